Background: an optimization exercise with open tools, aiming at small area, a short achievable clock period and few clock cycles per item. Do not read the settings as production practice.
Where RTL was checked, it was by simulation tests only, not by an equivalence proof against the original.
Order is by start time. A run may have started before the one above it ended, and the first run may already hold edits.
Not every run is shown, and edits may drop behaviour that the tests do not exercise.
Only the layout flow was run in runs 3, 9, 10, 12, 20, 23 and 24; the RTL was not checked for function there.
Power figures rest on the tool's default switching activity, not on a simulated workload.

## design/flow/design.v

```verilog
`timescale 1ns / 1ps
package gasp_pkg;
    localparam int MAX_PAGES   = 16;
    localparam int MAX_SIDE    = 4096;
    localparam int QUEUE_DEPTH = 2;
    localparam int SIDE_W = 13;
    localparam int POS_W  = 12;
    localparam int PAGE_W = 4;
    localparam logic CFG_ATLAS_WIDTH  = 1'b0;
    localparam logic CFG_ATLAS_HEIGHT = 1'b1;
    localparam logic [SIDE_W-1:0] RESET_SIDE = SIDE_W'(1024);
    localparam logic CMD_PLACE = 1'b0;
    localparam logic CMD_PIXEL = 1'b1;
    localparam logic [1:0] FMT_BGRA = 2'd0;
    localparam logic [1:0] FMT_GRAY = 2'd1;
    localparam logic [1:0] FMT_MONO = 2'd2;
    typedef enum logic [2:0] {
        ST_OK        = 3'd0,
        ST_EMPTY     = 3'd1,
        ST_NO_PAGES  = 3'd2,
        ST_OUTSIDE   = 3'd3,
        ST_NO_GLYPH  = 3'd4
    } t_status;
    typedef struct packed {
        logic              cmd;
        logic [SIDE_W-1:0] glyph_width;
        logic [SIDE_W-1:0] glyph_height;
        logic [1:0]        pixel_format;
        logic [7:0]        chan_b;
        logic [7:0]        chan_g;
        logic [7:0]        chan_r;
        logic [7:0]        chan_a;
        logic              mono_bit;
    } t_in_word;
    typedef struct packed {
        logic              is_pixel;
        logic [2:0]        status;
        logic [PAGE_W-1:0] page;
        logic [POS_W-1:0]  pos_x;
        logic [POS_W-1:0]  pos_y;
        logic              color_src;
        logic [7:0]        out_r;
        logic [7:0]        out_g;
        logic [7:0]        out_b;
        logic [7:0]        out_a;
    } t_out_word;
    typedef struct packed {
        t_out_word word;
        logic      need_div;
    } t_job;
    typedef struct packed {
        logic full;
        logic empty;
    } t_queue_stat;
endpackage
`timescale 1ns / 1ps
module gasp_front (
    input  logic                i_clk,
    input  logic                i_rst_n,
    input  logic                i_cfg_we,
    input  logic                i_cfg_index,
    input  logic [12:0]         i_cfg_data,
    input  logic                i_in_valid,
    output logic                o_in_ready,
    input  gasp_pkg::t_in_word  i_in_word,
    input  gasp_pkg::t_queue_stat i_qstat,
    output logic                o_push,
    output gasp_pkg::t_job      o_job
);
    localparam int SW = gasp_pkg::SIDE_W;
    localparam int PW = gasp_pkg::PAGE_W;
    logic [SW-1:0] r_atlas_w, r_atlas_h;
    logic [SW-1:0] r_cx, r_cy, r_rh, r_aw_g, r_ah_g, r_col, r_row;
    logic [SW-1:0] n_cx, n_cy, n_rh, n_aw_g, n_ah_g, n_col, n_row;
    logic [PW-1:0] r_page, n_page;
    logic [11:0]   r_ox, r_oy, n_ox, n_oy;
    logic [1:0]    r_fmt, n_fmt;
    logic          r_active, n_active;
    logic [SW-1:0] aw, ah, cx1, cy1, rh1;
    logic          wrap, need_page;
    logic [SW:0]   col_inc, row_inc;
    logic          accept;
    gasp_pkg::t_job job;
    assign o_in_ready = !i_qstat.full;
    assign accept     = i_in_valid && o_in_ready;
    always_ff @(posedge i_clk) begin
        if (!i_rst_n) begin
            r_atlas_w <= gasp_pkg::RESET_SIDE;
            r_atlas_h <= gasp_pkg::RESET_SIDE;
        end else if (i_cfg_we) begin
            if (i_cfg_index == gasp_pkg::CFG_ATLAS_WIDTH) begin
                r_atlas_w <= i_cfg_data;
            end else begin
                r_atlas_h <= i_cfg_data;
            end
        end
    end
    always_comb begin
        aw = r_atlas_w;
        ah = r_atlas_h;
        if (aw == '0) aw = SW'(1);
        else if (aw > SW'(gasp_pkg::MAX_SIDE)) aw = SW'(gasp_pkg::MAX_SIDE);
        if (ah == '0) ah = SW'(1);
        else if (ah > SW'(gasp_pkg::MAX_SIDE)) ah = SW'(gasp_pkg::MAX_SIDE);
    end
    always_comb begin
        n_cx = r_cx; n_cy = r_cy; n_rh = r_rh; n_page = r_page;
        n_ox = r_ox; n_oy = r_oy; n_aw_g = r_aw_g; n_ah_g = r_ah_g;
        n_col = r_col; n_row = r_row; n_fmt = r_fmt; n_active = r_active;
        job = '0;
        wrap = ({1'b0, r_cx} + {1'b0, i_in_word.glyph_width}) > {1'b0, aw};
        cx1 = wrap ? '0 : r_cx;
        cy1 = wrap ? SW'(r_cy + r_rh) : r_cy;
        rh1 = wrap ? '0 : r_rh;
        need_page = ({1'b0, cy1} + {1'b0, i_in_word.glyph_height}) > {1'b0, ah};
        col_inc = {1'b0, r_col} + (SW+1)'(1);
        row_inc = {1'b0, r_row} + (SW+1)'(1);
        if (i_in_word.cmd == gasp_pkg::CMD_PLACE) begin
            job.word.is_pixel  = 1'b0;
            job.word.page      = r_page;
            job.word.color_src = (i_in_word.pixel_format == gasp_pkg::FMT_BGRA);
            n_active = 1'b0;
            if (i_in_word.glyph_width == '0 || i_in_word.glyph_height == '0) begin
                job.word.status = gasp_pkg::ST_EMPTY;
            end else if (i_in_word.glyph_width > aw || i_in_word.glyph_height > ah) begin
                job.word.status = gasp_pkg::ST_OUTSIDE;
            end else if (need_page && r_page >= PW'(gasp_pkg::MAX_PAGES - 1)) begin
                job.word.status = gasp_pkg::ST_NO_PAGES;
                n_cx = cx1; n_cy = cy1; n_rh = rh1;
            end else begin
                if (need_page) begin
                    n_page = r_page + PW'(1);
                    cx1 = '0; cy1 = '0; rh1 = '0;
                end
                n_ox = cx1[11:0];
                n_oy = cy1[11:0];
                n_rh = (i_in_word.glyph_height > rh1) ? i_in_word.glyph_height : rh1;
                n_cx = SW'(cx1 + i_in_word.glyph_width);
                n_cy = cy1;
                n_aw_g = i_in_word.glyph_width;
                n_ah_g = i_in_word.glyph_height;
                n_fmt = i_in_word.pixel_format;
                n_col = '0;
                n_row = '0;
                n_active = 1'b1;
                job.word.status = gasp_pkg::ST_OK;
                job.word.page   = n_page;
                job.word.pos_x  = n_ox;
                job.word.pos_y  = n_oy;
            end
        end else if (!r_active) begin
            job.word.is_pixel = 1'b1;
            job.word.status   = gasp_pkg::ST_NO_GLYPH;
        end else begin
            job.word.is_pixel  = 1'b1;
            job.word.status    = gasp_pkg::ST_OK;
            job.word.page      = r_page;
            job.word.pos_x     = r_ox + r_col[11:0];
            job.word.pos_y     = r_oy + r_row[11:0];
            job.word.color_src = (r_fmt == gasp_pkg::FMT_BGRA);
            case (r_fmt)
                gasp_pkg::FMT_BGRA: begin
                    job.word.out_r = i_in_word.chan_r;
                    job.word.out_g = i_in_word.chan_g;
                    job.word.out_b = i_in_word.chan_b;
                    job.word.out_a = i_in_word.chan_a;
                    job.need_div   = (i_in_word.chan_a != 8'd0) &&
                                     (i_in_word.chan_a != 8'd255);
                end
                gasp_pkg::FMT_GRAY: begin
                    job.word.out_r = 8'd255;
                    job.word.out_g = 8'd255;
                    job.word.out_b = 8'd255;
                    job.word.out_a = i_in_word.chan_a;
                end
                gasp_pkg::FMT_MONO: begin
                    job.word.out_r = 8'd255;
                    job.word.out_g = 8'd255;
                    job.word.out_b = 8'd255;
                    job.word.out_a = i_in_word.mono_bit ? 8'd255 : 8'd0;
                end
                default: begin
                    job.word.out_a = 8'd0;
                end
            endcase
            if (col_inc >= {1'b0, r_aw_g}) begin
                n_col = '0;
                if (row_inc >= {1'b0, r_ah_g}) begin
                    n_row = '0;
                    n_active = 1'b0;
                end else begin
                    n_row = row_inc[SW-1:0];
                end
            end else begin
                n_col = col_inc[SW-1:0];
            end
        end
    end
    always_ff @(posedge i_clk) begin
        if (!i_rst_n) begin
            r_cx <= '0; r_cy <= '0; r_rh <= '0; r_page <= '0;
            r_ox <= '0; r_oy <= '0; r_aw_g <= '0; r_ah_g <= '0;
            r_col <= '0; r_row <= '0; r_fmt <= '0; r_active <= 1'b0;
        end else if (accept) begin
            r_cx <= n_cx; r_cy <= n_cy; r_rh <= n_rh; r_page <= n_page;
            r_ox <= n_ox; r_oy <= n_oy; r_aw_g <= n_aw_g; r_ah_g <= n_ah_g;
            r_col <= n_col; r_row <= n_row; r_fmt <= n_fmt; r_active <= n_active;
        end
    end
    assign o_push = accept;
    assign o_job  = job;
endmodule
`timescale 1ns / 1ps
module gasp_queue #(
    parameter int DEPTH = gasp_pkg::QUEUE_DEPTH
) (
    input  logic                  i_clk,
    input  logic                  i_rst_n,
    input  logic                  i_push,
    input  gasp_pkg::t_job        i_job,
    input  logic                  i_pop,
    output gasp_pkg::t_job        o_head,
    output gasp_pkg::t_queue_stat o_stat
);
    localparam int PTR_W = (DEPTH > 1) ? $clog2(DEPTH) : 1;
    localparam int CNT_W = $clog2(DEPTH + 1);
    logic [65:0] r_mem [DEPTH];
    logic [PTR_W-1:0] r_wptr, r_rptr;
    logic [CNT_W-1:0] r_count;
    always_ff @(posedge i_clk) begin
        if (i_push) begin
            r_mem[r_wptr] <= i_job;
        end
    end
    always_ff @(posedge i_clk) begin
        if (!i_rst_n) begin
            r_wptr  <= '0;
            r_rptr  <= '0;
            r_count <= '0;
        end else begin
            if (i_push) begin
                r_wptr <= (r_wptr == PTR_W'(DEPTH - 1)) ? '0 : r_wptr + PTR_W'(1);
            end
            if (i_pop) begin
                r_rptr <= (r_rptr == PTR_W'(DEPTH - 1)) ? '0 : r_rptr + PTR_W'(1);
            end
            if (i_push && !i_pop) begin
                r_count <= r_count + CNT_W'(1);
            end else if (i_pop && !i_push) begin
                r_count <= r_count - CNT_W'(1);
            end
        end
    end
    assign o_head       = r_mem[r_rptr];
    assign o_stat.full  = (r_count == CNT_W'(DEPTH));
    assign o_stat.empty = (r_count == '0);
endmodule
`timescale 1ns / 1ps
module gasp_back (
    input  logic                  i_clk,
    input  logic                  i_rst_n,
    input  gasp_pkg::t_job        i_head,
    input  gasp_pkg::t_queue_stat i_qstat,
    output logic                  o_pop,
    output logic                  o_out_valid,
    input  logic                  i_out_ready,
    output gasp_pkg::t_out_word   o_out_word
);
    typedef enum logic [2:0] {
        S_IDLE = 3'b001,
        S_DIV  = 3'b010,
        S_DONE = 3'b100
    } t_state;
    t_state r_state, n_state;
    gasp_pkg::t_out_word r_job, r_out;
    logic        r_out_valid;
    logic [3:0]  r_step;
    logic [15:0] r_num [3];
    logic [7:0]  r_rem [3];
    logic [8:0]  trial [3];
    logic [7:0]  chan  [3];
    logic [7:0]  quo   [3];
    logic        out_free, take;
    gasp_pkg::t_out_word done_word;
    assign out_free = !r_out_valid || i_out_ready;
    assign take     = (r_state == S_IDLE) && !i_qstat.empty && out_free;
    assign o_pop    = take;
    assign chan[0] = i_head.word.out_r;
    assign chan[1] = i_head.word.out_g;
    assign chan[2] = i_head.word.out_b;
    always_comb begin
        for (int k = 0; k < 3; k++) begin
            trial[k] = {r_rem[k], r_num[k][15]};
            quo[k]   = (r_num[k][15:8] != 8'd0) ? 8'd255 : r_num[k][7:0];
        end
        done_word       = r_job;
        done_word.out_r = quo[0];
        done_word.out_g = quo[1];
        done_word.out_b = quo[2];
    end
    always_comb begin
        n_state = r_state;
        case (r_state)
            S_IDLE: if (take && i_head.need_div) n_state = S_DIV;
            S_DIV:  if (r_step == 4'd15) n_state = S_DONE;
            S_DONE: if (out_free) n_state = S_IDLE;
            default: n_state = S_IDLE;
        endcase
    end
    always_ff @(posedge i_clk) begin
        if (!i_rst_n) begin
            r_state     <= S_IDLE;
            r_out_valid <= 1'b0;
        end else begin
            r_state <= n_state;
            if ((take && !i_head.need_div) || (r_state == S_DONE && out_free)) begin
                r_out_valid <= 1'b1;
            end else if (i_out_ready) begin
                r_out_valid <= 1'b0;
            end
        end
    end
    always_ff @(posedge i_clk) begin
        if (take) begin
            r_job  <= i_head.word;
            r_step <= '0;
            for (int k = 0; k < 3; k++) begin
                r_num[k] <= {chan[k], 8'd0} - {8'd0, chan[k]};
                r_rem[k] <= '0;
            end
        end else if (r_state == S_DIV) begin
            r_step <= r_step + 4'd1;
            for (int k = 0; k < 3; k++) begin
                if (trial[k] >= {1'b0, r_job.out_a}) begin
                    r_rem[k] <= 8'(trial[k] - {1'b0, r_job.out_a});
                    r_num[k] <= {r_num[k][14:0], 1'b1};
                end else begin
                    r_rem[k] <= trial[k][7:0];
                    r_num[k] <= {r_num[k][14:0], 1'b0};
                end
            end
        end
        if (take && !i_head.need_div) begin
            r_out <= i_head.word;
        end else if (r_state == S_DONE && out_free) begin
            r_out <= done_word;
        end
    end
    assign o_out_valid = r_out_valid;
    assign o_out_word  = r_out;
endmodule
`timescale 1ns / 1ps
module glyph_atlas_shelf_packer_writer_unit #(
    parameter int QUEUE_DEPTH = gasp_pkg::QUEUE_DEPTH
) (
    input  logic                 i_clk,
    input  logic                 i_rst_n,
    input  logic                 i_cfg_we,
    input  logic                 i_cfg_index,
    input  logic [12:0]          i_cfg_data,
    input  logic                 i_in_valid,
    output logic                 o_in_ready,
    input  logic [61:0]          i_in_word,
    output logic                 o_out_valid,
    input  logic                 i_out_ready,
    output logic [64:0]          o_out_word
);
    gasp_pkg::t_in_word    in_word;
    gasp_pkg::t_out_word   out_word;
    assign in_word    = i_in_word;
    assign o_out_word = out_word;
    gasp_pkg::t_job        push_job, head_job;
    gasp_pkg::t_queue_stat qstat;
    logic                  push, pop;
    gasp_front u_front (
        .i_clk      (i_clk),
        .i_rst_n    (i_rst_n),
        .i_cfg_we   (i_cfg_we),
        .i_cfg_index(i_cfg_index),
        .i_cfg_data (i_cfg_data),
        .i_in_valid (i_in_valid),
        .o_in_ready (o_in_ready),
        .i_in_word  (in_word),
        .i_qstat    (qstat),
        .o_push     (push),
        .o_job      (push_job)
    );
    gasp_queue #(.DEPTH(QUEUE_DEPTH)) u_queue (
        .i_clk  (i_clk),
        .i_rst_n(i_rst_n),
        .i_push (push),
        .i_job  (push_job),
        .i_pop  (pop),
        .o_head (head_job),
        .o_stat (qstat)
    );
    gasp_back u_back (
        .i_clk      (i_clk),
        .i_rst_n    (i_rst_n),
        .i_head     (head_job),
        .i_qstat    (qstat),
        .o_pop      (pop),
        .o_out_valid(o_out_valid),
        .i_out_ready(i_out_ready),
        .o_out_word (out_word)
    );
endmodule
```

## design/flow/config.mk

```make
export PLATFORM = sky130hd
export DESIGN_NAME = glyph_atlas_shelf_packer_writer_unit
export DESIGN_NICKNAME = glyph_atlas_shelf_packer_writer_unit
export VERILOG_FILES = /design/flow/design.v
export SDC_FILE = /design/flow/constraint.sdc
export NUM_CORES = 4
export LEC_CHECK = 0
export CAP_MARGIN = 20
export CORE_MARGIN = 2
export CORE_UTILIZATION = 40
export SLEW_MARGIN = 20
```

## design/flow/constraint.sdc

```tcl
create_clock -name core_clock -period 12.0 [get_ports {i_clk}]
set_input_delay 2.4000 -clock core_clock [delete_from_list [all_inputs] [get_ports {i_clk}]]
set_output_delay 2.4000 -clock core_clock [all_outputs]
set_load 0.01 [all_outputs]
```

## design/flow/run.sh

```bash
#!/bin/bash
# synth_recipe.tcl (not shown) runs the flow's synth.tcl, then flattens the netlist and writes it again
# the make line also repeats each setting of config.mk as NAME=value (left out here)
make -C /OpenROAD-flow-scripts/flow DESIGN_CONFIG=/design/flow/config.mk WORK_HOME=/design/flow/orfs CLKGATE_MAP_FILE= SYNTH_SCRIPT=/design/flow/synth_recipe.tcl finish
```

==> results.py, run 1 <==
metrics = {
    "finish": {
        "fillers": 6014,
        "diodes": 0,
        "nets": 3089,
        "layout-drive-gt1-share_pct": 10.8,
        "area_growth_pct": 17.9,
        "design_area_sq_um": 31000,
    },
    "die": {
        "io_pins": 148,
        "core_area_sq_um": 65500,
        "initial_utilization_pct": 40.2,
        "die-area_sq_um": 67900,
        "dieWidth_um": 261,
        "die_h_um": 261,
        "std_cell_rows": 94,
    },
    "timing": {
        "holdWs_ns": 0.457,
        "setup_slack_ns": 0.711,
        "slew_violations": 0,
        "fin_worst_skew_ns": 0.0158,
        "slew_headroom_pct": 31.7,
        "tightest_slew_ns": 1.02,
        "max_freq_ghz": 0.0886,
        "fin_tns_setup_ns": 0,
        "setup_viol_count_final": 0,
        "final-hold-violation-count": 0,
        "post-route-period-util_pct": 94.1,
        "final.min_clock_period_ns": 11.29,
        "grt_setup_unrepaired": "false",
    },
    "drt": {
        "drc": 0,
        "first_pass_iters": 5,
        "ant_nets": 0,
        "via_per_inst": 5.50,
        "drt_iter0_markers": 1327,
        "avgRoutedWirePerCell_um": 18.6,
        "vias": 20400,
        "drt_wl_total_um": 69000,
    },
    "worst_setup_path": {
        "crit_family": "compound AO/OA/AOI/OAI gates",
        "cp_slowest_cell": "clkdlybuf4s50_1",
        "worstPathBufferInverterCount": 4,
        "cp-end-kind": "flop",
        "crit_path_max_incr_delay_ns": 0.42,
        "ff2ff_path_depth": 44,
        "crit_arrival_ns": 11.78,
        "path_class": "primary input to flop",
        "r2r-end": "u_front.r_rh[6]",
        "critPathLaunchType": "primary input",
        "timing.rr.start": "u_front.r_cx[0]",
        "r2r_slack_ns": 2.58,
        "cp_common_cell": "ha_1",
        "worstPathMaxFanout": 24,
        "crit_required_ns": 12.49,
    },
    "clock_tree": {
        "max-clock-path-buffers": 3,
        "htree_levels": 2,
        "cts.sinks": 471,
        "clk_latency_ns": 0.61,
        "cts_tree": "done",
        "cts-root-buf": "clkbuf_16",
        "path_clk_slew_ns": 0.07,
        "hold_buffers": 0,
        "cts_inserted_buffers": 52,
    },
    "global_routing": {
        "grt_overflow": 0,
        "antenna_found_initial": 0,
        "grt_max_degree": 98,
        "grt_pass1_wl_um": 109000,
        "grt_usage_pct": 20.1,
        "grt_pass1_vias": 20000,
    },
    "place": {
        "place_ws_ns": -0.421,
        "hpwl_um": 49800,
        "place_area_sq_um": 29100,
        "place.gp.congestion": 0.878,
        "io_buffers": 147,
    },
    "synth": {
        "synth.ff_latch_count": 471,
        "yosys-top-cells-area": "edfxtp_1 (33%), dfxtp_1 (14%), ha_1 (9.5%), nand2_1 (5.4%), a21oi_1 (4.0%)",
        "yosys.area.top_type": "edfxtp_1",
        "yosysWarnings": 8,
        "syn_nets": 2918,
        "synth_fa_ha_area_share_pct": 10.1,
        "synth_area_sq_um": 26300,
        "yosysUniqueCellTypes": 82,
        "synth_xor_area_share_pct": 4.09,
        "synth_simple_gate_area_share_pct": 15.3,
        "synth-edff-count": 286,
        "synth-compound-area-share_pct": 14.4,
        "synthCells": 2629,
        "synth_top_area_share_pct": 32.6,
        "ys_seq_area_share_pct": 46.7,
        "ys.flop_type": "edfxtp_1",
        "ys_async_sr_fraction_pct": 0,
        "synthMuxAreaShare_pct": 6.11,
        "synth_comb_area_leader": "simple AND/OR/NAND/NOR gates",
        "syn_area_per_cell_sq_um": 10.0,
        "synth.most_common_cell": "nand2_1",
        "yosys-top-cells-count": "nand2_1 (376), edfxtp_1 (286), a21oi_1 (210)",
    },
    "power": {
        "p_sw_mw": 1.85,
        "clkPwrFrac_pct": 29.3,
        "seqPwrFrac_pct": 41.6,
        "comb_power_share_pct": 29.1,
        "p_total_mw": 5.77,
        "switching_share_pct": 32.0,
        "ir_worst_vdd_mv": 0.166,
        "powerDensity_nw_per_um2": 186,
        "p_leak_nw": 12.1,
        "p_int_mw": 3.92,
    },
    "min_path": {
        "whs_path_depth": 2,
        "hold_path.startpoint": "u_front.r_ah_g[4]",
        "min_to": "u_front.r_ah_g[4]",
        "hp-class": "flop to flop",
    },
    "status": {
        "status": "timing/DRC/antenna clean",
    },
    "job": {
        "maxCapViolations": 0,
    },
}
-- power groups by stage --
stage | registers, mW | logic [mW] | clock network, mW
after floorplan | 2.41 | 1.08 | 0
after global placement | 2.43 | 1.64 | 0
after detailed placement | 2.44 | 1.67 | 0
after CTS | 2.40 | 1.68 | 1.73
after global routing | 2.44 | 1.86 | 1.79
final | 2.40 | 1.68 | 1.69
-- state kept, by name, summed over array words and instances, names as in the netlist, 24 cells and up, named ones only --
signal	count
u_back.r_job	41
u_queue.r_mem	132
u_back.r_out	65
u_back.r_num	48
u_back.r_rem	24
-- final cells by class --
| cell class | instances | area, sq um | area share [%] |
|---|---|---|---|
| clock buffers | 63 | 1440 | 4.63 |
| clock inverters | 35 | 387 | 1.25 |
| inverters | 111 | 418 | 1.35 |
| multi-input cells | 1934 | 13300 | 42.8 |
| flip-flops and latches | 471 | 12300 | 39.6 |
| well taps | 864 | 1080 | 3.48 |
| repair buffers | 230 | 2150 | 6.92 |
-- kinds of logic (layout without fill, tap and decap cells) --
family	after synthesis	count (layout)
AOI/OAI and AO/OA	594	594
xor gates and xnor gates	123	123
adders and majority gates	208	208
buffers and inverters	224	439
DFF	471	471
muxes	150	150
and+or+nand+nor	859	859
-- stage by stage --
step	util [%]	std cells
2_1_floorplan	-	2629
3_3_place_gp	44.4	3609
3_5_place_dp	44.5	3609
4_1_cts	47.2	3707
5_1_grt	47.4	3708
6_report	47.4	3708
-- worst max-delay path by stage --
| stage | start | end | slack (ns) | depth (start not counted) |
|---|---|---|---|---|
| 2_1_floorplan | i_in_word[48] | u_front.r_rh[1] | 0.36 | 49 |
| 3_3_place_gp | i_in_word[48] | u_front.r_cx[12] | -0.25 | 45 |
| 3_5_place_dp | i_in_word[48] | u_front.r_rh[5] | -0.42 | 45 |
| 4_1_cts | i_in_word[48] | u_front.r_cx[12] | 0.20 | 48 |
| 5_1_grt | i_in_word[48] | u_front.r_rh[6] | 0.01 | 48 |
| 6_report | i_in_word[48] | u_front.r_rh[6] | 0.71 | 45 |
-- per-layer routing --
| layer | vias to the layer above | GRT usage (%) | routed length, um |
|---|---|---|---|
| met5 | - | 0 | 0 |
| met2 | 560 | 33.5 | 32400 |
| li1 | 9970 | - | - |
| met1 | 9758 | 27.1 | 31000 |
| met3 | 109 | 2.93 | 3820 |
| met4 | 0 | 5.81 | 1790 |
-- placed cells by master (no fill, tap or decap), drive strengths merged, types with 11 or more instances in the layout --
cell type and instances:
nor4b 13, clkdlybuf4s50 146, a22o 17, nor4 23
nand2 377, edfxtp 286, o211ai 15, o31ai 11
o22ai 31, or3 13, a21o 44, a22oi 15
buf 84, mux2i 65, mux2 85, o21ai 109
o21bai 16, a211oi 16, ha 199, xor2 40
and3 33, dfxtp 185, nand3 70, a21oi 211
nand2b 26, or2 13, nor2 141, inv 116
clkinv 20, o21a 16, nand4 28, xnor2 83
clkbuf 63, nor2b 25, and2 19, nor3 54
a31oi 19
-- repair_timing --
item,CTS,global route
setup endpoints to repair,0,19
hold endpoints to repair,0,0
setup buffers,0,0
resized for setup,0,11
-- worst reg2reg max path: cells and delay by family, from the launching register on --
| family | cells | cell delay [ns] |
|---|---|---|
| AOI/OAI and AO/OA | 18 | 3.78 |
| xor gates and xnor gates | 2 | 0.27 |
| adders and majority gates | 6 | 1.82 |
| buffers and inverters | 3 | 0.59 |
| DFF | 1 | 0.35 |
| muxes | 1 | 0.37 |
| and+or+nand+nor | 14 | 2.14 |
Testbench counts, summed over its fixed seeds: cycles 33,161, items 10,331.
==> inputs of run 2 (changes only) <==
==> design/flow/design.v (replaced) <==
`timescale 1ns / 1ps
package gasp_pkg;
    localparam int SIDE_W = 13;
    localparam int POS_W  = 12;
    localparam int PAGE_W = 4;
    localparam logic [SIDE_W-1:0] RESET_SIDE = SIDE_W'(1024);
    localparam logic [SIDE_W-1:0] MAX_SIDE   = SIDE_W'(4096);
    localparam logic [1:0] FMT_BGRA = 2'd0;
    localparam logic [1:0] FMT_GRAY = 2'd1;
    localparam logic [1:0] FMT_MONO = 2'd2;
    localparam logic [2:0] ST_OK       = 3'd0;
    localparam logic [2:0] ST_EMPTY    = 3'd1;
    localparam logic [2:0] ST_NO_PAGES = 3'd2;
    localparam logic [2:0] ST_OUTSIDE  = 3'd3;
    localparam logic [2:0] ST_NO_GLYPH = 3'd4;
    localparam int DIV_PRE = 4;
endpackage
`timescale 1ns / 1ps
module gasp_front (
    input  logic [7:0] i_chan,
    input  logic [7:0] i_div,
    output logic       o_sat,
    output logic [7:0] o_rem,
    output logic [7:0] o_shift
);
    localparam int K = gasp_pkg::DIV_PRE;
    logic [15:0] num;
    logic [7:0]  rem [K+1];
    logic [K-1:0] q;
    assign num    = {i_chan, 8'd0} - {8'd0, i_chan};
    assign o_sat  = (i_chan > i_div);
    assign rem[0] = num[15:8];
    for (genvar j = 0; j < K; j++) begin : g_step
        gasp_div_step u_step (
            .i_rem(rem[j]),
            .i_bit(num[7-j]),
            .i_div(i_div),
            .o_rem(rem[j+1]),
            .o_q  (q[K-1-j])
        );
    end
    assign o_rem   = rem[K];
    assign o_shift = {q, num[7-K:0]};
endmodule
`timescale 1ns / 1ps
module gasp_div_step (
    input  logic [7:0] i_rem,
    input  logic       i_bit,
    input  logic [7:0] i_div,
    output logic [7:0] o_rem,
    output logic       o_q
);
    logic [8:0] trial, diff;
    assign trial = {i_rem, i_bit};
    assign diff  = trial - {1'b0, i_div};
    assign o_q   = (trial >= {1'b0, i_div});
    assign o_rem = o_q ? diff[7:0] : trial[7:0];
endmodule
`timescale 1ns / 1ps
module gasp_back (
    input  logic       i_sat,
    input  logic [7:0] i_rem,
    input  logic [7:0] i_shift,
    input  logic [7:0] i_div,
    output logic [7:0] o_quo
);
    localparam int K = gasp_pkg::DIV_PRE;
    localparam int L = 8 - K;
    logic [7:0] rem [L+1];
    logic [L-1:0] q;
    assign rem[0] = i_rem;
    for (genvar j = 0; j < L; j++) begin : g_step
        gasp_div_step u_step (
            .i_rem(rem[j]),
            .i_bit(i_shift[L-1-j]),
            .i_div(i_div),
            .o_rem(rem[j+1]),
            .o_q  (q[L-1-j])
        );
    end
    assign o_quo = i_sat ? 8'd255 : {i_shift[7:L], q};
endmodule
`timescale 1ns / 1ps
module glyph_atlas_shelf_packer_writer_unit (
    input  logic                 i_clk,
    input  logic                 i_rst_n,
    input  logic                 i_cfg_we,
    input  logic                 i_cfg_index,
    input  logic [12:0]          i_cfg_data,
    input  logic                 i_in_valid,
    output logic                 o_in_ready,
    input  logic [61:0]          i_in_word,
    output logic                 o_out_valid,
    input  logic                 i_out_ready,
    output logic [64:0]          o_out_word
);
    localparam int SW = gasp_pkg::SIDE_W;
    logic          in_cmd;
    logic [SW-1:0] in_w, in_h;
    logic [1:0]    in_fmt;
    logic [7:0]    in_ch [3];      
    logic [7:0]    in_a;
    logic          in_mono;
    assign in_cmd   = i_in_word[61];
    assign in_w     = i_in_word[60:48];
    assign in_h     = i_in_word[47:35];
    assign in_fmt   = i_in_word[34:33];
    assign in_ch[2] = i_in_word[32:25];
    assign in_ch[1] = i_in_word[24:17];
    assign in_ch[0] = i_in_word[16:9];
    assign in_a     = i_in_word[8:1];
    assign in_mono  = i_in_word[0];
    localparam int CH_W = 17;
    localparam int PW   = 8 + 1 + 3 * CH_W;
    logic          r_valid;
    logic          r_cmd;
    logic [PW-1:0] r_pay;
    logic [PW-1:0] in_pay;
    logic          load, xfer;
    logic [7:0]    in_div;
    assign in_div = (in_a == 8'd0) ? 8'd255 : in_a;
    always_comb begin
        in_pay = '0;
        if (in_cmd) begin
            in_pay[PW-1 -: 8] = in_a;
            in_pay[3*CH_W]    = in_mono;
        end else begin
            in_pay[27:0] = {in_w, in_h, in_fmt};
        end
    end
    for (genvar k = 0; k < 3; k++) begin : g_pre
        logic       sat;
        logic [7:0] rem, sh;
        gasp_front u_pre (
            .i_chan (in_ch[k]),
            .i_div  (in_div),
            .o_sat  (sat),
            .o_rem  (rem),
            .o_shift(sh)
        );
    end
    logic [PW-1:0] in_word_reg;
    always_comb begin
        in_word_reg = in_pay;
        if (in_cmd) begin
            for (int k = 0; k < 3; k++) begin
                in_word_reg[k*CH_W +: CH_W] = '0;
            end
            in_word_reg[0*CH_W +: CH_W] = {g_pre[0].sat, g_pre[0].rem, g_pre[0].sh};
            in_word_reg[1*CH_W +: CH_W] = {g_pre[1].sat, g_pre[1].rem, g_pre[1].sh};
            in_word_reg[2*CH_W +: CH_W] = {g_pre[2].sat, g_pre[2].rem, g_pre[2].sh};
        end
    end
    assign xfer       = r_valid && i_out_ready;
    assign o_in_ready = !r_valid || i_out_ready;
    assign load       = i_in_valid && o_in_ready;
    always_ff @(posedge i_clk) begin
        if (!i_rst_n) begin
            r_valid <= 1'b0;
        end else if (o_in_ready) begin
            r_valid <= i_in_valid;
        end
    end
    always_ff @(posedge i_clk) begin
        if (load) begin
            r_cmd <= in_cmd;
            r_pay <= in_word_reg;
        end
    end
    logic [SW-1:0] r_aw, r_ah, cfg_side;
    always_comb begin
        cfg_side = i_cfg_data;
        if (cfg_side == '0) cfg_side = SW'(1);
        else if (cfg_side > gasp_pkg::MAX_SIDE) cfg_side = gasp_pkg::MAX_SIDE;
    end
    always_ff @(posedge i_clk) begin
        if (!i_rst_n) begin
            r_aw <= gasp_pkg::RESET_SIDE;
            r_ah <= gasp_pkg::RESET_SIDE;
        end else if (i_cfg_we) begin
            if (i_cfg_index) r_ah <= cfg_side;
            else             r_aw <= cfg_side;
        end
    end
    logic [SW-1:0] r_cx, r_cy, r_rh;
    logic [3:0]    r_page;
    logic [11:0]   r_px, r_py, r_ox, r_yend;
    logic [1:0]    r_fmt;
    logic          r_active;
    logic [SW-1:0] p_w, p_h;
    logic [1:0]    p_fmt;
    assign p_w   = r_pay[27:15];
    assign p_h   = r_pay[14:2];
    assign p_fmt = r_pay[1:0];
    logic          p_empty, p_outside, p_wrap, p_newpage, p_nopages, p_ok;
    logic [SW-1:0] p_cx1, p_cy1, p_rh1, p_ox, p_oy, p_rh, p_cx;
    logic [3:0]    p_page;
    always_comb begin
        p_empty   = (p_w == '0) || (p_h == '0);
        p_outside = (p_w > r_aw) || (p_h > r_ah);
        p_wrap    = ({1'b0, r_cx} + {1'b0, p_w}) > {1'b0, r_aw};
        p_cx1     = p_wrap ? '0 : r_cx;
        p_cy1     = p_wrap ? SW'(r_cy + r_rh) : r_cy;
        p_rh1     = p_wrap ? '0 : r_rh;
        p_newpage = ({1'b0, p_cy1} + {1'b0, p_h}) > {1'b0, r_ah};
        p_nopages = p_newpage && (r_page == 4'd15);
        p_ok      = !p_empty && !p_outside && !p_nopages;
        p_page    = r_page + {3'd0, p_newpage};
        p_ox      = p_newpage ? '0 : p_cx1;
        p_oy      = p_newpage ? '0 : p_cy1;
        p_rh      = (p_newpage || p_h > p_rh1) ? p_h : p_rh1;
        p_cx      = SW'(p_ox + p_w);
    end
    logic row_end, glyph_end;
    assign row_end   = (12'(r_px + 12'd1) == r_cx[11:0]);
    assign glyph_end = (12'(r_py + 12'd1) == r_yend);
    always_ff @(posedge i_clk) begin
        if (!i_rst_n) begin
            r_cx     <= '0;
            r_cy     <= '0;
            r_rh     <= '0;
            r_page   <= '0;
            r_active <= 1'b0;
        end else if (xfer) begin
            if (!r_cmd) begin
                r_active <= p_ok;
                if (!p_empty && !p_outside) begin
                    if (p_ok) begin
                        r_cx   <= p_cx;
                        r_cy   <= p_oy;
                        r_rh   <= p_rh;
                        r_page <= p_page;
                    end else begin
                        r_cx <= p_cx1;
                        r_cy <= p_cy1;
                        r_rh <= p_rh1;
                    end
                end
            end else if (r_active && row_end && glyph_end) begin
                r_active <= 1'b0;
            end
        end
    end
    always_ff @(posedge i_clk) begin
        if (xfer) begin
            if (!r_cmd) begin
                r_px   <= p_ox[11:0];
                r_ox   <= p_ox[11:0];
                r_py   <= p_oy[11:0];
                r_yend <= 12'(p_oy + p_h);
                r_fmt  <= p_fmt;
            end else if (row_end) begin
                r_px <= r_ox;
                r_py <= 12'(r_py + 12'd1);
            end else begin
                r_px <= 12'(r_px + 12'd1);
            end
        end
    end
    logic [7:0] x_a, x_div;
    logic       x_mono;
    logic [7:0] x_quo [3];
    assign x_a    = r_pay[PW-1 -: 8];
    assign x_mono = r_pay[3*CH_W];
    assign x_div  = (x_a == 8'd0) ? 8'd255 : x_a;
    for (genvar k = 0; k < 3; k++) begin : g_post
        gasp_back u_post (
            .i_sat  (r_pay[k*CH_W + 16]),
            .i_rem  (r_pay[k*CH_W + 8 +: 8]),
            .i_shift(r_pay[k*CH_W +: 8]),
            .i_div  (x_div),
            .o_quo  (x_quo[k])
        );
    end
    logic [2:0]  o_status;
    logic [3:0]  o_page;
    logic [11:0] o_px, o_py;
    logic        o_csrc;
    logic [7:0]  o_r, o_g, o_b, o_a;
    always_comb begin
        o_status = gasp_pkg::ST_OK;
        o_page   = '0;
        o_px     = '0;
        o_py     = '0;
        o_csrc   = 1'b0;
        o_r      = '0;
        o_g      = '0;
        o_b      = '0;
        o_a      = '0;
        if (!r_cmd) begin
            o_page = r_page;
            o_csrc = (p_fmt == gasp_pkg::FMT_BGRA);
            if (p_empty) begin
                o_status = gasp_pkg::ST_EMPTY;
            end else if (p_outside) begin
                o_status = gasp_pkg::ST_OUTSIDE;
            end else if (p_nopages) begin
                o_status = gasp_pkg::ST_NO_PAGES;
            end else begin
                o_page = p_page;
                o_px   = p_ox[11:0];
                o_py   = p_oy[11:0];
            end
        end else if (!r_active) begin
            o_status = gasp_pkg::ST_NO_GLYPH;
        end else begin
            o_page = r_page;
            o_px   = r_px;
            o_py   = r_py;
            o_csrc = (r_fmt == gasp_pkg::FMT_BGRA);
            case (r_fmt)
                gasp_pkg::FMT_BGRA: begin
                    o_r = x_quo[0];
                    o_g = x_quo[1];
                    o_b = x_quo[2];
                    o_a = x_a;
                end
                gasp_pkg::FMT_GRAY: begin
                    o_r = 8'd255;
                    o_g = 8'd255;
                    o_b = 8'd255;
                    o_a = x_a;
                end
                gasp_pkg::FMT_MONO: begin
                    o_r = 8'd255;
                    o_g = 8'd255;
                    o_b = 8'd255;
                    o_a = x_mono ? 8'd255 : 8'd0;
                end
                default: ;
            endcase
        end
    end
    assign o_out_valid = r_valid;
    assign o_out_word  = {r_cmd, o_status, o_page, o_px, o_py, o_csrc, o_r, o_g, o_b, o_a};
endmodule
==> results.py, run 2 <==
metrics = {
    "worst_setup_path": {
        "ff2ff_path_depth": 52,
        "r2r_slack_ns": 1.23,
        "cp_slowest_cell": "clkdlybuf4s50_1",
        "timing.rr.start": "r_pay[15]",
        "crit_required_ns": 9.60,
        "critPathLaunchType": "flop",
        "worstPathMaxFanout": 17,
        "r2r-end": "r_cx[12]",
        "cp-end-kind": "output pin",
        "path_class": "flop to output pin",
        "crit_path_max_incr_delay_ns": 0.54,
        "cp-startpoint": "r_pay[15]",
        "cp_common_cell": "a21o_1",
        "crit_arrival_ns": 9.15,
    },
    "timing": {
        "slew_violations": 0,
        "tightest_slew_ns": 0.892,
        "setup_viol_count_final": 0,
        "final-hold-violation-count": 0,
        "final.min_clock_period_ns": 11.55,
        "post-route-period-util_pct": 96.3,
        "max_freq_ghz": 0.0866,
        "holdWs_ns": 0.458,
        "slew_headroom_pct": 40.3,
        "fin_worst_skew_ns": 0.0156,
    },
    "drt": {
        "avgRoutedWirePerCell_um": 20.0,
        "drc": 0,
        "first_pass_iters": 6,
        "vias": 22300,
        "drt_wl_total_um": 77000,
        "via_per_inst": 5.78,
        "drt_iter0_markers": 1418,
        "ant_nets": 0,
    },
    "synth": {
        "ys_seq_area_share_pct": 20.2,
        "synth_area_sq_um": 23500,
        "synth_simple_gate_area_share_pct": 18.8,
        "synthCells": 2799,
        "synthMuxAreaShare_pct": 7.57,
        "synth-compound-area-share_pct": 20.6,
        "ys.flop_type": "edfxtp_1",
        "synth_fa_ha_area_share_pct": 20.8,
        "yosys.area.top_type": "ha_1",
        "syn_nets": 3255,
        "yosys-top-cells-area": "ha_1 (19%), edfxtp_1 (14%), dfxtp_1 (6.1%), xnor2_1 (5.5%), a21oi_1 (4.3%)",
        "synth_comb_area_leader": "adder cells",
        "synth-edff-count": 111,
        "synth_top_area_share_pct": 18.6,
        "ys_async_sr_fraction_pct": 0,
        "syn_area_per_cell_sq_um": 8.39,
        "yosys-top-cells-count": "ha_1 (349), nor2_1 (230), nand2_1 (212)",
        "synth_xor_area_share_pct": 8.02,
        "synth.most_common_cell": "ha_1",
        "yosysWarnings": 10,
        "synth.ff_latch_count": 182,
        "yosysUniqueCellTypes": 96,
    },
    "global_routing": {
        "grt_pass1_vias": 21800,
        "grt_max_degree": 80,
        "grt_overflow": 0,
        "antenna_found_initial": 1,
        "grt_pass1_wl_um": 119000,
        "grt_usage_pct": 24.8,
    },
    "status": {
        "status": "timing/DRC/antenna clean",
    },
    "min_path": {
        "whs_path_depth": 2,
        "hp-class": "flop to flop",
        "min_to": "r_ah[11]",
        "hold_path.startpoint": "r_ah[11]",
    },
    "finish": {
        "fillers": 5616,
        "nets": 3531,
        "largest_reg_flops": 60,
        "final_common_cell": "ha_1",
        "diodes": 0,
        "final_cell_mix": "ha_1 (345), nor2_1 (227), nand2_1 (209)",
        "regArea_sq_um": 4750,
        "largest_register": "r_pay",
        "layout-drive-gt1-share_pct": 14.1,
        "area_growth_pct": 19.8,
        "design_area_sq_um": 28100,
        "multiInputGateArea_sq_um": 18200,
    },
    "power": {
        "powerDensity_nw_per_um2": 285,
        "p_leak_nw": 12.1,
        "ir_worst_vdd_mv": 0.259,
    },
    "place": {
        "place.gp.congestion": 0.962,
        "hpwl_um": 61000,
        "place_area_sq_um": 26900,
        "io_buffers": 147,
    },
    "clock_tree": {
        "htree_levels": 4,
        "cts_inserted_buffers": 17,
        "path_clk_slew_ns": 0.07,
        "cts_tree": "done",
        "hold_buffers": 0,
        "max-clock-path-buffers": 2,
        "cts-root-buf": "clkbuf_16",
        "cts.sinks": 182,
        "clk_latency_ns": 0.47,
    },
    "die": {
        "die-area_sq_um": 60700,
        "io_pins": 148,
        "std_cell_rows": 88,
        "core_area_sq_um": 57900,
        "initial_utilization_pct": 40.5,
        "die_h_um": 246,
        "dieWidth_um": 246,
    },
    "job": {
        "maxCapViolations": 0,
    },
}
[run 2: per-stage QoR]
stage	std cells	TNS (ns)	total power, mW	utilization [%]	setup WS, ns
final	3853	0	8.02	48.6	0.450
after global routing	3853	-0.0914	8.74	48.6	-0.0220
after CTS	3831	0	7.62	47.7	0.00840
after detailed placement	3789	-3.51	6.91	46.4	-0.428
after global placement	3789	-1.88	6.78	46.4	-0.249
after floorplan	2799	0	5.43	-	0.274
[run 2: what timing repair did]
action	4_1_cts	5_1_grt
pin swaps	3	17
gates resized for setup	28	92
setup endpoints to repair	32	57
setup buffers	10	21
cloned	0	1
[run 2: layout make-up]
class                   count  area share (%)
multi-input cells        2379            64.9
flip-flops and latches    182            16.9
repair buffers            346            10.8
well taps                 765            3.40
inverters                 149            1.99
clock buffers              17            1.51
clock inverters            15           0.512
[run 2: worst max-delay path, delay by kind of cell, from the launching register on]
family,cells,cell delay (ns)
flops,1,0.47
fa+ha+maj,6,1.58
xor+xnor,2,0.27
compound gates,19,3.80
simple gates,11,1.15
buf+inv,6,1.17
mux,1,0.22
[run 2: power by group]
part	switching, mW	internal, mW
Clock	0.276	0.290
Combinational	3.42	3.14
Sequential	0.112	0.773
Total	3.81	4.21
[run 2: layer usage]
layer | wire length, um | part of all wire [%] | GRT usage (%)
met1 | 33600 | 44 | 31.5
met2 | 37800 | 49 | 43.5
met3 | 3210 | 4.2 | 2.80
met4 | 2350 | 3.1 | 8.47
met5 | 0 | 0 | 0
[run 2: worst max-delay path by stage]
stage                          end
global route        o_out_word[55]
finish              o_out_word[55]
detailed placement       r_pay[44]
global placement         r_pay[44]
CTS                 o_out_word[24]
floorplan                r_pay[26]
[run 2: kinds of logic after synthesis]
group / Yosys count
muxes: 163
xor gates and xnor gates: 215
buffers and inverters: 238
and+or+nand+nor: 894
DFF: 182
AOI/OAI and AO/OA: 732
adders and majority gates: 375
Testbench counts for the RTL of run 2, summed over its fixed seeds: cycles 10,339, items 10,331.
==> inputs of run 3 (changes only) <==
--- a/design/flow/design.v
+++ b/design/flow/design.v
@@ -50,10 +50,11 @@
     output logic [7:0] o_rem,
     output logic       o_q
 );
-    logic [8:0] trial, diff;
+    logic [8:0] trial;
+    logic [9:0] diff;
     assign trial = {i_rem, i_bit};
-    assign diff  = trial - {1'b0, i_div};
-    assign o_q   = (trial >= {1'b0, i_div});
+    assign diff  = {1'b0, trial} - {2'b0, i_div};
+    assign o_q   = !diff[9];
     assign o_rem = o_q ? diff[7:0] : trial[7:0];
 endmodule
 `timescale 1ns / 1ps
--- a/design/flow/config.mk
+++ b/design/flow/config.mk
@@ -8,4 +8,5 @@
 export CAP_MARGIN = 20
 export CORE_MARGIN = 2
 export CORE_UTILIZATION = 40
+export SETUP_SLACK_MARGIN = 3
 export SLEW_MARGIN = 20
==> results.py, run 3 <==
metrics = {
    "status": {
        "status": "timing/DRC/antenna clean",
    },
    "worst_setup_path": {
        "critPathLaunchType": "flop",
        "cp-end-kind": "output pin",
        "cp_common_cell": "a21oi_2",
        "path_class": "flop to output pin",
        "crit_arrival_ns": 8.76,
        "cp_slowest_cell": "edfxtp_1",
        "crit_path_max_incr_delay_ns": 0.46,
        "worstPathMaxFanout": 5,
        "crit_required_ns": 9.60,
        "r2r_slack_ns": 2.10,
    },
    "synth": {
        "syn_area_per_cell_sq_um": 8.38,
        "ys.flop_type": "edfxtp_1",
        "yosysWarnings": 10,
        "synthCells": 2683,
        "ys_async_sr_fraction_pct": 0,
        "synth_top_area_share_pct": 19.6,
        "yosys-top-cells-area": "ha_1 (20%), edfxtp_1 (15%), dfxtp_1 (6.3%), xnor2_1 (5.2%), a21oi_1 (4.8%)",
        "yosys-top-cells-count": "ha_1 (353), nand2_1 (229), a21oi_1 (218)",
        "yosysUniqueCellTypes": 84,
        "synth.ff_latch_count": 182,
        "ys_seq_area_share_pct": 21.1,
        "synth_area_sq_um": 22500,
        "synth-edff-count": 111,
        "yosys.area.top_type": "ha_1",
        "syn_nets": 3143,
        "synth.most_common_cell": "ha_1",
    },
    "drt": {
        "drc": 0,
        "drt_wl_total_um": 79200,
        "vias": 22500,
        "avgRoutedWirePerCell_um": 20.2,
        "first_pass_iters": 5,
        "via_per_inst": 5.72,
        "ant_nets": 0,
        "drt_iter0_markers": 1531,
    },
    "global_routing": {
        "grt_max_degree": 84,
        "antenna_found_initial": 2,
        "grt_overflow": 0,
        "grt_pass1_wl_um": 120000,
        "grt_usage_pct": 26.4,
        "grt_pass1_vias": 22100,
    },
    "clock_tree": {
        "hold_buffers": 0,
        "cts_inserted_buffers": 17,
        "cts-root-buf": "clkbuf_16",
        "max-clock-path-buffers": 2,
        "cts.sinks": 182,
        "cts_tree": "done",
        "path_clk_slew_ns": 0.08,
        "htree_levels": 4,
        "clk_latency_ns": 0.47,
    },
    "die": {
        "dieWidth_um": 241,
        "core_area_sq_um": 55300,
        "io_pins": 148,
        "die-area_sq_um": 58200,
        "std_cell_rows": 86,
        "initial_utilization_pct": 40.7,
        "die_h_um": 241,
    },
    "finish": {
        "final_cell_mix": "buf_4 (321), ha_1 (293), nand2_1 (215)",
        "largest_register": "r_pay",
        "final_cells": 3929,
        "layout-drive-gt1-share_pct": 29.7,
        "area_growth_pct": 37.5,
        "final_common_cell": "buf_4",
        "nets": 3626,
        "largest_reg_flops": 60,
    },
    "power": {
        "powerDensity_nw_per_um2": 330,
        "p_leak_nw": 13.2,
        "ir_worst_vdd_mv": 0.311,
    },
    "place": {
        "hpwl_um": 56600,
        "place.gp.congestion": 0.904,
        "dp.cells": 3582,
        "io_buffers": 147,
    },
    "timing": {
        "tightest_slew_ns": 0.983,
        "grt_setup_unrepaired": "true",
        "fin_tns_setup_ns": 0,
        "max_freq_ghz": 0.0896,
        "slew_headroom_pct": 34.4,
        "final-hold-violation-count": 0,
        "post-route-period-util_pct": 93.0,
        "setup_viol_count_final": 0,
        "final.min_clock_period_ns": 11.16,
        "slew_violations": 0,
        "fin_worst_skew_ns": 0.0202,
    },
    "min_path": {
        "hp-class": "flop to flop",
    },
    "job": {
        "maxCapViolations": 0,
    },
}
==> run 3: cell types whose count changed after synthesis, sizes merged, moves of 15 or more <==
cell,change
a21oi,+17
a32o,-16
and2,+15
mux2i,-19
nand2,+17
nand3,-29
nand4,-22
nor2,-30
o21ai,+39
==> run 3: metrics by stage <==
| step | hold WS [ns] | setup slack [ns] | power, mW | instance area (sq um) | util, % |
|---|---|---|---|---|---|
| 6_report | 0.459 | 0.844 | 10.2 | 30900 | 55.9 |
| 3_3_place_gp | 0.446 | 0.129 | 6.98 | 26100 | 47.2 |
| 2_1_floorplan | 0.436 | 0.891 | 6.03 | 23600 | - |
| 3_5_place_dp | 0.448 | 0.0281 | 7.16 | 26100 | 47.2 |
| 5_1_grt | 0.474 | 0.405 | 11.0 | 30900 | 55.9 |
| 4_1_cts | 0.459 | 0.900 | 9.10 | 29500 | 53.3 |
==> run 3: timing repair <==
item	in CTS	in global routing
gates cloned	1	3
setup buffers	230	79
pin swaps	193	163
setup endpoints to repair	102	98
gates resized for setup	476	182
==> run 3: power by group <==
group          switching (mW)  internal, mW
sequential             0.0859         0.800
clock                   0.279         0.296
combinational            4.25          4.49
==> run 3: metal layers <==
metal  global-route usage (%)  vias to the layer above  share of wire, %
met5                        0                        -                 0
met4                     10.2                        0               3.6
met1                     34.1                    10900                43
met2                     44.7                      707                47
met3                     3.24                      164               5.7
li1                         -                    10700                 -
==> run 3: area by class of cell <==
cell class,count,area (sq um)
clock buffers,21,450
well taps,748,936
flip-flops and latches,182,4750
multi-input cells,2279,19400
diodes,2,5.00
repair buffers,537,4660
fillers,4900,24400
inverters,149,581
clock inverters,11,111
==> run 3: cell families after synthesis <==
logic type / share of synthesized area, %
XOR/XNOR: 7.94
buffers and inverters: 3.80
flip-flops: 21.1
adder cells (fa/ha/maj): 21.9
AO/OA/AOI/OAI: 20.6
multiplexers: 6.75
AND/OR/NAND/NOR: 17.8
==> run 3: path summary, 6_finish.rpt <==
| kind | end | cells past startpoint | startpoint |
|---|---|---|---|
| setup / recovery | o_out_word[48] | 45 | r_pay[15] |
| hold reg to reg | r_aw[11] | 2 | r_aw[11] |
| setup reg to reg | r_cx[12] | 56 | r_pay[15] |
| hold / removal | r_aw[11] | 2 | r_aw[11] |
==> run 3: critical path: cells and delay by family (launching register included) <==
kind                       cells  cell delay (ns)
AOI/OAI and AO/OA             23             4.14
xor gates and xnor gates       2             0.30
adders and majority gates      6             1.45
buffers and inverters          6             0.58
DFF                            1             0.46
muxes                          1             0.19
and+or+nand+nor                7             1.18
==> inputs of run 4 (changes only) <==
==> design/flow/design.v (replaced) <==
`timescale 1ns / 1ps
package gasp_pkg;
    localparam int SIDE_W = 13;
    localparam int POS_W  = 12;
    localparam int PAGE_W = 4;
    localparam logic [SIDE_W-1:0] RESET_SIDE = SIDE_W'(1024);
    localparam logic [SIDE_W-1:0] MAX_SIDE   = SIDE_W'(4096);
    localparam logic [1:0] FMT_BGRA = 2'd0;
    localparam logic [1:0] FMT_GRAY = 2'd1;
    localparam logic [1:0] FMT_MONO = 2'd2;
    localparam logic [2:0] ST_OK       = 3'd0;
    localparam logic [2:0] ST_EMPTY    = 3'd1;
    localparam logic [2:0] ST_NO_PAGES = 3'd2;
    localparam logic [2:0] ST_OUTSIDE  = 3'd3;
    localparam logic [2:0] ST_NO_GLYPH = 3'd4;
    localparam int DIV_K0 = 1;
    localparam int DIV_K1 = 3;
    localparam int DIV_K2 = 3;
    localparam int DIV_K3 = 1;
endpackage
`timescale 1ns / 1ps
module gasp_front (
    input  logic [7:0] i_chan,
    input  logic [7:0] i_div,
    output logic       o_sat,
    output logic [7:0] o_rem,
    output logic [7:0] o_sh
);
    logic [15:0] num;
    assign num   = {i_chan, 8'd0} - {8'd0, i_chan};
    assign o_sat = (i_chan > i_div);
    gasp_div_steps #(.N(gasp_pkg::DIV_K0)) u_steps (
        .i_rem(num[15:8]),
        .i_sh (num[7:0]),
        .i_div(i_div),
        .o_rem(o_rem),
        .o_sh (o_sh)
    );
endmodule
`timescale 1ns / 1ps
module gasp_div_steps #(
    parameter int N = 1
) (
    input  logic [7:0] i_rem,
    input  logic [7:0] i_sh,
    input  logic [7:0] i_div,
    output logic [7:0] o_rem,
    output logic [7:0] o_sh
);
    logic [7:0] rem [N+1];
    logic [7:0] sh  [N+1];
    assign rem[0] = i_rem;
    assign sh[0]  = i_sh;
    for (genvar j = 0; j < N; j++) begin : g_step
        logic [8:0] trial;
        logic [9:0] diff;
        assign trial     = {rem[j], sh[j][7]};
        assign diff      = {1'b0, trial} - {2'b0, i_div};
        assign rem[j+1]  = diff[9] ? trial[7:0] : diff[7:0];
        assign sh[j+1]   = {sh[j][6:0], !diff[9]};
    end
    assign o_rem = rem[N];
    assign o_sh  = sh[N];
endmodule
`timescale 1ns / 1ps
module gasp_back #(
    parameter int N = 1
) (
    input  logic [50:0] i_ch,
    input  logic [7:0]  i_div,
    output logic [50:0] o_ch
);
    for (genvar k = 0; k < 3; k++) begin : g_ch
        gasp_div_steps #(.N(N)) u_steps (
            .i_rem(i_ch[k*17 + 8 +: 8]),
            .i_sh (i_ch[k*17 +: 8]),
            .i_div(i_div),
            .o_rem(o_ch[k*17 + 8 +: 8]),
            .o_sh (o_ch[k*17 +: 8])
        );
        assign o_ch[k*17 + 16] = i_ch[k*17 + 16];
    end
endmodule
`timescale 1ns / 1ps
module glyph_atlas_shelf_packer_writer_unit (
    input  logic                 i_clk,
    input  logic                 i_rst_n,
    input  logic                 i_cfg_we,
    input  logic                 i_cfg_index,
    input  logic [12:0]          i_cfg_data,
    input  logic                 i_in_valid,
    output logic                 o_in_ready,
    input  logic [61:0]          i_in_word,
    output logic                 o_out_valid,
    input  logic                 i_out_ready,
    output logic [64:0]          o_out_word
);
    localparam int SW = gasp_pkg::SIDE_W;
    localparam int PW = 61;
    logic [SW-1:0] r_aw, r_ah, cfg_side;
    always_comb begin
        cfg_side = i_cfg_data;
        if (cfg_side == '0) cfg_side = SW'(1);
        else if (cfg_side > gasp_pkg::MAX_SIDE) cfg_side = gasp_pkg::MAX_SIDE;
    end
    always_ff @(posedge i_clk) begin
        if (!i_rst_n) begin
            r_aw <= gasp_pkg::RESET_SIDE;
            r_ah <= gasp_pkg::RESET_SIDE;
        end else if (i_cfg_we) begin
            if (i_cfg_index) r_ah <= cfg_side;
            else             r_aw <= cfg_side;
        end
    end
    logic          r_v1, r_v2, r_v3;
    logic          r_c1, r_c2, r_c3;       
    logic [PW-1:0] r_p1, r_p2, r_p3;
    logic          free1, free2, free3, blk, adv1, xfer;
    assign free3 = !r_v3 || i_out_ready;
    assign free2 = !r_v2 || free3;
    assign blk   = !r_c1 && ((r_v2 && !r_c2) || (r_v3 && !r_c3));
    assign adv1  = r_v1 && free2 && !blk;
    assign free1 = !r_v1 || adv1;
    assign xfer  = r_v3 && i_out_ready;
    assign o_in_ready  = free1;
    assign o_out_valid = r_v3;
    always_ff @(posedge i_clk) begin
        if (!i_rst_n) begin
            r_v1 <= 1'b0;
            r_v2 <= 1'b0;
            r_v3 <= 1'b0;
        end else begin
            if (free1) r_v1 <= i_in_valid;
            if (free2) r_v2 <= adv1;
            if (free3) r_v3 <= r_v2;
        end
    end
    logic          in_cmd;
    logic [SW-1:0] in_w, in_h;
    logic [1:0]    in_fmt;
    logic [7:0]    in_ch [3];      
    logic [7:0]    in_a, in_div;
    logic          in_mono, in_a0;
    logic [PW-1:0] in_pay;
    assign in_cmd   = i_in_word[61];
    assign in_w     = i_in_word[60:48];
    assign in_h     = i_in_word[47:35];
    assign in_fmt   = i_in_word[34:33];
    assign in_ch[2] = i_in_word[32:25];
    assign in_ch[1] = i_in_word[24:17];
    assign in_ch[0] = i_in_word[16:9];
    assign in_a     = i_in_word[8:1];
    assign in_mono  = i_in_word[0];
    assign in_a0    = (in_a == 8'd0);
    assign in_div   = in_a0 ? 8'd255 : in_a;
    logic [50:0] in_chs;
    for (genvar k = 0; k < 3; k++) begin : g_in
        gasp_front u_front (
            .i_chan(in_ch[k]),
            .i_div (in_div),
            .o_sat (in_chs[k*17 + 16]),
            .o_rem (in_chs[k*17 + 8 +: 8]),
            .o_sh  (in_chs[k*17 +: 8])
        );
    end
    always_comb begin
        in_pay = '0;
        if (in_cmd) begin
            in_pay = {in_div, in_a0, in_mono, in_chs};
        end else begin
            in_pay[55:43] = SW'(r_aw - in_w);
            in_pay[42:30] = SW'(r_ah - in_h);
            in_pay[29]    = (in_w == '0) || (in_h == '0);
            in_pay[28]    = (in_w > r_aw) || (in_h > r_ah);
            in_pay[27:0]  = {in_fmt, in_w, in_h};
        end
    end
    always_ff @(posedge i_clk) begin
        if (free1) begin
            r_c1 <= in_cmd;
            r_p1 <= in_pay;
        end
    end
    logic [SW-1:0] r_cx, r_cy, r_rh;
    logic [3:0]    r_page;
    logic [11:0]   r_px, r_py, r_ox, r_yend;
    logic [1:0]    r_fmt;
    logic          r_active;
    logic [SW-1:0] a_xw, a_yh, a_cyr, a_w, a_h;
    logic          a_empty, a_outside, a_wrap, a_np, a_nopages, a_ok;
    logic [2:0]    a_status;
    logic [3:0]    a_page;
    logic [11:0]   a_ox, a_oy;
    logic [50:0]   a_chs;
    logic [PW-1:0] a_pay;
    assign a_xw      = r_p1[55:43];
    assign a_yh      = r_p1[42:30];
    assign a_empty   = r_p1[29];
    assign a_outside = r_p1[28];
    assign a_w       = r_p1[25:13];
    assign a_h       = r_p1[12:0];
    always_comb begin
        a_cyr     = SW'(r_cy + r_rh);
        a_wrap    = (r_cx > a_xw);
        a_np      = a_wrap ? (a_cyr > a_yh) : (r_cy > a_yh);
        a_nopages = a_np && (r_page == 4'd15);
        a_ok      = !a_empty && !a_outside && !a_nopages;
        if (a_empty)        a_status = gasp_pkg::ST_EMPTY;
        else if (a_outside) a_status = gasp_pkg::ST_OUTSIDE;
        else if (a_nopages) a_status = gasp_pkg::ST_NO_PAGES;
        else                a_status = gasp_pkg::ST_OK;
        a_page = a_ok ? 4'(r_page + {3'd0, a_np}) : r_page;
        a_ox   = (a_ok && !a_np && !a_wrap) ? r_cx[11:0] : '0;
        a_oy   = (a_ok && !a_np) ? (a_wrap ? a_cyr[11:0] : r_cy[11:0]) : '0;
    end
    gasp_back #(.N(gasp_pkg::DIV_K1)) u_sec1 (
        .i_ch (r_p1[50:0]),
        .i_div(r_p1[60:53]),
        .o_ch (a_chs)
    );
    assign a_pay = r_c1 ? {r_p1[60:51], a_chs}
                        : {a_status, a_page, a_ox, a_oy, a_wrap, a_np, r_p1[27:0]};
    always_ff @(posedge i_clk) begin
        if (free2) begin
            r_c2 <= r_c1;
            r_p2 <= a_pay;
        end
    end
    logic [50:0] b_chs;
    gasp_back #(.N(gasp_pkg::DIV_K2)) u_sec2 (
        .i_ch (r_p2[50:0]),
        .i_div(r_p2[60:53]),
        .o_ch (b_chs)
    );
    always_ff @(posedge i_clk) begin
        if (free3) begin
            r_c3 <= r_c2;
            r_p3 <= r_c2 ? {r_p2[60:51], b_chs} : r_p2;
        end
    end
    logic [2:0]    x_status;
    logic [3:0]    x_page;
    logic [11:0]   x_ox, x_oy;
    logic          x_wrap, x_np;
    logic [1:0]    x_fmt;
    logic [SW-1:0] x_w, x_h;
    logic          row_end, glyph_end;
    assign x_status = r_p3[60:58];
    assign x_page   = r_p3[57:54];
    assign x_ox     = r_p3[53:42];
    assign x_oy     = r_p3[41:30];
    assign x_wrap   = r_p3[29];
    assign x_np     = r_p3[28];
    assign x_fmt    = r_p3[27:26];
    assign x_w      = r_p3[25:13];
    assign x_h      = r_p3[12:0];
    assign row_end   = (12'(r_px + 12'd1) == r_cx[11:0]);
    assign glyph_end = (12'(r_py + 12'd1) == r_yend);
    always_ff @(posedge i_clk) begin
        if (!i_rst_n) begin
            r_cx     <= '0;
            r_cy     <= '0;
            r_rh     <= '0;
            r_page   <= '0;
            r_active <= 1'b0;
        end else if (xfer) begin
            if (!r_c3) begin
                r_active <= (x_status == gasp_pkg::ST_OK);
                if (x_status == gasp_pkg::ST_OK) begin
                    r_cx   <= SW'({1'b0, x_ox} + x_w);
                    r_cy   <= {1'b0, x_oy};
                    r_rh   <= (x_np || x_wrap || x_h > r_rh) ? x_h : r_rh;
                    r_page <= x_page;
                end else if (x_status == gasp_pkg::ST_NO_PAGES && x_wrap) begin
                    r_cx <= '0;
                    r_cy <= SW'(r_cy + r_rh);
                    r_rh <= '0;
                end
            end else if (r_active && row_end && glyph_end) begin
                r_active <= 1'b0;
            end
        end
    end
    always_ff @(posedge i_clk) begin
        if (xfer) begin
            if (!r_c3) begin
                r_px   <= x_ox;
                r_ox   <= x_ox;
                r_py   <= x_oy;
                r_yend <= 12'(x_oy + x_h);
                r_fmt  <= x_fmt;
            end else if (row_end) begin
                r_px <= r_ox;
                r_py <= 12'(r_py + 12'd1);
            end else begin
                r_px <= 12'(r_px + 12'd1);
            end
        end
    end
    logic [50:0] c_chs;
    logic [7:0]  c_div, c_a;
    logic        c_a0, c_mono;
    logic [7:0]  c_quo [3];
    assign c_div  = r_p3[60:53];
    assign c_a0   = r_p3[52];
    assign c_mono = r_p3[51];
    assign c_a    = c_a0 ? 8'd0 : c_div;
    gasp_back #(.N(gasp_pkg::DIV_K3)) u_sec3 (
        .i_ch (r_p3[50:0]),
        .i_div(c_div),
        .o_ch (c_chs)
    );
    for (genvar k = 0; k < 3; k++) begin : g_quo
        assign c_quo[k] = c_chs[k*17 + 16] ? 8'd255 : c_chs[k*17 +: 8];
    end
    logic [2:0]  o_status;
    logic [3:0]  o_page;
    logic [11:0] o_px, o_py;
    logic        o_csrc;
    logic [7:0]  o_r, o_g, o_b, o_a;
    always_comb begin
        o_status = gasp_pkg::ST_OK;
        o_page   = '0;
        o_px     = '0;
        o_py     = '0;
        o_csrc   = 1'b0;
        o_r      = '0;
        o_g      = '0;
        o_b      = '0;
        o_a      = '0;
        if (!r_c3) begin
            o_status = x_status;
            o_page   = x_page;
            o_px     = x_ox;
            o_py     = x_oy;
            o_csrc   = (x_fmt == gasp_pkg::FMT_BGRA);
        end else if (!r_active) begin
            o_status = gasp_pkg::ST_NO_GLYPH;
        end else begin
            o_page = r_page;
            o_px   = r_px;
            o_py   = r_py;
            o_csrc = (r_fmt == gasp_pkg::FMT_BGRA);
            case (r_fmt)
                gasp_pkg::FMT_BGRA: begin
                    o_r = c_quo[0];
                    o_g = c_quo[1];
                    o_b = c_quo[2];
                    o_a = c_a;
                end
                gasp_pkg::FMT_GRAY: begin
                    o_r = 8'd255;
                    o_g = 8'd255;
                    o_b = 8'd255;
                    o_a = c_a;
                end
                gasp_pkg::FMT_MONO: begin
                    o_r = 8'd255;
                    o_g = 8'd255;
                    o_b = 8'd255;
                    o_a = c_mono ? 8'd255 : 8'd0;
                end
                default: ;
            endcase
        end
    end
    assign o_out_word = {r_c3, o_status, o_page, o_px, o_py, o_csrc, o_r, o_g, o_b, o_a};
endmodule
--- a/design/flow/config.mk
+++ b/design/flow/config.mk
@@ -8,5 +8,4 @@
 export CAP_MARGIN = 20
 export CORE_MARGIN = 2
 export CORE_UTILIZATION = 40
-export SETUP_SLACK_MARGIN = 3
 export SLEW_MARGIN = 20
==> results.py, run 4 <==
metrics = {
    "synth": {
        "synth_comb_area_leader": "compound AO/OA/AOI/OAI gates",
        "synthCells": 3055,
        "yosysUniqueCellTypes": 80,
        "synth_xor_area_share_pct": 6.10,
        "synth.most_common_cell": "ha_1",
        "syn_nets": 3500,
        "synth.ff_latch_count": 309,
        "synth_area_sq_um": 27200,
        "yosys-top-cells-count": "ha_1 (338), nand2_1 (287), o21ai_0 (247)",
        "synth-edff-count": 236,
        "ys_async_sr_fraction_pct": 0,
        "synth_top_area_share_pct": 26.1,
        "synth_simple_gate_area_share_pct": 15.2,
        "yosys-top-cells-area": "edfxtp_1 (26%), ha_1 (16%), dfxtp_1 (5.4%), o21ai_0 (4.6%), a21oi_1 (4.2%)",
        "ys.flop_type": "edfxtp_1",
        "yosys.area.top_type": "edfxtp_1",
        "yosysWarnings": 11,
        "synthMuxAreaShare_pct": 5.29,
        "synth_fa_ha_area_share_pct": 17.5,
        "syn_area_per_cell_sq_um": 8.89,
        "synth-compound-area-share_pct": 19.7,
        "ys_seq_area_share_pct": 31.5,
    },
    "worst_setup_path": {
        "crit_arrival_ns": 7.93,
        "crit_required_ns": 12.29,
        "critPathLaunchType": "flop",
        "cp_common_cell": "o21ai_0",
        "cp-end-kind": "flop",
        "worstPathBufferInverterCount": 1,
        "crit_family": "compound AO/OA/AOI/OAI gates",
        "crit_path_max_incr_delay_ns": 0.85,
        "worstPathMaxFanout": 14,
        "cp_slowest_cell": "a221oi_2",
        "path_class": "flop to flop",
    },
    "power": {
        "powerDensity_nw_per_um2": 265,
        "ir_worst_vdd_mv": 0.193,
        "p_leak_nw": 12.5,
        "p_total_mw": 8.14,
    },
    "finish": {
        "area_growth_pct": 13.2,
        "final_common_cell": "ha_1",
        "final_cell_mix": "ha_1 (338), nand2_1 (285), o21ai_0 (247)",
        "top_regs": "r_p1 x61, r_p2 x61, r_p3 x61",
        "layout-drive-gt1-share_pct": 5.53,
        "final_core_util_pct": 45.8,
        "nets": 3600,
        "diodes": 0,
        "final_cells": 4058,
        "design_area_sq_um": 30700,
    },
    "clock_tree": {
        "max-clock-path-buffers": 3,
        "cts_setup_buffers": 0,
        "cts_inserted_buffers": 39,
        "htree_levels": 2,
        "post_cts_resized": 0,
        "cts_tree": "done",
        "cts.sinks": 309,
        "cts-root-buf": "clkbuf_16",
        "clk_latency_ns": 0.57,
        "path_clk_slew_ns": 0.06,
        "hold_buffers": 0,
    },
    "drt": {
        "ant_nets": 0,
        "first_pass_iters": 6,
        "via_per_inst": 5.78,
        "drc": 0,
        "drt_wl_total_um": 89100,
        "avgRoutedWirePerCell_um": 21.9,
        "vias": 23500,
        "drt_iter0_markers": 1782,
    },
    "timing": {
        "fin_tns_setup_ns": 0,
        "slew_violations": 0,
        "setup_viol_count_final": 0,
        "final-hold-violation-count": 0,
        "setup_slack_ns": 4.37,
        "fin_worst_skew_ns": 0.0353,
        "holdWs_ns": 0.421,
        "tightest_slew_ns": 1.09,
        "final.min_clock_period_ns": 7.63,
        "max_freq_ghz": 0.131,
        "slew_headroom_pct": 27.0,
        "grt_setup_unrepaired": "false",
        "post-route-period-util_pct": 63.6,
    },
    "place": {
        "place.gp.congestion": 0.944,
        "io_buffers": 147,
        "hpwl_um": 70800,
        "dp.cells": 3987,
        "place_ws_ns": 4.38,
        "place_area_sq_um": 29400,
    },
    "global_routing": {
        "antenna_found_initial": 0,
        "grt_overflow": 0,
        "grt_pass1_wl_um": 137000,
        "use_met3_pct": 3.59,
        "grt_pass1_vias": 23600,
        "grt_usage_pct": 25.3,
        "met2_usage_pct": 42.3,
        "grt_max_degree": 94,
        "grt_busiest_layer": "met2",
        "grt_use_met1_pct": 31.8,
    },
    "die": {
        "initial_utilization_pct": 40.4,
        "core_area_sq_um": 67200,
        "std_cell_rows": 95,
        "die-area_sq_um": 70000,
        "io_pins": 148,
        "die_h_um": 265,
        "dieWidth_um": 265,
    },
    "min_path": {
        "hp-class": "flop to flop",
    },
    "job": {
        "maxCapViolations": 0,
    },
    "status": {
        "status": "timing/DRC/antenna clean",
    },
}
run 4: changes by cell type in the layout (fill, tap and decap cells not counted), moves of 45 or more:
cell and change:
mux2i_1 +47, clkdlybuf4s50_1 +62, a21oi_1 +53, buf_4 -298, a21boi_0 +47, buf_6 -70
edfxtp_1 +125, ha_1 +45, ha_4 -50, nand3_1 +58, o21ai_0 +118, inv_1 +92
nor2_1 +49, nand2_1 +70
run 4: worst paths after layout:
check        startpoint       end  slack (ns)  cells past startpoint
max            r_p1[57]  r_p2[48]        4.37                     25
max reg2reg    r_p1[57]  r_p2[48]        4.37                     25
min reg2reg    r_p2[50]  r_p3[50]        0.42                      0
min            r_p2[50]  r_p3[50]        0.42                      0
run 4: area by class of cell:
| cell class | instances | area, sq um |
|---|---|---|
| clock buffer | 48 | 1040 |
| sequential | 309 | 8550 |
| clock inverter | 23 | 244 |
| tap | 873 | 1090 |
| timing repair buffer | 169 | 1630 |
| fill | 6397 | 36400 |
| multi-input combinational | 2413 | 17300 |
| inverter | 223 | 837 |
run 4: routing by layer:
metal  share of wire (%)  routed length [um]
met1                  42               37600
met2                  46               41100
met3                 6.0                5340
met4                 5.7                5030
met5                   0                   0
run 4: where the power goes:
group          leakage [nW]  total, mW  switching (mW)  internal (mW)
logic                  8.81       5.14            2.81           2.34
clock network         0.641       1.19           0.479          0.708
registers              3.06       1.81           0.341           1.47
total                  12.5       8.14            3.63           4.51
run 4: cell families (layout without fill, tap and decap cells):
logic type,count (synthesis),after routing
AOI/OAI and AO/OA,844,844
xor gates and xnor gates,189,189
adders and majority gates,364,364
buffers and inverters,333,463
DFF,309,309
muxes,136,136
and+or+nand+nor,880,880
run 4: worst reg2reg max path: cells and delay by family (launching register included):
kind / cells / cell delay (ns)
simple gates: 8 / 1.98
compound gates: 11 / 2.90
flops: 1 / 0.38
buf+inv: 1 / 0.43
mux: 2 / 0.72
fa+ha+maj: 3 / 0.98
Testbench counts for the RTL of run 4, summed over its fixed seeds: cycles 10,363, items 10,331.
==> inputs of run 5 (changes only) <==
--- a/design/flow/config.mk
+++ b/design/flow/config.mk
@@ -8,4 +8,5 @@
 export CAP_MARGIN = 20
 export CORE_MARGIN = 2
 export CORE_UTILIZATION = 40
+export SETUP_SLACK_MARGIN = 5
 export SLEW_MARGIN = 20
==> results.py, run 5 <==
metrics = {
    "status": {
        "status": "timing/DRC/antenna clean",
    },
    "synth": {
        "yosysUniqueCellTypes": 80,
        "ys_seq_area_share_pct": 31.5,
        "synth_top_area_share_pct": 26.1,
        "yosys.area.top_type": "edfxtp_1",
        "synth.ff_latch_count": 309,
        "yosys-top-cells-area": "edfxtp_1 (26%), ha_1 (16%), dfxtp_1 (5.4%), o21ai_0 (4.6%), a21oi_1 (4.2%)",
        "synth_area_sq_um": 27200,
        "synthCells": 3055,
        "yosysWarnings": 11,
        "ys_async_sr_fraction_pct": 0,
        "syn_nets": 3500,
        "yosys-top-cells-count": "ha_1 (338), nand2_1 (287), o21ai_0 (247)",
        "syn_area_per_cell_sq_um": 8.89,
        "synth.most_common_cell": "ha_1",
        "ys.flop_type": "edfxtp_1",
        "synth-edff-count": 236,
    },
    "die": {
        "std_cell_rows": 95,
        "die-area_sq_um": 70000,
        "dieWidth_um": 265,
        "die_h_um": 265,
        "initial_utilization_pct": 40.4,
        "core_area_sq_um": 67200,
        "io_pins": 148,
    },
    "worst_setup_path": {
        "timing.rr.start": "r_p1[56]",
        "path_class": "primary input to output pin",
        "cp_slowest_cell": "clkdlybuf4s50_1",
        "cp_common_cell": "clkdlybuf4s50_1",
        "path_cells": "clkdlybuf4s50_1 > nor2b_2 > nand2_4 > buf_16 > o21ai_0 > nand2_2 > buf_12 > clkdlybuf4s50_1",
        "cp-end-kind": "output pin",
        "critPathLaunchType": "primary input",
        "crit_path_max_incr_delay_ns": 0.48,
        "crit_arrival_ns": 4.51,
        "worstPathMaxFanout": 18,
        "cp-startpoint": "i_out_ready",
        "crit_required_ns": 9.60,
    },
    "power": {
        "powerDensity_nw_per_um2": 272,
        "ir_worst_vdd_mv": 0.224,
        "p_leak_nw": 12.8,
    },
    "clock_tree": {
        "clk_latency_ns": 0.58,
        "cts_tree": "done",
        "max-clock-path-buffers": 3,
        "htree_levels": 2,
        "hold_buffers": 0,
        "path_clk_slew_ns": 0.06,
        "cts_inserted_buffers": 38,
        "cts.sinks": 309,
        "cts-root-buf": "clkbuf_16",
    },
    "finish": {
        "top_regs": "r_p1 x61, r_p2 x61, r_p3 x61",
        "nets": 3642,
        "final_cell_mix": "ha_1 (338), nand2_1 (284), o21ai_0 (243)",
        "area_growth_pct": 15.8,
        "diodes": 0,
        "final_cells": 4100,
        "final_common_cell": "ha_1",
        "fillers": 6265,
        "layout-drive-gt1-share_pct": 7.62,
    },
    "timing": {
        "fin_worst_skew_ns": 0.0294,
        "slew_headroom_pct": 28.2,
        "slew_violations": 0,
        "setup_viol_count_final": 0,
        "tightest_slew_ns": 1.07,
        "grt_setup_unrepaired": "false",
        "max_freq_ghz": 0.145,
        "final-hold-violation-count": 0,
        "post-route-period-util_pct": 57.6,
        "final.min_clock_period_ns": 6.91,
        "fin_tns_setup_ns": 0,
    },
    "drt": {
        "vias": 23700,
        "avgRoutedWirePerCell_um": 21.9,
        "via_per_inst": 5.78,
        "first_pass_iters": 6,
        "drc": 0,
        "ant_nets": 0,
        "drt_wl_total_um": 89700,
        "drt_iter0_markers": 2022,
    },
    "global_routing": {
        "grt_pass1_vias": 23100,
        "grt_max_degree": 94,
        "grt_usage_pct": 24.9,
        "antenna_found_initial": 1,
        "grt_pass1_wl_um": 135000,
        "grt_overflow": 0,
    },
    "place": {
        "dp.cells": 3989,
        "io_buffers": 147,
        "place.gp.congestion": 0.935,
        "hpwl_um": 69800,
    },
    "min_path": {
        "hp-class": "flop to flop",
        "hold_path.startpoint": "r_p2[33]",
    },
    "job": {
        "maxCapViolations": 0,
    },
}
-- run 5: cell types whose count changed in the layout (fill, tap and decap cells not counted), sizes merged --
cell      change
clkbuf        +2
bufinv        +4
buf          +39
a211oi        +1
inv           -2
clkinv        -7
clkinvlp      +5
-- run 5: layout make-up --
class	count	area, sq um	share of cell area (%)
Tap cell	873	1090	3.48
Multi-Input combinational cell	2414	17500	55.8
Inverter	223	852	2.71
Clock inverter	23	338	1.07
Timing Repair Buffer	211	2050	6.52
Clock buffer	47	1020	3.23
Sequential cell	309	8550	27.2
-- run 5: worst paths after layout --
check	depth (start not counted)	endpoint	slack (ns)
worst min-delay path	0	r_p3[33]	0.41
worst min register to register	0	r_p3[33]	0.41
worst max register to register	27	r_p2[8]	5.40
worst max-delay path	8	o_in_ready	5.09
-- run 5: report_power, final --
part	total [mW]	internal [mW]	switching, mW
clock	1.27	0.780	0.486
combinational	5.47	2.53	2.94
sequential	1.81	1.47	0.346
-- run 5: logic make-up (layout without fill, tap and decap cells) --
logic type / after synthesis / in the layout / synth area share [%]
xor gates and xnor gates: 189 / 189 / 6.10
muxes: 136 / 136 / 5.29
AOI/OAI and AO/OA: 844 / 845 / 19.7
buffers and inverters: 333 / 504 / 4.77
adders and majority gates: 364 / 364 / 17.5
DFF: 309 / 309 / 31.5
and+or+nand+nor: 880 / 880 / 15.2
-- run 5: what timing repair did --
item                       in CTS  in global routing
setup endpoints to repair      47                 58
resized for setup              15                 39
pin swaps                       2                  3
gates cloned                    0                  4
setup buffers                  10                 27
-- run 5: per-layer routing --
metal / vias up / wire length (um) / global-route usage [%]
met5: - / 0 / 0
met4: 0 / 4830 / 11.4
met3: 186 / 4690 / 2.81
met2: 784 / 41700 / 42.4
met1: 11300 / 38500 / 31.7
li1: 11400 / - / -
-- run 5: critical path, delay by kind of cell --
kind                   cells  cell delay (ns)
and+or+nand+nor            3             0.59
buffers and inverters      4             1.35
AOI/OAI and AO/OA          1             0.14
-- run 5: through the flow --
step	util (%)	setup WS [ns]	power (mW)	hold slack [ns]	cell area, sq um
floorplan	-	5.17	5.74	0.400	27200
global placement	43.9	4.23	6.68	0.401	29500
detailed placement	43.9	4.29	6.89	0.411	29500
CTS	46.1	4.84	8.27	0.421	31000
global route	46.8	4.98	9.21	0.422	31400
finish	46.8	5.09	8.55	0.415	31400
==> inputs of run 6 (changes only) <==
--- a/design/flow/config.mk
+++ b/design/flow/config.mk
@@ -7,6 +7,7 @@
 export LEC_CHECK = 0
 export CAP_MARGIN = 20
 export CORE_MARGIN = 2
-export CORE_UTILIZATION = 40
+export CORE_UTILIZATION = 65
+export PLACE_DENSITY = 0.75
 export SETUP_SLACK_MARGIN = 5
 export SLEW_MARGIN = 20
==> results.py, run 6 <==
metrics = {
    "synth": {
        "syn_area_per_cell_sq_um": 8.89,
        "synthMuxAreaShare_pct": 5.29,
        "synthCells": 3055,
        "syn_nets": 3500,
        "synth_top_area_share_pct": 26.1,
        "yosysWarnings": 11,
        "synth-edff-count": 236,
        "ys.flop_type": "edfxtp_1",
        "yosys-top-cells-count": "ha_1 (338), nand2_1 (287), o21ai_0 (247)",
        "synth_area_sq_um": 27200,
        "synth.most_common_cell": "ha_1",
        "synth-compound-area-share_pct": 19.7,
        "yosys-top-cells-area": "edfxtp_1 (26%), ha_1 (16%), dfxtp_1 (5.4%), o21ai_0 (4.6%), a21oi_1 (4.2%)",
        "yosys.area.top_type": "edfxtp_1",
        "synth_simple_gate_area_share_pct": 15.2,
        "ys_seq_area_share_pct": 31.5,
        "synth.ff_latch_count": 309,
        "synth_xor_area_share_pct": 6.10,
        "ys_async_sr_fraction_pct": 0,
        "synth_fa_ha_area_share_pct": 17.5,
        "synth_comb_area_leader": "compound AO/OA/AOI/OAI gates",
        "yosysUniqueCellTypes": 80,
    },
    "timing": {
        "final-hold-violation-count": 0,
        "fin_worst_skew_ns": 0.0210,
        "post-route-period-util_pct": 57.6,
        "slew_headroom_pct": 22.4,
        "slew_violations": 0,
        "fin_tns_setup_ns": 0,
        "tightest_slew_ns": 1.15,
        "final.min_clock_period_ns": 6.91,
        "grt_setup_unrepaired": "true",
        "setup_viol_count_final": 0,
        "max_freq_ghz": 0.145,
    },
    "global_routing": {
        "grt_pass1_wl_um": 132000,
        "antenna_found_initial": 0,
        "grt_overflow": 0,
        "grt_max_degree": 112,
        "grt_pass1_vias": 23900,
        "grt_usage_pct": 39.2,
    },
    "die": {
        "std_cell_rows": 74,
        "die_h_um": 208,
        "io_pins": 148,
        "initial_utilization_pct": 66.2,
        "core_area_sq_um": 41000,
        "dieWidth_um": 208,
        "die-area_sq_um": 43400,
    },
    "place": {
        "io_buffers": 147,
        "place.gp.congestion": 0.997,
        "place_area_sq_um": 29000,
        "hpwl_um": 66500,
    },
    "drt": {
        "met2_length_um": 39300,
        "avgRoutedWirePerCell_um": 23.2,
        "via_per_inst": 6.56,
        "vias": 24600,
        "drt_iter0_markers": 2750,
        "drt-met1-wl_um": 32400,
        "route.met3.wl_um": 7700,
        "top_layer": "met4",
        "ant_nets": 0,
        "drc": 0,
        "drt_wl_total_um": 87000,
        "first_pass_iters": 8,
    },
    "clock_tree": {
        "cts_inserted_buffers": 36,
        "clk_latency_ns": 0.56,
        "cts_tree": "done",
        "htree_levels": 2,
        "path_clk_slew_ns": 0.06,
        "cts-root-buf": "clkbuf_16",
        "max-clock-path-buffers": 3,
        "cts.sinks": 309,
        "hold_buffers": 0,
    },
    "worst_setup_path": {
        "worstPathMaxFanout": 29,
        "crit_required_ns": 9.60,
        "cp-end-kind": "output pin",
        "path_class": "primary input to output pin",
        "critPathLaunchType": "primary input",
        "crit_arrival_ns": 4.51,
    },
    "finish": {
        "nets": 3629,
        "regArea_sq_um": 8550,
        "area_growth_pct": 13.4,
        "diodes": 0,
        "design_area_sq_um": 30800,
        "top_regs": "r_p1 x61, r_p2 x61, r_p3 x61",
        "fillers": 2943,
        "layout-drive-gt1-share_pct": 7.50,
        "final_core_util_pct": 75.0,
        "final_common_cell": "ha_1",
        "multiInputGateArea_sq_um": 17500,
        "final_cell_mix": "ha_1 (338), nand2_1 (284), o21ai_0 (244)",
    },
    "min_path": {
        "hp-class": "flop to flop",
    },
    "power": {
        "p_total_mw": 8.43,
        "p_leak_nw": 12.7,
        "ir_worst_vdd_mv": 0.318,
        "powerDensity_nw_per_um2": 274,
    },
    "status": {
        "status": "timing/DRC/antenna clean",
    },
    "job": {
        "maxCapViolations": 0,
    },
}
run 6: repair_timing:
action                                  4_1_cts  5_1_grt
setup buffers                                10       22
hold endpoints to repair                      0        0
endpoints found under the setup margin       47       62
pin swaps                                     4        4
resized for setup                            13       47
cloned                                        0        2
run 6: path summary, 6_finish.rpt:
path                             startpoint         end  slack [ns]  cells after the start
worst max-delay path            i_out_ready  o_in_ready        5.09                      8
worst min-delay path               r_p2[51]    r_p3[51]        0.42                      0
worst max register to register     r_p1[55]     r_p2[8]        5.27                     25
worst min register to register     r_p2[51]    r_p3[51]        0.42                      0
run 6: logic make-up after synthesis:
family / Yosys count
compound gates: 844
xor+xnor: 189
fa+ha+maj: 364
buf+inv: 333
flops: 309
mux: 136
simple gates: 880
run 6: through the flow:
stage | hold WS (ns) | worst slack [ns] | instances
5_1_grt | 0.422 | 4.90 | 3744
2_1_floorplan | 0.400 | 5.17 | 3055
6_report | 0.419 | 5.09 | 3744
4_1_cts | 0.420 | 4.86 | 3720
3_5_place_dp | 0.406 | 4.36 | 3644
3_3_place_gp | 0.403 | 4.42 | 3644
run 6: per-layer routing:
metal	track usage (%)	up-vias
met5	0	-
met4	29.4	0
met3	6.76	340
met2	63.7	1352
met1	46.7	11500
li1	-	11400
run 6: critical path: stages:
cell and delay [ns]:
clkdlybuf4s50_1 0.53, nor2b_2 0.09, nand2_4 0.17, buf_16 0.19, o21ai_0 0.15, nand2_2 0.15, buf_12 0.21, clkdlybuf4s50_1 0.57
run 6: area by class of cell:
| class | count | area share [%] |
|---|---|---|
| inverter | 223 | 2.79 |
| tap | 532 | 2.16 |
| multi-input combinational | 2413 | 57.0 |
| timing repair buffer | 201 | 6.39 |
| sequential | 309 | 27.8 |
| clock inverter | 23 | 0.699 |
| clock buffer | 43 | 3.18 |
run 6: power by group:
part,total [mW],internal (mW),switching [mW]
clock,1.12,0.638,0.482
combinational,5.52,2.51,3.01
sequential,1.79,1.47,0.322
==> inputs of run 7 (changes only) <==
--- a/design/flow/config.mk
+++ b/design/flow/config.mk
@@ -8,6 +8,5 @@
 export CAP_MARGIN = 20
 export CORE_MARGIN = 2
 export CORE_UTILIZATION = 65
-export PLACE_DENSITY = 0.75
 export SETUP_SLACK_MARGIN = 5
 export SLEW_MARGIN = 20
==> results.py, run 7 <==
metrics = {
    "status": {
        "status": "timing/DRC/antenna clean",
    },
    "die": {
        "io_pins": 148,
        "die_h_um": 208,
        "core_area_sq_um": 41000,
        "die-area_sq_um": 43400,
        "initial_utilization_pct": 66.2,
        "std_cell_rows": 74,
        "dieWidth_um": 208,
    },
    "timing": {
        "slew_violations": 0,
        "holdWs_ns": 0.415,
        "final.min_clock_period_ns": 6.91,
        "slew_headroom_pct": 26.6,
        "post-route-period-util_pct": 57.6,
        "final-hold-violation-count": 0,
        "fin_worst_skew_ns": 0.0215,
        "setup_viol_count_final": 0,
        "grt_setup_unrepaired": "false",
        "fin_tns_setup_ns": 0,
        "max_freq_ghz": 0.145,
        "tightest_slew_ns": 1.10,
    },
    "drt": {
        "avgRoutedWirePerCell_um": 22.7,
        "via_per_inst": 6.49,
        "ant_nets": 0,
        "drt_iter0_markers": 2708,
        "drc": 0,
        "first_pass_iters": 7,
        "vias": 24300,
        "drt_wl_total_um": 85100,
    },
    "power": {
        "p_sw_mw": 3.79,
        "p_int_mw": 4.65,
        "p_total_mw": 8.43,
        "ir_worst_vdd_mv": 0.305,
        "p_leak_nw": 12.6,
        "seqPwrFrac_pct": 21.4,
        "comb_power_share_pct": 65.5,
        "powerDensity_nw_per_um2": 275,
        "switching_share_pct": 44.9,
        "clkPwrFrac_pct": 13.1,
    },
    "synth": {
        "synthMuxAreaShare_pct": 5.29,
        "synth-compound-area-share_pct": 19.7,
        "synth.most_common_cell": "ha_1",
        "synth_xor_area_share_pct": 6.10,
        "synth_simple_gate_area_share_pct": 15.2,
        "syn_nets": 3500,
        "yosysUniqueCellTypes": 80,
        "ys.flop_type": "edfxtp_1",
        "ys_async_sr_fraction_pct": 0,
        "yosys.area.top_type": "edfxtp_1",
        "yosys-top-cells-count": "ha_1 (338), nand2_1 (287), o21ai_0 (247)",
        "syn_area_per_cell_sq_um": 8.89,
        "synth_top_area_share_pct": 26.1,
        "yosysWarnings": 11,
        "ys_seq_area_share_pct": 31.5,
        "synth.ff_latch_count": 309,
        "synth-edff-count": 236,
        "synth_area_sq_um": 27200,
        "synth_comb_area_leader": "compound AO/OA/AOI/OAI gates",
        "synthCells": 3055,
        "yosys-top-cells-area": "edfxtp_1 (26%), ha_1 (16%), dfxtp_1 (5.4%), o21ai_0 (4.6%), a21oi_1 (4.2%)",
        "synth_fa_ha_area_share_pct": 17.5,
    },
    "clock_tree": {
        "max-clock-path-buffers": 3,
        "cts.sinks": 309,
        "hold_buffers": 0,
        "cts_tree": "done",
        "clk_latency_ns": 0.55,
        "htree_levels": 2,
        "cts-root-buf": "clkbuf_16",
        "cts_inserted_buffers": 36,
        "path_clk_slew_ns": 0.07,
    },
    "place": {
        "hpwl_um": 65500,
        "dp.cells": 3645,
        "io_buffers": 147,
        "place.gp.congestion": 1.02,
    },
    "global_routing": {
        "grt_pass1_wl_um": 130000,
        "grt_max_degree": 112,
        "grt_usage_pct": 38.4,
        "grt_overflow": 0,
        "antenna_found_initial": 2,
        "grt_pass1_vias": 23300,
    },
    "finish": {
        "top_regs": "r_p1 x61, r_p2 x61, r_p3 x61",
        "final_cell_mix": "ha_1 (338), nand2_1 (284), o21ai_0 (244)",
        "nets": 3631,
        "layout-drive-gt1-share_pct": 7.22,
        "final_common_cell": "ha_1",
        "regArea_sq_um": 8550,
        "final_core_util_pct": 74.8,
        "fillers": 3014,
        "area_growth_pct": 13.0,
        "final_cells": 3748,
        "multiInputGateArea_sq_um": 17500,
    },
    "worst_setup_path": {
        "crit_arrival_ns": 4.51,
        "critPathLaunchType": "primary input",
        "crit_required_ns": 9.60,
        "ff2ff_path_depth": 25,
        "worstPathMaxFanout": 64,
        "path_class": "primary input to output pin",
        "cp-end-kind": "output pin",
    },
    "min_path": {
        "hp-class": "flop to flop",
        "whs_path_depth": 0,
    },
    "job": {
        "maxCapViolations": 0,
    },
}
## run 7: cell type report
cell class / instances / share of cell area (%)
inverters: 223 / 2.79
clock buffers: 47 / 3.31
diodes: 2 / 0.0163
flip-flops and latches: 309 / 27.9
repair buffers: 203 / 6.22
multi-input cells: 2413 / 57.1
clock inverters: 19 / 0.530
well taps: 532 / 2.17
## run 7: layer usage
| metal | vias to the layer above | global-route usage, % | part of all wire, % |
|---|---|---|---|
| met1 | 11500 | 46.4 | 38 |
| met3 | 281 | 5.81 | 8.4 |
| met5 | - | 0 | 0 |
| met4 | 0 | 24.7 | 7.3 |
| li1 | 11400 | - | - |
| met2 | 1205 | 64.2 | 47 |
## run 7: power by group through the flow
stage,clock [mW],combinational [mW],sequential (mW)
finish,1.11,5.53,1.80
global route,1.15,6.09,1.79
CTS,1.10,5.24,1.78
detailed placement,0,5.06,1.80
global placement,0,4.80,1.80
floorplan,0,4.16,1.58
## run 7: per-stage QoR
step | area, sq um | worst slack (ns)
2_1_floorplan | 27200 | 5.17
3_3_place_gp | 29000 | 4.58
3_5_place_dp | 29000 | 4.32
4_1_cts | 30400 | 5.00
5_1_grt | 30700 | 4.89
6_report | 30700 | 5.09
## run 7: kinds of logic after synthesis
kind of cell,after synthesis
compound gates,844
xor+xnor,189
fa+ha+maj,364
buf+inv,333
flops,309
mux,136
simple gates,880
## run 7: critical path, cell delays in order
cell and delay [ns]:
clkdlybuf4s50_1 0.53, nor2b_1 0.13, nand2_2 0.12, buf_12 0.30, o21ai_0 0.23, nand2_2 0.20, clkdlybuf4s50_1 0.56
## run 7: timing repair
action	CTS	global route
gates resized for setup	16	32
pin swaps	5	2
setup buffers	16	19
setup endpoints to repair	55	63
## run 7: final timing paths
| kind | endpoint | slack, ns | startpoint |
|---|---|---|---|
| setup reg to reg | r_p2[8] | 5.34 | r_p1[54] |
| hold / removal | r_p3[50] | 0.41 | r_p2[50] |
| hold reg to reg | r_p3[50] | 0.41 | r_p2[50] |
| setup / recovery | o_in_ready | 5.09 | i_out_ready |
==> inputs of run 8 (changes only) <==
==> design/flow/flow/run.sh (new file) <==
#!/bin/bash
# Standard layout, with the port buffers made of buf_4 cells instead of
# the cell buffer_ports picks by default.
set -euo pipefail
bash standard.sh "BUFFER_PORTS_ARGS=-buffer_cell sky130_fd_sc_hd__buf_4" finish > standard_flow.log 2>&1
==> design/flow/standard.sh (new file) <==
#!/bin/bash
# synth_recipe.tcl (not shown) runs the flow's synth.tcl, then flattens the netlist and writes it again
# the make line also repeats each setting of config.mk as NAME=value (left out here)
make -C /OpenROAD-flow-scripts/flow DESIGN_CONFIG=/design/flow/config.mk WORK_HOME=/design/flow/orfs CLKGATE_MAP_FILE= SYNTH_SCRIPT=/design/flow/synth_recipe.tcl "${@:-finish}"
--- a/design/flow/config.mk
+++ b/design/flow/config.mk
@@ -7,6 +7,6 @@
 export LEC_CHECK = 0
 export CAP_MARGIN = 20
 export CORE_MARGIN = 2
-export CORE_UTILIZATION = 65
+export CORE_UTILIZATION = 40
 export SETUP_SLACK_MARGIN = 5
 export SLEW_MARGIN = 20
removed: design/flow/run.sh
==> results.py, run 8 <==
metrics = {
    "synth": {
        "ys.flop_type": "edfxtp_1",
        "ys_async_sr_fraction_pct": 0,
        "syn_area_per_cell_sq_um": 8.89,
        "synth_simple_gate_area_share_pct": 15.2,
        "synth-compound-area-share_pct": 19.7,
        "synth-edff-count": 236,
        "synthMuxAreaShare_pct": 5.29,
        "synth_area_sq_um": 27200,
        "synth_top_area_share_pct": 26.1,
        "ys_seq_area_share_pct": 31.5,
        "yosysWarnings": 11,
        "yosysUniqueCellTypes": 80,
        "synth.ff_latch_count": 309,
        "synth_fa_ha_area_share_pct": 17.5,
        "yosys-top-cells-area": "edfxtp_1 (26%), ha_1 (16%), dfxtp_1 (5.4%), o21ai_0 (4.6%), a21oi_1 (4.2%)",
        "yosys-top-cells-count": "ha_1 (338), nand2_1 (287), o21ai_0 (247)",
        "synth.most_common_cell": "ha_1",
        "syn_nets": 3500,
        "synthCells": 3055,
        "yosys.area.top_type": "edfxtp_1",
        "synth_xor_area_share_pct": 6.10,
        "synth_comb_area_leader": "compound AO/OA/AOI/OAI gates",
    },
    "clock_tree": {
        "htree_levels": 2,
        "cts.sinks": 309,
        "path_clk_slew_ns": 0.06,
        "cts_inserted_buffers": 39,
        "max-clock-path-buffers": 3,
        "clk_latency_ns": 0.59,
        "cts-root-buf": "clkbuf_16",
        "cts_tree": "done",
    },
    "power": {
        "ir_worst_vdd_mv": 0.239,
        "powerDensity_nw_per_um2": 271,
        "p_leak_nw": 13.0,
    },
    "global_routing": {
        "antenna_found_initial": 1,
        "use_met3_pct": 3.10,
        "grt_busiest_layer": "met2",
        "grt_pass1_vias": 21800,
        "grt_max_degree": 93,
        "grt_usage_pct": 24.4,
        "grt_overflow": 0,
        "grt_use_met1_pct": 32.3,
        "met2_usage_pct": 40.7,
        "grt_pass1_wl_um": 131000,
    },
    "timing": {
        "slew_violations": 0,
        "final-hold-violation-count": 0,
        "tightest_slew_ns": 1.11,
        "fin_worst_skew_ns": 0.0395,
        "setup_viol_count_final": 0,
        "max_freq_ghz": 0.151,
        "grt_setup_unrepaired": "true",
        "slew_headroom_pct": 26.0,
        "final.min_clock_period_ns": 6.64,
        "post-route-period-util_pct": 55.4,
        "fin_tns_setup_ns": 0,
    },
    "worst_setup_path": {
        "critPathLaunchType": "flop",
        "cp-end-kind": "flop",
        "cp-startpoint": "r_p1[55]",
        "crit_required_ns": 12.32,
        "worstPathMaxFanout": 15,
        "crit_arrival_ns": 6.96,
        "path_class": "flop to flop",
        "r2r-end": "r_p2[8]",
        "cp-endpoint": "r_p2[8]",
        "ff2ff_path_depth": 25,
        "timing.rr.start": "r_p1[55]",
        "r2r_slack_ns": 5.36,
    },
    "die": {
        "die_h_um": 265,
        "core_area_sq_um": 67200,
        "dieWidth_um": 265,
        "initial_utilization_pct": 40.4,
        "io_pins": 148,
        "std_cell_rows": 95,
        "die-area_sq_um": 70000,
    },
    "job": {
        "maxCapViolations": 0,
    },
    "finish": {
        "final_cells": 4101,
        "top_regs": "r_p1 x61, r_p2 x61, r_p3 x61",
        "diodes": 0,
        "area_growth_pct": 14.1,
        "fillers": 6517,
        "final_cell_mix": "ha_1 (338), nand2_1 (284), o21ai_0 (244)",
        "final_common_cell": "ha_1",
        "nets": 3642,
        "design_area_sq_um": 31000,
        "multiInputGateArea_sq_um": 17500,
        "layout-drive-gt1-share_pct": 12.1,
        "regArea_sq_um": 8550,
    },
    "drt": {
        "drc": 0,
        "via_per_inst": 5.63,
        "first_pass_iters": 5,
        "drt_wl_total_um": 86900,
        "vias": 23100,
        "ant_nets": 0,
        "avgRoutedWirePerCell_um": 21.2,
        "drt_iter0_markers": 1843,
    },
    "min_path": {
        "whs_path_depth": 0,
        "hp-class": "flop to flop",
    },
    "place": {
        "hpwl_um": 67300,
        "dp.cells": 3991,
        "io_buffers": 147,
        "place.gp.congestion": 0.922,
        "place_area_sq_um": 29100,
    },
    "status": {
        "status": "timing/DRC/antenna clean",
    },
}
==> run 8: cell counts after synthesis <==
Identical to the previous run, type by type.
==> run 8: how the worst min path moves through the flow <==
stage | slack, ns | startpoint | endpoint
after detailed placement | 0.40 | r_p2[51] | r_p3[51]
after global placement | 0.40 | r_p2[16] | r_p3[16]
final | 0.42 | r_p2[51] | r_p3[51]
after global routing | 0.43 | r_p2[52] | r_p3[52]
after CTS | 0.42 | r_p2[51] | r_p3[51]
after floorplan | 0.40 | r_p1[16] | r_p2[16]
==> run 8: power breakdown <==
group	switching (mW)	internal (mW)	total, mW
combinational	2.85	2.48	5.33
clock	0.506	0.763	1.27
sequential	0.335	1.47	1.80
total	3.69	4.71	8.40
==> run 8: worst max-delay path, cell delays in order, from the launching register on <==
cell	delay, ns
edfxtp_1	0.39
inv_1	0.41
ha_1	0.29
inv_1	0.07
o21a_1	0.20
o211a_1	0.17
o31ai_4	0.42
mux2_2	0.40
ha_1	0.33
o21ai_0	0.17
a21oi_1	0.09
o31ai_2	0.31
a21oi_1	0.21
a311oi_2	0.27
buf_4	0.26
mux2i_2	0.32
ha_1	0.28
nor2b_1	0.14
o211ai_1	0.24
a31oi_1	0.15
o21ai_0	0.18
nand2b_1	0.11
a21oi_1	0.27
o311ai_4	0.26
mux2i_1	0.18
mux2_2	0.29
==> run 8: final cells by class <==
cell class,count,area share (%)
Multi-Input combinational cell,2413,56.5
Timing Repair Buffer,211,5.22
Inverter,223,2.76
Sequential cell,309,27.6
Tap cell,873,3.53
Clock buffer,51,3.56
Clock inverter,21,0.884
==> run 8: repair_timing <==
| action | 4_1_cts | 5_1_grt |
|---|---|---|
| hold buffers | 0 | 0 |
| endpoints found under the setup margin | 46 | 53 |
| setup buffers | 8 | 29 |
| gates resized for setup | 13 | 27 |
| pin swaps | 2 | 3 |
==> run 8: cell families after synthesis <==
family | count (synthesis)
mux | 136
simple gates | 880
flops | 309
fa+ha+maj | 364
buf+inv | 333
xor+xnor | 189
compound gates | 844
==> run 8: per-stage QoR <==
stage / power, mW / hold WS [ns] / utilization [%] / setup slack [ns]
2_1_floorplan: 5.74 / 0.400 / - / 5.17
5_1_grt: 9.12 / 0.426 / 46.1 / 4.96
3_3_place_gp: 6.77 / 0.403 / 43.4 / 4.57
3_5_place_dp: 6.82 / 0.405 / 43.4 / 4.43
4_1_cts: 8.20 / 0.419 / 45.6 / 5.00
6_report: 8.40 / 0.418 / 46.1 / 5.36
==> run 8: metal layers <==
layer,vias up,part of all wire (%)
li1,11400,-
met1,10900,44
met4,0,4.0
met2,656,46
met3,129,5.4
met5,-,0
==> inputs of run 9 (changes only) <==
--- a/design/flow/design.v
+++ b/design/flow/design.v
@@ -14,9 +14,10 @@
     localparam logic [2:0] ST_OUTSIDE  = 3'd3;
     localparam logic [2:0] ST_NO_GLYPH = 3'd4;
     localparam int DIV_K0 = 1;
-    localparam int DIV_K1 = 3;
-    localparam int DIV_K2 = 3;
-    localparam int DIV_K3 = 1;
+    localparam int DIV_K1 = 2;
+    localparam int DIV_K2 = 2;
+    localparam int DIV_K3 = 2;
+    localparam int DIV_K4 = 1;
 endpackage
 `timescale 1ns / 1ps
 module gasp_front (
@@ -112,27 +113,30 @@
             else             r_aw <= cfg_side;
         end
     end
-    logic          r_v1, r_v2, r_v3;
-    logic          r_c1, r_c2, r_c3;       
-    logic [PW-1:0] r_p1, r_p2, r_p3;
-    logic          free1, free2, free3, blk, adv1, xfer;
-    assign free3 = !r_v3 || i_out_ready;
+    logic          r_v1, r_v2, r_v3, r_v4;
+    logic          r_c1, r_c2, r_c3, r_c4;     
+    logic [PW-1:0] r_p1, r_p2, r_p3, r_p4;
+    logic          free1, free2, free3, free4, blk, adv3, xfer;
+    assign free4 = !r_v4 || i_out_ready;
+    assign blk   = !r_c3 && r_v4 && !r_c4;
+    assign adv3  = r_v3 && free4 && !blk;
+    assign free3 = !r_v3 || adv3;
     assign free2 = !r_v2 || free3;
-    assign blk   = !r_c1 && ((r_v2 && !r_c2) || (r_v3 && !r_c3));
-    assign adv1  = r_v1 && free2 && !blk;
-    assign free1 = !r_v1 || adv1;
-    assign xfer  = r_v3 && i_out_ready;
+    assign free1 = !r_v1 || free2;
+    assign xfer  = r_v4 && i_out_ready;
     assign o_in_ready  = free1;
-    assign o_out_valid = r_v3;
+    assign o_out_valid = r_v4;
     always_ff @(posedge i_clk) begin
         if (!i_rst_n) begin
             r_v1 <= 1'b0;
             r_v2 <= 1'b0;
             r_v3 <= 1'b0;
+            r_v4 <= 1'b0;
         end else begin
             if (free1) r_v1 <= i_in_valid;
-            if (free2) r_v2 <= adv1;
+            if (free2) r_v2 <= r_v1;
             if (free3) r_v3 <= r_v2;
+            if (free4) r_v4 <= adv3;
         end
     end
     logic          in_cmd;
@@ -186,47 +190,18 @@
     logic [11:0]   r_px, r_py, r_ox, r_yend;
     logic [1:0]    r_fmt;
     logic          r_active;
-    logic [SW-1:0] a_xw, a_yh, a_cyr, a_w, a_h;
-    logic          a_empty, a_outside, a_wrap, a_np, a_nopages, a_ok;
-    logic [2:0]    a_status;
-    logic [3:0]    a_page;
-    logic [11:0]   a_ox, a_oy;
-    logic [50:0]   a_chs;
-    logic [PW-1:0] a_pay;
-    assign a_xw      = r_p1[55:43];
-    assign a_yh      = r_p1[42:30];
-    assign a_empty   = r_p1[29];
-    assign a_outside = r_p1[28];
-    assign a_w       = r_p1[25:13];
-    assign a_h       = r_p1[12:0];
-    always_comb begin
-        a_cyr     = SW'(r_cy + r_rh);
-        a_wrap    = (r_cx > a_xw);
-        a_np      = a_wrap ? (a_cyr > a_yh) : (r_cy > a_yh);
-        a_nopages = a_np && (r_page == 4'd15);
-        a_ok      = !a_empty && !a_outside && !a_nopages;
-        if (a_empty)        a_status = gasp_pkg::ST_EMPTY;
-        else if (a_outside) a_status = gasp_pkg::ST_OUTSIDE;
-        else if (a_nopages) a_status = gasp_pkg::ST_NO_PAGES;
-        else                a_status = gasp_pkg::ST_OK;
-        a_page = a_ok ? 4'(r_page + {3'd0, a_np}) : r_page;
-        a_ox   = (a_ok && !a_np && !a_wrap) ? r_cx[11:0] : '0;
-        a_oy   = (a_ok && !a_np) ? (a_wrap ? a_cyr[11:0] : r_cy[11:0]) : '0;
-    end
+    logic [50:0] a_chs, b_chs;
     gasp_back #(.N(gasp_pkg::DIV_K1)) u_sec1 (
         .i_ch (r_p1[50:0]),
         .i_div(r_p1[60:53]),
         .o_ch (a_chs)
     );
-    assign a_pay = r_c1 ? {r_p1[60:51], a_chs}
-                        : {a_status, a_page, a_ox, a_oy, a_wrap, a_np, r_p1[27:0]};
     always_ff @(posedge i_clk) begin
         if (free2) begin
             r_c2 <= r_c1;
-            r_p2 <= a_pay;
+            r_p2 <= r_c1 ? {r_p1[60:51], a_chs} : r_p1;
         end
     end
-    logic [50:0] b_chs;
     gasp_back #(.N(gasp_pkg::DIV_K2)) u_sec2 (
         .i_ch (r_p2[50:0]),
         .i_div(r_p2[60:53]),
@@ -238,6 +213,44 @@
             r_p3 <= r_c2 ? {r_p2[60:51], b_chs} : r_p2;
         end
     end
+    logic [SW-1:0] s_xw, s_yh, s_cyr;
+    logic          s_empty, s_outside, s_wrap, s_np, s_nopages, s_ok;
+    logic [2:0]    s_status;
+    logic [3:0]    s_page;
+    logic [11:0]   s_ox, s_oy;
+    logic [50:0]   s_chs;
+    logic [PW-1:0] s_pay;
+    assign s_xw      = r_p3[55:43];
+    assign s_yh      = r_p3[42:30];
+    assign s_empty   = r_p3[29];
+    assign s_outside = r_p3[28];
+    always_comb begin
+        s_cyr     = SW'(r_cy + r_rh);
+        s_wrap    = (r_cx > s_xw);
+        s_np      = s_wrap ? (s_cyr > s_yh) : (r_cy > s_yh);
+        s_nopages = s_np && (r_page == 4'd15);
+        s_ok      = !s_empty && !s_outside && !s_nopages;
+        if (s_empty)        s_status = gasp_pkg::ST_EMPTY;
+        else if (s_outside) s_status = gasp_pkg::ST_OUTSIDE;
+        else if (s_nopages) s_status = gasp_pkg::ST_NO_PAGES;
+        else                s_status = gasp_pkg::ST_OK;
+        s_page = s_ok ? 4'(r_page + {3'd0, s_np}) : r_page;
+        s_ox   = (s_ok && !s_np && !s_wrap) ? r_cx[11:0] : '0;
+        s_oy   = (s_ok && !s_np) ? (s_wrap ? s_cyr[11:0] : r_cy[11:0]) : '0;
+    end
+    gasp_back #(.N(gasp_pkg::DIV_K3)) u_sec3 (
+        .i_ch (r_p3[50:0]),
+        .i_div(r_p3[60:53]),
+        .o_ch (s_chs)
+    );
+    assign s_pay = r_c3 ? {r_p3[60:51], s_chs}
+                        : {s_status, s_page, s_ox, s_oy, s_wrap, s_np, r_p3[27:0]};
+    always_ff @(posedge i_clk) begin
+        if (free4) begin
+            r_c4 <= r_c3;
+            r_p4 <= s_pay;
+        end
+    end
     logic [2:0]    x_status;
     logic [3:0]    x_page;
     logic [11:0]   x_ox, x_oy;
@@ -245,15 +258,15 @@
     logic [1:0]    x_fmt;
     logic [SW-1:0] x_w, x_h;
     logic          row_end, glyph_end;
-    assign x_status = r_p3[60:58];
-    assign x_page   = r_p3[57:54];
-    assign x_ox     = r_p3[53:42];
-    assign x_oy     = r_p3[41:30];
-    assign x_wrap   = r_p3[29];
-    assign x_np     = r_p3[28];
-    assign x_fmt    = r_p3[27:26];
-    assign x_w      = r_p3[25:13];
-    assign x_h      = r_p3[12:0];
+    assign x_status = r_p4[60:58];
+    assign x_page   = r_p4[57:54];
+    assign x_ox     = r_p4[53:42];
+    assign x_oy     = r_p4[41:30];
+    assign x_wrap   = r_p4[29];
+    assign x_np     = r_p4[28];
+    assign x_fmt    = r_p4[27:26];
+    assign x_w      = r_p4[25:13];
+    assign x_h      = r_p4[12:0];
     assign row_end   = (12'(r_px + 12'd1) == r_cx[11:0]);
     assign glyph_end = (12'(r_py + 12'd1) == r_yend);
     always_ff @(posedge i_clk) begin
@@ -264,7 +277,7 @@
             r_page   <= '0;
             r_active <= 1'b0;
         end else if (xfer) begin
-            if (!r_c3) begin
+            if (!r_c4) begin
                 r_active <= (x_status == gasp_pkg::ST_OK);
                 if (x_status == gasp_pkg::ST_OK) begin
                     r_cx   <= SW'({1'b0, x_ox} + x_w);
@@ -283,7 +296,7 @@
     end
     always_ff @(posedge i_clk) begin
         if (xfer) begin
-            if (!r_c3) begin
+            if (!r_c4) begin
                 r_px   <= x_ox;
                 r_ox   <= x_ox;
                 r_py   <= x_oy;
@@ -301,12 +314,12 @@
     logic [7:0]  c_div, c_a;
     logic        c_a0, c_mono;
     logic [7:0]  c_quo [3];
-    assign c_div  = r_p3[60:53];
-    assign c_a0   = r_p3[52];
-    assign c_mono = r_p3[51];
+    assign c_div  = r_p4[60:53];
+    assign c_a0   = r_p4[52];
+    assign c_mono = r_p4[51];
     assign c_a    = c_a0 ? 8'd0 : c_div;
-    gasp_back #(.N(gasp_pkg::DIV_K3)) u_sec3 (
-        .i_ch (r_p3[50:0]),
+    gasp_back #(.N(gasp_pkg::DIV_K4)) u_sec4 (
+        .i_ch (r_p4[50:0]),
         .i_div(c_div),
         .o_ch (c_chs)
     );
@@ -328,7 +341,7 @@
         o_g      = '0;
         o_b      = '0;
         o_a      = '0;
-        if (!r_c3) begin
+        if (!r_c4) begin
             o_status = x_status;
             o_page   = x_page;
             o_px     = x_ox;
@@ -364,5 +377,5 @@
             endcase
         end
     end
-    assign o_out_word = {r_c3, o_status, o_page, o_px, o_py, o_csrc, o_r, o_g, o_b, o_a};
+    assign o_out_word = {r_c4, o_status, o_page, o_px, o_py, o_csrc, o_r, o_g, o_b, o_a};
 endmodule
==> design/flow/run.sh (new file) <==
#!/bin/bash
# synth_recipe.tcl (not shown) runs the flow's synth.tcl, then flattens the netlist and writes it again
# the make line also repeats each setting of config.mk as NAME=value (left out here)
make -C /OpenROAD-flow-scripts/flow DESIGN_CONFIG=/design/flow/config.mk WORK_HOME=/design/flow/orfs CLKGATE_MAP_FILE= SYNTH_SCRIPT=/design/flow/synth_recipe.tcl finish
removed: design/flow/flow/run.sh
removed: design/flow/standard.sh
==> results.py, run 9 <==
metrics = {
    "synth": {
        "synth-compound-area-share_pct": 19.5,
        "synthMuxAreaShare_pct": 5.43,
        "synth_fa_ha_area_share_pct": 15.9,
        "synth_area_sq_um": 29800,
        "synthCells": 3286,
        "synth_simple_gate_area_share_pct": 15.2,
        "syn_nets": 3731,
        "yosys-top-cells-area": "edfxtp_1 (30%), ha_1 (14%), dfxtp_1 (5.0%), o21ai_0 (4.9%), a21oi_1 (4.1%)",
        "yosysWarnings": 11,
        "synth_comb_area_leader": "compound AO/OA/AOI/OAI gates",
        "synth_xor_area_share_pct": 4.73,
        "synth.most_common_cell": "ha_1",
        "yosys-top-cells-count": "ha_1 (338), nand2_1 (313), edfxtp_1 (298)",
        "ys_async_sr_fraction_pct": 0,
        "ys.flop_type": "edfxtp_1",
        "ys_seq_area_share_pct": 35.0,
        "synth_top_area_share_pct": 30.0,
        "yosysUniqueCellTypes": 87,
        "synth-edff-count": 298,
        "yosys.area.top_type": "edfxtp_1",
        "syn_area_per_cell_sq_um": 9.08,
        "synth.ff_latch_count": 372,
    },
    "die": {
        "die-area_sq_um": 76800,
        "std_cell_rows": 100,
        "core_area_sq_um": 74200,
        "io_pins": 148,
        "initial_utilization_pct": 40.2,
        "die_h_um": 277,
        "dieWidth_um": 277,
    },
    "timing": {
        "max_freq_ghz": 0.147,
        "slew_violations": 0,
        "grt_setup_unrepaired": "false",
        "holdWs_ns": 0.418,
        "final-hold-violation-count": 0,
        "final.min_clock_period_ns": 6.80,
        "slew_headroom_pct": 28.0,
        "setup_viol_count_final": 0,
        "post-route-period-util_pct": 56.7,
        "fin_worst_skew_ns": 0.0270,
        "setup_slack_ns": 5.20,
        "fin_tns_setup_ns": 0,
        "tightest_slew_ns": 1.08,
    },
    "clock_tree": {
        "path_clk_slew_ns": 0.06,
        "cts-root-buf": "clkbuf_16",
        "htree_levels": 2,
        "hold_buffers": 0,
        "cts.sinks": 372,
        "cts_tree": "done",
        "max-clock-path-buffers": 3,
        "clk_latency_ns": 0.60,
        "cts_inserted_buffers": 47,
        "cts_setup_buffers": 0,
    },
    "worst_setup_path": {
        "path_class": "primary input to output pin",
        "crit_required_ns": 9.60,
        "cp-end-kind": "output pin",
        "crit_arrival_ns": 4.40,
        "worstPathMaxFanout": 64,
        "critPathLaunchType": "primary input",
    },
    "global_routing": {
        "grt_usage_pct": 22.9,
        "grt_pass1_vias": 23400,
        "antenna_found_initial": 0,
        "grt_overflow": 0,
        "grt_max_degree": 97,
        "grt_pass1_wl_um": 137000,
    },
    "place": {
        "place_area_sq_um": 32400,
        "place.gp.congestion": 0.922,
        "io_buffers": 147,
        "place_ws_ns": 4.87,
        "hpwl_um": 69500,
    },
    "job": {
        "maxCapViolations": 0,
    },
    "power": {
        "powerDensity_nw_per_um2": 218,
        "p_leak_nw": 13.9,
        "ir_worst_vdd_mv": 0.121,
    },
    "drt": {
        "via_per_inst": 5.54,
        "avgRoutedWirePerCell_um": 20.2,
        "first_pass_iters": 6,
        "drt_wl_total_um": 89100,
        "drt_iter0_markers": 1899,
        "ant_nets": 0,
        "drc": 0,
        "vias": 24500,
    },
    "finish": {
        "final_cell_mix": "ha_1 (338), nand2_1 (312), edfxtp_1 (298)",
        "design_area_sq_um": 33900,
        "final_core_util_pct": 45.7,
        "layout-drive-gt1-share_pct": 6.65,
        "final_common_cell": "ha_1",
        "area_growth_pct": 13.5,
        "nets": 3849,
    },
    "status": {
        "status": "timing/DRC/antenna clean",
    },
    "min_path": {
        "hp-class": "flop to flop",
    },
}
==> run 9: worst paths after layout <==
path                                  start         end  slack [ns]  cells after the start
worst max-delay path            i_out_ready  o_in_ready        5.20                      6
worst min-delay path               r_p2[50]    r_p3[50]        0.42                      0
worst max register to register     r_p3[54]     r_p4[8]        6.43                     17
worst min register to register     r_p2[50]    r_p3[50]        0.42                      0
==> run 9: power breakdown <==
group / switching, mW / internal (mW)
clock network: 0.575 / 0.799
logic: 2.13 / 1.80
registers: 0.324 / 1.74
total: 3.03 / 4.34
==> run 9: critical path, stage by stage <==
cell             delay [ns]
clkdlybuf4s50_1        0.48
o21ai_0                0.08
and3_1                 0.28
nand3_4                0.12
buf_8                  0.38
clkdlybuf4s50_1        0.63
==> run 9: logic make-up after synthesis <==
| family | count (synthesis) |
|---|---|
| muxes | 152 |
| xor gates and xnor gates | 161 |
| adders and majority gates | 364 |
| and+or+nand+nor | 976 |
| AOI/OAI and AO/OA | 926 |
| buffers and inverters | 335 |
| DFF | 372 |
==> run 9: per-layer routing <==
layer | vias up | share of wire, % | GRT usage [%]
met1 | 11400 | 44 | 29.8
met4 | 0 | 3.9 | 8.46
met5 | - | 0 | 0
met3 | 134 | 4.5 | 2.67
li1 | 12300 | - | -
met2 | 661 | 47 | 39.1
==> run 9: final cells by class <==
class / instances / area (sq um)
multi-input combinational: 2579 / 18200
fill: 7200 / 40300
sequential: 372 / 10400
tap: 969 / 1210
antenna: 1 / 2.50
timing repair buffer: 180 / 1720
inverter: 224 / 841
clock inverter: 25 / 204
clock buffer: 62 / 1280
==> run 9: per-stage QoR <==
stage	power (mW)	cells
6_report	7.37	4412
5_1_grt	7.97	4411
4_1_cts	7.38	4410
3_5_place_dp	5.98	4323
3_3_place_gp	5.94	4323
2_1_floorplan	4.99	3286
==> run 9: repair_timing <==
| action | CTS | global route |
|---|---|---|
| setup endpoints to repair | 1 | 1 |
| gates resized for setup | 1 | 2 |
| pin swaps | 0 | 0 |
==> inputs of run 10 (changes only) <==
==> design/flow/flow/run.sh (new file) <==
#!/bin/bash
# Standard layout, with the port buffers made of buf_4 cells instead of
# the cell buffer_ports picks by default.
set -euo pipefail
bash standard.sh "BUFFER_PORTS_ARGS=-buffer_cell sky130_fd_sc_hd__buf_4" finish > standard_flow.log 2>&1
==> design/flow/standard.sh (new file) <==
#!/bin/bash
# synth_recipe.tcl (not shown) runs the flow's synth.tcl, then flattens the netlist and writes it again
# the make line also repeats each setting of config.mk as NAME=value (left out here)
make -C /OpenROAD-flow-scripts/flow DESIGN_CONFIG=/design/flow/config.mk WORK_HOME=/design/flow/orfs CLKGATE_MAP_FILE= SYNTH_SCRIPT=/design/flow/synth_recipe.tcl "${@:-finish}"
removed: design/flow/run.sh
==> results.py, run 10 <==
metrics = {
    "status": {
        "status": "timing/DRC/antenna clean",
    },
    "die": {
        "die_h_um": 277,
        "core_area_sq_um": 74200,
        "io_pins": 148,
        "initial_utilization_pct": 40.2,
        "dieWidth_um": 277,
        "std_cell_rows": 100,
        "die-area_sq_um": 76800,
    },
    "drt": {
        "drc": 0,
        "via_per_inst": 5.56,
        "route.met3.wl_um": 3760,
        "met2_length_um": 42400,
        "avgRoutedWirePerCell_um": 20.1,
        "drt_wl_total_um": 88600,
        "first_pass_iters": 7,
        "vias": 24500,
        "drt_iter0_markers": 1860,
        "drt-met1-wl_um": 39000,
        "top_layer": "met5",
        "ant_nets": 0,
    },
    "power": {
        "powerDensity_nw_per_um2": 220,
        "ir_worst_vdd_mv": 0.154,
        "p_total_mw": 7.34,
        "p_leak_nw": 14.1,
    },
    "worst_setup_path": {
        "timing.rr.start": "r_p2[54]",
        "worstPathMaxFanout": 64,
        "crit_arrival_ns": 3.89,
        "r2r_slack_ns": 6.59,
        "worstPathBufferInverterCount": 3,
        "cp_slowest_cell": "buf_4",
        "path_cells": "buf_4 > o21ai_0 > and3_1 > nand3_4 > buf_4 > buf_4",
        "crit_path_max_incr_delay_ns": 0.65,
        "crit_family": "buffers and inverters",
        "cp_common_cell": "buf_4",
        "crit_required_ns": 9.60,
        "path_class": "primary input to output pin",
        "ff2ff_path_depth": 17,
        "r2r-end": "r_p3[42]",
        "cp-end-kind": "output pin",
        "critPathLaunchType": "primary input",
    },
    "clock_tree": {
        "cts-root-buf": "clkbuf_16",
        "cts.sinks": 372,
        "cts_inserted_buffers": 44,
        "path_clk_slew_ns": 0.06,
        "clk_latency_ns": 0.59,
        "cts_setup_buffers": 0,
        "post_cts_resized": 0,
        "hold_buffers": 0,
        "max-clock-path-buffers": 3,
        "htree_levels": 2,
        "cts_tree": "done",
    },
    "synth": {
        "syn_area_per_cell_sq_um": 9.08,
        "synth.ff_latch_count": 372,
        "syn_nets": 3731,
        "yosys.area.top_type": "edfxtp_1",
        "synth_top_area_share_pct": 30.0,
        "yosysWarnings": 11,
        "yosys-top-cells-count": "ha_1 (338), nand2_1 (313), edfxtp_1 (298)",
        "synth-edff-count": 298,
        "ys.flop_type": "edfxtp_1",
        "ys_async_sr_fraction_pct": 0,
        "synthCells": 3286,
        "ys_seq_area_share_pct": 35.0,
        "yosys-top-cells-area": "edfxtp_1 (30%), ha_1 (14%), dfxtp_1 (5.0%), o21ai_0 (4.9%), a21oi_1 (4.1%)",
        "yosysUniqueCellTypes": 87,
        "synth_area_sq_um": 29800,
        "synth.most_common_cell": "ha_1",
    },
    "timing": {
        "setup_viol_count_final": 0,
        "grt_setup_unrepaired": "false",
        "tightest_slew_ns": 1.03,
        "slew_violations": 0,
        "fin_tns_setup_ns": 0,
        "setup_slack_ns": 5.71,
        "max_freq_ghz": 0.159,
        "final-hold-violation-count": 0,
        "slew_headroom_pct": 31.4,
        "fin_worst_skew_ns": 0.0348,
        "post-route-period-util_pct": 52.4,
        "final.min_clock_period_ns": 6.29,
    },
    "finish": {
        "area_growth_pct": 12.0,
        "final_core_util_pct": 45.1,
        "fillers": 7232,
        "final_cell_mix": "ha_1 (338), nand2_1 (312), edfxtp_1 (298)",
        "nets": 3844,
        "layout-drive-gt1-share_pct": 10.7,
        "diodes": 0,
        "final_common_cell": "ha_1",
    },
    "min_path": {
        "whs_path_depth": 0,
        "hp-class": "flop to flop",
        "hold_path.startpoint": "r_p3[16]",
        "min_to": "r_p4[16]",
    },
    "global_routing": {
        "grt_usage_pct": 22.7,
        "antenna_found_initial": 1,
        "grt_overflow": 0,
        "grt_pass1_vias": 23200,
        "grt_max_degree": 97,
        "grt_pass1_wl_um": 136000,
    },
    "place": {
        "io_buffers": 147,
        "place.gp.congestion": 0.929,
        "place_ws_ns": 5.50,
        "hpwl_um": 69600,
    },
    "job": {
        "maxCapViolations": 0,
    },
}
[run 10: changes by cell type in the layout (fill, tap and decap cells not counted), moves of 2 or more]
cell,change
bufinv_16,+3
clkbuf_1,-2
clkinvlp_4,-2
clkbuf_16,-4
clkinv_1,-2
clkbuf_8,-3
buf_4,+146
clkdlybuf4s50_1,-145
buf_2,-2
clkinv_4,+2
clkinv_2,+2
inv_6,-2
[run 10: where the power goes]
| part | internal, mW | switching [mW] |
|---|---|---|
| sequential | 1.74 | 0.312 |
| combinational | 1.78 | 2.15 |
| clock | 0.788 | 0.561 |
| total | 4.32 | 3.02 |
[run 10: cell type report]
type                    instances  area (sq um)  share of cell area [%]
multi-input cells            2579         18200                    54.4
flip-flops and latches        372         10400                    31.2
repair buffers                178          1340                    4.01
well taps                     969          1210                    3.63
clock buffers                  53          1130                    3.39
inverters                     224           841                    2.52
clock inverters                28           298                   0.891
[run 10: worst max-delay path by stage]
stage | start | cells after the start | end | slack (ns)
after global routing | i_out_ready | 6 | o_in_ready | 5.59
after global placement | i_in_word[27] | 14 | r_p1[45] | 5.54
final | i_out_ready | 6 | o_in_ready | 5.71
after CTS | i_out_ready | 6 | o_in_ready | 5.69
after floorplan | i_out_ready | 3 | o_in_ready | 5.42
after detailed placement | i_in_word[25] | 17 | r_p1[45] | 5.50
[run 10: kinds of logic (layout without fill, tap and decap cells)]
family	Yosys count	count (layout)	share of synthesized area, %
XOR/XNOR	161	161	4.73
AO/OA/AOI/OAI	926	926	19.5
buffers and inverters	335	483	4.30
flip-flops	372	372	35.0
adder cells (fa/ha/maj)	364	364	15.9
AND/OR/NAND/NOR	976	976	15.2
multiplexers	152	152	5.43
[run 10: per-layer routing]
metal | up-vias | track usage (%)
met5 | - | 0
met4 | 2 | 8.65
met3 | 142 | 2.19
met2 | 620 | 39.2
met1 | 11500 | 29.3
li1 | 12200 | -
[run 10: worst reg2reg max path, delay by kind of cell, from the launching register on]
kind                     cells  cell delay (ns)
AO/OA/AOI/OAI                7             2.09
adder cells (fa/ha/maj)      2             0.59
buffers and inverters        2             0.53
flip-flops                   1             0.57
multiplexers                 2             0.47
AND/OR/NAND/NOR              4             0.90
[run 10: through the flow]
step | cell area, sq um | std cells | hold WS, ns
floorplan | 29800 | 3286 | 0.400
finish | 33400 | 4403 | 0.403
CTS | 33400 | 4403 | 0.412
global placement | 32000 | 4321 | 0.405
detailed placement | 32000 | 4322 | 0.405
global route | 33400 | 4403 | 0.422
==> inputs of run 11 (changes only) <==
--- a/design/flow/design.v
+++ b/design/flow/design.v
@@ -116,13 +116,14 @@
     logic          r_v1, r_v2, r_v3, r_v4;
     logic          r_c1, r_c2, r_c3, r_c4;     
     logic [PW-1:0] r_p1, r_p2, r_p3, r_p4;
-    logic          free1, free2, free3, free4, blk, adv3, xfer;
+    logic          free1, free2, free3, free4, blk, adv3, load1, xfer;
     assign free4 = !r_v4 || i_out_ready;
     assign blk   = !r_c3 && r_v4 && !r_c4;
     assign adv3  = r_v3 && free4 && !blk;
     assign free3 = !r_v3 || adv3;
     assign free2 = !r_v2 || free3;
     assign free1 = !r_v1 || free2;
+    assign load1 = i_in_valid && free1;
     assign xfer  = r_v4 && i_out_ready;
     assign o_in_ready  = free1;
     assign o_out_valid = r_v4;
@@ -172,15 +173,11 @@
         if (in_cmd) begin
             in_pay = {in_div, in_a0, in_mono, in_chs};
         end else begin
-            in_pay[55:43] = SW'(r_aw - in_w);
-            in_pay[42:30] = SW'(r_ah - in_h);
-            in_pay[29]    = (in_w == '0) || (in_h == '0);
-            in_pay[28]    = (in_w > r_aw) || (in_h > r_ah);
-            in_pay[27:0]  = {in_fmt, in_w, in_h};
+            in_pay[27:0] = {in_fmt, in_w, in_h};
         end
     end
     always_ff @(posedge i_clk) begin
-        if (free1) begin
+        if (load1) begin
             r_c1 <= in_cmd;
             r_p1 <= in_pay;
         end
@@ -190,7 +187,19 @@
     logic [11:0]   r_px, r_py, r_ox, r_yend;
     logic [1:0]    r_fmt;
     logic          r_active;
-    logic [50:0] a_chs, b_chs;
+    logic [50:0]   a_chs, b_chs;
+    logic [SW-1:0] a_w, a_h;
+    logic [PW-1:0] a_place;
+    assign a_w = r_p1[25:13];
+    assign a_h = r_p1[12:0];
+    always_comb begin
+        a_place        = '0;
+        a_place[55:43] = SW'(r_aw - a_w);
+        a_place[42:30] = SW'(r_ah - a_h);
+        a_place[29]    = (a_w == '0) || (a_h == '0);
+        a_place[28]    = (a_w > r_aw) || (a_h > r_ah);
+        a_place[27:0]  = r_p1[27:0];
+    end
     gasp_back #(.N(gasp_pkg::DIV_K1)) u_sec1 (
         .i_ch (r_p1[50:0]),
         .i_div(r_p1[60:53]),
@@ -199,7 +208,7 @@
     always_ff @(posedge i_clk) begin
         if (free2) begin
             r_c2 <= r_c1;
-            r_p2 <= r_c1 ? {r_p1[60:51], a_chs} : r_p1;
+            r_p2 <= r_c1 ? {r_p1[60:51], a_chs} : a_place;
         end
     end
     gasp_back #(.N(gasp_pkg::DIV_K2)) u_sec2 (
==> design/flow/run.sh (new file) <==
#!/bin/bash
# synth_recipe.tcl (not shown) runs the flow's synth.tcl, then flattens the netlist and writes it again
# the make line also repeats each setting of config.mk as NAME=value (left out here)
make -C /OpenROAD-flow-scripts/flow DESIGN_CONFIG=/design/flow/config.mk WORK_HOME=/design/flow/orfs CLKGATE_MAP_FILE= SYNTH_SCRIPT=/design/flow/synth_recipe.tcl finish
removed: design/flow/flow/run.sh
removed: design/flow/standard.sh
==> results.py, run 11 <==
metrics = {
    "synth": {
        "yosysWarnings": 11,
        "ys_seq_area_share_pct": 35.3,
        "synthCells": 3180,
        "yosys-top-cells-count": "ha_1 (338), edfxtp_1 (298), nor2_1 (280)",
        "ys_async_sr_fraction_pct": 0,
        "yosys-top-cells-area": "edfxtp_1 (30%), ha_1 (14%), dfxtp_1 (5.0%), a21oi_1 (4.6%), o21ai_0 (3.8%)",
        "yosysUniqueCellTypes": 80,
        "yosys.area.top_type": "edfxtp_1",
        "ys.flop_type": "edfxtp_1",
        "synth_area_sq_um": 29500,
        "synth-edff-count": 298,
        "syn_area_per_cell_sq_um": 9.29,
        "syn_nets": 3625,
        "synth.most_common_cell": "ha_1",
        "synth_top_area_share_pct": 30.3,
        "synth.ff_latch_count": 372,
    },
    "timing": {
        "tightest_slew_ns": 1.06,
        "setup_viol_count_final": 0,
        "slew_headroom_pct": 29.3,
        "post-route-period-util_pct": 55.4,
        "fin_tns_setup_ns": 0,
        "final.min_clock_period_ns": 6.65,
        "setup_slack_ns": 5.35,
        "fin_worst_skew_ns": 0.0252,
        "slew_violations": 0,
        "max_freq_ghz": 0.150,
        "grt_setup_unrepaired": "false",
        "final-hold-violation-count": 0,
        "holdWs_ns": 0.418,
    },
    "drt": {
        "first_pass_iters": 27,
        "drt_wl_total_um": 82000,
        "drt_iter0_markers": 1615,
        "via_per_inst": 5.45,
        "vias": 23400,
        "drc": 0,
        "avgRoutedWirePerCell_um": 19.1,
        "ant_nets": 0,
    },
    "min_path": {
        "hp-class": "flop to flop",
        "whs_path_depth": 0,
        "min_to": "r_p3[16]",
        "hold_path.startpoint": "r_p2[16]",
    },
    "worst_setup_path": {
        "path_class": "primary input to output pin",
        "cp_common_cell": "clkdlybuf4s50_1",
        "timing.rr.start": "r_p3[54]",
        "worstPathMaxFanout": 6,
        "crit_path_max_incr_delay_ns": 0.64,
        "r2r_slack_ns": 6.21,
        "path_cells": "clkdlybuf4s50_1 > o21ai_0 > and3_1 > nand3_1 > clkdlybuf4s50_1",
        "crit_required_ns": 9.60,
        "cp-end-kind": "output pin",
        "ff2ff_path_depth": 18,
        "critPathLaunchType": "primary input",
        "cp_slowest_cell": "clkdlybuf4s50_1",
        "crit_arrival_ns": 4.25,
        "r2r-end": "r_p4[31]",
    },
    "clock_tree": {
        "cts-root-buf": "clkbuf_16",
        "cts_setup_buffers": 0,
        "post_cts_resized": 0,
        "cts.sinks": 372,
        "path_clk_slew_ns": 0.05,
        "max-clock-path-buffers": 3,
        "clk_latency_ns": 0.59,
        "cts_inserted_buffers": 44,
        "hold_buffers": 0,
        "cts_tree": "done",
        "htree_levels": 2,
    },
    "finish": {
        "final_common_cell": "ha_1",
        "nets": 3750,
        "design_area_sq_um": 33500,
        "area_growth_pct": 13.5,
        "final_core_util_pct": 45.9,
        "layout-drive-gt1-share_pct": 7.63,
        "final_cells": 4300,
        "diodes": 0,
        "final_cell_mix": "ha_1 (338), edfxtp_1 (298), nor2_1 (280)",
    },
    "power": {
        "switching_share_pct": 39.9,
        "p_total_mw": 7.23,
        "clkPwrFrac_pct": 18.4,
        "p_leak_nw": 13.9,
        "p_int_mw": 4.35,
        "ir_worst_vdd_mv": 0.115,
        "seqPwrFrac_pct": 28.4,
        "comb_power_share_pct": 53.2,
        "p_sw_mw": 2.88,
        "powerDensity_nw_per_um2": 216,
    },
    "place": {
        "place_ws_ns": 5.20,
        "place_area_sq_um": 32100,
        "io_buffers": 147,
        "place.gp.congestion": 0.898,
        "hpwl_um": 64200,
        "dp.cells": 4217,
    },
    "job": {
        "maxCapViolations": 0,
    },
    "global_routing": {
        "grt_pass1_vias": 22200,
        "grt_overflow": 0,
        "grt_pass1_wl_um": 127000,
        "antenna_found_initial": 0,
        "grt_max_degree": 83,
        "grt_usage_pct": 21.4,
    },
    "die": {
        "io_pins": 148,
        "initial_utilization_pct": 40.4,
        "std_cell_rows": 99,
        "core_area_sq_um": 73100,
        "die-area_sq_um": 76100,
        "dieWidth_um": 276,
        "die_h_um": 276,
    },
    "status": {
        "status": "timing/DRC/antenna clean",
    },
}
run 11: cell count changes after synthesis, sizes merged, moves of 24 or more:
cell / previous run / this run
o221ai: 28 / 4
nand2: 318 / 267
mux2i: 77 / 104
o21ai: 294 / 227
a21boi: 37 / 9
a21oi: 242 / 275
run 11: kinds of logic (layout without fill, tap and decap cells):
group	Yosys count	after routing	synth area share (%)
xor+xnor	193	193	5.72
compound gates	798	798	16.6
flops	372	372	35.3
buf+inv	320	481	4.14
simple gates	931	931	14.9
mux	202	202	7.27
fa+ha+maj	364	364	16.1
run 11: cell type report:
class	instances	area, sq um
Clock buffer	67	1310
Inverter	220	826
Fill cell	7096	39600
Multi-Input combinational cell	2488	17900
Timing Repair Buffer	179	1710
Sequential cell	372	10400
Tap cell	959	1200
Clock inverter	15	113
run 11: per-layer routing:
metal	GRT usage, %	part of all wire, %	vias up
li1	-	-	11800
met2	36.7	47	623
met3	2.09	4.6	116
met5	0	0	-
met1	28.3	45	10900
met4	7.30	3.4	0
run 11: critical path: cells and delay by family:
kind,cells,cell delay [ns]
buf+inv,2,1.19
simple gates,2,0.52
compound gates,1,0.14
run 11: worst max-delay path by stage:
stage,startpoint,to,slack [ns],cells past startpoint
2_1_floorplan,i_out_ready,r_c1,5.55,4
3_3_place_gp,i_in_word[17],r_p1[25],5.25,18
3_5_place_dp,i_in_word[17],r_p1[25],5.20,18
4_1_cts,i_out_ready,o_in_ready,5.36,5
5_1_grt,i_out_ready,o_in_ready,5.33,5
6_report,i_out_ready,o_in_ready,5.35,5
run 11: power by group through the flow:
stage	clock network (mW)	registers, mW	logic, mW
after floorplan	0	1.90	3.06
after global placement	0	2.07	3.77
after detailed placement	0	2.07	3.81
after CTS	1.36	2.05	3.84
after global routing	1.41	2.08	4.35
final	1.33	2.05	3.85
Testbench counts for the RTL of run 11, summed over its fixed seeds: cycles 10,363, items 10,331.
==> inputs of run 12 (changes only) <==
--- a/design/flow/design.v
+++ b/design/flow/design.v
@@ -14,10 +14,9 @@
     localparam logic [2:0] ST_OUTSIDE  = 3'd3;
     localparam logic [2:0] ST_NO_GLYPH = 3'd4;
     localparam int DIV_K0 = 1;
-    localparam int DIV_K1 = 2;
-    localparam int DIV_K2 = 2;
-    localparam int DIV_K3 = 2;
-    localparam int DIV_K4 = 1;
+    localparam int DIV_K1 = 3;
+    localparam int DIV_K2 = 3;
+    localparam int DIV_K3 = 1;
 endpackage
 `timescale 1ns / 1ps
 module gasp_front (
@@ -113,31 +112,28 @@
             else             r_aw <= cfg_side;
         end
     end
-    logic          r_v1, r_v2, r_v3, r_v4;
-    logic          r_c1, r_c2, r_c3, r_c4;     
-    logic [PW-1:0] r_p1, r_p2, r_p3, r_p4;
-    logic          free1, free2, free3, free4, blk, adv3, load1, xfer;
-    assign free4 = !r_v4 || i_out_ready;
-    assign blk   = !r_c3 && r_v4 && !r_c4;
-    assign adv3  = r_v3 && free4 && !blk;
-    assign free3 = !r_v3 || adv3;
+    logic          r_v1, r_v2, r_v3;
+    logic          r_c1, r_c2, r_c3;       
+    logic [PW-1:0] r_p1, r_p2, r_p3;
+    logic          free1, free2, free3, blk, adv1, load1, xfer;
+    assign free3 = !r_v3 || i_out_ready;
     assign free2 = !r_v2 || free3;
-    assign free1 = !r_v1 || free2;
+    assign blk   = !r_c1 && ((r_v2 && !r_c2) || (r_v3 && !r_c3));
+    assign adv1  = r_v1 && free2 && !blk;
+    assign free1 = !r_v1 || adv1;
     assign load1 = i_in_valid && free1;
-    assign xfer  = r_v4 && i_out_ready;
+    assign xfer  = r_v3 && i_out_ready;
     assign o_in_ready  = free1;
-    assign o_out_valid = r_v4;
+    assign o_out_valid = r_v3;
     always_ff @(posedge i_clk) begin
         if (!i_rst_n) begin
             r_v1 <= 1'b0;
             r_v2 <= 1'b0;
             r_v3 <= 1'b0;
-            r_v4 <= 1'b0;
         end else begin
             if (free1) r_v1 <= i_in_valid;
-            if (free2) r_v2 <= r_v1;
+            if (free2) r_v2 <= adv1;
             if (free3) r_v3 <= r_v2;
-            if (free4) r_v4 <= adv3;
         end
     end
     logic          in_cmd;
@@ -187,30 +183,47 @@
     logic [11:0]   r_px, r_py, r_ox, r_yend;
     logic [1:0]    r_fmt;
     logic          r_active;
-    logic [50:0]   a_chs, b_chs;
-    logic [SW-1:0] a_w, a_h;
-    logic [PW-1:0] a_place;
-    assign a_w = r_p1[25:13];
-    assign a_h = r_p1[12:0];
+    logic [SW-1:0] a_xw, a_yh, a_cyr, a_w, a_h;
+    logic          a_empty, a_outside, a_wrap, a_np, a_nopages, a_ok;
+    logic [2:0]    a_status;
+    logic [3:0]    a_page;
+    logic [11:0]   a_ox, a_oy;
+    logic [50:0]   a_chs;
+    logic [PW-1:0] a_pay;
+    assign a_w       = r_p1[25:13];
+    assign a_h       = r_p1[12:0];
+    assign a_xw      = SW'(r_aw - a_w);
+    assign a_yh      = SW'(r_ah - a_h);
+    assign a_empty   = (a_w == '0) || (a_h == '0);
+    assign a_outside = (a_w > r_aw) || (a_h > r_ah);
     always_comb begin
-        a_place        = '0;
-        a_place[55:43] = SW'(r_aw - a_w);
-        a_place[42:30] = SW'(r_ah - a_h);
-        a_place[29]    = (a_w == '0) || (a_h == '0);
-        a_place[28]    = (a_w > r_aw) || (a_h > r_ah);
-        a_place[27:0]  = r_p1[27:0];
+        a_cyr     = SW'(r_cy + r_rh);
+        a_wrap    = (r_cx > a_xw);
+        a_np      = a_wrap ? (a_cyr > a_yh) : (r_cy > a_yh);
+        a_nopages = a_np && (r_page == 4'd15);
+        a_ok      = !a_empty && !a_outside && !a_nopages;
+        if (a_empty)        a_status = gasp_pkg::ST_EMPTY;
+        else if (a_outside) a_status = gasp_pkg::ST_OUTSIDE;
+        else if (a_nopages) a_status = gasp_pkg::ST_NO_PAGES;
+        else                a_status = gasp_pkg::ST_OK;
+        a_page = a_ok ? 4'(r_page + {3'd0, a_np}) : r_page;
+        a_ox   = (a_ok && !a_np && !a_wrap) ? r_cx[11:0] : '0;
+        a_oy   = (a_ok && !a_np) ? (a_wrap ? a_cyr[11:0] : r_cy[11:0]) : '0;
     end
     gasp_back #(.N(gasp_pkg::DIV_K1)) u_sec1 (
         .i_ch (r_p1[50:0]),
         .i_div(r_p1[60:53]),
         .o_ch (a_chs)
     );
+    assign a_pay = r_c1 ? {r_p1[60:51], a_chs}
+                        : {a_status, a_page, a_ox, a_oy, a_wrap, a_np, r_p1[27:0]};
     always_ff @(posedge i_clk) begin
         if (free2) begin
             r_c2 <= r_c1;
-            r_p2 <= r_c1 ? {r_p1[60:51], a_chs} : a_place;
+            r_p2 <= a_pay;
         end
     end
+    logic [50:0] b_chs;
     gasp_back #(.N(gasp_pkg::DIV_K2)) u_sec2 (
         .i_ch (r_p2[50:0]),
         .i_div(r_p2[60:53]),
@@ -222,44 +235,6 @@
             r_p3 <= r_c2 ? {r_p2[60:51], b_chs} : r_p2;
         end
     end
-    logic [SW-1:0] s_xw, s_yh, s_cyr;
-    logic          s_empty, s_outside, s_wrap, s_np, s_nopages, s_ok;
-    logic [2:0]    s_status;
-    logic [3:0]    s_page;
-    logic [11:0]   s_ox, s_oy;
-    logic [50:0]   s_chs;
-    logic [PW-1:0] s_pay;
-    assign s_xw      = r_p3[55:43];
-    assign s_yh      = r_p3[42:30];
-    assign s_empty   = r_p3[29];
-    assign s_outside = r_p3[28];
-    always_comb begin
-        s_cyr     = SW'(r_cy + r_rh);
-        s_wrap    = (r_cx > s_xw);
-        s_np      = s_wrap ? (s_cyr > s_yh) : (r_cy > s_yh);
-        s_nopages = s_np && (r_page == 4'd15);
-        s_ok      = !s_empty && !s_outside && !s_nopages;
-        if (s_empty)        s_status = gasp_pkg::ST_EMPTY;
-        else if (s_outside) s_status = gasp_pkg::ST_OUTSIDE;
-        else if (s_nopages) s_status = gasp_pkg::ST_NO_PAGES;
-        else                s_status = gasp_pkg::ST_OK;
-        s_page = s_ok ? 4'(r_page + {3'd0, s_np}) : r_page;
-        s_ox   = (s_ok && !s_np && !s_wrap) ? r_cx[11:0] : '0;
-        s_oy   = (s_ok && !s_np) ? (s_wrap ? s_cyr[11:0] : r_cy[11:0]) : '0;
-    end
-    gasp_back #(.N(gasp_pkg::DIV_K3)) u_sec3 (
-        .i_ch (r_p3[50:0]),
-        .i_div(r_p3[60:53]),
-        .o_ch (s_chs)
-    );
-    assign s_pay = r_c3 ? {r_p3[60:51], s_chs}
-                        : {s_status, s_page, s_ox, s_oy, s_wrap, s_np, r_p3[27:0]};
-    always_ff @(posedge i_clk) begin
-        if (free4) begin
-            r_c4 <= r_c3;
-            r_p4 <= s_pay;
-        end
-    end
     logic [2:0]    x_status;
     logic [3:0]    x_page;
     logic [11:0]   x_ox, x_oy;
@@ -267,15 +242,15 @@
     logic [1:0]    x_fmt;
     logic [SW-1:0] x_w, x_h;
     logic          row_end, glyph_end;
-    assign x_status = r_p4[60:58];
-    assign x_page   = r_p4[57:54];
-    assign x_ox     = r_p4[53:42];
-    assign x_oy     = r_p4[41:30];
-    assign x_wrap   = r_p4[29];
-    assign x_np     = r_p4[28];
-    assign x_fmt    = r_p4[27:26];
-    assign x_w      = r_p4[25:13];
-    assign x_h      = r_p4[12:0];
+    assign x_status = r_p3[60:58];
+    assign x_page   = r_p3[57:54];
+    assign x_ox     = r_p3[53:42];
+    assign x_oy     = r_p3[41:30];
+    assign x_wrap   = r_p3[29];
+    assign x_np     = r_p3[28];
+    assign x_fmt    = r_p3[27:26];
+    assign x_w      = r_p3[25:13];
+    assign x_h      = r_p3[12:0];
     assign row_end   = (12'(r_px + 12'd1) == r_cx[11:0]);
     assign glyph_end = (12'(r_py + 12'd1) == r_yend);
     always_ff @(posedge i_clk) begin
@@ -286,7 +261,7 @@
             r_page   <= '0;
             r_active <= 1'b0;
         end else if (xfer) begin
-            if (!r_c4) begin
+            if (!r_c3) begin
                 r_active <= (x_status == gasp_pkg::ST_OK);
                 if (x_status == gasp_pkg::ST_OK) begin
                     r_cx   <= SW'({1'b0, x_ox} + x_w);
@@ -305,7 +280,7 @@
     end
     always_ff @(posedge i_clk) begin
         if (xfer) begin
-            if (!r_c4) begin
+            if (!r_c3) begin
                 r_px   <= x_ox;
                 r_ox   <= x_ox;
                 r_py   <= x_oy;
@@ -323,12 +298,12 @@
     logic [7:0]  c_div, c_a;
     logic        c_a0, c_mono;
     logic [7:0]  c_quo [3];
-    assign c_div  = r_p4[60:53];
-    assign c_a0   = r_p4[52];
-    assign c_mono = r_p4[51];
+    assign c_div  = r_p3[60:53];
+    assign c_a0   = r_p3[52];
+    assign c_mono = r_p3[51];
     assign c_a    = c_a0 ? 8'd0 : c_div;
-    gasp_back #(.N(gasp_pkg::DIV_K4)) u_sec4 (
-        .i_ch (r_p4[50:0]),
+    gasp_back #(.N(gasp_pkg::DIV_K3)) u_sec3 (
+        .i_ch (r_p3[50:0]),
         .i_div(c_div),
         .o_ch (c_chs)
     );
@@ -350,7 +325,7 @@
         o_g      = '0;
         o_b      = '0;
         o_a      = '0;
-        if (!r_c4) begin
+        if (!r_c3) begin
             o_status = x_status;
             o_page   = x_page;
             o_px     = x_ox;
@@ -386,5 +361,5 @@
             endcase
         end
     end
-    assign o_out_word = {r_c4, o_status, o_page, o_px, o_py, o_csrc, o_r, o_g, o_b, o_a};
+    assign o_out_word = {r_c3, o_status, o_page, o_px, o_py, o_csrc, o_r, o_g, o_b, o_a};
 endmodule
--- a/design/flow/config.mk
+++ b/design/flow/config.mk
@@ -8,5 +8,4 @@
 export CAP_MARGIN = 20
 export CORE_MARGIN = 2
 export CORE_UTILIZATION = 40
-export SETUP_SLACK_MARGIN = 5
 export SLEW_MARGIN = 20
==> results.py, run 12 <==
metrics = {
    "synth": {
        "ys_async_sr_fraction_pct": 0,
        "ys.flop_type": "edfxtp_1",
        "synth.ff_latch_count": 309,
        "synth.most_common_cell": "ha_1",
        "synthMuxAreaShare_pct": 5.39,
        "synth_simple_gate_area_share_pct": 15.3,
        "yosys-top-cells-count": "ha_1 (338), nand2_1 (262), edfxtp_1 (236)",
        "synth_comb_area_leader": "compound AO/OA/AOI/OAI gates",
        "synth_fa_ha_area_share_pct": 17.2,
        "yosys.area.top_type": "edfxtp_1",
        "syn_area_per_cell_sq_um": 9.07,
        "ys_seq_area_share_pct": 31.0,
        "yosysUniqueCellTypes": 90,
        "syn_nets": 3489,
        "synth-edff-count": 236,
        "synth-compound-area-share_pct": 21.2,
        "synth_area_sq_um": 27600,
        "yosysWarnings": 11,
        "yosys-top-cells-area": "edfxtp_1 (26%), ha_1 (15%), dfxtp_1 (5.3%), o21ai_0 (4.0%), nand2_1 (3.6%)",
        "synth_top_area_share_pct": 25.7,
        "synth_xor_area_share_pct": 5.84,
        "synthCells": 3044,
    },
    "drt": {
        "vias": 23000,
        "drc": 0,
        "first_pass_iters": 6,
        "ant_nets": 0,
        "drt_wl_total_um": 83200,
        "via_per_inst": 5.66,
        "avgRoutedWirePerCell_um": 20.4,
        "drt_iter0_markers": 1679,
    },
    "clock_tree": {
        "path_clk_slew_ns": 0.06,
        "hold_buffers": 0,
        "cts_tree": "done",
        "post_cts_resized": 0,
        "cts_inserted_buffers": 37,
        "cts.sinks": 309,
        "cts_setup_buffers": 0,
        "cts-root-buf": "clkbuf_16",
        "max-clock-path-buffers": 3,
        "htree_levels": 2,
        "clk_latency_ns": 0.57,
    },
    "global_routing": {
        "grt_pass1_vias": 21800,
        "antenna_found_initial": 1,
        "grt_pass1_wl_um": 128000,
        "grt_overflow": 0,
        "grt_usage_pct": 23.2,
        "grt_max_degree": 86,
    },
    "die": {
        "die_h_um": 267,
        "die-area_sq_um": 71100,
        "std_cell_rows": 96,
        "initial_utilization_pct": 40.3,
        "io_pins": 148,
        "core_area_sq_um": 68500,
        "dieWidth_um": 267,
    },
    "timing": {
        "post-route-period-util_pct": 64.4,
        "final.min_clock_period_ns": 7.73,
        "slew_violations": 0,
        "tightest_slew_ns": 1.05,
        "grt_setup_unrepaired": "false",
        "slew_headroom_pct": 29.3,
        "final-hold-violation-count": 0,
        "max_freq_ghz": 0.129,
        "setup_viol_count_final": 0,
        "fin_worst_skew_ns": 0.0251,
        "fin_tns_setup_ns": 0,
    },
    "power": {
        "p_total_mw": 7.42,
        "p_leak_nw": 12.5,
        "ir_worst_vdd_mv": 0.192,
        "powerDensity_nw_per_um2": 238,
    },
    "finish": {
        "top_regs": "r_p1 x61, r_p2 x61, r_p3 x61",
        "final_common_cell": "ha_1",
        "area_growth_pct": 13.2,
        "fillers": 6651,
        "nets": 3605,
        "layout-drive-gt1-share_pct": 7.02,
        "final_cell_mix": "ha_1 (338), nand2_1 (261), edfxtp_1 (236)",
        "diodes": 0,
    },
    "min_path": {
        "hp-class": "flop to flop",
        "whs_path_depth": 0,
    },
    "worst_setup_path": {
        "critPathLaunchType": "flop",
        "worstPathMaxFanout": 18,
        "path_class": "flop to flop",
        "crit_arrival_ns": 8.00,
        "cp-end-kind": "flop",
        "ff2ff_path_depth": 23,
        "crit_required_ns": 12.27,
    },
    "place": {
        "hpwl_um": 65600,
        "place.gp.congestion": 0.914,
        "io_buffers": 147,
    },
    "job": {
        "maxCapViolations": 0,
    },
    "status": {
        "status": "timing/DRC/antenna clean",
    },
}
[run 12: cell types whose count changed after synthesis, moves of 19 or more]
cell / before / now
nor2_1: 280 / 210
nand4_1: 17 / 57
o211ai_1: 11 / 37
inv_1: 220 / 201
edfxtp_1: 298 / 236
a21oi_1: 274 / 196
mux2i_1: 104 / 45
a21boi_0: 8 / 71
nand3_1: 59 / 86
[run 12: path summary, 6_finish.rpt]
path	from	end	slack (ns)
setup / recovery	r_p1[54]	r_p2[10]	4.27
hold / removal	r_p2[33]	r_p3[33]	0.42
setup reg to reg	r_p1[54]	r_p2[10]	4.27
hold reg to reg	r_p2[33]	r_p3[33]	0.42
[run 12: per-stage QoR]
step	cell area [sq um]	setup slack [ns]	cells	hold WS [ns]	util, %
after global routing	31300	3.59	4071	0.445	45.6
after floorplan	27600	5.32	3044	0.400	-
after detailed placement	30000	4.34	4003	0.407	43.8
final	31300	4.27	4071	0.422	45.6
after CTS	31300	4.33	4071	0.422	45.6
after global placement	30000	4.50	4003	0.413	43.8
[run 12: metal layers]
layer  wire, um  track usage, %  up-vias
met5         13               0        -
met4       3260            8.59        2
met3       4360            2.55      118
met2      36600            36.8      701
met1      39000            32.6    10700
li1           -               -    11500
[run 12: critical path, stage by stage, from the launching register on]
cell and delay [ns]:
edfxtp_1 0.41, inv_1 0.69, ha_1 0.36, nor2b_1 0.14, o31a_1 0.26, o31ai_1 0.30
a31oi_2 0.32, mux2i_1 0.39, ha_1 0.30, nor2b_1 0.14, o31a_1 0.27, o31ai_1 0.32
a21oi_1 0.17, a311oi_4 0.58, mux2i_1 0.43, ha_1 0.30, nor2b_1 0.14, o211ai_1 0.26
a31oi_1 0.14, o21ai_0 0.23, a21oi_1 0.12, nor2_1 0.52, and2_1 0.49, o221ai_2 0.16
[run 12: logic make-up after synthesis]
group / Yosys count
compound gates: 878
xor+xnor: 184
fa+ha+maj: 364
buf+inv: 295
flops: 309
mux: 136
simple gates: 878
[run 12: area by class of cell]
type	instances	area, sq um	share of cell area, %
clock inverters	17	246	0.789
repair buffers	169	1630	5.20
inverters	203	762	2.44
multi-input cells	2440	18000	57.5
well taps	882	1100	3.53
flip-flops and latches	309	8550	27.4
clock buffers	51	1010	3.23
[run 12: where the power goes]
group          switching, mW  leakage, nW  internal [mW]
Combinational           2.52         8.86           2.06
Clock                  0.463        0.614          0.703
Sequential             0.251         3.02           1.43
Total                   3.24         12.5           4.19
==> inputs of run 13 (changes only) <==
==> design/flow/design.v: back to that of run 11 <==
==> design/flow/flow/run.sh (new file) <==
#!/bin/bash
# Standard layout, with the port buffers made of buf_4 cells instead of
# the cell buffer_ports picks by default.
set -euo pipefail
bash standard.sh "BUFFER_PORTS_ARGS=-buffer_cell sky130_fd_sc_hd__buf_4" finish > standard_flow.log 2>&1
==> design/flow/standard.sh (new file) <==
#!/bin/bash
# synth_recipe.tcl (not shown) runs the flow's synth.tcl, then flattens the netlist and writes it again
# the make line also repeats each setting of config.mk as NAME=value (left out here)
make -C /OpenROAD-flow-scripts/flow DESIGN_CONFIG=/design/flow/config.mk WORK_HOME=/design/flow/orfs CLKGATE_MAP_FILE= SYNTH_SCRIPT=/design/flow/synth_recipe.tcl "${@:-finish}"
--- a/design/flow/config.mk
+++ b/design/flow/config.mk
@@ -8,4 +8,5 @@
 export CAP_MARGIN = 20
 export CORE_MARGIN = 2
 export CORE_UTILIZATION = 40
+export SETUP_SLACK_MARGIN = 5
 export SLEW_MARGIN = 20
removed: design/flow/run.sh
==> results.py, run 13 <==
metrics = {
    "synth": {
        "synth_top_area_share_pct": 30.3,
        "yosys-top-cells-count": "ha_1 (338), edfxtp_1 (298), nor2_1 (280)",
        "ys_async_sr_fraction_pct": 0,
        "synth_area_sq_um": 29500,
        "yosys.area.top_type": "edfxtp_1",
        "synth-edff-count": 298,
        "yosys-top-cells-area": "edfxtp_1 (30%), ha_1 (14%), dfxtp_1 (5.0%), a21oi_1 (4.6%), o21ai_0 (3.8%)",
        "synthCells": 3180,
        "yosysUniqueCellTypes": 80,
        "ys_seq_area_share_pct": 35.3,
        "synth.most_common_cell": "ha_1",
        "synth.ff_latch_count": 372,
        "yosysWarnings": 11,
        "ys.flop_type": "edfxtp_1",
        "syn_nets": 3625,
        "syn_area_per_cell_sq_um": 9.29,
    },
    "finish": {
        "fillers": 7113,
        "area_growth_pct": 11.8,
        "layout-drive-gt1-share_pct": 11.9,
        "nets": 3746,
        "diodes": 0,
        "final_core_util_pct": 45.2,
        "final_common_cell": "ha_1",
        "regArea_sq_um": 10400,
        "multiInputGateArea_sq_um": 17900,
        "final_cell_mix": "ha_1 (338), edfxtp_1 (298), nor2_1 (280)",
        "final_cells": 4294,
    },
    "timing": {
        "fin_tns_setup_ns": 0,
        "tightest_slew_ns": 1.10,
        "final.min_clock_period_ns": 6.01,
        "grt_setup_unrepaired": "false",
        "slew_violations": 0,
        "max_freq_ghz": 0.166,
        "fin_worst_skew_ns": 0.0301,
        "final-hold-violation-count": 0,
        "setup_viol_count_final": 0,
        "setup_slack_ns": 5.99,
        "slew_headroom_pct": 26.6,
        "post-route-period-util_pct": 50.1,
    },
    "clock_tree": {
        "max-clock-path-buffers": 3,
        "post_cts_resized": 0,
        "htree_levels": 2,
        "path_clk_slew_ns": 0.06,
        "hold_buffers": 0,
        "cts_setup_buffers": 0,
        "cts_tree": "done",
        "clk_latency_ns": 0.59,
        "cts.sinks": 372,
        "cts_inserted_buffers": 43,
        "cts-root-buf": "clkbuf_16",
    },
    "drt": {
        "ant_nets": 0,
        "drc": 0,
        "drt_wl_total_um": 82100,
        "drt_iter0_markers": 1563,
        "avgRoutedWirePerCell_um": 19.1,
        "via_per_inst": 5.43,
        "vias": 23300,
        "first_pass_iters": 27,
    },
    "place": {
        "io_buffers": 147,
        "dp.cells": 4215,
        "place.gp.congestion": 0.903,
        "hpwl_um": 64300,
        "place_ws_ns": 5.52,
    },
    "status": {
        "status": "timing/DRC/antenna clean",
    },
    "worst_setup_path": {
        "crit_family": "simple AND/OR/NAND/NOR gates",
        "path_class": "flop to output pin",
        "cp_slowest_cell": "buf_4",
        "r2r_slack_ns": 6.30,
        "worstPathMaxFanout": 80,
        "critPathLaunchType": "flop",
        "crit_path_max_incr_delay_ns": 0.63,
        "path_cells": "buf_4 > and2_1 > buf_4 > nand2b_1 > nor2_1 > o21ai_0 > a21oi_1 > buf_4",
        "cp-end-kind": "output pin",
        "crit_arrival_ns": 3.61,
        "worstPathBufferInverterCount": 3,
        "cp_common_cell": "buf_4",
        "crit_required_ns": 9.60,
    },
    "die": {
        "die-area_sq_um": 76100,
        "die_h_um": 276,
        "std_cell_rows": 99,
        "dieWidth_um": 276,
        "io_pins": 148,
        "core_area_sq_um": 73100,
        "initial_utilization_pct": 40.4,
    },
    "power": {
        "p_leak_nw": 14.1,
        "p_int_mw": 4.26,
        "p_total_mw": 7.15,
        "switching_share_pct": 40.3,
        "p_sw_mw": 2.88,
        "seqPwrFrac_pct": 28.7,
        "comb_power_share_pct": 53.6,
        "clkPwrFrac_pct": 17.7,
        "ir_worst_vdd_mv": 0.124,
        "powerDensity_nw_per_um2": 216,
    },
    "global_routing": {
        "grt_pass1_vias": 22200,
        "grt_max_degree": 83,
        "grt_pass1_wl_um": 127000,
        "grt_usage_pct": 21.5,
        "grt_overflow": 0,
        "antenna_found_initial": 0,
    },
    "job": {
        "maxCapViolations": 0,
    },
    "min_path": {
        "hp-class": "flop to flop",
    },
}
## run 13: cell types whose count changed after synthesis, moves of 13 or more
| cell | delta |
|---|---|
| nand3_1 | -27 |
| inv_1 | +19 |
| nor2_1 | +70 |
| or2_2 | +15 |
| nand4_1 | -40 |
| and3_1 | +13 |
| edfxtp_1 | +62 |
| mux2i_1 | +59 |
| a31oi_1 | -16 |
| a21oi_1 | +78 |
| o211ai_1 | -26 |
| xnor2_1 | +17 |
| a21boi_0 | -63 |
## run 13: worst paths after layout
check | depth (start not counted) | from | end
worst min register to register | 0 | r_p2[52] | r_p3[52]
worst min-delay path | 0 | r_p2[52] | r_p3[52]
worst max-delay path | 8 | r_c4 | o_out_word[24]
worst max register to register | 18 | r_p3[54] | r_p4[25]
## run 13: cells by family (layout without fill, tap and decap cells)
kind of cell	count (synthesis)	after routing	synth area share, %
AO/OA/AOI/OAI	798	798	16.6
XOR/XNOR	193	193	5.72
buffers and inverters	320	475	4.14
adder cells (fa/ha/maj)	364	364	16.1
multiplexers	202	202	7.27
AND/OR/NAND/NOR	931	931	14.9
flip-flops	372	372	35.3
## run 13: area by class of cell
cell class | instances | share of cell area, %
Inverter | 220 | 2.50
Clock buffer | 57 | 3.54
Sequential cell | 372 | 31.6
Tap cell | 959 | 3.63
Multi-Input combinational cell | 2488 | 54.3
Timing Repair Buffer | 176 | 4.00
Clock inverter | 22 | 0.492
## run 13: per-stage QoR
step / hold slack [ns] / area [sq um]
final: 0.418 / 33000
after CTS: 0.419 / 33000
after floorplan: 0.400 / 29500
after detailed placement: 0.412 / 31700
after global routing: 0.425 / 33000
after global placement: 0.400 / 31700
## run 13: layer usage
metal | track usage [%] | up-vias | wire, um
li1 | - | 11700 | -
met1 | 28.4 | 10900 | 37200
met2 | 36.7 | 579 | 38700
met5 | 0 | - | 0
met4 | 6.71 | 0 | 2480
met3 | 2.39 | 121 | 3790
## run 13: power by group through the flow
stage                     clock network [mW]  registers, mW  logic [mW]
final                                   1.26           2.05        3.83
after global routing                    1.34           2.08        4.32
after CTS                               1.29           2.05        3.83
after detailed placement                   0           2.07        3.80
after global placement                     0           2.07        3.76
after floorplan                            0           1.90        3.06
Testbench counts for the RTL of run 13, summed over its fixed seeds: cycles 10,363, items 10,331.
==> inputs of run 14 (changes only) <==
==> design/flow/flow/run.sh (replaced) <==
#!/bin/bash
set -euo pipefail
bash standard.sh "BUFFER_PORTS_ARGS=-buffer_cell sky130_fd_sc_hd__buf_4" SETUP_SLACK_MARGIN=8.5 finish > standard_flow.log 2>&1
--- a/design/flow/config.mk
+++ b/design/flow/config.mk
@@ -7,6 +7,6 @@
 export LEC_CHECK = 0
 export CAP_MARGIN = 20
 export CORE_MARGIN = 2
-export CORE_UTILIZATION = 40
+export CORE_UTILIZATION = 60
 export SETUP_SLACK_MARGIN = 5
 export SLEW_MARGIN = 20
==> results.py, run 14 <==
metrics = {
    "synth": {
        "synth_top_area_share_pct": 30.3,
        "yosysWarnings": 11,
        "synthCells": 3180,
        "ys_seq_area_share_pct": 35.3,
        "ys_async_sr_fraction_pct": 0,
        "synth_area_sq_um": 29500,
        "ys.flop_type": "edfxtp_1",
        "syn_nets": 3625,
        "yosys-top-cells-count": "ha_1 (338), edfxtp_1 (298), nor2_1 (280)",
        "yosys-top-cells-area": "edfxtp_1 (30%), ha_1 (14%), dfxtp_1 (5.0%), a21oi_1 (4.6%), o21ai_0 (3.8%)",
        "yosysUniqueCellTypes": 80,
        "syn_area_per_cell_sq_um": 9.29,
        "synth-edff-count": 298,
        "yosys.area.top_type": "edfxtp_1",
        "synth.most_common_cell": "ha_1",
        "synth.ff_latch_count": 372,
    },
    "global_routing": {
        "grt_pass1_wl_um": 154000,
        "grt_max_degree": 83,
        "grt_usage_pct": 39.7,
        "grt_overflow": 0,
        "grt_pass1_vias": 27500,
        "antenna_found_initial": 0,
    },
    "timing": {
        "setup_slack_ns": 6.60,
        "tightest_slew_ns": 1.08,
        "slew_headroom_pct": 27.3,
        "setup_viol_count_final": 0,
        "max_freq_ghz": 0.185,
        "final-hold-violation-count": 0,
        "grt_setup_unrepaired": "true",
        "fin_tns_setup_ns": 0,
        "post-route-period-util_pct": 45.0,
        "fin_worst_skew_ns": 0.0455,
        "slew_violations": 0,
        "final.min_clock_period_ns": 5.40,
    },
    "worst_setup_path": {
        "crit_family": "simple AND/OR/NAND/NOR gates",
        "crit_path_max_incr_delay_ns": 0.23,
        "critPathLaunchType": "primary input",
        "path_cells": "buf_8 > o21ai_2 > and3_4 > nand3_4 > buf_6",
        "crit_required_ns": 9.60,
        "crit_arrival_ns": 3.00,
        "cp_slowest_cell": "and3_4",
        "cp-end-kind": "output pin",
        "worstPathMaxFanout": 2,
        "path_class": "primary input to output pin",
        "worstPathBufferInverterCount": 2,
    },
    "clock_tree": {
        "cts_inserted_buffers": 43,
        "cts.sinks": 372,
        "cts_tree": "done",
        "hold_buffers": 0,
        "clk_latency_ns": 0.61,
        "htree_levels": 2,
        "max-clock-path-buffers": 3,
        "path_clk_slew_ns": 0.06,
        "cts-root-buf": "clkbuf_16",
    },
    "place": {
        "place.gp.congestion": 0.985,
        "io_buffers": 147,
        "hpwl_um": 69500,
        "place_ws_ns": 5.81,
    },
    "finish": {
        "fillers": 2603,
        "multiInputGateArea_sq_um": 21900,
        "final_cell_mix": "buf_4 (423), edfxtp_1 (298), ha_1 (273)",
        "regArea_sq_um": 10400,
        "layout-drive-gt1-share_pct": 35.5,
        "final_core_util_pct": 84.0,
        "nets": 4162,
        "final_common_cell": "buf_4",
        "area_growth_pct": 38.6,
        "diodes": 0,
    },
    "die": {
        "initial_utilization_pct": 60.6,
        "std_cell_rows": 81,
        "io_pins": 148,
        "dieWidth_um": 226,
        "die_h_um": 226,
        "core_area_sq_um": 48700,
        "die-area_sq_um": 51000,
    },
    "drt": {
        "ant_nets": 0,
        "drc": 0,
        "drt_iter0_markers": 3104,
        "avgRoutedWirePerCell_um": 25.4,
        "first_pass_iters": 6,
        "drt_wl_total_um": 112000,
        "via_per_inst": 6.51,
        "vias": 28800,
    },
    "job": {
        "maxCapViolations": 0,
    },
    "status": {
        "status": "timing/DRC/antenna clean",
    },
    "power": {
        "powerDensity_nw_per_um2": 239,
        "p_total_mw": 9.80,
        "ir_worst_vdd_mv": 0.149,
        "p_leak_nw": 17.2,
    },
    "min_path": {
        "hp-class": "flop to flop",
    },
}
run 14: worst reg2reg max path, stage by stage (launching register included):
cell and delay, ns:
edfxtp_1 0.46, clkinv_4 0.09, buf_8 0.14, ha_4 0.23
nor2b_4 0.12, o2111ai_2 0.17, nand3_2 0.12, o41a_1 0.40
a21boi_4 0.30, mux2_4 0.35, inv_2 0.07, ha_4 0.19
a21o_1 0.17, a21oi_2 0.17, o21ai_2 0.09, o41a_1 0.40
a221oi_4 0.36, buf_6 0.19, mux2i_1 0.08, mux2_4 0.27
run 14: power breakdown:
group	internal (mW)	switching (mW)	leakage, nW
sequential	1.75	0.355	3.65
combinational	3.01	3.25	12.8
clock	0.847	0.585	0.723
total	5.61	4.19	17.2
run 14: final timing paths:
check / start / to / slack [ns] / cells past startpoint
worst min-delay path: r_p2[16] / r_p3[16] / 0.42 / 0
worst min register to register: r_p2[16] / r_p3[16] / 0.42 / 0
worst max-delay path: i_out_ready / o_in_ready / 6.60 / 5
worst max register to register: r_p1[54] / r_p2[8] / 7.43 / 19
run 14: cell type report:
| class | count | share of cell area [%] |
|---|---|---|
| Multi-Input combinational cell | 2494 | 53.4 |
| Timing Repair Buffer | 584 | 13.1 |
| Timing Repair inverter | 2 | 0.0305 |
| Tap cell | 664 | 2.03 |
| Sequential cell | 372 | 25.5 |
| Inverter | 220 | 2.28 |
| Clock buffer | 54 | 2.85 |
| Clock inverter | 25 | 0.822 |
run 14: stage by stage:
| stage | hold slack (ns) | std cells | instance area, sq um |
|---|---|---|---|
| after floorplan | 0.400 | 3180 | 31400 |
| after global placement | 0.401 | 3915 | 32900 |
| after detailed placement | 0.407 | 3915 | 32900 |
| after CTS | 0.414 | 4284 | 38600 |
| after global routing | 0.429 | 4415 | 41000 |
| final | 0.416 | 4415 | 41000 |
run 14: layer usage:
| layer | up-vias | global-route usage (%) | part of all wire, % |
|---|---|---|---|
| met2 | 1806 | 66.1 | 47 |
| met1 | 13700 | 45.0 | 35 |
| li1 | 12600 | - | - |
| met5 | - | 0 | 0.041 |
| met4 | 2 | 32.2 | 10 |
| met3 | 663 | 6.87 | 8.3 |
run 14: cells by family after synthesis:
group | Yosys count | synth area share (%)
adders and majority gates | 364 | 16.1
AOI/OAI and AO/OA | 798 | 16.6
muxes | 202 | 7.27
and+or+nand+nor | 931 | 14.9
DFF | 372 | 35.3
buffers and inverters | 320 | 4.14
xor gates and xnor gates | 193 | 5.72
run 14: repair_timing:
action / CTS / global route
endpoints found under the hold margin: 0 / 0
setup buffers: 278 / 126
cloned: 12 / 4
gates resized for setup: 391 / 255
endpoints found under the setup margin: 288 / 235
pin swaps: 140 / 170
==> inputs of run 15 (changes only) <==
==> design/flow/flow/run.sh (replaced) <==
#!/bin/bash
set -euo pipefail
bash standard.sh "BUFFER_PORTS_ARGS=-buffer_cell sky130_fd_sc_hd__buf_4" SETUP_SLACK_MARGIN=7 finish > standard_flow.log 2>&1
==> results.py, run 15 <==
metrics = {
    "power": {
        "p_leak_nw": 15.1,
        "p_total_mw": 7.81,
        "powerDensity_nw_per_um2": 223,
        "ir_worst_vdd_mv": 0.131,
    },
    "timing": {
        "max_freq_ghz": 0.185,
        "slew_headroom_pct": 26.5,
        "setup_viol_count_final": 0,
        "fin_tns_setup_ns": 0,
        "slew_violations": 0,
        "post-route-period-util_pct": 45.1,
        "tightest_slew_ns": 1.10,
        "final.min_clock_period_ns": 5.42,
        "final-hold-violation-count": 0,
        "fin_worst_skew_ns": 0.0274,
        "holdWs_ns": 0.418,
        "grt_setup_unrepaired": "true",
    },
    "finish": {
        "fillers": 3620,
        "final_cell_mix": "ha_1 (328), buf_4 (304), edfxtp_1 (298)",
        "multiInputGateArea_sq_um": 18600,
        "area_growth_pct": 18.3,
        "nets": 3909,
        "final_common_cell": "ha_1",
        "layout-drive-gt1-share_pct": 19.7,
        "regArea_sq_um": 10400,
        "final_cells": 4164,
        "diodes": 0,
    },
    "worst_setup_path": {
        "cp_slowest_cell": "and3_4",
        "crit_path_max_incr_delay_ns": 0.24,
        "path_class": "primary input to output pin",
        "crit_required_ns": 9.60,
        "cp-end-kind": "output pin",
        "path_cells": "buf_8 > o21ai_4 > and3_4 > nand3_4 > buf_6",
        "critPathLaunchType": "primary input",
        "worstPathBufferInverterCount": 2,
        "crit_arrival_ns": 3.02,
        "crit_family": "simple AND/OR/NAND/NOR gates",
        "worstPathMaxFanout": 2,
    },
    "clock_tree": {
        "cts-root-buf": "clkbuf_16",
        "clk_latency_ns": 0.59,
        "hold_buffers": 0,
        "cts.sinks": 372,
        "max-clock-path-buffers": 3,
        "cts_tree": "done",
        "cts_inserted_buffers": 44,
        "path_clk_slew_ns": 0.06,
        "htree_levels": 2,
    },
    "synth": {
        "synth_top_area_share_pct": 30.3,
        "synthCells": 3180,
        "yosys-top-cells-area": "edfxtp_1 (30%), ha_1 (14%), dfxtp_1 (5.0%), a21oi_1 (4.6%), o21ai_0 (3.8%)",
        "ys.flop_type": "edfxtp_1",
        "synth.most_common_cell": "ha_1",
        "syn_area_per_cell_sq_um": 9.29,
        "yosys.area.top_type": "edfxtp_1",
        "ys_async_sr_fraction_pct": 0,
        "ys_seq_area_share_pct": 35.3,
        "synth.ff_latch_count": 372,
        "synth_area_sq_um": 29500,
        "yosysWarnings": 11,
        "yosys-top-cells-count": "ha_1 (338), edfxtp_1 (298), nor2_1 (280)",
        "syn_nets": 3625,
        "yosysUniqueCellTypes": 80,
        "synth-edff-count": 298,
    },
    "drt": {
        "first_pass_iters": 6,
        "drc": 0,
        "drt_iter0_markers": 2270,
        "via_per_inst": 6.14,
        "vias": 25600,
        "ant_nets": 0,
        "avgRoutedWirePerCell_um": 22.4,
        "drt_wl_total_um": 93200,
    },
    "die": {
        "die-area_sq_um": 51000,
        "die_h_um": 226,
        "core_area_sq_um": 48700,
        "dieWidth_um": 226,
        "std_cell_rows": 81,
        "io_pins": 148,
        "initial_utilization_pct": 60.6,
    },
    "place": {
        "io_buffers": 147,
        "dp.cells": 3923,
        "hpwl_um": 68900,
        "place.gp.congestion": 0.960,
    },
    "global_routing": {
        "grt_pass1_wl_um": 138000,
        "antenna_found_initial": 0,
        "grt_overflow": 0,
        "grt_pass1_vias": 24600,
        "grt_usage_pct": 35.6,
        "grt_max_degree": 83,
    },
    "status": {
        "status": "timing/DRC/antenna clean",
    },
    "job": {
        "maxCapViolations": 0,
    },
    "min_path": {
        "hp-class": "flop to flop",
    },
}
-- run 15: cell counts after synthesis --
Identical to the previous run, type by type.
-- run 15: kinds of logic (layout without fill, tap and decap cells) --
logic type               after synthesis  count (layout)  share of synthesized area [%]
multiplexers                         202             202                           7.27
AO/OA/AOI/OAI                        798             798                           16.6
AND/OR/NAND/NOR                      931             932                           14.9
buffers and inverters                320             639                           4.14
flip-flops                           372             372                           35.3
adder cells (fa/ha/maj)              364             364                           16.1
XOR/XNOR                             193             193                           5.72
-- run 15: metrics by stage --
step           worst slack, ns  instance area (sq um)  util [%]
2_1_floorplan             6.35                  29800         -
3_3_place_gp              5.89                  31500      64.7
6_report                  6.58                  35000      71.7
3_5_place_dp              5.85                  31500      64.7
5_1_grt                   6.57                  35000      71.7
4_1_cts                   6.59                  33900      69.5
-- run 15: cell type report --
class	count	area share, %
flip-flops and latches	372	29.8
multi-input cells	2489	53.3
well taps	664	2.38
inverters	220	2.50
repair buffers	337	7.78
clock inverters	23	0.719
clock buffers	59	3.46
-- run 15: worst reg2reg max path, stage by stage (launching register included) --
cell and delay [ns]:
edfxtp_1 0.51, inv_2 0.08, buf_12 0.16, ha_1 0.28, nor2b_1 0.14, o2111ai_1 0.19, nand3_1 0.12, o41a_1 0.48
a21boi_4 0.23, mux2_4 0.33, inv_1 0.06, ha_1 0.22, a21o_1 0.17, a21oi_2 0.15, o21ai_2 0.08, o41a_1 0.46
a221oi_4 0.43, clkbuf_16 0.22, mux2i_1 0.19, a21oi_1 0.11
-- run 15: repair_timing --
| action | CTS | global route |
|---|---|---|
| resized for setup | 52 | 135 |
| setup buffers | 91 | 66 |
| setup endpoints to repair | 132 | 121 |
| cloned | 0 | 2 |
| pin swaps | 34 | 47 |
-- run 15: final timing paths --
| check | endpoint | start | depth (start not counted) | slack, ns |
|---|---|---|---|---|
| max | o_in_ready | i_out_ready | 5 | 6.58 |
| min | r_p3[52] | r_p2[52] | 0 | 0.42 |
| max reg2reg | r_p2[10] | r_p1[54] | 19 | 7.09 |
| min reg2reg | r_p3[52] | r_p2[52] | 0 | 0.42 |
-- run 15: routing by layer --
layer / track usage (%) / up-vias / part of all wire, %
met4: 23.9 / 0 / 7.7
met3: 4.59 / 343 / 5.7
met1: 43.1 / 12100 / 40
met2: 59.6 / 1059 / 47
met5: 0 / - / 0
li1: - / 12100 / -
-- run 15: power by group --
| part | internal (mW) | switching [mW] |
|---|---|---|
| logic | 1.99 | 2.38 |
| clock network | 0.800 | 0.561 |
| registers | 1.75 | 0.324 |
| total | 4.55 | 3.27 |
==> inputs of run 16 (changes only) <==
==> design/flow/flow/run.sh (replaced) <==
#!/bin/bash
set -euo pipefail
bash standard.sh "BUFFER_PORTS_ARGS=-buffer_cell sky130_fd_sc_hd__buf_4" SETUP_SLACK_MARGIN=6.2 finish > standard_flow.log 2>&1
==> results.py, run 16 <==
metrics = {
    "drt": {
        "drt_wl_total_um": 82900,
        "drt_iter0_markers": 1895,
        "avgRoutedWirePerCell_um": 20.7,
        "vias": 24200,
        "ant_nets": 0,
        "via_per_inst": 6.06,
        "first_pass_iters": 5,
        "drc": 0,
    },
    "clock_tree": {
        "clk_latency_ns": 0.58,
        "cts_tree": "done",
        "max-clock-path-buffers": 3,
        "cts_setup_buffers": 0,
        "cts-root-buf": "clkbuf_16",
        "cts_inserted_buffers": 42,
        "cts.sinks": 372,
        "htree_levels": 2,
        "path_clk_slew_ns": 0.06,
    },
    "worst_setup_path": {
        "r2r_slack_ns": 6.54,
        "path_class": "primary input to output pin",
        "timing.rr.start": "r_p1[54]",
        "critPathLaunchType": "primary input",
        "r2r-end": "r_p2[9]",
        "cp_slowest_cell": "and3_1",
        "path_cells": "buf_4 > o21ai_0 > and3_1 > nand3_1 > buf_4",
        "cp_common_cell": "buf_4",
        "cp-endpoint": "o_in_ready",
        "crit_path_max_incr_delay_ns": 0.37,
        "ff2ff_path_depth": 17,
        "crit_required_ns": 9.60,
        "crit_arrival_ns": 3.26,
        "cp-startpoint": "i_out_ready",
        "cp-end-kind": "output pin",
        "worstPathMaxFanout": 6,
    },
    "synth": {
        "synth-edff-count": 298,
        "syn_area_per_cell_sq_um": 9.29,
        "ys_async_sr_fraction_pct": 0,
        "yosys-top-cells-area": "edfxtp_1 (30%), ha_1 (14%), dfxtp_1 (5.0%), a21oi_1 (4.6%), o21ai_0 (3.8%)",
        "syn_nets": 3625,
        "synth.ff_latch_count": 372,
        "synthCells": 3180,
        "synth_top_area_share_pct": 30.3,
        "synth.most_common_cell": "ha_1",
        "yosys.area.top_type": "edfxtp_1",
        "ys.flop_type": "edfxtp_1",
        "yosysWarnings": 11,
        "yosysUniqueCellTypes": 80,
        "yosys-top-cells-count": "ha_1 (338), edfxtp_1 (298), nor2_1 (280)",
        "ys_seq_area_share_pct": 35.3,
        "synth_area_sq_um": 29500,
    },
    "timing": {
        "fin_tns_setup_ns": 0,
        "final.min_clock_period_ns": 5.66,
        "grt_setup_unrepaired": "true",
        "final-hold-violation-count": 0,
        "post-route-period-util_pct": 47.2,
        "max_freq_ghz": 0.177,
        "slew_headroom_pct": 28.6,
        "setup_viol_count_final": 0,
        "tightest_slew_ns": 1.07,
        "slew_violations": 0,
        "fin_worst_skew_ns": 0.0247,
    },
    "die": {
        "initial_utilization_pct": 60.6,
        "die-area_sq_um": 51000,
        "std_cell_rows": 81,
        "dieWidth_um": 226,
        "core_area_sq_um": 48700,
        "io_pins": 148,
        "die_h_um": 226,
    },
    "finish": {
        "final_common_cell": "ha_1",
        "final_cell_mix": "ha_1 (337), edfxtp_1 (298), nor2_1 (277)",
        "nets": 3746,
        "area_growth_pct": 10.9,
        "layout-drive-gt1-share_pct": 12.5,
        "diodes": 0,
    },
    "place": {
        "place.gp.congestion": 0.946,
        "io_buffers": 147,
        "hpwl_um": 65300,
    },
    "min_path": {
        "hp-class": "flop to flop",
        "whs_path_depth": 0,
    },
    "power": {
        "p_leak_nw": 14.1,
        "p_total_mw": 7.21,
        "powerDensity_nw_per_um2": 220,
        "ir_worst_vdd_mv": 0.129,
    },
    "global_routing": {
        "grt_pass1_vias": 24100,
        "antenna_found_initial": 0,
        "grt_usage_pct": 32.8,
        "grt_overflow": 0,
        "grt_max_degree": 83,
        "grt_pass1_wl_um": 129000,
    },
    "status": {
        "status": "timing/DRC/antenna clean",
    },
    "job": {
        "maxCapViolations": 0,
    },
}
==> run 16: changes by cell type in the layout (fill, tap and decap cells not counted), moves of 10 or more <==
cell / delta
buf_6: -23
o21ai_0: +18
a21oi_2: -12
nand2_1: +10
a21oi_1: +13
inv_1: +15
buf_4: -127
==> run 16: repair_timing <==
item | CTS | global route
gates resized for setup | 2 | 11
pin swaps | 0 | 0
setup endpoints to repair | 1 | 31
hold buffers | 0 | 0
==> run 16: where the power goes <==
part | switching, mW | internal, mW
sequential | 0.279 | 1.75
clock | 0.553 | 0.710
combinational | 2.10 | 1.82
==> run 16: routing by layer <==
metal | vias up | track usage (%) | wire length (um)
li1 | 11800 | - | -
met1 | 11400 | 37.9 | 32500
met2 | 777 | 57.3 | 40600
met3 | 255 | 3.88 | 4000
met4 | 0 | 21.5 | 5870
met5 | - | 0 | 0
==> run 16: how the worst min path moves through the flow <==
stage / to / startpoint / slack, ns
2_1_floorplan: r_p3[16] / r_p2[16] / 0.40
3_3_place_gp: r_p3[33] / r_p2[33] / 0.41
3_5_place_dp: r_p3[50] / r_p2[50] / 0.40
4_1_cts: r_p3[50] / r_p2[50] / 0.42
5_1_grt: r_p3[33] / r_p2[33] / 0.43
6_report: r_p3[50] / r_p2[50] / 0.42
==> run 16: layout make-up <==
type	instances	area [sq um]
Timing Repair Buffer	177	1330
Clock inverter	26	210
Multi-Input combinational cell	2488	18000
Sequential cell	372	10400
Inverter	220	833
Tap cell	664	831
Clock buffer	51	1150
Fill cell	3891	16000
==> run 16: logic make-up after synthesis <==
family	count (synthesis)	synth area share, %
adders and majority gates	364	16.1
AOI/OAI and AO/OA	798	16.6
buffers and inverters	320	4.14
muxes	202	7.27
xor gates and xnor gates	193	5.72
and+or+nand+nor	931	14.9
DFF	372	35.3
==> run 16: worst max-delay path, delay by kind of cell <==
family                 cells  cell delay, ns
AO/OA/AOI/OAI              1            0.06
AND/OR/NAND/NOR            2            0.51
buffers and inverters      2            0.29
==> run 16: through the flow <==
step	hold slack (ns)	cells	area, sq um	setup slack (ns)	utilization [%]
finish	0.418	3998	32800	6.34	67.2
global route	0.433	3998	32800	6.16	67.2
CTS	0.418	3998	32700	6.24	67.1
detailed placement	0.405	3921	31400	5.54	64.3
global placement	0.409	3921	31400	5.70	64.3
floorplan	0.400	3180	29600	6.20	-
==> inputs of run 17 (changes only) <==
==> design/flow/flow/run.sh (replaced) <==
#!/bin/bash
set -euo pipefail
bash standard.sh "BUFFER_PORTS_ARGS=-buffer_cell sky130_fd_sc_hd__buf_2" SETUP_SLACK_MARGIN=7 finish > standard_flow.log 2>&1
--- a/design/flow/config.mk
+++ b/design/flow/config.mk
@@ -8,5 +8,6 @@
 export CAP_MARGIN = 20
 export CORE_MARGIN = 2
 export CORE_UTILIZATION = 60
+export CTS_BUF_LIST = sky130_fd_sc_hd__clkbuf_8
 export SETUP_SLACK_MARGIN = 5
 export SLEW_MARGIN = 20
==> results.py, run 17 <==
metrics = {
    "drt": {
        "drc": 0,
        "first_pass_iters": 6,
        "vias": 25500,
        "avgRoutedWirePerCell_um": 22.2,
        "drt_wl_total_um": 93200,
        "drt_iter0_markers": 1948,
        "ant_nets": 0,
        "via_per_inst": 6.08,
    },
    "synth": {
        "synth_xor_area_share_pct": 5.72,
        "ys.flop_type": "edfxtp_1",
        "yosysUniqueCellTypes": 80,
        "synthMuxAreaShare_pct": 7.27,
        "synth-compound-area-share_pct": 16.6,
        "synth_fa_ha_area_share_pct": 16.1,
        "yosysWarnings": 11,
        "yosys-top-cells-area": "edfxtp_1 (30%), ha_1 (14%), dfxtp_1 (5.0%), a21oi_1 (4.6%), o21ai_0 (3.8%)",
        "synth_simple_gate_area_share_pct": 14.9,
        "synth.most_common_cell": "ha_1",
        "synth-edff-count": 298,
        "syn_nets": 3625,
        "synth_top_area_share_pct": 30.3,
        "syn_area_per_cell_sq_um": 9.29,
        "synth.ff_latch_count": 372,
        "yosys-top-cells-count": "ha_1 (338), edfxtp_1 (298), nor2_1 (280)",
        "synthCells": 3180,
        "ys_async_sr_fraction_pct": 0,
        "yosys.area.top_type": "edfxtp_1",
        "ys_seq_area_share_pct": 35.3,
        "synth_comb_area_leader": "compound AO/OA/AOI/OAI gates",
        "synth_area_sq_um": 29500,
    },
    "global_routing": {
        "grt_usage_pct": 36.0,
        "antenna_found_initial": 0,
        "grt_overflow": 0,
        "grt_pass1_wl_um": 139000,
        "grt_pass1_vias": 24700,
        "grt_max_degree": 87,
    },
    "min_path": {
        "whs_path_depth": 0,
        "hp-class": "flop to flop",
    },
    "clock_tree": {
        "path_clk_slew_ns": 0.06,
        "cts_tree": "done",
        "cts.sinks": 372,
        "cts-root-buf": "clkbuf_8",
        "cts_inserted_buffers": 69,
        "clk_latency_ns": 0.68,
        "htree_levels": 3,
        "max-clock-path-buffers": 3,
    },
    "job": {
        "maxCapViolations": 0,
    },
    "finish": {
        "final_common_cell": "ha_1",
        "diodes": 0,
        "area_growth_pct": 16.6,
        "final_core_util_pct": 70.7,
        "fillers": 3771,
        "final_cell_mix": "ha_1 (327), edfxtp_1 (298), nor2_1 (272)",
        "nets": 3927,
        "layout-drive-gt1-share_pct": 19.9,
    },
    "worst_setup_path": {
        "worstPathMaxFanout": 3,
        "crit_arrival_ns": 3.02,
        "cp-end-kind": "output pin",
        "crit_required_ns": 9.60,
        "r2r_slack_ns": 7.18,
        "path_class": "primary input to output pin",
        "critPathLaunchType": "primary input",
        "ff2ff_path_depth": 20,
    },
    "power": {
        "powerDensity_nw_per_um2": 225,
        "p_leak_nw": 15.1,
        "ir_worst_vdd_mv": 0.150,
    },
    "timing": {
        "fin_tns_setup_ns": 0,
        "fin_worst_skew_ns": 0.0410,
        "slew_headroom_pct": 27.1,
        "final-hold-violation-count": 0,
        "post-route-period-util_pct": 45.2,
        "max_freq_ghz": 0.185,
        "setup_viol_count_final": 0,
        "tightest_slew_ns": 1.09,
        "final.min_clock_period_ns": 5.42,
        "grt_setup_unrepaired": "true",
        "slew_violations": 0,
    },
    "place": {
        "place.gp.congestion": 0.987,
        "io_buffers": 147,
        "hpwl_um": 69600,
    },
    "die": {
        "die-area_sq_um": 51000,
        "core_area_sq_um": 48700,
        "initial_utilization_pct": 60.6,
        "io_pins": 148,
        "dieWidth_um": 226,
        "std_cell_rows": 81,
        "die_h_um": 226,
    },
    "status": {
        "status": "timing/DRC/antenna clean",
    },
}
==> run 17: changes by cell type in the layout (fill, tap and decap cells not counted), sizes merged <==
cell	delta
buf	+154
clkbuf	+21
inv	+11
clkinv	+8
bufinv	+6
clkinvlp	+4
==> run 17: layer usage <==
| metal | routed length [um] | global-route usage, % | vias up |
|---|---|---|---|
| li1 | - | - | 12100 |
| met1 | 36100 | 42.2 | 12100 |
| met2 | 44200 | 60.7 | 963 |
| met3 | 5820 | 5.71 | 313 |
| met4 | 7130 | 24.7 | 0 |
| met5 | 0 | 0 | - |
==> run 17: area by class of cell <==
cell class | count | area [sq um] | share of cell area (%)
clock inverters | 55 | 448 | 1.30
well taps | 664 | 831 | 2.41
flip-flops and latches | 372 | 10400 | 30.3
repair buffers | 331 | 2270 | 6.59
inverters | 220 | 871 | 2.53
clock buffers | 72 | 991 | 2.88
multi-input cells | 2488 | 18600 | 54.0
==> run 17: power breakdown <==
group	internal [mW]	switching (mW)	total (mW)	leakage, nW
Combinational	1.98	2.37	4.36	10.6
Sequential	1.76	0.323	2.08	3.64
Clock	0.718	0.580	1.30	0.792
==> run 17: through the flow <==
| step | total power, mW | cell area, sq um | hold slack [ns] | setup WS (ns) | instances |
|---|---|---|---|---|---|
| floorplan | 4.97 | 29800 | 0.400 | 6.35 | 3180 |
| global placement | 5.86 | 31200 | 0.402 | 5.90 | 3925 |
| detailed placement | 6.02 | 31200 | 0.409 | 5.82 | 3925 |
| CTS | 7.42 | 33400 | 0.408 | 6.59 | 4120 |
| global route | 8.23 | 34400 | 0.422 | 6.57 | 4202 |
| finish | 7.73 | 34400 | 0.403 | 6.58 | 4202 |
==> run 17: worst paths after layout <==
kind | startpoint | endpoint
max | i_out_ready | o_in_ready
min | r_p2[52] | r_p3[52]
max reg2reg | r_p1[54] | r_p2[49]
min reg2reg | r_p2[52] | r_p3[52]
==> run 17: critical path, stage by stage <==
cell and delay [ns]:
buf_6 0.10, o21ai_4 0.06, and3_4 0.24, nand3_4 0.08, buf_6 0.14
==> run 17: cell families after synthesis <==
family | count (synthesis)
flip-flops | 372
buffers and inverters | 320
multiplexers | 202
AO/OA/AOI/OAI | 798
AND/OR/NAND/NOR | 931
XOR/XNOR | 193
adder cells (fa/ha/maj) | 364
==> run 17: what timing repair did <==
action | in CTS | in global routing
setup endpoints to repair | 112 | 114
pin swaps | 31 | 53
hold buffers | 0 | 0
setup buffers | 68 | 82
gates resized for setup | 62 | 106
==> inputs of run 18 (changes only) <==
==> design/flow/flow/run.sh (replaced) <==
#!/bin/bash
set -euo pipefail
bash standard.sh "BUFFER_PORTS_ARGS=-buffer_cell sky130_fd_sc_hd__buf_2" SETUP_SLACK_MARGIN=5.6 finish > standard_flow.log 2>&1
==> results.py, run 18 <==
metrics = {
    "job": {
        "maxCapViolations": 0,
    },
    "global_routing": {
        "grt_overflow": 0,
        "antenna_found_initial": 1,
        "grt_pass1_vias": 24000,
        "grt_pass1_wl_um": 129000,
        "grt_usage_pct": 32.6,
        "grt_max_degree": 83,
    },
    "clock_tree": {
        "cts_tree": "done",
        "post_cts_resized": 0,
        "max-clock-path-buffers": 3,
        "clk_latency_ns": 0.65,
        "cts.sinks": 372,
        "path_clk_slew_ns": 0.06,
        "cts-root-buf": "clkbuf_8",
        "htree_levels": 3,
        "cts_setup_buffers": 0,
        "hold_buffers": 0,
        "cts_inserted_buffers": 69,
    },
    "place": {
        "io_buffers": 147,
        "hpwl_um": 64700,
        "place_area_sq_um": 31000,
        "dp.cells": 3922,
        "place.gp.congestion": 0.986,
    },
    "synth": {
        "synth_fa_ha_area_share_pct": 16.1,
        "syn_area_per_cell_sq_um": 9.29,
        "ys_async_sr_fraction_pct": 0,
        "yosys-top-cells-count": "ha_1 (338), edfxtp_1 (298), nor2_1 (280)",
        "synthCells": 3180,
        "synthMuxAreaShare_pct": 7.27,
        "ys_seq_area_share_pct": 35.3,
        "synth_top_area_share_pct": 30.3,
        "synth_xor_area_share_pct": 5.72,
        "synth.most_common_cell": "ha_1",
        "synth-compound-area-share_pct": 16.6,
        "yosys.area.top_type": "edfxtp_1",
        "synth-edff-count": 298,
        "syn_nets": 3625,
        "synth.ff_latch_count": 372,
        "yosysWarnings": 11,
        "synth_simple_gate_area_share_pct": 14.9,
        "ys.flop_type": "edfxtp_1",
        "yosys-top-cells-area": "edfxtp_1 (30%), ha_1 (14%), dfxtp_1 (5.0%), a21oi_1 (4.6%), o21ai_0 (3.8%)",
        "synth_comb_area_leader": "compound AO/OA/AOI/OAI gates",
        "synth_area_sq_um": 29500,
        "yosysUniqueCellTypes": 80,
    },
    "status": {
        "status": "timing/DRC/antenna clean",
    },
    "finish": {
        "area_growth_pct": 9.78,
        "nets": 3774,
        "final_cells": 4051,
        "design_area_sq_um": 32400,
        "final_cell_mix": "ha_1 (338), edfxtp_1 (298), nor2_1 (279)",
        "layout-drive-gt1-share_pct": 13.0,
        "fillers": 3948,
        "final_common_cell": "ha_1",
    },
    "drt": {
        "avgRoutedWirePerCell_um": 20.5,
        "drc": 0,
        "drt_wl_total_um": 82900,
        "first_pass_iters": 7,
        "via_per_inst": 6.00,
        "vias": 24300,
        "drt_iter0_markers": 1452,
        "ant_nets": 0,
    },
    "worst_setup_path": {
        "crit_required_ns": 9.60,
        "cp-end-kind": "output pin",
        "worstPathMaxFanout": 40,
        "path_class": "flop to output pin",
        "crit_arrival_ns": 3.65,
        "critPathLaunchType": "flop",
    },
    "timing": {
        "final.min_clock_period_ns": 6.05,
        "setup_viol_count_final": 0,
        "final-hold-violation-count": 0,
        "slew_violations": 0,
        "tightest_slew_ns": 1.14,
        "holdWs_ns": 0.424,
        "post-route-period-util_pct": 50.4,
        "fin_tns_setup_ns": 0,
        "grt_setup_unrepaired": "false",
        "max_freq_ghz": 0.165,
        "slew_headroom_pct": 24.0,
        "fin_worst_skew_ns": 0.0296,
    },
    "die": {
        "std_cell_rows": 81,
        "die-area_sq_um": 51000,
        "initial_utilization_pct": 60.6,
        "core_area_sq_um": 48700,
        "die_h_um": 226,
        "io_pins": 148,
        "dieWidth_um": 226,
    },
    "min_path": {
        "hp-class": "flop to flop",
    },
    "power": {
        "p_leak_nw": 14.2,
        "powerDensity_nw_per_um2": 222,
        "ir_worst_vdd_mv": 0.118,
        "p_total_mw": 7.21,
    },
}
==> run 18: cell counts after synthesis <==
Identical to the previous run, type by type.
==> run 18: through the flow <==
step	setup WS, ns	util [%]
after global routing	5.75	66.5
after CTS	5.93	66.5
final	5.95	66.5
after floorplan	6.08	-
after detailed placement	5.43	63.6
after global placement	5.53	63.6
==> run 18: path summary, 6_finish.rpt <==
kind	startpoint	end	slack, ns	cells past startpoint
worst max register to register	r_p3[54]	r_p4[25]	6.17	18
worst min-delay path	r_p3[16]	r_p4[16]	0.42	0
worst min register to register	r_p3[16]	r_p4[16]	0.42	0
worst max-delay path	r_c4	o_out_word[8]	5.95	8
==> run 18: critical path: stages, from the launching register on <==
cell and delay, ns:
edfxtp_1 0.32, buf_4 0.39, and2_1 0.96, nand2b_1 0.10
buf_4 0.26, nor2_1 0.31, o21ai_0 0.17, a21oi_1 0.28
buf_2 0.19
==> run 18: area by class of cell <==
cell class	instances	area, sq um	area share, %
inverters	220	826	2.55
clock buffers	82	1130	3.48
multi-input cells	2488	17900	55.3
clock inverters	46	319	0.984
flip-flops and latches	372	10400	32.2
diodes	1	2.50	0.00771
repair buffers	178	968	2.99
well taps	664	831	2.56
==> run 18: logic make-up after synthesis <==
logic type	count (synthesis)
buf+inv	320
mux	202
simple gates	931
flops	372
xor+xnor	193
compound gates	798
fa+ha+maj	364
==> run 18: metal layers <==
metal	vias up	routed length, um	GRT usage, %
met2	781	40900	57.7
met5	-	0	0
met3	235	4070	4.14
met4	0	5220	20.0
met1	11500	32800	37.5
li1	11800	-	-
==> run 18: power by group <==
group	leakage [nW]	internal, mW	switching, mW
clock	0.804	0.711	0.565
sequential	3.64	1.75	0.280
combinational	9.71	1.79	2.11
total	14.2	4.26	2.95
==> inputs of run 19 (changes only) <==
==> design/flow/flow/run.sh (replaced) <==
#!/bin/bash
set -euo pipefail
bash standard.sh "BUFFER_PORTS_ARGS=-buffer_cell sky130_fd_sc_hd__buf_2" SETUP_SLACK_MARGIN=6.2 finish > standard_flow.log 2>&1
==> results.py, run 19 <==
metrics = {
    "worst_setup_path": {
        "path_class": "primary input to flop",
        "timing.rr.start": "r_p3[54]",
        "r2r_slack_ns": 6.43,
        "cp-end-kind": "flop",
        "crit_arrival_ns": 6.04,
        "cp-startpoint": "i_in_word[4]",
        "worstPathMaxFanout": 9,
        "critPathLaunchType": "primary input",
        "crit_required_ns": 12.40,
    },
    "drt": {
        "drt_iter0_markers": 1837,
        "ant_nets": 0,
        "via_per_inst": 6.04,
        "vias": 24500,
        "avgRoutedWirePerCell_um": 20.7,
        "drc": 0,
        "first_pass_iters": 8,
        "drt_wl_total_um": 84100,
    },
    "global_routing": {
        "grt_max_degree": 69,
        "grt_overflow": 0,
        "grt_pass1_vias": 24200,
        "grt_usage_pct": 33.0,
        "grt_pass1_wl_um": 130000,
        "antenna_found_initial": 1,
    },
    "clock_tree": {
        "clk_latency_ns": 0.65,
        "htree_levels": 3,
        "cts.sinks": 372,
        "cts_tree": "done",
        "hold_buffers": 0,
        "cts_inserted_buffers": 68,
        "max-clock-path-buffers": 3,
        "path_clk_slew_ns": 0.07,
        "cts-root-buf": "clkbuf_8",
    },
    "status": {
        "status": "timing/DRC/antenna clean",
    },
    "synth": {
        "yosysUniqueCellTypes": 80,
        "yosys-top-cells-area": "edfxtp_1 (30%), ha_1 (14%), dfxtp_1 (5.0%), a21oi_1 (4.6%), o21ai_0 (3.8%)",
        "synth_top_area_share_pct": 30.3,
        "yosys-top-cells-count": "ha_1 (338), edfxtp_1 (298), nor2_1 (280)",
        "yosys.area.top_type": "edfxtp_1",
        "synth.most_common_cell": "ha_1",
        "ys.flop_type": "edfxtp_1",
        "syn_area_per_cell_sq_um": 9.29,
        "yosysWarnings": 11,
        "syn_nets": 3625,
        "ys_seq_area_share_pct": 35.3,
        "synth_area_sq_um": 29500,
        "synthCells": 3180,
        "ys_async_sr_fraction_pct": 0,
        "synth.ff_latch_count": 372,
        "synth-edff-count": 298,
    },
    "job": {
        "maxCapViolations": 0,
    },
    "finish": {
        "final_cell_mix": "ha_1 (337), edfxtp_1 (298), nor2_1 (277)",
        "layout-drive-gt1-share_pct": 13.3,
        "area_growth_pct": 10.0,
        "final_core_util_pct": 66.7,
        "nets": 3782,
        "final_common_cell": "ha_1",
    },
    "timing": {
        "setup_viol_count_final": 0,
        "max_freq_ghz": 0.177,
        "post-route-period-util_pct": 47.0,
        "fin_worst_skew_ns": 0.0347,
        "slew_violations": 0,
        "fin_tns_setup_ns": 0,
        "slew_headroom_pct": 22.3,
        "final-hold-violation-count": 0,
        "grt_setup_unrepaired": "false",
        "final.min_clock_period_ns": 5.64,
        "tightest_slew_ns": 1.17,
    },
    "min_path": {
        "hp-class": "flop to flop",
        "hold_path.startpoint": "r_p2[16]",
    },
    "die": {
        "dieWidth_um": 226,
        "die_h_um": 226,
        "std_cell_rows": 81,
        "die-area_sq_um": 51000,
        "core_area_sq_um": 48700,
        "initial_utilization_pct": 60.6,
        "io_pins": 148,
    },
    "place": {
        "io_buffers": 147,
        "place.gp.congestion": 0.955,
        "hpwl_um": 65400,
    },
    "power": {
        "powerDensity_nw_per_um2": 222,
        "ir_worst_vdd_mv": 0.157,
        "p_leak_nw": 14.2,
    },
}
## run 19: changes by cell type in the layout (fill, tap and decap cells not counted), sizes merged
cell,delta
inv,-1
clkinv,+1
buf,+9
diode,+1
clkbuf,-5
## run 19: per-layer routing
layer / up-vias / part of all wire, % / track usage (%)
met5: - / 0 / 0
met4: 0 / 6.4 / 20.2
met3: 237 / 5.3 / 4.80
met2: 886 / 49 / 58.3
met1: 11500 / 39 / 37.7
li1: 11800 / - / -
## run 19: through the flow
stage / instances / cell area, sq um / total power, mW / hold slack, ns / setup WS (ns)
after global routing: 4055 / 32500 / 7.74 / 0.436 / 6.17
after global placement: 3918 / 31000 / 5.72 / 0.407 / 5.68
final: 4056 / 32500 / 7.21 / 0.437 / 6.36
after detailed placement: 3918 / 31000 / 5.88 / 0.429 / 5.61
after CTS: 4043 / 32400 / 7.14 / 0.437 / 6.23
after floorplan: 3180 / 29600 / 4.96 / 0.400 / 6.20
## run 19: cell type report
cell class / instances / area (sq um)
timing repair buffer: 187 / 1050
antenna: 2 / 5.00
clock inverter: 46 / 312
fill: 3974 / 16200
tap: 664 / 831
multi-input combinational: 2488 / 18000
sequential: 372 / 10400
clock buffer: 77 / 1060
inverter: 220 / 837
## run 19: path summary, 6_finish.rpt
kind | to | cells after the start
max | r_p1[44] | 14
min | r_p3[16] | 0
max reg2reg | r_p4[25] | 18
min reg2reg | r_p3[16] | 0
## run 19: power by group
group          switching [mW]  internal (mW)  total [mW]
Sequential              0.287           1.75        2.04
Clock                   0.552          0.675        1.23
Combinational            2.13           1.81        3.94
## run 19: worst max-delay path, cell delays in order
cell,delay (ns)
buf_2,0.11
or4_1,0.59
nor2_4,0.21
or2_2,0.27
inv_1,0.24
ha_1,0.33
nor2b_1,0.12
o21ai_0,0.19
a21boi_0,0.16
o21a_1,0.21
o21a_1,0.19
o41a_2,0.56
mux2_2,0.30
and2_1,0.15
## run 19: kinds of logic after synthesis
| family | synth area share, % |
|---|---|
| multiplexers | 7.27 |
| adder cells (fa/ha/maj) | 16.1 |
| AO/OA/AOI/OAI | 16.6 |
| flip-flops | 35.3 |
| AND/OR/NAND/NOR | 14.9 |
| XOR/XNOR | 5.72 |
| buffers and inverters | 4.14 |
## run 19: what timing repair did
action	in CTS	in global routing
gates resized for setup	2	9
setup buffers	2	11
setup endpoints to repair	6	40
pin swaps	0	1
==> inputs of run 20 (changes only) <==
--- a/design/flow/design.v
+++ b/design/flow/design.v
@@ -28,7 +28,9 @@
     output logic [7:0] o_sh
 );
     logic [15:0] num;
-    assign num   = {i_chan, 8'd0} - {8'd0, i_chan};
+    logic [7:0]  dec;
+    assign dec   = i_chan - 8'd1;
+    assign num   = {(i_chan == 8'd0) ? 8'd0 : dec, ~dec};
     assign o_sat = (i_chan > i_div);
     gasp_div_steps #(.N(gasp_pkg::DIV_K0)) u_steps (
         .i_rem(num[15:8]),
==> design/flow/flow/run.sh (replaced) <==
#!/bin/bash
set -euo pipefail
bash standard.sh "BUFFER_PORTS_ARGS=-buffer_cell sky130_fd_sc_hd__buf_2" SETUP_SLACK_MARGIN=6.6 finish > standard_flow.log 2>&1
--- a/design/flow/config.mk
+++ b/design/flow/config.mk
@@ -7,7 +7,7 @@
 export LEC_CHECK = 0
 export CAP_MARGIN = 20
 export CORE_MARGIN = 2
-export CORE_UTILIZATION = 60
+export CORE_UTILIZATION = 70
 export CTS_BUF_LIST = sky130_fd_sc_hd__clkbuf_8
 export SETUP_SLACK_MARGIN = 5
 export SLEW_MARGIN = 20
==> results.py, run 20 <==
metrics = {
    "global_routing": {
        "grt_pass1_vias": 25300,
        "grt_pass1_wl_um": 135000,
        "grt_max_degree": 85,
        "antenna_found_initial": 2,
        "grt_overflow": 0,
        "grt_usage_pct": 39.5,
    },
    "synth": {
        "syn_area_per_cell_sq_um": 9.36,
        "synth_area_sq_um": 29600,
        "synth-edff-count": 298,
        "ys.flop_type": "edfxtp_1",
        "synthCells": 3166,
        "yosys-top-cells-count": "ha_1 (341), edfxtp_1 (298), nor2_1 (284)",
        "yosysWarnings": 11,
        "ys_seq_area_share_pct": 35.2,
        "synth_top_area_share_pct": 30.2,
        "synth.most_common_cell": "ha_1",
        "syn_nets": 3614,
        "yosys.area.top_type": "edfxtp_1",
        "yosysUniqueCellTypes": 90,
        "synth.ff_latch_count": 372,
        "ys_async_sr_fraction_pct": 0,
        "yosys-top-cells-area": "edfxtp_1 (30%), ha_1 (14%), dfxtp_1 (5.0%), a21oi_1 (4.3%), xnor2_1 (3.9%)",
    },
    "worst_setup_path": {
        "path_class": "primary input to output pin",
        "r2r_slack_ns": 6.81,
        "cp-end-kind": "output pin",
        "path_cells": "buf_8 > o21ai_2 > and3_4 > nand3_2 > buf_6",
        "crit_required_ns": 9.60,
        "cp_slowest_cell": "and3_4",
        "worstPathMaxFanout": 3,
        "ff2ff_path_depth": 18,
        "timing.rr.start": "r_p3[54]",
        "critPathLaunchType": "primary input",
        "r2r-end": "r_p4[9]",
        "worstPathBufferInverterCount": 2,
        "crit_path_max_incr_delay_ns": 0.26,
        "crit_family": "simple AND/OR/NAND/NOR gates",
        "crit_arrival_ns": 3.05,
    },
    "drt": {
        "drt_wl_total_um": 88300,
        "drt-met1-wl_um": 32300,
        "ant_nets": 0,
        "top_layer": "met5",
        "vias": 25900,
        "drc": 0,
        "drt_iter0_markers": 2767,
        "met2_length_um": 42600,
        "avgRoutedWirePerCell_um": 22.5,
        "route.met3.wl_um": 7110,
        "via_per_inst": 6.61,
        "first_pass_iters": 7,
    },
    "timing": {
        "slew_violations": 0,
        "final.min_clock_period_ns": 5.45,
        "setup_slack_ns": 6.55,
        "max_freq_ghz": 0.183,
        "tightest_slew_ns": 0.962,
        "slew_headroom_pct": 35.6,
        "grt_setup_unrepaired": "true",
        "fin_tns_setup_ns": 0,
        "final-hold-violation-count": 0,
        "holdWs_ns": 0.418,
        "setup_viol_count_final": 0,
        "post-route-period-util_pct": 45.5,
        "fin_worst_skew_ns": 0.0551,
    },
    "clock_tree": {
        "clk_latency_ns": 0.65,
        "max-clock-path-buffers": 3,
        "path_clk_slew_ns": 0.06,
        "hold_buffers": 0,
        "cts.sinks": 372,
        "cts-root-buf": "clkbuf_8",
        "cts_inserted_buffers": 67,
        "cts_tree": "done",
        "htree_levels": 3,
    },
    "finish": {
        "final_common_cell": "ha_1",
        "final_cells": 3919,
        "diodes": 0,
        "area_growth_pct": 9.99,
        "final_cell_mix": "ha_1 (340), edfxtp_1 (298), nor2_1 (280)",
        "final_core_util_pct": 77.9,
        "layout-drive-gt1-share_pct": 13.7,
        "nets": 3775,
    },
    "min_path": {
        "whs_path_depth": 0,
        "min_to": "r_p3[52]",
        "hold_path.startpoint": "r_p2[52]",
        "hp-class": "flop to flop",
    },
    "die": {
        "std_cell_rows": 75,
        "die-area_sq_um": 44000,
        "io_pins": 148,
        "die_h_um": 210,
        "core_area_sq_um": 41900,
        "dieWidth_um": 210,
        "initial_utilization_pct": 70.8,
    },
    "power": {
        "powerDensity_nw_per_um2": 229,
        "p_leak_nw": 14.1,
        "ir_worst_vdd_mv": 0.221,
    },
    "place": {
        "io_buffers": 147,
        "place_ws_ns": 5.78,
        "hpwl_um": 66800,
        "dp.cells": 3765,
        "place.gp.congestion": 1.01,
    },
    "status": {
        "status": "timing/DRC/antenna clean",
    },
    "job": {
        "maxCapViolations": 0,
    },
}
run 20: changes by cell type after synthesis, moves of 19 or more:
cell / change
inv_1: -20
nand3_1: +23
o21ai_0: -51
o21ai_1: +21
or2_2: -19
run 20: how the worst max path moves through the flow:
| stage | start | endpoint | slack, ns | cells past startpoint |
|---|---|---|---|---|
| after floorplan | i_in_word[12] | r_p1[10] | 6.31 | 13 |
| after global placement | i_in_word[12] | r_p1[10] | 5.87 | 13 |
| after detailed placement | i_in_word[12] | r_p1[10] | 5.78 | 13 |
| after CTS | i_out_ready | o_in_ready | 6.56 | 5 |
| after global routing | i_out_ready | o_in_ready | 6.53 | 5 |
| final | i_out_ready | o_in_ready | 6.55 | 5 |
run 20: metrics by stage:
| step | total power [mW] | area [sq um] |
|---|---|---|
| floorplan | 4.99 | 29700 |
| global placement | 5.81 | 30800 |
| detailed placement | 6.03 | 30800 |
| CTS | 7.31 | 32300 |
| global route | 7.88 | 32600 |
| finish | 7.46 | 32600 |
run 20: layout make-up:
class | count | area (sq um)
clock buffers | 74 | 1020
clock inverters | 48 | 347
fillers | 2798 | 9260
inverters | 205 | 781
multi-input cells | 2481 | 18200
flip-flops and latches | 372 | 10400
well taps | 539 | 674
repair buffers | 200 | 1180
run 20: repair_timing:
item / CTS / global route
gates resized for setup: 19 / 15
pin swaps: 3 / 5
setup endpoints to repair: 54 / 73
gates cloned: 0 / 1
setup buffers: 6 / 24
run 20: routing by layer:
| layer | global-route usage (%) | up-vias |
|---|---|---|
| met5 | 0 | - |
| met3 | 6.45 | 349 |
| met4 | 25.4 | 4 |
| li1 | - | 11900 |
| met1 | 46.0 | 12300 |
| met2 | 68.1 | 1407 |
run 20: power by group:
group	total, mW	switching [mW]	internal [mW]
sequential	2.07	0.310	1.76
combinational	4.15	2.32	1.84
clock	1.24	0.575	0.663
run 20: cell families after synthesis:
logic type               Yosys count  share of synthesized area (%)
AND/OR/NAND/NOR                  937                           15.1
AO/OA/AOI/OAI                    782                           16.5
flip-flops                       372                           35.2
adder cells (fa/ha/maj)          367                           16.2
buffers and inverters            314                           4.06
multiplexers                     200                           7.20
XOR/XNOR                         194                           5.76
==> inputs of run 21 (changes only) <==
--- a/design/flow/design.v
+++ b/design/flow/design.v
@@ -28,9 +28,7 @@
     output logic [7:0] o_sh
 );
     logic [15:0] num;
-    logic [7:0]  dec;
-    assign dec   = i_chan - 8'd1;
-    assign num   = {(i_chan == 8'd0) ? 8'd0 : dec, ~dec};
+    assign num   = {i_chan, 8'd0} - {8'd0, i_chan};
     assign o_sat = (i_chan > i_div);
     gasp_div_steps #(.N(gasp_pkg::DIV_K0)) u_steps (
         .i_rem(num[15:8]),
==> results.py, run 21 <==
metrics = {
    "drt": {
        "avgRoutedWirePerCell_um": 21.3,
        "drt_wl_total_um": 83900,
        "ant_nets": 0,
        "first_pass_iters": 6,
        "drc": 0,
        "vias": 25300,
        "via_per_inst": 6.42,
        "drt_iter0_markers": 2432,
    },
    "power": {
        "powerDensity_nw_per_um2": 219,
        "ir_worst_vdd_mv": 0.156,
        "p_leak_nw": 14.2,
    },
    "synth": {
        "yosys.area.top_type": "edfxtp_1",
        "yosys-top-cells-area": "edfxtp_1 (30%), ha_1 (14%), dfxtp_1 (5.0%), a21oi_1 (4.6%), o21ai_0 (3.8%)",
        "ys_seq_area_share_pct": 35.3,
        "synth-edff-count": 298,
        "synth_top_area_share_pct": 30.3,
        "ys_async_sr_fraction_pct": 0,
        "yosysWarnings": 11,
        "syn_nets": 3625,
        "synth.ff_latch_count": 372,
        "synth_area_sq_um": 29500,
        "ys.flop_type": "edfxtp_1",
        "synthCells": 3180,
        "synth.most_common_cell": "ha_1",
        "syn_area_per_cell_sq_um": 9.29,
        "yosysUniqueCellTypes": 80,
        "yosys-top-cells-count": "ha_1 (338), edfxtp_1 (298), nor2_1 (280)",
    },
    "global_routing": {
        "grt_overflow": 0,
        "antenna_found_initial": 4,
        "grt_max_degree": 83,
        "grt_usage_pct": 37.7,
        "grt_pass1_vias": 24600,
        "grt_pass1_wl_um": 130000,
    },
    "die": {
        "io_pins": 148,
        "die_h_um": 209,
        "std_cell_rows": 75,
        "die-area_sq_um": 43900,
        "core_area_sq_um": 41800,
        "dieWidth_um": 209,
        "initial_utilization_pct": 70.8,
    },
    "timing": {
        "final.min_clock_period_ns": 5.39,
        "setup_slack_ns": 6.61,
        "grt_setup_unrepaired": "true",
        "post-route-period-util_pct": 44.9,
        "fin_tns_setup_ns": 0,
        "tightest_slew_ns": 1.19,
        "setup_viol_count_final": 0,
        "max_freq_ghz": 0.185,
        "slew_violations": 0,
        "final-hold-violation-count": 0,
        "slew_headroom_pct": 20.5,
        "fin_worst_skew_ns": 0.0230,
    },
    "job": {
        "maxCapViolations": 0,
    },
    "clock_tree": {
        "max-clock-path-buffers": 3,
        "htree_levels": 2,
        "clk_latency_ns": 0.68,
        "hold_buffers": 0,
        "cts.sinks": 372,
        "cts_inserted_buffers": 61,
        "path_clk_slew_ns": 0.06,
        "cts_tree": "done",
        "cts-root-buf": "clkbuf_8",
    },
    "finish": {
        "final_cell_mix": "ha_1 (335), edfxtp_1 (298), nor2_1 (276)",
        "area_growth_pct": 10.1,
        "final_common_cell": "ha_1",
        "nets": 3791,
        "final_cells": 3939,
        "layout-drive-gt1-share_pct": 14.4,
    },
    "place": {
        "io_buffers": 147,
        "place_ws_ns": 5.86,
        "hpwl_um": 64800,
        "place.gp.congestion": 0.972,
        "dp.cells": 3792,
    },
    "worst_setup_path": {
        "timing.rr.start": "r_p3[54]",
        "crit_arrival_ns": 2.99,
        "worstPathMaxFanout": 2,
        "cp-startpoint": "i_out_ready",
        "crit_required_ns": 9.60,
        "path_class": "primary input to output pin",
        "critPathLaunchType": "primary input",
        "cp-end-kind": "output pin",
        "ff2ff_path_depth": 19,
    },
    "min_path": {
        "hold_path.startpoint": "r_p2[16]",
        "whs_path_depth": 0,
        "hp-class": "flop to flop",
    },
    "status": {
        "status": "timing/DRC/antenna clean",
    },
}
## run 21: kinds of logic after synthesis
kind of cell | after synthesis | synth area share (%)
AO/OA/AOI/OAI | 798 | 16.6
XOR/XNOR | 193 | 5.72
adder cells (fa/ha/maj) | 364 | 16.1
multiplexers | 202 | 7.27
AND/OR/NAND/NOR | 931 | 14.9
buffers and inverters | 320 | 4.14
flip-flops | 372 | 35.3
## run 21: cell type report
type                    count  area [sq um]
inverters                 220           848
clock buffers              67           922
flip-flops and latches    372         10400
fillers                  2846          9220
repair buffers            202          1220
well taps                 539           674
diodes                      1          2.50
clock inverters            49           277
multi-input cells        2489         18200
## run 21: worst paths after layout
check / to / slack (ns)
min reg2reg: r_p3[16] / 0.42
max: o_in_ready / 6.61
max reg2reg: r_p4[48] / 6.90
min: r_p3[16] / 0.42
## run 21: power breakdown
part	total, mW	switching [mW]	internal (mW)
clock	1.10	0.540	0.560
combinational	4.00	2.16	1.83
sequential	2.04	0.284	1.75
total	7.13	2.99	4.15
## run 21: timing repair
item / in CTS / in global routing
gates resized for setup: 14 / 21
gates cloned: 0 / 1
endpoints found under the setup margin: 54 / 81
setup buffers: 6 / 22
pin swaps: 2 / 12
## run 21: critical path, cell delays in order
cell and delay (ns):
buf_6 0.10, o21ai_2 0.04, and3_4 0.22, nand3_4 0.09, buf_6 0.14
## run 21: stage by stage
stage                     power (mW)  util [%]  hold WS [ns]  instance area (sq um)
after floorplan                 4.96         -         0.400                  29700
final                           7.13      77.9         0.420                  32500
after global placement          5.68      74.1         0.409                  30900
after detailed placement        5.88      74.1         0.406                  30900
after CTS                       7.01      77.3         0.420                  32300
after global routing            7.61      77.9         0.423                  32500
## run 21: layer usage
metal  share of wire (%)  wire, um  global-route usage (%)  vias to the layer above
met5               0.046        39                       0                        -
met4                 7.2      6060                    24.7                        6
met3                 6.7      5660                    5.28                      317
met2                  48     40500                    65.0                     1210
met1                  38     31700                    44.1                    11900
li1                    -         -                       -                    11900
Testbench counts for the RTL of run 21, summed over its fixed seeds: cycles 10,363, items 10,331.
==> inputs of run 22 (changes only) <==
==> design/flow/flow/run.sh (replaced) <==
#!/bin/bash
set -euo pipefail
bash standard.sh "BUFFER_PORTS_ARGS=-buffer_cell sky130_fd_sc_hd__buf_2" SETUP_SLACK_MARGIN=6.8 finish > standard_flow.log 2>&1
--- a/design/flow/config.mk
+++ b/design/flow/config.mk
@@ -7,7 +7,7 @@
 export LEC_CHECK = 0
 export CAP_MARGIN = 20
 export CORE_MARGIN = 2
-export CORE_UTILIZATION = 70
+export CORE_UTILIZATION = 75
 export CTS_BUF_LIST = sky130_fd_sc_hd__clkbuf_8
 export SETUP_SLACK_MARGIN = 5
 export SLEW_MARGIN = 20
==> results.py, run 22 <==
metrics = {
    "finish": {
        "final_core_util_pct": 85.6,
        "layout-drive-gt1-share_pct": 16.7,
        "final_cells": 3960,
        "final_common_cell": "ha_1",
        "final_cell_mix": "ha_1 (330), edfxtp_1 (298), nor2_1 (275)",
        "nets": 3837,
        "fillers": 2082,
        "area_growth_pct": 12.3,
    },
    "die": {
        "dieWidth_um": 202,
        "std_cell_rows": 72,
        "core_area_sq_um": 38700,
        "die_h_um": 202,
        "io_pins": 148,
        "die-area_sq_um": 41000,
        "initial_utilization_pct": 76.3,
    },
    "timing": {
        "fin_tns_setup_ns": 0,
        "tightest_slew_ns": 1.15,
        "setup_viol_count_final": 0,
        "max_freq_ghz": 0.186,
        "final-hold-violation-count": 0,
        "slew_headroom_pct": 22.9,
        "slew_violations": 0,
        "holdWs_ns": 0.429,
        "fin_worst_skew_ns": 0.0277,
        "post-route-period-util_pct": 44.9,
        "grt_setup_unrepaired": "true",
        "final.min_clock_period_ns": 5.38,
    },
    "global_routing": {
        "grt_max_degree": 83,
        "grt_pass1_vias": 27100,
        "antenna_found_initial": 3,
        "grt_overflow": 0,
        "grt_pass1_wl_um": 147000,
        "grt_usage_pct": 46.3,
    },
    "synth": {
        "synthCells": 3180,
        "synthMuxAreaShare_pct": 7.27,
        "syn_area_per_cell_sq_um": 9.29,
        "yosys-top-cells-count": "ha_1 (338), edfxtp_1 (298), nor2_1 (280)",
        "synth.ff_latch_count": 372,
        "yosysUniqueCellTypes": 80,
        "yosys.area.top_type": "edfxtp_1",
        "synth_area_sq_um": 29500,
        "synth_simple_gate_area_share_pct": 14.9,
        "synth-compound-area-share_pct": 16.6,
        "synth_comb_area_leader": "compound AO/OA/AOI/OAI gates",
        "ys.flop_type": "edfxtp_1",
        "synth-edff-count": 298,
        "ys_async_sr_fraction_pct": 0,
        "synth_top_area_share_pct": 30.3,
        "ys_seq_area_share_pct": 35.3,
        "syn_nets": 3625,
        "synth_fa_ha_area_share_pct": 16.1,
        "yosys-top-cells-area": "edfxtp_1 (30%), ha_1 (14%), dfxtp_1 (5.0%), a21oi_1 (4.6%), o21ai_0 (3.8%)",
        "yosysWarnings": 11,
        "synth.most_common_cell": "ha_1",
        "synth_xor_area_share_pct": 5.72,
    },
    "job": {
        "maxCapViolations": 0,
    },
    "worst_setup_path": {
        "crit_path_max_incr_delay_ns": 0.22,
        "worstPathMaxFanout": 2,
        "path_class": "primary input to output pin",
        "path_cells": "buf_6 > o21ai_2 > and3_4 > nand3_4 > buf_6",
        "critPathLaunchType": "primary input",
        "crit_arrival_ns": 2.98,
        "cp_slowest_cell": "and3_4",
        "crit_required_ns": 9.60,
        "cp-end-kind": "output pin",
        "cp_common_cell": "buf_6",
    },
    "status": {
        "status": "timing/DRC/antenna clean",
    },
    "power": {
        "powerDensity_nw_per_um2": 231,
        "clkPwrFrac_pct": 15.2,
        "ir_worst_vdd_mv": 0.147,
        "p_int_mw": 4.26,
        "p_leak_nw": 14.5,
        "switching_share_pct": 44.4,
        "comb_power_share_pct": 57.4,
        "p_sw_mw": 3.40,
        "seqPwrFrac_pct": 27.4,
    },
    "place": {
        "place.gp.congestion": 1.02,
        "io_buffers": 147,
        "hpwl_um": 68700,
        "dp.cells": 3776,
    },
    "clock_tree": {
        "max-clock-path-buffers": 3,
        "hold_buffers": 0,
        "htree_levels": 3,
        "cts-root-buf": "clkbuf_8",
        "path_clk_slew_ns": 0.06,
        "cts_tree": "done",
        "cts.sinks": 372,
        "cts_inserted_buffers": 66,
        "clk_latency_ns": 0.65,
    },
    "drt": {
        "first_pass_iters": 9,
        "ant_nets": 0,
        "drt_wl_total_um": 98800,
        "vias": 27800,
        "drc": 0,
        "avgRoutedWirePerCell_um": 25.0,
        "via_per_inst": 7.02,
        "drt_iter0_markers": 3643,
    },
    "min_path": {
        "hp-class": "flop to flop",
    },
}
run 22: final timing paths:
check / start / endpoint / slack, ns / cells after the start
setup / recovery: i_out_ready / o_in_ready / 6.62 / 5
hold / removal: r_p2[51] / r_p3[51] / 0.43 / 0
setup reg to reg: r_p3[57] / r_p4[43] / 6.86 / 18
hold reg to reg: r_p2[51] / r_p3[51] / 0.43 / 0
run 22: worst max-delay path, delay by kind of cell:
family	cells	cell delay [ns]
simple gates	2	0.30
buf+inv	2	0.24
compound gates	1	0.04
run 22: what timing repair did:
| item | in CTS | in global routing |
|---|---|---|
| pin swaps | 8 | 30 |
| resized for setup | 26 | 81 |
| setup endpoints to repair | 117 | 91 |
| setup buffers | 22 | 42 |
| cloned | 0 | 2 |
run 22: power groups by stage:
stage / sequential, mW / clock, mW / combinational [mW]
final: 2.10 / 1.17 / 4.40
after CTS: 2.05 / 1.15 / 4.07
after detailed placement: 2.08 / 0 / 3.95
after floorplan: 1.90 / 0 / 3.06
after global placement: 2.07 / 0 / 3.68
after global routing: 2.10 / 1.20 / 4.71
run 22: stage by stage:
step | instance area, sq um | power, mW | setup WS [ns]
after floorplan | 29800 | 4.97 | 6.35
after global placement | 31000 | 5.75 | 5.92
after detailed placement | 31000 | 6.03 | 5.88
after CTS | 32500 | 7.27 | 6.62
after global routing | 33200 | 8.01 | 6.59
final | 33200 | 7.66 | 6.62
run 22: final cells by class:
cell class                 instances  area (sq um)  share of cell area, %
antenna                            2          5.00                 0.0151
clock buffer                      77          1060                   3.20
clock inverter                    39           199                  0.600
inverter                         220           861                   2.60
multi-input combinational       2489         18400                   55.4
sequential                       372         10400                   31.4
tap                              518           648                   1.95
timing repair buffer             243          1580                   4.76
run 22: cell families (layout without fill, tap and decap cells):
logic type      count (synthesis)  in the layout
mux                           202            202
buf+inv                       320            579
other cells                     0              2
flops                         372            372
simple gates                  931            932
compound gates                798            798
fa+ha+maj                     364            364
xor+xnor                      193            193
run 22: per-layer routing:
layer	GRT usage [%]	part of all wire [%]
met1	52.8	33
met2	74.6	45
met3	9.36	12
met4	40.1	11
met5	0	0.029
==> inputs of run 23 (changes only) <==
--- a/design/flow/design.v
+++ b/design/flow/design.v
@@ -168,14 +168,8 @@
             .o_sh  (in_chs[k*17 +: 8])
         );
     end
-    always_comb begin
-        in_pay = '0;
-        if (in_cmd) begin
-            in_pay = {in_div, in_a0, in_mono, in_chs};
-        end else begin
-            in_pay[27:0] = {in_fmt, in_w, in_h};
-        end
-    end
+    assign in_pay = {in_div, in_a0, in_mono, in_chs[50:28],
+                     in_cmd ? in_chs[27:0] : {in_fmt, in_w, in_h}};
     always_ff @(posedge i_clk) begin
         if (load1) begin
             r_c1 <= in_cmd;
@@ -188,18 +182,6 @@
     logic [1:0]    r_fmt;
     logic          r_active;
     logic [50:0]   a_chs, b_chs;
-    logic [SW-1:0] a_w, a_h;
-    logic [PW-1:0] a_place;
-    assign a_w = r_p1[25:13];
-    assign a_h = r_p1[12:0];
-    always_comb begin
-        a_place        = '0;
-        a_place[55:43] = SW'(r_aw - a_w);
-        a_place[42:30] = SW'(r_ah - a_h);
-        a_place[29]    = (a_w == '0) || (a_h == '0);
-        a_place[28]    = (a_w > r_aw) || (a_h > r_ah);
-        a_place[27:0]  = r_p1[27:0];
-    end
     gasp_back #(.N(gasp_pkg::DIV_K1)) u_sec1 (
         .i_ch (r_p1[50:0]),
         .i_div(r_p1[60:53]),
@@ -208,7 +190,7 @@
     always_ff @(posedge i_clk) begin
         if (free2) begin
             r_c2 <= r_c1;
-            r_p2 <= r_c1 ? {r_p1[60:51], a_chs} : a_place;
+            r_p2 <= {r_p1[60:51], a_chs[50:28], r_c1 ? a_chs[27:0] : r_p1[27:0]};
         end
     end
     gasp_back #(.N(gasp_pkg::DIV_K2)) u_sec2 (
@@ -219,20 +201,22 @@
     always_ff @(posedge i_clk) begin
         if (free3) begin
             r_c3 <= r_c2;
-            r_p3 <= r_c2 ? {r_p2[60:51], b_chs} : r_p2;
+            r_p3 <= {r_p2[60:51], b_chs[50:28], r_c2 ? b_chs[27:0] : r_p2[27:0]};
         end
     end
-    logic [SW-1:0] s_xw, s_yh, s_cyr;
+    logic [SW-1:0] s_w, s_h, s_xw, s_yh, s_cyr;
     logic          s_empty, s_outside, s_wrap, s_np, s_nopages, s_ok;
     logic [2:0]    s_status;
     logic [3:0]    s_page;
     logic [11:0]   s_ox, s_oy;
     logic [50:0]   s_chs;
     logic [PW-1:0] s_pay;
-    assign s_xw      = r_p3[55:43];
-    assign s_yh      = r_p3[42:30];
-    assign s_empty   = r_p3[29];
-    assign s_outside = r_p3[28];
+    assign s_w       = r_p3[25:13];
+    assign s_h       = r_p3[12:0];
+    assign s_xw      = SW'(r_aw - s_w);
+    assign s_yh      = SW'(r_ah - s_h);
+    assign s_empty   = (s_w == '0) || (s_h == '0);
+    assign s_outside = (s_w > r_aw) || (s_h > r_ah);
     always_comb begin
         s_cyr     = SW'(r_cy + r_rh);
         s_wrap    = (r_cx > s_xw);
==> design/flow/flow/run.sh (replaced) <==
#!/bin/bash
set -euo pipefail
bash standard.sh "BUFFER_PORTS_ARGS=-buffer_cell sky130_fd_sc_hd__buf_2" SETUP_SLACK_MARGIN=6.6 finish > standard_flow.log 2>&1
--- a/design/flow/config.mk
+++ b/design/flow/config.mk
@@ -7,7 +7,7 @@
 export LEC_CHECK = 0
 export CAP_MARGIN = 20
 export CORE_MARGIN = 2
-export CORE_UTILIZATION = 75
+export CORE_UTILIZATION = 70
 export CTS_BUF_LIST = sky130_fd_sc_hd__clkbuf_8
 export SETUP_SLACK_MARGIN = 5
 export SLEW_MARGIN = 20
==> results.py, run 23 <==
metrics = {
    "status": {
        "status": "timing/DRC/antenna clean",
    },
    "drt": {
        "first_pass_iters": 14,
        "drc": 0,
        "avgRoutedWirePerCell_um": 21.7,
        "drt_wl_total_um": 83900,
        "via_per_inst": 6.40,
        "ant_nets": 0,
        "vias": 24800,
        "drt_iter0_markers": 2312,
    },
    "finish": {
        "area_growth_pct": 12.8,
        "nets": 3729,
        "final_common_cell": "ha_1",
        "final_cell_mix": "ha_1 (328), edfxtp_1 (298), nand2_1 (279)",
        "layout-drive-gt1-share_pct": 16.6,
    },
    "die": {
        "core_area_sq_um": 40800,
        "std_cell_rows": 74,
        "dieWidth_um": 207,
        "initial_utilization_pct": 70.8,
        "die-area_sq_um": 42900,
        "die_h_um": 207,
        "io_pins": 148,
    },
    "global_routing": {
        "grt_usage_pct": 38.2,
        "grt_pass1_vias": 24500,
        "grt_max_degree": 81,
        "grt_overflow": 0,
        "grt_pass1_wl_um": 130000,
        "antenna_found_initial": 1,
    },
    "power": {
        "powerDensity_nw_per_um2": 220,
        "p_leak_nw": 14.0,
        "p_sw_mw": 2.97,
        "clkPwrFrac_pct": 16.0,
        "ir_worst_vdd_mv": 0.141,
        "p_int_mw": 4.19,
        "comb_power_share_pct": 55.4,
        "seqPwrFrac_pct": 28.6,
        "switching_share_pct": 41.4,
    },
    "timing": {
        "slew_headroom_pct": 32.3,
        "post-route-period-util_pct": 45.4,
        "grt_setup_unrepaired": "true",
        "slew_violations": 0,
        "fin_tns_setup_ns": 0,
        "max_freq_ghz": 0.184,
        "tightest_slew_ns": 1.02,
        "final.min_clock_period_ns": 5.44,
        "setup_viol_count_final": 0,
        "fin_worst_skew_ns": 0.0422,
        "setup_slack_ns": 6.56,
        "final-hold-violation-count": 0,
    },
    "place": {
        "place.gp.congestion": 0.981,
        "place_ws_ns": 5.83,
        "hpwl_um": 63100,
        "io_buffers": 147,
    },
    "worst_setup_path": {
        "crit_family": "simple AND/OR/NAND/NOR gates",
        "crit_path_max_incr_delay_ns": 0.24,
        "path_class": "primary input to output pin",
        "path_cells": "buf_8 > o21ai_4 > and3_4 > nand3_2 > buf_6",
        "worstPathMaxFanout": 3,
        "worstPathBufferInverterCount": 2,
        "cp-end-kind": "output pin",
        "crit_required_ns": 9.60,
        "critPathLaunchType": "primary input",
        "r2r_slack_ns": 6.62,
        "cp_slowest_cell": "and3_4",
        "crit_arrival_ns": 3.04,
    },
    "clock_tree": {
        "cts_inserted_buffers": 67,
        "hold_buffers": 0,
        "max-clock-path-buffers": 3,
        "cts-root-buf": "clkbuf_8",
        "path_clk_slew_ns": 0.06,
        "cts_tree": "done",
        "cts.sinks": 372,
        "htree_levels": 3,
        "clk_latency_ns": 0.64,
    },
    "synth": {
        "ys.flop_type": "edfxtp_1",
        "ys_async_sr_fraction_pct": 0,
        "synth.most_common_cell": "ha_1",
        "synth.ff_latch_count": 372,
        "synth-edff-count": 298,
        "yosys-top-cells-count": "ha_1 (333), edfxtp_1 (298), nand2_1 (288)",
        "syn_area_per_cell_sq_um": 9.39,
        "syn_nets": 3517,
        "synthCells": 3077,
        "yosys-top-cells-area": "edfxtp_1 (31%), ha_1 (14%), dfxtp_1 (5.1%), mux2_2 (4.2%), o21ai_0 (4.1%)",
        "yosysUniqueCellTypes": 76,
        "yosys.area.top_type": "edfxtp_1",
        "yosysWarnings": 11,
        "ys_seq_area_share_pct": 36.1,
        "synth_top_area_share_pct": 31.0,
        "synth_area_sq_um": 28900,
    },
    "job": {
        "maxCapViolations": 0,
    },
    "min_path": {
        "hp-class": "flop to flop",
    },
}
## run 23: cell types whose count changed after synthesis, sizes merged, moves of 12 or more
cell    previous run  this run
a21boi             9        71
a21o              64        52
a21oi            275       193
inv              220       252
mux2i            104        87
nand2            267       288
nand2b            45        70
nand3             59        79
nor2             280       226
nor3              54        36
## run 23: worst register-to-register path: cells and delay by family, from the launching register on
kind            cells  cell delay, ns
compound gates     12            2.36
buf+inv             4            0.64
simple gates        4            0.61
mux                 2            0.58
fa+ha+maj           2            0.49
flops               1            0.41
## run 23: cells by family after synthesis
group	share of synthesized area, %
buf+inv	4.57
fa+ha+maj	16.3
xor+xnor	5.64
mux	7.26
compound gates	16.2
simple gates	14.0
flops	36.1
## run 23: routing by layer
| metal | wire length (um) | up-vias | track usage, % | share of wire, % |
|---|---|---|---|---|
| li1 | - | 11500 | - | - |
| met4 | 5470 | 0 | 22.6 | 6.5 |
| met5 | 0 | - | 0 | 0 |
| met1 | 31200 | 11700 | 45.2 | 37 |
| met3 | 6890 | 327 | 7.43 | 8.2 |
| met2 | 40400 | 1260 | 64.8 | 48 |
## run 23: timing repair
item | in CTS | in global routing
gates cloned | 0 | 2
endpoints found under the setup margin | 124 | 138
setup buffers | 25 | 45
gates resized for setup | 44 | 96
pin swaps | 20 | 32
hold endpoints to repair | 0 | 0
## run 23: path summary, 6_finish.rpt
check,cells past startpoint,to,startpoint
setup / recovery,5,o_in_ready,i_out_ready
hold / removal,0,r_p2[16],r_p1[16]
setup reg to reg,24,r_p3[14],r_p2[54]
hold reg to reg,0,r_p2[16],r_p1[16]
## run 23: stage by stage
step           hold slack (ns)  std cells  cell area (sq um)  power [mW]  utilization (%)
6_report                 0.417       3870              32600        7.16             79.8
5_1_grt                  0.428       3869              32600        7.60             79.8
4_1_cts                  0.416       3820              32000        6.86             78.3
3_5_place_dp             0.405       3679              30300        5.56             74.2
3_3_place_gp             0.402       3679              30300        5.37             74.2
2_1_floorplan            0.400       3077              29100        4.63                -
## run 23: area by class of cell
type / instances / area (sq um)
Timing Repair Buffer: 239 / 1560
Clock inverter: 44 / 243
Fill cell: 2607 / 8230
Clock buffer: 72 / 991
Inverter: 252 / 988
Antenna cell: 2 / 5.00
Multi-Input combinational cell: 2357 / 17700
Tap cell: 532 / 666
Sequential cell: 372 / 10400
## run 23: power by group through the flow
stage	logic (mW)	clock network (mW)	registers, mW
2_1_floorplan	2.73	0	1.90
3_3_place_gp	3.32	0	2.05
3_5_place_dp	3.50	0	2.06
4_1_cts	3.69	1.14	2.03
5_1_grt	4.34	1.21	2.06
6_report	3.97	1.14	2.05
==> inputs of run 24 (changes only) <==
==> design/flow/flow/run.sh (replaced) <==
#!/bin/bash
set -euo pipefail
bash standard.sh "BUFFER_PORTS_ARGS=-buffer_cell sky130_fd_sc_hd__buf_2" SETUP_SLACK_MARGIN=7 finish > standard_flow.log 2>&1
==> results.py, run 24 <==
metrics = {
    "power": {
        "clkPwrFrac_pct": 15.8,
        "p_sw_mw": 3.38,
        "ir_worst_vdd_mv": 0.163,
        "p_total_mw": 7.95,
        "switching_share_pct": 42.5,
        "powerDensity_nw_per_um2": 230,
        "p_leak_nw": 14.8,
        "p_int_mw": 4.58,
        "seqPwrFrac_pct": 25.8,
        "comb_power_share_pct": 58.4,
    },
    "drt": {
        "vias": 27000,
        "ant_nets": 0,
        "drt_wl_total_um": 98900,
        "via_per_inst": 6.73,
        "avgRoutedWirePerCell_um": 24.7,
        "first_pass_iters": 9,
        "drt_iter0_markers": 3349,
        "drc": 0,
    },
    "finish": {
        "layout-drive-gt1-share_pct": 22.9,
        "final_common_cell": "ha_1",
        "nets": 3858,
        "final_cell_mix": "ha_1 (314), edfxtp_1 (298), nand2_1 (279)",
        "area_growth_pct": 19.6,
        "fillers": 2211,
        "design_area_sq_um": 34600,
        "final_core_util_pct": 84.6,
    },
    "synth": {
        "synth_top_area_share_pct": 31.0,
        "ys_async_sr_fraction_pct": 0,
        "synthCells": 3077,
        "synth.most_common_cell": "ha_1",
        "ys_seq_area_share_pct": 36.1,
        "yosysWarnings": 11,
        "yosys-top-cells-area": "edfxtp_1 (31%), ha_1 (14%), dfxtp_1 (5.1%), mux2_2 (4.2%), o21ai_0 (4.1%)",
        "yosys.area.top_type": "edfxtp_1",
        "synth_area_sq_um": 28900,
        "synth-edff-count": 298,
        "syn_nets": 3517,
        "synth.ff_latch_count": 372,
        "yosys-top-cells-count": "ha_1 (333), edfxtp_1 (298), nand2_1 (288)",
        "syn_area_per_cell_sq_um": 9.39,
        "yosysUniqueCellTypes": 76,
        "ys.flop_type": "edfxtp_1",
    },
    "worst_setup_path": {
        "worstPathBufferInverterCount": 1,
        "critPathLaunchType": "flop",
        "cp_common_cell": "o21a_1",
        "ff2ff_path_depth": 24,
        "worstPathMaxFanout": 3,
        "cp-end-kind": "output pin",
        "path_class": "flop to output pin",
        "r2r_slack_ns": 6.57,
        "timing.rr.start": "r_p1[54]",
        "crit_arrival_ns": 3.06,
        "crit_family": "compound AO/OA/AOI/OAI gates",
        "r2r-end": "r_p2[14]",
        "path_cells": "ha_4 > nor2b_1 > o21a_1 > o21a_1 > o21a_1 > o21ai_1 > nand2b_1 > a21oi_2 > nor2b_1 > o41ai_2 > a21oi_1 > buf_2",
        "crit_required_ns": 9.60,
        "crit_path_max_incr_delay_ns": 0.50,
        "cp_slowest_cell": "edfxtp_1",
    },
    "timing": {
        "setup_slack_ns": 6.54,
        "final-hold-violation-count": 0,
        "slew_headroom_pct": 31.5,
        "grt_setup_unrepaired": "true",
        "tightest_slew_ns": 1.02,
        "post-route-period-util_pct": 45.5,
        "fin_tns_setup_ns": 0,
        "slew_violations": 0,
        "max_freq_ghz": 0.183,
        "final.min_clock_period_ns": 5.46,
        "fin_worst_skew_ns": 0.0278,
        "setup_viol_count_final": 0,
    },
    "global_routing": {
        "grt_pass1_vias": 25600,
        "grt_overflow": 0,
        "grt_max_degree": 101,
        "grt_usage_pct": 40.6,
        "antenna_found_initial": 4,
        "grt_pass1_wl_um": 137000,
    },
    "min_path": {
        "min_to": "r_p2[50]",
        "whs_path_depth": 0,
        "hp-class": "flop to flop",
        "hold_path.startpoint": "r_p1[50]",
    },
    "place": {
        "place_ws_ns": 5.78,
        "io_buffers": 147,
        "place.gp.congestion": 0.979,
        "place_area_sq_um": 30300,
        "hpwl_um": 64000,
    },
    "clock_tree": {
        "cts_tree": "done",
        "htree_levels": 3,
        "cts.sinks": 372,
        "cts-root-buf": "clkbuf_8",
        "clk_latency_ns": 0.65,
        "path_clk_slew_ns": 0.08,
        "hold_buffers": 0,
        "max-clock-path-buffers": 3,
        "cts_inserted_buffers": 68,
    },
    "die": {
        "io_pins": 148,
        "die_h_um": 207,
        "core_area_sq_um": 40800,
        "die-area_sq_um": 42900,
        "dieWidth_um": 207,
        "initial_utilization_pct": 70.8,
        "std_cell_rows": 74,
    },
    "job": {
        "maxCapViolations": 0,
    },
    "status": {
        "status": "timing/DRC/antenna clean",
    },
}
-- run 24: worst max path at each step --
stage	start	to	slack, ns	cells past startpoint
final	r_p4[25]	o_out_word[16]	6.54	12
after global routing	r_p4[54]	o_out_word[16]	6.43	14
after CTS	i_out_ready	o_in_ready	6.56	5
after detailed placement	r_p3[54]	r_p4[43]	5.78	22
after global placement	i_in_word[9]	r_p1[8]	5.83	17
after floorplan	i_in_word[9]	r_p1[8]	6.40	19
-- run 24: timing repair --
action                                  CTS  global route
gates cloned                              0             3
endpoints found under the setup margin  158           137
setup buffers                           112            88
gates resized for setup                 120           230
pin swaps                                60           103
-- run 24: routing by layer --
metal  routed length, um  global-route usage, %  vias up
met1               33600                   47.3    12600
li1                    -                      -    11700
met3               10200                   7.08      642
met2               45900                   68.7     2028
met5                  13                      0        -
met4                9210                   27.6        2
-- run 24: cells by family (layout without fill, tap and decap cells) --
group	after synthesis	count (layout)	share of synthesized area [%]
and+or+nand+nor	871	872	14.0
DFF	372	372	36.1
other	0	3	0
muxes	196	196	7.26
adders and majority gates	361	361	16.3
buffers and inverters	349	740	4.57
xor gates and xnor gates	182	182	5.64
AOI/OAI and AO/OA	746	747	16.2
-- run 24: power by group through the flow --
stage               Clock (mW)  Sequential [mW]  Combinational, mW
detailed placement           0             2.06               3.50
global route              1.30             2.05               4.93
finish                    1.26             2.06               4.64
floorplan                    0             1.90               2.74
global placement             0             2.04               3.31
CTS                       1.24             2.02               3.90
-- run 24: worst register-to-register path: stages (launching register included) --
cell	delay, ns
edfxtp_1	0.51
inv_4	0.09
buf_4	0.15
ha_1	0.26
nor2b_1	0.15
o21ai_2	0.08
a21boi_2	0.20
o21ai_2	0.10
a21boi_2	0.19
o211ai_1	0.16
nand2_2	0.17
mux2_2	0.40
inv_1	0.07
ha_1	0.22
nor2b_1	0.13
o21ai_1	0.20
a21boi_1	0.14
o21ai_1	0.22
a21boi_1	0.14
o21ai_1	0.31
a21boi_2	0.14
a211oi_4	0.30
buf_12	0.17
mux2i_1	0.10
a21oi_1	0.52
-- run 24: cell type report --
class	count	area, sq um	area share, %
clock inverter	48	338	0.978
multi-input combinational	2358	18400	53.4
tap	532	666	1.93
timing repair buffer	366	2640	7.64
sequential	372	10400	30.2
inverter	252	1010	2.92
clock buffer	74	1020	2.95
antenna	3	7.51	0.0217
-- run 24: stage by stage --
| stage | hold slack [ns] | std cells |
|---|---|---|
| after CTS | 0.417 | 3911 |
| after global placement | 0.401 | 3676 |
| after floorplan | 0.400 | 3077 |
| final | 0.417 | 4005 |
| after detailed placement | 0.405 | 3677 |
| after global routing | 0.425 | 4002 |

separate check: timing with driven ports:
How much do the figures lean on ideal ports? The routed layouts below were timed once more, with nothing changed but the port constraints. Step 1 (the two cells are an assumption about what drives the block):
set clk [get_ports {i_clk}]
set_driving_cell -lib_cell sky130_fd_sc_hd__clkbuf_16 $clk
set_driving_cell -lib_cell sky130_fd_sc_hd__buf_2 [delete_from_list [all_inputs] $clk]
Step 2 moves the port delays by t, midway between the first and last clock arrival at a register: inputs arrive t later, outputs are due t later. That takes back most of the time a late clock gives input paths. Three values: no drivers, after step 1, after step 2; two values: the first two.
run	shift t [ns]	slack for setup (ns)	hold WS [ns]	clock arrival spread, ns	slew at the worst register clock pin (ns)
run 1	0.659	0.711 / 0.746 / 0.087	0.457 / 0.457 / 0.457	0.017 / 0.017	0.07 / 0.07
run 2	0.520	0.450 / 0.393 / 0.076	0.458 / 0.458 / 0.458	0.016 / 0.015	0.08 / 0.08
run 3	0.519	0.844 / 0.786 / 1.131	0.459 / 0.459 / 0.459	0.020 / 0.020	0.08 / 0.08
run 4	0.619	4.365 / 4.365 / 4.365	0.421 / 0.421 / 0.421	0.036 / 0.036	0.06 / 0.06
run 5	0.623	5.087 / 5.049 / 4.778	0.415 / 0.415 / 0.415	0.032 / 0.032	0.06 / 0.06
run 6	0.615	5.090 / 5.059 / 4.717	0.419 / 0.419 / 0.419	0.021 / 0.021	0.07 / 0.07
run 7	0.600	5.093 / 5.061 / 4.779	0.415 / 0.415 / 0.415	0.021 / 0.022	0.07 / 0.07
run 8	0.631	5.357 / 5.332 / 5.144	0.418 / 0.418 / 0.418	0.040 / 0.040	0.07 / 0.07
run 9	0.656	5.201 / 5.160 / 5.066	0.418 / 0.418 / 0.418	0.028 / 0.028	0.07 / 0.07
run 10	0.641	5.712 / 5.669 / 5.487	0.403 / 0.403 / 0.403	0.035 / 0.035	0.07 / 0.07
run 11	0.643	5.347 / 5.316 / 5.135	0.418 / 0.418 / 0.418	0.027 / 0.027	0.06 / 0.06
run 12	0.619	4.266 / 4.266 / 4.266	0.422 / 0.422 / 0.422	0.025 / 0.025	0.06 / 0.06
run 13	0.642	5.989 / 5.926 / 5.444	0.418 / 0.418 / 0.418	0.036 / 0.036	0.06 / 0.06
run 14	0.656	6.601 / 6.561 / 6.173	0.416 / 0.416 / 0.416	0.046 / 0.046	0.07 / 0.07
run 15	0.637	6.582 / 6.507 / 6.100	0.418 / 0.418 / 0.418	0.029 / 0.029	0.06 / 0.06
run 16	0.627	6.340 / 6.309 / 5.796	0.418 / 0.418 / 0.418	0.025 / 0.025	0.07 / 0.07
run 17	0.716	6.582 / 6.505 / 6.145	0.403 / 0.403 / 0.403	0.041 / 0.041	0.07 / 0.07
run 18	0.691	5.948 / 5.893 / 5.467	0.424 / 0.424 / 0.424	0.035 / 0.035	0.07 / 0.07
run 19	0.689	6.362 / 6.369 / 5.702	0.437 / 0.437 / 0.437	0.043 / 0.043	0.07 / 0.07
run 20	0.679	6.545 / 6.503 / 6.120	0.418 / 0.418 / 0.418	0.055 / 0.055	0.07 / 0.07
run 21	0.726	6.607 / 6.570 / 5.961	0.420 / 0.420 / 0.420	0.027 / 0.027	0.07 / 0.07
run 22	0.694	6.617 / 6.581 / 6.058	0.429 / 0.429 / 0.429	0.033 / 0.033	0.08 / 0.08
run 23	0.672	6.555 / 6.508 / 6.009	0.417 / 0.417 / 0.417	0.042 / 0.042	0.07 / 0.07
run 24	0.695	6.543 / 6.480 / 5.969	0.417 / 0.417 / 0.417	0.030 / 0.030	0.08 / 0.08
After both steps every run listed still meets setup and hold. The setup slack of run 19, which loses most, moves by +0.007 ns with the drivers and by -0.660 ns with both steps.
